What follows belongs to an exercise in optimizing a design on an open flow for small area, a short achievable clock period and few clock cycles per item; a production flow would make more cautious choices. Where RTL was checked, it was by simulation tests only, not by an equivalence proof against the original. Runs are listed by start time; runs that overlapped did not see each other's results, and the first one shown may already differ from the original design. Not every run is shown, and edits may drop behaviour that the tests do not exercise. The RTL of runs 1 to 3 and 5 was laid out without a check of its function.

**design/flow/flow/run.sh**
```bash
#!/bin/bash
# The standard layout, with the resizer allowed to change cell footprints and asked for
# more setup slack than the constraint needs, so that it shortens the critical paths.
set -euo pipefail
bash standard.sh synth > synth.log 2>&1
bash standard.sh MATCH_CELL_FOOTPRINT=0 SETUP_SLACK_MARGIN=8.5 finish > layout.log 2>&1
```
**design/flow/standard.sh**
```bash
#!/bin/bash
# synth_recipe.tcl (not shown) runs the flow's synth.tcl, then flattens the netlist and writes it again
# the make line also repeats each setting of config.mk as NAME=value (left out here)
make -C /OpenROAD-flow-scripts/flow DESIGN_CONFIG=/design/flow/config.mk WORK_HOME=/design/flow/orfs CLKGATE_MAP_FILE= SYNTH_SCRIPT=/design/flow/synth_recipe.tcl "${@:-finish}"
```
**design/flow/config.mk**
```make
export PLATFORM = sky130hd
export DESIGN_NAME = cordic_vector
export DESIGN_NICKNAME = cordic_vector
export VERILOG_FILES = /design/flow/design.v
export SDC_FILE = /design/flow/constraint.sdc
export NUM_CORES = 4
export LEC_CHECK = 0
export CAP_MARGIN = 20
export CORE_MARGIN = 2
export CORE_UTILIZATION = 50
export SLEW_MARGIN = 20
```
**design/flow/constraint.sdc**
```tcl
create_clock -name core_clock -period 12.0 [get_ports {clk}]
set_input_delay 2.4000 -clock core_clock [delete_from_list [all_inputs] [get_ports {clk}]]
set_output_delay 2.4000 -clock core_clock [all_outputs]
set_load 0.01 [all_outputs]
```
**design/flow/design.v**
```verilog
module cordic_vector (
  input  logic        clk,
  input  logic        reset,
  input  logic [31:0] x_in,
  input  logic [31:0] y_in,
  input  logic        in_valid,
  output logic        in_ready,
  output logic [31:0] angle,
  output logic [31:0] magnitude,
  output logic        out_valid,
  input  logic        out_ready
);
  function automatic logic [31:0] ztab1(input logic [4:0] ztab1_k);
    ztab1 = (ztab1_k[4] ? (ztab1_k[3] ? (ztab1_k[2] ? (ztab1_k[1] ? (ztab1_k[0] ? 32'hCB4298FC : 32'hAD9631F8) : (ztab1_k[0] ? 32'hBB94DE00 : 32'h9DE876FC)) : (ztab1_k[1] ? (ztab1_k[0] ? 32'hC34D2A58 : 32'hA5A0C354) : (ztab1_k[0] ? 32'hB39F6F5C : 32'h95F30858))) : (ztab1_k[2] ? (ztab1_k[1] ? (ztab1_k[0] ? 32'h620E7CF6 : 32'h446215F2) : (ztab1_k[0] ? 32'h5260C1FA : 32'h34B45AF6)) : (ztab1_k[1] ? (ztab1_k[0] ? 32'h5A190E52 : 32'h3C6CA74E) : (ztab1_k[0] ? 32'h4A6B5356 : 32'h2CBEEC52)))) : (ztab1_k[3] ? (ztab1_k[2] ? (ztab1_k[1] ? (ztab1_k[0] ? 32'hFD868FA5 : 32'hDFDA28A1) : (ztab1_k[0] ? 32'hEDD8D4A9 : 32'hD02C6DA5)) : (ztab1_k[1] ? (ztab1_k[0] ? 32'hF5912101 : 32'hD7E4B9FD) : (ztab1_k[0] ? 32'hE5E36605 : 32'hC836FF01))) : (ztab1_k[2] ? (ztab1_k[1] ? (ztab1_k[0] ? 32'h2FCA864D : 32'h121E1F49) : (ztab1_k[0] ? 32'h201CCB51 : 32'h0270644D)) : (ztab1_k[1] ? (ztab1_k[0] ? 32'h27D517A9 : 32'h0A28B0A5) : (ztab1_k[0] ? 32'h18275CAD : 32'hFA7AF5A9)))));
  endfunction
  function automatic logic [31:0] ztab2(input logic [2:0] ztab2_k);
    ztab2 = (ztab2_k[2] ? (ztab2_k[1] ? (ztab2_k[0] ? 32'h06FE7B7A : 32'h02FFD004) : (ztab2_k[0] ? 32'h04FEA620 : 32'h00FFFAAA)) : (ztab2_k[1] ? (ztab2_k[0] ? 32'h05FE80D0 : 32'h01FFD55A) : (ztab2_k[0] ? 32'h03FEAB76 : 32'h00000000)));
  endfunction
  function automatic logic [31:0] ztab3(input logic [3:0] ztab3_k);
    ztab3 = (ztab3_k[3] ? (ztab3_k[2] ? (ztab3_k[1] ? (ztab3_k[0] ? 32'h00EFFF38 : 32'h006FFFE4) : (ztab3_k[0] ? 32'h00AFFF4E : 32'h002FFFFA)) : (ztab3_k[1] ? (ztab3_k[0] ? 32'h00CFFF3C : 32'h004FFFE8) : (ztab3_k[0] ? 32'h008FFF52 : 32'h000FFFFE))) : (ztab3_k[2] ? (ztab3_k[1] ? (ztab3_k[0] ? 32'h00DFFF3A : 32'h005FFFE6) : (ztab3_k[0] ? 32'h009FFF50 : 32'h001FFFFC)) : (ztab3_k[1] ? (ztab3_k[0] ? 32'h00BFFF3E : 32'h003FFFEA) : (ztab3_k[0] ? 32'h007FFF54 : 32'h00000000))));
  endfunction
  logic en;   
  logic        v0;
  logic [31:0] xr0, yr0;
  always_ff @(posedge clk or negedge reset)
    if (!reset) v0 <= 1'b0;
    else if (en) v0 <= in_valid;
  always_ff @(posedge clk) if (en) begin xr0 <= x_in; yr0 <= y_in; end
  logic sx1, sy1;
  logic [30:0] ax1, ay1;
  logic [32:0] x_1_1;
  logic [33:0] y_1_1;
  assign sx1 = xr0[31];
  assign sy1 = yr0[31];
  assign ax1 = xr0[30:0] ^ {31{sx1}};
  assign ay1 = yr0[30:0] ^ {31{sy1}};
  assign x_1_1 = {2'b0, ax1} + {2'b0, ay1} + {31'b0, sx1 & sy1, sx1 ^ sy1};
  assign y_1_1 = (sx1 == sy1) ? ({3'b0, ay1} + {3'b111, ~ax1} + 34'd1)
                            : ({3'b0, ax1} + {3'b111, ~ay1} + {32'b0, sx1, 1'b0});
  logic v1;
  logic [32:0] x1;
  logic [33:0] y1;
  logic [1:0] q1;
  always_ff @(posedge clk or negedge reset)
    if (!reset) v1 <= 1'b0;
    else if (en) v1 <= v0;
  always_ff @(posedge clk) if (en) begin
    x1 <= x_1_1;
    y1 <= y_1_1;
    q1 <= {sx1, sy1};
  end
  logic d1;
  assign d1 = ~y1[33];
  logic [33:0] ye_2_1;
  assign ye_2_1 = y1[33:0];
  logic [32:0] x_2_2;
  assign x_2_2 = x1 + (ye_2_1[33:1] ^ {33{~d1}}) + {32'b0, ~d1};
  logic [32:0] xs_2_1;
  assign xs_2_1 = {1'b0, x1[32:1]};
  logic [32:0] y_2_2;
  assign y_2_2 = y1[32:0] + (xs_2_1 ^ {33{d1}}) + {32'b0, d1};
  logic v2;
  logic [32:0] x2;
  logic [32:0] y2;
  logic [1:0] q2;
  logic [1:1] dd2;
  always_ff @(posedge clk or negedge reset)
    if (!reset) v2 <= 1'b0;
    else if (en) v2 <= v1;
  always_ff @(posedge clk) if (en) begin
    x2 <= x_2_2;
    y2 <= y_2_2;
    q2 <= q1;
    dd2 <= {d1};
  end
  logic d2;
  assign d2 = ~y2[32];
  logic [34:0] ye_3_2;
  assign ye_3_2 = {{2{y2[32]}}, y2};
  logic [32:0] x_3_3;
  assign x_3_3 = x2 + (ye_3_2[34:2] ^ {33{~d2}}) + {32'b0, ~d2};
  logic [31:0] xs_3_2;
  assign xs_3_2 = {1'b0, x2[32:2]};
  logic [31:0] y_3_3;
  assign y_3_3 = y2[31:0] + (xs_3_2 ^ {32{d2}}) + {31'b0, d2};
  logic v3;
  logic [32:0] x3;
  logic [31:0] y3;
  logic [1:0] q3;
  logic [2:1] dd3;
  always_ff @(posedge clk or negedge reset)
    if (!reset) v3 <= 1'b0;
    else if (en) v3 <= v2;
  always_ff @(posedge clk) if (en) begin
    x3 <= x_3_3;
    y3 <= y_3_3;
    q3 <= q2;
    dd3 <= {d2, dd2};
  end
  logic d3;
  assign d3 = ~y3[31];
  logic [35:0] ye_4_3;
  assign ye_4_3 = {{4{y3[31]}}, y3};
  logic [32:0] x_4_4;
  assign x_4_4 = x3 + (ye_4_3[35:3] ^ {33{~d3}}) + {32'b0, ~d3};
  logic [30:0] xs_4_3;
  assign xs_4_3 = {1'b0, x3[32:3]};
  logic [30:0] y_4_4;
  assign y_4_4 = y3[30:0] + (xs_4_3 ^ {31{d3}}) + {30'b0, d3};
  logic v4;
  logic [32:0] x4;
  logic [30:0] y4;
  logic [1:0] q4;
  logic [3:1] dd4;
  always_ff @(posedge clk or negedge reset)
    if (!reset) v4 <= 1'b0;
    else if (en) v4 <= v3;
  always_ff @(posedge clk) if (en) begin
    x4 <= x_4_4;
    y4 <= y_4_4;
    q4 <= q3;
    dd4 <= {d3, dd3};
  end
  logic d4;
  assign d4 = ~y4[30];
  logic [36:0] ye_5_4;
  assign ye_5_4 = {{6{y4[30]}}, y4};
  logic [32:0] x_5_5;
  assign x_5_5 = x4 + (ye_5_4[36:4] ^ {33{~d4}}) + {32'b0, ~d4};
  logic [29:0] xs_5_4;
  assign xs_5_4 = {1'b0, x4[32:4]};
  logic [29:0] y_5_5;
  assign y_5_5 = y4[29:0] + (xs_5_4 ^ {30{d4}}) + {29'b0, d4};
  logic v5;
  logic [32:0] x5;
  logic [29:0] y5;
  logic [1:0] q5;
  logic [4:1] dd5;
  always_ff @(posedge clk or negedge reset)
    if (!reset) v5 <= 1'b0;
    else if (en) v5 <= v4;
  always_ff @(posedge clk) if (en) begin
    x5 <= x_5_5;
    y5 <= y_5_5;
    q5 <= q4;
    dd5 <= {d4, dd4};
  end
  logic d5;
  assign d5 = ~y5[29];
  logic [37:0] ye_6_5;
  assign ye_6_5 = {{8{y5[29]}}, y5};
  logic [32:0] x_6_6;
  assign x_6_6 = x5 + (ye_6_5[37:5] ^ {33{~d5}}) + {32'b0, ~d5};
  logic [28:0] xs_6_5;
  assign xs_6_5 = {1'b0, x5[32:5]};
  logic [28:0] y_6_6;
  assign y_6_6 = y5[28:0] + (xs_6_5 ^ {29{d5}}) + {28'b0, d5};
  logic v6;
  logic [32:0] x6;
  logic [28:0] y6;
  logic [1:0] q6;
  logic [5:1] dd6;
  always_ff @(posedge clk or negedge reset)
    if (!reset) v6 <= 1'b0;
    else if (en) v6 <= v5;
  always_ff @(posedge clk) if (en) begin
    x6 <= x_6_6;
    y6 <= y_6_6;
    q6 <= q5;
    dd6 <= {d5, dd5};
  end
  logic d6;
  assign d6 = ~y6[28];
  logic [38:0] ye_7_6;
  assign ye_7_6 = {{10{y6[28]}}, y6};
  logic [32:0] x_7_7;
  assign x_7_7 = x6 + (ye_7_6[38:6] ^ {33{~d6}}) + {32'b0, ~d6};
  logic [27:0] xs_7_6;
  assign xs_7_6 = {1'b0, x6[32:6]};
  logic [27:0] y_7_7;
  assign y_7_7 = y6[27:0] + (xs_7_6 ^ {28{d6}}) + {27'b0, d6};
  logic v7;
  logic [32:0] x7;
  logic [27:0] y7;
  logic [1:0] q7;
  logic [6:1] dd7;
  always_ff @(posedge clk or negedge reset)
    if (!reset) v7 <= 1'b0;
    else if (en) v7 <= v6;
  always_ff @(posedge clk) if (en) begin
    x7 <= x_7_7;
    y7 <= y_7_7;
    q7 <= q6;
    dd7 <= {d6, dd6};
  end
  logic d7;
  assign d7 = ~y7[27];
  logic [39:0] ye_8_7;
  assign ye_8_7 = {{12{y7[27]}}, y7};
  logic [32:0] x_8_8;
  assign x_8_8 = x7 + (ye_8_7[39:7] ^ {33{~d7}}) + {32'b0, ~d7};
  logic [26:0] xs_8_7;
  assign xs_8_7 = {1'b0, x7[32:7]};
  logic [26:0] y_8_8;
  assign y_8_8 = y7[26:0] + (xs_8_7 ^ {27{d7}}) + {26'b0, d7};
  logic v8;
  logic [32:0] x8;
  logic [26:0] y8;
  logic [1:0] q8;
  logic [7:1] dd8;
  always_ff @(posedge clk or negedge reset)
    if (!reset) v8 <= 1'b0;
    else if (en) v8 <= v7;
  always_ff @(posedge clk) if (en) begin
    x8 <= x_8_8;
    y8 <= y_8_8;
    q8 <= q7;
    dd8 <= {d7, dd7};
  end
  logic d8;
  assign d8 = ~y8[26];
  logic [40:0] ye_9_8;
  assign ye_9_8 = {{14{y8[26]}}, y8};
  logic [32:0] x_9_9;
  assign x_9_9 = x8 + (ye_9_8[40:8] ^ {33{~d8}}) + {32'b0, ~d8};
  logic [25:0] xs_9_8;
  assign xs_9_8 = {1'b0, x8[32:8]};
  logic [25:0] y_9_9;
  assign y_9_9 = y8[25:0] + (xs_9_8 ^ {26{d8}}) + {25'b0, d8};
  logic v9;
  logic [32:0] x9;
  logic [25:0] y9;
  logic [1:0] q9;
  logic [8:1] dd9;
  always_ff @(posedge clk or negedge reset)
    if (!reset) v9 <= 1'b0;
    else if (en) v9 <= v8;
  always_ff @(posedge clk) if (en) begin
    x9 <= x_9_9;
    y9 <= y_9_9;
    q9 <= q8;
    dd9 <= {d8, dd8};
  end
  logic d9;
  assign d9 = ~y9[25];
  logic [41:0] ye_10_9;
  assign ye_10_9 = {{16{y9[25]}}, y9};
  logic [32:0] x_10_10;
  assign x_10_10 = x9 + (ye_10_9[41:9] ^ {33{~d9}}) + {32'b0, ~d9};
  logic [24:0] xs_10_9;
  assign xs_10_9 = {1'b0, x9[32:9]};
  logic [24:0] y_10_10;
  assign y_10_10 = y9[24:0] + (xs_10_9 ^ {25{d9}}) + {24'b0, d9};
  logic v10;
  logic [32:0] x10;
  logic [24:0] y10;
  logic [1:0] q10;
  logic [9:1] dd10;
  always_ff @(posedge clk or negedge reset)
    if (!reset) v10 <= 1'b0;
    else if (en) v10 <= v9;
  always_ff @(posedge clk) if (en) begin
    x10 <= x_10_10;
    y10 <= y_10_10;
    q10 <= q9;
    dd10 <= {d9, dd9};
  end
  logic d10;
  assign d10 = ~y10[24];
  logic [42:0] ye_11_10;
  assign ye_11_10 = {{18{y10[24]}}, y10};
  logic [32:0] x_11_11;
  assign x_11_11 = x10 + (ye_11_10[42:10] ^ {33{~d10}}) + {32'b0, ~d10};
  logic [23:0] xs_11_10;
  assign xs_11_10 = {1'b0, x10[32:10]};
  logic [23:0] y_11_11;
  assign y_11_11 = y10[23:0] + (xs_11_10 ^ {24{d10}}) + {23'b0, d10};
  logic v11;
  logic [32:0] x11;
  logic [23:0] y11;
  logic [1:0] q11;
  logic [10:1] dd11;
  always_ff @(posedge clk or negedge reset)
    if (!reset) v11 <= 1'b0;
    else if (en) v11 <= v10;
  always_ff @(posedge clk) if (en) begin
    x11 <= x_11_11;
    y11 <= y_11_11;
    q11 <= q10;
    dd11 <= {d10, dd10};
  end
  logic d11;
  assign d11 = ~y11[23];
  logic [43:0] ye_12_11;
  assign ye_12_11 = {{20{y11[23]}}, y11};
  logic [32:0] x_12_12;
  assign x_12_12 = x11 + (ye_12_11[43:11] ^ {33{~d11}}) + {32'b0, ~d11};
  logic [22:0] xs_12_11;
  assign xs_12_11 = {1'b0, x11[32:11]};
  logic [22:0] y_12_12;
  assign y_12_12 = y11[22:0] + (xs_12_11 ^ {23{d11}}) + {22'b0, d11};
  logic v12;
  logic [32:0] x12;
  logic [22:0] y12;
  logic [1:0] q12;
  logic [11:1] dd12;
  always_ff @(posedge clk or negedge reset)
    if (!reset) v12 <= 1'b0;
    else if (en) v12 <= v11;
  always_ff @(posedge clk) if (en) begin
    x12 <= x_12_12;
    y12 <= y_12_12;
    q12 <= q11;
    dd12 <= {d11, dd11};
  end
  logic d12;
  assign d12 = ~y12[22];
  logic [44:0] ye_13_12;
  assign ye_13_12 = {{22{y12[22]}}, y12};
  logic [32:0] x_13_13;
  assign x_13_13 = x12 + (ye_13_12[44:12] ^ {33{~d12}}) + {32'b0, ~d12};
  logic [21:0] xs_13_12;
  assign xs_13_12 = {1'b0, x12[32:12]};
  logic [21:0] y_13_13;
  assign y_13_13 = y12[21:0] + (xs_13_12 ^ {22{d12}}) + {21'b0, d12};
  logic v13;
  logic [32:0] x13;
  logic [21:0] y13;
  logic [1:0] q13;
  logic [12:1] dd13;
  always_ff @(posedge clk or negedge reset)
    if (!reset) v13 <= 1'b0;
    else if (en) v13 <= v12;
  always_ff @(posedge clk) if (en) begin
    x13 <= x_13_13;
    y13 <= y_13_13;
    q13 <= q12;
    dd13 <= {d12, dd12};
  end
  logic d13;
  assign d13 = ~y13[21];
  logic [45:0] ye_14_13;
  assign ye_14_13 = {{24{y13[21]}}, y13};
  logic [32:0] x_14_14;
  assign x_14_14 = x13 + (ye_14_13[45:13] ^ {33{~d13}}) + {32'b0, ~d13};
  logic [20:0] xs_14_13;
  assign xs_14_13 = {1'b0, x13[32:13]};
  logic [20:0] y_14_14;
  assign y_14_14 = y13[20:0] + (xs_14_13 ^ {21{d13}}) + {20'b0, d13};
  logic v14;
  logic [32:0] x14;
  logic [20:0] y14;
  logic [1:0] q14;
  logic [13:1] dd14;
  always_ff @(posedge clk or negedge reset)
    if (!reset) v14 <= 1'b0;
    else if (en) v14 <= v13;
  always_ff @(posedge clk) if (en) begin
    x14 <= x_14_14;
    y14 <= y_14_14;
    q14 <= q13;
    dd14 <= {d13, dd13};
  end
  logic d14;
  assign d14 = ~y14[20];
  logic [46:0] ye_15_14;
  assign ye_15_14 = {{26{y14[20]}}, y14};
  logic [32:0] x_15_15;
  assign x_15_15 = x14 + (ye_15_14[46:14] ^ {33{~d14}}) + {32'b0, ~d14};
  logic [19:0] xs_15_14;
  assign xs_15_14 = {1'b0, x14[32:14]};
  logic [19:0] y_15_15;
  assign y_15_15 = y14[19:0] + (xs_15_14 ^ {20{d14}}) + {19'b0, d14};
  logic v15;
  logic [32:0] x15;
  logic [19:0] y15;
  logic [1:0] q15;
  logic [14:1] dd15;
  always_ff @(posedge clk or negedge reset)
    if (!reset) v15 <= 1'b0;
    else if (en) v15 <= v14;
  always_ff @(posedge clk) if (en) begin
    x15 <= x_15_15;
    y15 <= y_15_15;
    q15 <= q14;
    dd15 <= {d14, dd14};
  end
  logic d15;
  assign d15 = ~y15[19];
  logic [47:0] ye_16_15;
  assign ye_16_15 = {{28{y15[19]}}, y15};
  logic [32:0] x_16_16;
  assign x_16_16 = x15 + (ye_16_15[47:15] ^ {33{~d15}}) + {32'b0, ~d15};
  logic [18:0] xs_16_15;
  assign xs_16_15 = {1'b0, x15[32:15]};
  logic [18:0] y_16_16;
  assign y_16_16 = y15[18:0] + (xs_16_15 ^ {19{d15}}) + {18'b0, d15};
  logic v16;
  logic [32:0] x16;
  logic [18:0] y16;
  logic [1:0] q16;
  logic [15:1] dd16;
  always_ff @(posedge clk or negedge reset)
    if (!reset) v16 <= 1'b0;
    else if (en) v16 <= v15;
  always_ff @(posedge clk) if (en) begin
    x16 <= x_16_16;
    y16 <= y_16_16;
    q16 <= q15;
    dd16 <= {d15, dd15};
  end
  logic d16;
  assign d16 = ~y16[18];
  logic [48:0] ye_17_16;
  assign ye_17_16 = {{30{y16[18]}}, y16};
  logic [32:0] x_17_17;
  assign x_17_17 = x16 + (ye_17_16[48:16] ^ {33{~d16}}) + {32'b0, ~d16};
  logic [17:0] xs_17_16;
  assign xs_17_16 = {1'b0, x16[32:16]};
  logic [17:0] y_17_17;
  assign y_17_17 = y16[17:0] + (xs_17_16 ^ {18{d16}}) + {17'b0, d16};
  logic v17;
  logic [32:0] x17;
  logic [17:0] y17;
  logic [1:0] q17;
  logic [16:1] dd17;
  always_ff @(posedge clk or negedge reset)
    if (!reset) v17 <= 1'b0;
    else if (en) v17 <= v16;
  always_ff @(posedge clk) if (en) begin
    x17 <= x_17_17;
    y17 <= y_17_17;
    q17 <= q16;
    dd17 <= {d16, dd16};
  end
  logic d17;
  assign d17 = ~y17[17];
  logic [16:0] xs_18_17;
  assign xs_18_17 = {1'b0, x17[32:17]};
  logic [16:0] y_18_18;
  assign y_18_18 = y17[16:0] + (xs_18_17 ^ {17{d17}}) + {16'b0, d17 ^ 1'b0};
  logic [3:0] c_18_18;
  assign c_18_18 = {3'b0, ~d17};
  logic v18;
  logic [32:0] x18;
  logic [16:0] y18;
  logic [3:0] c18;
  logic [1:0] q18;
  logic [17:1] dd18;
  always_ff @(posedge clk or negedge reset)
    if (!reset) v18 <= 1'b0;
    else if (en) v18 <= v17;
  always_ff @(posedge clk) if (en) begin
    x18 <= x17;
    y18 <= y_18_18;
    c18 <= c_18_18;
    q18 <= q17;
    dd18 <= {d17, dd17};
  end
  logic d18;
  assign d18 = ~y18[16];
  logic [4:0] l4_19_18;
  assign l4_19_18 = {1'b0, x18[3:0]} + {1'b0, c18};
  logic cy_19_18;
  assign cy_19_18 = (&x18[17:4]) & l4_19_18[4];
  logic [15:0] xs_19_18;
  assign xs_19_18 = {1'b0, x18[32:18]};
  logic [15:0] y_19_19;
  assign y_19_19 = y18[15:0] + (xs_19_18 ^ {16{d18}}) + {15'b0, d18 ^ cy_19_18};
  logic [3:0] c_19_19;
  assign c_19_19 = c18 + {3'b0, ~d18};
  logic v19;
  logic [32:0] x19;
  logic [15:0] y19;
  logic [3:0] c19;
  logic [1:0] q19;
  logic [18:1] dd19;
  always_ff @(posedge clk or negedge reset)
    if (!reset) v19 <= 1'b0;
    else if (en) v19 <= v18;
  always_ff @(posedge clk) if (en) begin
    x19 <= x18;
    y19 <= y_19_19;
    c19 <= c_19_19;
    q19 <= q18;
    dd19 <= {d18, dd18};
  end
  logic d19;
  assign d19 = ~y19[15];
  logic [4:0] l4_20_19;
  assign l4_20_19 = {1'b0, x19[3:0]} + {1'b0, c19};
  logic cy_20_19;
  assign cy_20_19 = (&x19[18:4]) & l4_20_19[4];
  logic [14:0] xs_20_19;
  assign xs_20_19 = {1'b0, x19[32:19]};
  logic [14:0] y_20_20;
  assign y_20_20 = y19[14:0] + (xs_20_19 ^ {15{d19}}) + {14'b0, d19 ^ cy_20_19};
  logic [3:0] c_20_20;
  assign c_20_20 = c19 + {3'b0, ~d19};
  logic v20;
  logic [32:0] x20;
  logic [14:0] y20;
  logic [3:0] c20;
  logic [1:0] q20;
  logic [19:1] dd20;
  always_ff @(posedge clk or negedge reset)
    if (!reset) v20 <= 1'b0;
    else if (en) v20 <= v19;
  always_ff @(posedge clk) if (en) begin
    x20 <= x19;
    y20 <= y_20_20;
    c20 <= c_20_20;
    q20 <= q19;
    dd20 <= {d19, dd19};
  end
  logic d20;
  assign d20 = ~y20[14];
  logic [4:0] l4_21_20;
  assign l4_21_20 = {1'b0, x20[3:0]} + {1'b0, c20};
  logic cy_21_20;
  assign cy_21_20 = (&x20[19:4]) & l4_21_20[4];
  logic [13:0] xs_21_20;
  assign xs_21_20 = {1'b0, x20[32:20]};
  logic [13:0] y_21_21;
  assign y_21_21 = y20[13:0] + (xs_21_20 ^ {14{d20}}) + {13'b0, d20 ^ cy_21_20};
  logic [3:0] c_21_21;
  assign c_21_21 = c20 + {3'b0, ~d20};
  logic v21;
  logic [32:0] x21;
  logic [13:0] y21;
  logic [3:0] c21;
  logic [1:0] q21;
  logic [20:1] dd21;
  always_ff @(posedge clk or negedge reset)
    if (!reset) v21 <= 1'b0;
    else if (en) v21 <= v20;
  always_ff @(posedge clk) if (en) begin
    x21 <= x20;
    y21 <= y_21_21;
    c21 <= c_21_21;
    q21 <= q20;
    dd21 <= {d20, dd20};
  end
  logic d21;
  assign d21 = ~y21[13];
  logic [4:0] l4_22_21;
  assign l4_22_21 = {1'b0, x21[3:0]} + {1'b0, c21};
  logic cy_22_21;
  assign cy_22_21 = (&x21[20:4]) & l4_22_21[4];
  logic [12:0] xs_22_21;
  assign xs_22_21 = {1'b0, x21[32:21]};
  logic [12:0] y_22_22;
  assign y_22_22 = y21[12:0] + (xs_22_21 ^ {13{d21}}) + {12'b0, d21 ^ cy_22_21};
  logic [3:0] c_22_22;
  assign c_22_22 = c21 + {3'b0, ~d21};
  logic v22;
  logic [32:0] x22;
  logic [12:0] y22;
  logic [3:0] c22;
  logic [1:0] q22;
  logic [21:1] dd22;
  always_ff @(posedge clk or negedge reset)
    if (!reset) v22 <= 1'b0;
    else if (en) v22 <= v21;
  always_ff @(posedge clk) if (en) begin
    x22 <= x21;
    y22 <= y_22_22;
    c22 <= c_22_22;
    q22 <= q21;
    dd22 <= {d21, dd21};
  end
  logic d22;
  assign d22 = ~y22[12];
  logic [4:0] l4_23_22;
  assign l4_23_22 = {1'b0, x22[3:0]} + {1'b0, c22};
  logic cy_23_22;
  assign cy_23_22 = (&x22[21:4]) & l4_23_22[4];
  logic [11:0] xs_23_22;
  assign xs_23_22 = {1'b0, x22[32:22]};
  logic [11:0] y_23_23;
  assign y_23_23 = y22[11:0] + (xs_23_22 ^ {12{d22}}) + {11'b0, d22 ^ cy_23_22};
  logic [3:0] c_23_23;
  assign c_23_23 = c22 + {3'b0, ~d22};
  logic v23;
  logic [32:0] x23;
  logic [11:0] y23;
  logic [3:0] c23;
  logic [1:0] q23;
  logic [22:1] dd23;
  always_ff @(posedge clk or negedge reset)
    if (!reset) v23 <= 1'b0;
    else if (en) v23 <= v22;
  always_ff @(posedge clk) if (en) begin
    x23 <= x22;
    y23 <= y_23_23;
    c23 <= c_23_23;
    q23 <= q22;
    dd23 <= {d22, dd22};
  end
  logic d23;
  assign d23 = ~y23[11];
  logic [4:0] l4_24_23;
  assign l4_24_23 = {1'b0, x23[3:0]} + {1'b0, c23};
  logic cy_24_23;
  assign cy_24_23 = (&x23[22:4]) & l4_24_23[4];
  logic [10:0] xs_24_23;
  assign xs_24_23 = {1'b0, x23[32:23]};
  logic [10:0] y_24_24;
  assign y_24_24 = y23[10:0] + (xs_24_23 ^ {11{d23}}) + {10'b0, d23 ^ cy_24_23};
  logic [3:0] c_24_24;
  assign c_24_24 = c23 + {3'b0, ~d23};
  logic v24;
  logic [32:0] x24;
  logic [10:0] y24;
  logic [3:0] c24;
  logic [1:0] q24;
  logic [23:1] dd24;
  always_ff @(posedge clk or negedge reset)
    if (!reset) v24 <= 1'b0;
    else if (en) v24 <= v23;
  always_ff @(posedge clk) if (en) begin
    x24 <= x23;
    y24 <= y_24_24;
    c24 <= c_24_24;
    q24 <= q23;
    dd24 <= {d23, dd23};
  end
  logic d24;
  assign d24 = ~y24[10];
  logic [4:0] l4_25_24;
  assign l4_25_24 = {1'b0, x24[3:0]} + {1'b0, c24};
  logic cy_25_24;
  assign cy_25_24 = (&x24[23:4]) & l4_25_24[4];
  logic [9:0] xs_25_24;
  assign xs_25_24 = {1'b0, x24[32:24]};
  logic [9:0] y_25_25;
  assign y_25_25 = y24[9:0] + (xs_25_24 ^ {10{d24}}) + {9'b0, d24 ^ cy_25_24};
  logic [3:0] c_25_25;
  assign c_25_25 = c24 + {3'b0, ~d24};
  logic v25;
  logic [32:0] x25;
  logic [9:0] y25;
  logic [3:0] c25;
  logic [1:0] q25;
  logic [24:1] dd25;
  always_ff @(posedge clk or negedge reset)
    if (!reset) v25 <= 1'b0;
    else if (en) v25 <= v24;
  always_ff @(posedge clk) if (en) begin
    x25 <= x24;
    y25 <= y_25_25;
    c25 <= c_25_25;
    q25 <= q24;
    dd25 <= {d24, dd24};
  end
  logic d25;
  assign d25 = ~y25[9];
  logic [4:0] l4_26_25;
  assign l4_26_25 = {1'b0, x25[3:0]} + {1'b0, c25};
  logic cy_26_25;
  assign cy_26_25 = (&x25[24:4]) & l4_26_25[4];
  logic [8:0] xs_26_25;
  assign xs_26_25 = {1'b0, x25[32:25]};
  logic [8:0] y_26_26;
  assign y_26_26 = y25[8:0] + (xs_26_25 ^ {9{d25}}) + {8'b0, d25 ^ cy_26_25};
  logic [3:0] c_26_26;
  assign c_26_26 = c25 + {3'b0, ~d25};
  logic v26;
  logic [32:0] x26;
  logic [8:0] y26;
  logic [3:0] c26;
  logic [1:0] q26;
  logic [25:1] dd26;
  always_ff @(posedge clk or negedge reset)
    if (!reset) v26 <= 1'b0;
    else if (en) v26 <= v25;
  always_ff @(posedge clk) if (en) begin
    x26 <= x25;
    y26 <= y_26_26;
    c26 <= c_26_26;
    q26 <= q25;
    dd26 <= {d25, dd25};
  end
  logic d26;
  assign d26 = ~y26[8];
  logic [4:0] l4_27_26;
  assign l4_27_26 = {1'b0, x26[3:0]} + {1'b0, c26};
  logic cy_27_26;
  assign cy_27_26 = (&x26[25:4]) & l4_27_26[4];
  logic [8:0] xs_27_26;
  assign xs_27_26 = {2'b0, x26[32:26]};
  logic [8:0] y_27_27;
  assign y_27_27 = y26[8:0] + (xs_27_26 ^ {9{d26}}) + {8'b0, d26 ^ cy_27_26};
  logic [3:0] c_27_27;
  assign c_27_27 = c26 + {3'b0, ~d26};
  logic v27;
  logic [32:0] x27;
  logic [8:0] y27;
  logic [3:0] c27;
  logic [1:0] q27;
  logic [26:1] dd27;
  always_ff @(posedge clk or negedge reset)
    if (!reset) v27 <= 1'b0;
    else if (en) v27 <= v26;
  always_ff @(posedge clk) if (en) begin
    x27 <= x26;
    y27 <= y_27_27;
    c27 <= c_27_27;
    q27 <= q26;
    dd27 <= {d26, dd26};
  end
  logic d27;
  assign d27 = ~y27[8];
  logic [4:0] l4_28_27;
  assign l4_28_27 = {1'b0, x27[3:0]} + {1'b0, c27};
  logic cy_28_27;
  assign cy_28_27 = (&x27[26:4]) & l4_28_27[4];
  logic [8:0] xs_28_27;
  assign xs_28_27 = {3'b0, x27[32:27]};
  logic [8:0] y_28_28;
  assign y_28_28 = y27[8:0] + (xs_28_27 ^ {9{d27}}) + {8'b0, d27 ^ cy_28_27};
  logic [3:0] c_28_28;
  assign c_28_28 = c27 + {3'b0, ~d27};
  logic v28;
  logic [32:0] x28;
  logic [8:0] y28;
  logic [3:0] c28;
  logic [1:0] q28;
  logic [27:1] dd28;
  always_ff @(posedge clk or negedge reset)
    if (!reset) v28 <= 1'b0;
    else if (en) v28 <= v27;
  always_ff @(posedge clk) if (en) begin
    x28 <= x27;
    y28 <= y_28_28;
    c28 <= c_28_28;
    q28 <= q27;
    dd28 <= {d27, dd27};
  end
  logic d28;
  assign d28 = ~y28[8];
  logic [4:0] l4_29_28;
  assign l4_29_28 = {1'b0, x28[3:0]} + {1'b0, c28};
  logic cy_29_28;
  assign cy_29_28 = (&x28[27:4]) & l4_29_28[4];
  logic [8:0] xs_29_28;
  assign xs_29_28 = {4'b0, x28[32:28]};
  logic [8:0] y_29_29;
  assign y_29_29 = y28[8:0] + (xs_29_28 ^ {9{d28}}) + {8'b0, d28 ^ cy_29_28};
  logic [3:0] c_29_29;
  assign c_29_29 = c28 + {3'b0, ~d28};
  logic v29;
  logic [32:0] x29;
  logic [8:0] y29;
  logic [3:0] c29;
  logic [1:0] q29;
  logic [28:1] dd29;
  always_ff @(posedge clk or negedge reset)
    if (!reset) v29 <= 1'b0;
    else if (en) v29 <= v28;
  always_ff @(posedge clk) if (en) begin
    x29 <= x28;
    y29 <= y_29_29;
    c29 <= c_29_29;
    q29 <= q28;
    dd29 <= {d28, dd28};
  end
  logic d29;
  assign d29 = ~y29[8];
  logic [4:0] l4_30_29;
  assign l4_30_29 = {1'b0, x29[3:0]} + {1'b0, c29};
  logic cy_30_29;
  assign cy_30_29 = (&x29[28:4]) & l4_30_29[4];
  logic [8:0] xs_30_29;
  assign xs_30_29 = {5'b0, x29[32:29]};
  logic [8:0] y_30_30;
  assign y_30_30 = y29[8:0] + (xs_30_29 ^ {9{d29}}) + {8'b0, d29 ^ cy_30_29};
  logic [3:0] c_30_30;
  assign c_30_30 = c29 + {3'b0, ~d29};
  logic v30;
  logic [32:0] x30;
  logic [8:0] y30;
  logic [3:0] c30;
  logic [1:0] q30;
  logic [29:1] dd30;
  always_ff @(posedge clk or negedge reset)
    if (!reset) v30 <= 1'b0;
    else if (en) v30 <= v29;
  always_ff @(posedge clk) if (en) begin
    x30 <= x29;
    y30 <= y_30_30;
    c30 <= c_30_30;
    q30 <= q29;
    dd30 <= {d29, dd29};
  end
  logic d30;
  assign d30 = ~y30[8];
  logic [4:0] l4_31_30;
  assign l4_31_30 = {1'b0, x30[3:0]} + {1'b0, c30};
  logic cy_31_30;
  assign cy_31_30 = (&x30[29:4]) & l4_31_30[4];
  logic [8:0] xs_31_30;
  assign xs_31_30 = {6'b0, x30[32:30]};
  logic [8:0] y_31_31;
  assign y_31_31 = y30[8:0] + (xs_31_30 ^ {9{d30}}) + {8'b0, d30 ^ cy_31_30};
  logic [3:0] c_31_31;
  assign c_31_31 = c30 + {3'b0, ~d30};
  logic v31;
  logic [32:0] x31;
  logic [8:0] y31;
  logic [3:0] c31;
  logic [1:0] q31;
  logic [29:1] dd31;
  always_ff @(posedge clk or negedge reset)
    if (!reset) v31 <= 1'b0;
    else if (en) v31 <= v30;
  always_ff @(posedge clk) if (en) begin
    x31 <= x30;
    y31 <= y_31_31;
    c31 <= c_31_31;
    q31 <= q30;
    dd31 <= {dd30};
  end
  logic d31;
  assign d31 = ~y31[8];
  logic [4:0] l4_32_31;
  assign l4_32_31 = {1'b0, x31[3:0]} + {1'b0, c31};
  logic cy_32_31;
  assign cy_32_31 = (&x31[30:4]) & l4_32_31[4];
  logic [3:0] c_32_32;
  assign c_32_32 = c31 + {3'b0, ~d31};
  logic v32;
  logic [32:0] x32;
  logic [3:0] c32;
  logic [1:0] q32;
  logic [29:1] dd32;
  always_ff @(posedge clk or negedge reset)
    if (!reset) v32 <= 1'b0;
    else if (en) v32 <= v31;
  always_ff @(posedge clk) if (en) begin
    x32 <= x31;
    c32 <= c_32_32;
    q32 <= q31;
    dd32 <= {dd31};
  end
  logic [55:0] pp0;
  assign pp0 = ~({23'b0, x32} << 0);
  logic [55:0] pp3;
  assign pp3 = ~({23'b0, x32} << 3);
  logic [55:0] pp7;
  assign pp7 = {23'b0, x32} << 7;
  logic [55:0] pp9;
  assign pp9 = {23'b0, x32} << 9;
  logic [55:0] pp11;
  assign pp11 = ~({23'b0, x32} << 11);
  logic [55:0] pp14;
  assign pp14 = ~({23'b0, x32} << 14);
  logic [55:0] pp17;
  assign pp17 = ~({23'b0, x32} << 17);
  logic [55:0] pp20;
  assign pp20 = {23'b0, x32} << 20;
  logic [55:0] pp22;
  assign pp22 = {23'b0, x32} << 22;
  logic [55:0] ppc;
  assign ppc = (c32[3] ? (c32[2] ? (c32[1] ? (c32[0] ? 56'h000000048DECFE : 56'h00000004403287) : (c32[0] ? 56'h00000003F27810 : 56'h00000003A4BD99)) : (c32[1] ? (c32[0] ? 56'h00000003570322 : 56'h000000030948AB) : (c32[0] ? 56'h00000002BB8E34 : 56'h000000026DD3BD))) : (c32[2] ? (c32[1] ? (c32[0] ? 56'h00000002201946 : 56'h00000001D25ECF) : (c32[0] ? 56'h0000000184A458 : 56'h0000000136E9E1)) : (c32[1] ? (c32[0] ? 56'h00000000E92F6A : 56'h000000009B74F3) : (c32[0] ? 56'h000000004DBA7C : 56'h00000000000005))));
  logic [55:0] pm_s0_0, pm_c0_0;
  assign pm_s0_0 = pp0 ^ pp3 ^ pp7;
  assign pm_c0_0 = ((pp0 & pp3) | (pp0 & pp7) | (pp3 & pp7)) << 1;
  logic [55:0] pm_s0_3, pm_c0_3;
  assign pm_s0_3 = pp9 ^ pp11 ^ pp14;
  assign pm_c0_3 = ((pp9 & pp11) | (pp9 & pp14) | (pp11 & pp14)) << 1;
  logic [55:0] pm_s0_6, pm_c0_6;
  assign pm_s0_6 = pp17 ^ pp20 ^ pp22;
  assign pm_c0_6 = ((pp17 & pp20) | (pp17 & pp22) | (pp20 & pp22)) << 1;
  logic [55:0] pm_s1_0, pm_c1_0;
  assign pm_s1_0 = pm_s0_0 ^ pm_c0_0 ^ pm_s0_3;
  assign pm_c1_0 = ((pm_s0_0 & pm_c0_0) | (pm_s0_0 & pm_s0_3) | (pm_c0_0 & pm_s0_3)) << 1;
  logic [55:0] pm_s1_3, pm_c1_3;
  assign pm_s1_3 = pm_c0_3 ^ pm_s0_6 ^ pm_c0_6;
  assign pm_c1_3 = ((pm_c0_3 & pm_s0_6) | (pm_c0_3 & pm_c0_6) | (pm_s0_6 & pm_c0_6)) << 1;
  logic [55:0] pm_s2_0, pm_c2_0;
  assign pm_s2_0 = pm_s1_0 ^ pm_c1_0 ^ pm_s1_3;
  assign pm_c2_0 = ((pm_s1_0 & pm_c1_0) | (pm_s1_0 & pm_s1_3) | (pm_c1_0 & pm_s1_3)) << 1;
  logic [55:0] pm_s3_0, pm_c3_0;
  assign pm_s3_0 = pm_s2_0 ^ pm_c2_0 ^ pm_c1_3;
  assign pm_c3_0 = ((pm_s2_0 & pm_c2_0) | (pm_s2_0 & pm_c1_3) | (pm_c2_0 & pm_c1_3)) << 1;
  logic [55:0] pm_s4_0, pm_c4_0;
  assign pm_s4_0 = pm_s3_0 ^ pm_c3_0 ^ ppc;
  assign pm_c4_0 = ((pm_s3_0 & pm_c3_0) | (pm_s3_0 & ppc) | (pm_c3_0 & ppc)) << 1;
  logic [23:0] plo;
  assign plo = {1'b0, pm_s4_0[22:0]} + {1'b0, pm_c4_0[22:0]};
  logic [31:0] mag_n, ang_n, zsum;
  logic [31:0] zt1, zt2, zt3, zb;
  assign zt1 = ztab1({q32, dd32[3:1]});
  assign zt2 = ztab2(dd32[6:4]);
  assign zt3 = ztab3(dd32[10:7]);
  assign zb = {12'b0, dd32[11], dd32[12], dd32[13], dd32[14], dd32[15], dd32[16], dd32[17],
                 dd32[18], dd32[19], dd32[20], dd32[21], dd32[22], dd32[23], dd32[24],
                 dd32[25], dd32[26], dd32[27], dd32[28], dd32[29], 1'b1};
  logic [31:0] zs_s0_0, zs_c0_0;
  assign zs_s0_0 = zt1 ^ zt2 ^ zt3;
  assign zs_c0_0 = ((zt1 & zt2) | (zt1 & zt3) | (zt2 & zt3)) << 1;
  logic [31:0] zs_s1_0, zs_c1_0;
  assign zs_s1_0 = zs_s0_0 ^ zs_c0_0 ^ zb;
  assign zs_c1_0 = ((zs_s0_0 & zs_c0_0) | (zs_s0_0 & zb) | (zs_c0_0 & zb)) << 1;
  logic [16:0] zlo;
  assign zlo = {1'b0, zs_s1_0[15:0]} + {1'b0, zs_c1_0[15:0]};
  logic vm, mc;
  logic [32:0] ma, mb;
  logic [15:0] zha, zhb, zl;
  logic zc, zf;
  always_ff @(posedge clk or negedge reset)
    if (!reset) vm <= 1'b0;
    else if (en) vm <= v32;
  always_ff @(posedge clk) if (en) begin
    ma <= pm_s4_0[55:23];
    mb <= pm_c4_0[55:23];
    mc <= plo[23];
    zha <= zs_s1_0[31:16];
    zhb <= zs_c1_0[31:16];
    zl <= zlo[15:0];
    zc <= zlo[16];
    zf <= (x32 == 33'd0);
  end
  logic [32:0] phi;
  assign phi = ma + mb + {32'b0, mc};
  assign mag_n = (phi[32:31] != 2'b00) ? 32'h7FFFFFFF : {1'b0, phi[30:0]};
  logic [15:0] zh;
  assign zh = zha + zhb + {15'b0, zc};
  assign ang_n = zf ? 32'h0 : {zh, zl};
  logic        rv, kv;
  logic [31:0] ra, rm, ka, km;
  logic        take, incoming, load_r;
  assign en       = ~kv;
  assign take     = rv & out_ready;
  assign incoming = en & vm;
  assign load_r   = ~rv | take;
  always_ff @(posedge clk or negedge reset)
    if (!reset) begin
      rv <= 1'b0;
      kv <= 1'b0;
    end else begin
      if (kv) begin
        if (take) kv <= 1'b0;
      end else if (incoming) begin
        if (load_r) rv <= 1'b1;
        else kv <= 1'b1;
      end else if (take) begin
        rv <= 1'b0;
      end
    end
  always_ff @(posedge clk) begin
    if (kv ? take : load_r) begin
      ra <= kv ? ka : ang_n;
      rm <= kv ? km : mag_n;
    end
    if (~kv) begin   
      ka <= ang_n;
      km <= mag_n;
    end
  end
  assign in_ready  = en;
  assign out_valid = rv;
  assign angle     = ra;
  assign magnitude = rm;
endmodule
```
==> metrics.yaml, run 1 <==
clock_network:
  hold_buffers: 0
  cts_buffers: 290
  clkLatencyLatePin_ns: 0.90
  htreeDepth: 5
  tritoncts: "built"
  clockRootBuffer: "clkbuf_16"
  clockBufferDepth: 4
  clkTransAtPathRegs_ns: 0.07
  clkSinkCount: 2605
yosys:
  synth_flop_cell: "edfxtp_1"
  synth-simple-area-share: 0.07127
  syn_area_sq_um: 146000
  synth_seq_cells: 2605
  synth.mux.area_fraction: 0.004945
  synth_fp_nets: 13133
  synthCells: 11517
  synthXorXnorAreaFrac: 0.1170
  synth_edf_count: 2505
  syn_avg_cell_area_sq_um: 12.68
  synth_compound_area_frac: 0.09999
  synth_fa_ha_area_frac: 0.1502
  synth_cell_types: 86
  synth_comb_area_leader: "adder cells"
  synth-seq-area-share: 0.5301
  yosys_warnings: 1
  async_flop_share: 0.01382
global_routing:
  grt_pass1_vias: 94004
  grt-ovfl-total: 0
  grtUsageTotal: 0.2357
  grt_pass1_wl_um: 543100
  grt_max_degree: 180
  antenna_found_initial: 11
place:
  dp_slack_ns: 6.375
  portBuffers: 133
  dp_hpwl_um: 251600
  dpl_cell_area_sq_um: 152200
  gp_congestion: 0.8900
timing:
  setup_tns_ns: 0
  fin_crit_sh: 0.4044
  setup_viol: 0
  hold_viol: 0
  worst_slack_ns: 7.147
  relSlewSlack: 0.2427
  period_minus_slack_ns: 4.853
  worst_slew_pin_slew_ns: 1.136
  skew_ns: 0.05519
  slew_violations: 0
  max_freq_mhz: 206.1
  rsz0062_at_grt: "yes"
cells_and_area:
  multi_input_comb_area_sq_um: 72620
  largest_reg_flops: 34
  fin_util: 0.6176
  drive_gt1_frac: 0.2270
  fillCellCount: 22393
  final_cell_mix: "2505 x edfxtp_1, 1170 x xnor2_1, 1103 x ha_1"
  top_register: "y1"
  final_common_cell: "edfxtp_1"
  syn2layout_area_growth_pct: 23.02
  stdcell_area_sq_um: 179600
  regArea_sq_um: 77410
  nets: 14520
setup_path:
  cp_data_required_time_ns: 12.63
  arrival_ns: 5.49
  path_class: "reg2reg"
  crit_chain: "buf_4 -> fa_1 -> fa_1 -> fa_1 -> inv_1 -> fa_1 -> inv_2 -> fa_1 -> ha_1 -> nor2b_1 -> o21ai_1 -> a31oi_2 -> o31a_1 -> nor4_2 -> o21ai_1"
  crit_slowest_cell: "fa_1"
  cpMostUsedCell: "fa_1"
  cp_max_fo: 3
  critPathLaunchType: "flip-flop"
  max_stage_delay_ns: 0.55
  setup.worst_path.end_class: "flip-flop"
detailed_routing:
  antenna_left: 0
  drc: 0
  vias_per_cell: 5.451
  first_pass_iters: 7
  wl_per_cell_um: 21.28
  first_iter_violations: 5538
  vias: 92828
  drt_wl_total_um: 362400
floorplan:
  initial_core_util: 0.5020
  rows: 198
  ios: 134
  die_w_um: 544.4
  die_area_sq_um: 296400
  fp.coreArea_sq_um: 290800
  die_h_um: 544.4
job:
  max_cap_viol_count: 0
hold_path:
  hold_class: "reg2reg"
outcome:
  status: "no timing/DRC/antenna violations"
[synth_stat cells, types with 36 or more instances]
cell | instances | share of area
fa_1 | 342 | 0.047
a31oi_1 | 59 | 0.0025
edfxtp_1 | 2505 | 0.52
nand3_1 | 214 | 0.0073
a21oi_1 | 659 | 0.023
inv_1 | 835 | 0.021
dfrtp_1 | 36 | 0.0062
dfxtp_1 | 64 | 0.0088
and3_1 | 117 | 0.0050
o21bai_1 | 122 | 0.0063
nor3_1 | 146 | 0.0050
a31o_2 | 38 | 0.0023
o21a_1 | 124 | 0.0064
nand2b_1 | 154 | 0.0066
o211ai_1 | 41 | 0.0021
buf_1 | 68 | 0.0017
or3_1 | 47 | 0.0020
clkbuf_1 | 116 | 0.0030
nand4_1 | 140 | 0.0060
ha_1 | 1206 | 0.10
a21o_1 | 382 | 0.020
a211oi_1 | 56 | 0.0029
and2_1 | 61 | 0.0026
nor2_1 | 548 | 0.014
xor2_1 | 699 | 0.042
nor2b_1 | 129 | 0.0055
mux2_2 | 53 | 0.0041
nand2_1 | 413 | 0.011
o21ai_0 | 378 | 0.013
xnor2_1 | 1252 | 0.075
[layer usage]
| layer | up-vias | track usage | part of all wire | routed length, um |
|---|---|---|---|---|
| li1 | 44529 | - | - | - |
| met1 | 45891 | 0.3006 | 0.42 | 153700 |
| met2 | 1786 | 0.4157 | 0.50 | 182900 |
| met3 | 622 | 0.02486 | 0.034 | 12430 |
| met4 | 0 | 0.08265 | 0.037 | 13400 |
| met5 | - | 0 | 0 | 0 |
[final timing paths]
kind                          from  slack (ns)      end  cells past startpoint
setup / recovery            x32[6]        7.15       mc                     15
hold / removal             dd13[6]        0.41  dd14[6]                      0
setup reg to reg            x32[6]        7.15       mc                     15
hold reg to reg            dd13[6]        0.41  dd14[6]                      0
max in group asynchronous    reset        9.70      v19                      2
min in group asynchronous    reset        1.93       v0                      2
[through the flow]
stage               hold slack (ns)  cells
detailed placement           0.4045  15431
global placement             0.4004  15431
floorplan                    0.4003  11517
global route                 0.4126  17030
CTS                          0.4076  16651
finish                       0.4054  17031
[cells by family after synthesis]
family          Yosys count
flops                  2605
mux                      63
fa+ha+maj              1548
compound gates         2230
xor+xnor               1951
buf+inv                1025
simple gates           2095
[cell type report]
class / count / area share
Clock buffer: 351 / 0.04262
Antenna cell: 5 / 0.00006966
Inverter: 837 / 0.01823
Multi-Input combinational cell: 7890 / 0.4043
Timing Repair inverter: 3 / 0.0001881
Timing Repair Buffer: 1277 / 0.06641
Clock inverter: 163 / 0.01006
Sequential cell: 2605 / 0.4310
Tap cell: 3900 / 0.02717
[what timing repair did]
action	in CTS	in global routing
endpoints found under the setup margin	2165	941
gates cloned	39	9
gates resized for setup	1386	862
setup buffers	667	365
pin swaps	653	751
[critical path: cells and delay by family (launching register included)]
family,cells,cell delay (ns)
buffers and inverters,3,0.28
adder cells (fa/ha/maj),6,2.88
AO/OA/AOI/OAI,4,0.68
flip-flops,1,0.50
AND/OR/NAND/NOR,2,0.26
Power of run 1 is not shown: default switching activity piles up to over one toggle a cycle in this logic, so the estimate is an artifact.
==> run 2: changes to the inputs <==
--- a/design/flow/design.v
+++ b/design/flow/design.v
@@ -20,23 +20,25 @@
     ztab3 = (ztab3_k[3] ? (ztab3_k[2] ? (ztab3_k[1] ? (ztab3_k[0] ? 32'h00EFFF38 : 32'h006FFFE4) : (ztab3_k[0] ? 32'h00AFFF4E : 32'h002FFFFA)) : (ztab3_k[1] ? (ztab3_k[0] ? 32'h00CFFF3C : 32'h004FFFE8) : (ztab3_k[0] ? 32'h008FFF52 : 32'h000FFFFE))) : (ztab3_k[2] ? (ztab3_k[1] ? (ztab3_k[0] ? 32'h00DFFF3A : 32'h005FFFE6) : (ztab3_k[0] ? 32'h009FFF50 : 32'h001FFFFC)) : (ztab3_k[1] ? (ztab3_k[0] ? 32'h00BFFF3E : 32'h003FFFEA) : (ztab3_k[0] ? 32'h007FFF54 : 32'h00000000))));
   endfunction
   logic en;   
-  logic        v0;
-  logic [31:0] xr0, yr0;
+  logic        v0, sx0, sy0;
+  logic [31:0] xa0, ya0;
   always_ff @(posedge clk or negedge reset)
     if (!reset) v0 <= 1'b0;
     else if (en) v0 <= in_valid;
-  always_ff @(posedge clk) if (en) begin xr0 <= x_in; yr0 <= y_in; end
-  logic sx1, sy1;
-  logic [30:0] ax1, ay1;
+  always_ff @(posedge clk) if (en) begin
+    sx0 <= x_in[31];
+    sy0 <= y_in[31];
+    xa0 <= (x_in ^ {32{x_in[31]}}) + {31'b0, x_in[31]};
+    ya0 <= (y_in ^ {32{y_in[31]}}) + {31'b0, y_in[31]};
+  end
+  logic sx1, sy1, m1;
   logic [32:0] x_1_1;
   logic [33:0] y_1_1;
-  assign sx1 = xr0[31];
-  assign sy1 = yr0[31];
-  assign ax1 = xr0[30:0] ^ {31{sx1}};
-  assign ay1 = yr0[30:0] ^ {31{sy1}};
-  assign x_1_1 = {2'b0, ax1} + {2'b0, ay1} + {31'b0, sx1 & sy1, sx1 ^ sy1};
-  assign y_1_1 = (sx1 == sy1) ? ({3'b0, ay1} + {3'b111, ~ax1} + 34'd1)
-                            : ({3'b0, ax1} + {3'b111, ~ay1} + {32'b0, sx1, 1'b0});
+  assign sx1 = sx0;
+  assign sy1 = sy0;
+  cv_add #(.W(33)) u_x1_0 (.a({1'b0, xa0}), .b({1'b0, ya0}), .ci(1'b0), .s(x_1_1));
+  assign m1 = (sx1 == sy1);
+  cv_add #(.W(34)) u_y1_0 (.a(({2'b0, xa0} ^ {34{m1}})), .b(({2'b0, ya0} ^ {34{~m1}})), .ci(1'b1), .s(y_1_1));
   logic v1;
   logic [32:0] x1;
   logic [33:0] y1;
@@ -54,11 +56,11 @@
   logic [33:0] ye_2_1;
   assign ye_2_1 = y1[33:0];
   logic [32:0] x_2_2;
-  assign x_2_2 = x1 + (ye_2_1[33:1] ^ {33{~d1}}) + {32'b0, ~d1};
+  cv_add #(.W(33)) u_x2_1 (.a(x1), .b((ye_2_1[33:1] ^ {33{~d1}})), .ci(~d1), .s(x_2_2));
   logic [32:0] xs_2_1;
   assign xs_2_1 = {1'b0, x1[32:1]};
   logic [32:0] y_2_2;
-  assign y_2_2 = y1[32:0] + (xs_2_1 ^ {33{d1}}) + {32'b0, d1};
+  cv_add #(.W(33)) u_y2_1 (.a(y1[32:0]), .b((xs_2_1 ^ {33{d1}})), .ci(d1), .s(y_2_2));
   logic v2;
   logic [32:0] x2;
   logic [32:0] y2;
@@ -78,11 +80,11 @@
   logic [34:0] ye_3_2;
   assign ye_3_2 = {{2{y2[32]}}, y2};
   logic [32:0] x_3_3;
-  assign x_3_3 = x2 + (ye_3_2[34:2] ^ {33{~d2}}) + {32'b0, ~d2};
+  cv_add #(.W(33)) u_x3_2 (.a(x2), .b((ye_3_2[34:2] ^ {33{~d2}})), .ci(~d2), .s(x_3_3));
   logic [31:0] xs_3_2;
   assign xs_3_2 = {1'b0, x2[32:2]};
   logic [31:0] y_3_3;
-  assign y_3_3 = y2[31:0] + (xs_3_2 ^ {32{d2}}) + {31'b0, d2};
+  cv_add #(.W(32)) u_y3_2 (.a(y2[31:0]), .b((xs_3_2 ^ {32{d2}})), .ci(d2), .s(y_3_3));
   logic v3;
   logic [32:0] x3;
   logic [31:0] y3;
@@ -102,11 +104,11 @@
   logic [35:0] ye_4_3;
   assign ye_4_3 = {{4{y3[31]}}, y3};
   logic [32:0] x_4_4;
-  assign x_4_4 = x3 + (ye_4_3[35:3] ^ {33{~d3}}) + {32'b0, ~d3};
+  cv_add #(.W(33)) u_x4_3 (.a(x3), .b((ye_4_3[35:3] ^ {33{~d3}})), .ci(~d3), .s(x_4_4));
   logic [30:0] xs_4_3;
   assign xs_4_3 = {1'b0, x3[32:3]};
   logic [30:0] y_4_4;
-  assign y_4_4 = y3[30:0] + (xs_4_3 ^ {31{d3}}) + {30'b0, d3};
+  cv_add #(.W(31)) u_y4_3 (.a(y3[30:0]), .b((xs_4_3 ^ {31{d3}})), .ci(d3), .s(y_4_4));
   logic v4;
   logic [32:0] x4;
   logic [30:0] y4;
@@ -126,11 +128,11 @@
   logic [36:0] ye_5_4;
   assign ye_5_4 = {{6{y4[30]}}, y4};
   logic [32:0] x_5_5;
-  assign x_5_5 = x4 + (ye_5_4[36:4] ^ {33{~d4}}) + {32'b0, ~d4};
+  cv_add #(.W(33)) u_x5_4 (.a(x4), .b((ye_5_4[36:4] ^ {33{~d4}})), .ci(~d4), .s(x_5_5));
   logic [29:0] xs_5_4;
   assign xs_5_4 = {1'b0, x4[32:4]};
   logic [29:0] y_5_5;
-  assign y_5_5 = y4[29:0] + (xs_5_4 ^ {30{d4}}) + {29'b0, d4};
+  cv_add #(.W(30)) u_y5_4 (.a(y4[29:0]), .b((xs_5_4 ^ {30{d4}})), .ci(d4), .s(y_5_5));
   logic v5;
   logic [32:0] x5;
   logic [29:0] y5;
@@ -150,11 +152,11 @@
   logic [37:0] ye_6_5;
   assign ye_6_5 = {{8{y5[29]}}, y5};
   logic [32:0] x_6_6;
-  assign x_6_6 = x5 + (ye_6_5[37:5] ^ {33{~d5}}) + {32'b0, ~d5};
+  cv_add #(.W(33)) u_x6_5 (.a(x5), .b((ye_6_5[37:5] ^ {33{~d5}})), .ci(~d5), .s(x_6_6));
   logic [28:0] xs_6_5;
   assign xs_6_5 = {1'b0, x5[32:5]};
   logic [28:0] y_6_6;
-  assign y_6_6 = y5[28:0] + (xs_6_5 ^ {29{d5}}) + {28'b0, d5};
+  cv_add #(.W(29)) u_y6_5 (.a(y5[28:0]), .b((xs_6_5 ^ {29{d5}})), .ci(d5), .s(y_6_6));
   logic v6;
   logic [32:0] x6;
   logic [28:0] y6;
@@ -174,11 +176,11 @@
   logic [38:0] ye_7_6;
   assign ye_7_6 = {{10{y6[28]}}, y6};
   logic [32:0] x_7_7;
-  assign x_7_7 = x6 + (ye_7_6[38:6] ^ {33{~d6}}) + {32'b0, ~d6};
+  cv_add #(.W(33)) u_x7_6 (.a(x6), .b((ye_7_6[38:6] ^ {33{~d6}})), .ci(~d6), .s(x_7_7));
   logic [27:0] xs_7_6;
   assign xs_7_6 = {1'b0, x6[32:6]};
   logic [27:0] y_7_7;
-  assign y_7_7 = y6[27:0] + (xs_7_6 ^ {28{d6}}) + {27'b0, d6};
+  cv_add #(.W(28)) u_y7_6 (.a(y6[27:0]), .b((xs_7_6 ^ {28{d6}})), .ci(d6), .s(y_7_7));
   logic v7;
   logic [32:0] x7;
   logic [27:0] y7;
@@ -198,11 +200,11 @@
   logic [39:0] ye_8_7;
   assign ye_8_7 = {{12{y7[27]}}, y7};
   logic [32:0] x_8_8;
-  assign x_8_8 = x7 + (ye_8_7[39:7] ^ {33{~d7}}) + {32'b0, ~d7};
+  cv_add #(.W(33)) u_x8_7 (.a(x7), .b((ye_8_7[39:7] ^ {33{~d7}})), .ci(~d7), .s(x_8_8));
   logic [26:0] xs_8_7;
   assign xs_8_7 = {1'b0, x7[32:7]};
   logic [26:0] y_8_8;
-  assign y_8_8 = y7[26:0] + (xs_8_7 ^ {27{d7}}) + {26'b0, d7};
+  cv_add #(.W(27)) u_y8_7 (.a(y7[26:0]), .b((xs_8_7 ^ {27{d7}})), .ci(d7), .s(y_8_8));
   logic v8;
   logic [32:0] x8;
   logic [26:0] y8;
@@ -222,11 +224,11 @@
   logic [40:0] ye_9_8;
   assign ye_9_8 = {{14{y8[26]}}, y8};
   logic [32:0] x_9_9;
-  assign x_9_9 = x8 + (ye_9_8[40:8] ^ {33{~d8}}) + {32'b0, ~d8};
+  cv_add #(.W(33)) u_x9_8 (.a(x8), .b((ye_9_8[40:8] ^ {33{~d8}})), .ci(~d8), .s(x_9_9));
   logic [25:0] xs_9_8;
   assign xs_9_8 = {1'b0, x8[32:8]};
   logic [25:0] y_9_9;
-  assign y_9_9 = y8[25:0] + (xs_9_8 ^ {26{d8}}) + {25'b0, d8};
+  cv_add #(.W(26)) u_y9_8 (.a(y8[25:0]), .b((xs_9_8 ^ {26{d8}})), .ci(d8), .s(y_9_9));
   logic v9;
   logic [32:0] x9;
   logic [25:0] y9;
@@ -246,11 +248,11 @@
   logic [41:0] ye_10_9;
   assign ye_10_9 = {{16{y9[25]}}, y9};
   logic [32:0] x_10_10;
-  assign x_10_10 = x9 + (ye_10_9[41:9] ^ {33{~d9}}) + {32'b0, ~d9};
+  cv_add #(.W(33)) u_x10_9 (.a(x9), .b((ye_10_9[41:9] ^ {33{~d9}})), .ci(~d9), .s(x_10_10));
   logic [24:0] xs_10_9;
   assign xs_10_9 = {1'b0, x9[32:9]};
   logic [24:0] y_10_10;
-  assign y_10_10 = y9[24:0] + (xs_10_9 ^ {25{d9}}) + {24'b0, d9};
+  cv_add #(.W(25)) u_y10_9 (.a(y9[24:0]), .b((xs_10_9 ^ {25{d9}})), .ci(d9), .s(y_10_10));
   logic v10;
   logic [32:0] x10;
   logic [24:0] y10;
@@ -270,11 +272,11 @@
   logic [42:0] ye_11_10;
   assign ye_11_10 = {{18{y10[24]}}, y10};
   logic [32:0] x_11_11;
-  assign x_11_11 = x10 + (ye_11_10[42:10] ^ {33{~d10}}) + {32'b0, ~d10};
+  cv_add #(.W(33)) u_x11_10 (.a(x10), .b((ye_11_10[42:10] ^ {33{~d10}})), .ci(~d10), .s(x_11_11));
   logic [23:0] xs_11_10;
   assign xs_11_10 = {1'b0, x10[32:10]};
   logic [23:0] y_11_11;
-  assign y_11_11 = y10[23:0] + (xs_11_10 ^ {24{d10}}) + {23'b0, d10};
+  cv_add #(.W(24)) u_y11_10 (.a(y10[23:0]), .b((xs_11_10 ^ {24{d10}})), .ci(d10), .s(y_11_11));
   logic v11;
   logic [32:0] x11;
   logic [23:0] y11;
@@ -294,11 +296,11 @@
   logic [43:0] ye_12_11;
   assign ye_12_11 = {{20{y11[23]}}, y11};
   logic [32:0] x_12_12;
-  assign x_12_12 = x11 + (ye_12_11[43:11] ^ {33{~d11}}) + {32'b0, ~d11};
+  cv_add #(.W(33)) u_x12_11 (.a(x11), .b((ye_12_11[43:11] ^ {33{~d11}})), .ci(~d11), .s(x_12_12));
   logic [22:0] xs_12_11;
   assign xs_12_11 = {1'b0, x11[32:11]};
   logic [22:0] y_12_12;
-  assign y_12_12 = y11[22:0] + (xs_12_11 ^ {23{d11}}) + {22'b0, d11};
+  cv_add #(.W(23)) u_y12_11 (.a(y11[22:0]), .b((xs_12_11 ^ {23{d11}})), .ci(d11), .s(y_12_12));
   logic v12;
   logic [32:0] x12;
   logic [22:0] y12;
@@ -318,11 +320,11 @@
   logic [44:0] ye_13_12;
   assign ye_13_12 = {{22{y12[22]}}, y12};
   logic [32:0] x_13_13;
-  assign x_13_13 = x12 + (ye_13_12[44:12] ^ {33{~d12}}) + {32'b0, ~d12};
+  cv_add #(.W(33)) u_x13_12 (.a(x12), .b((ye_13_12[44:12] ^ {33{~d12}})), .ci(~d12), .s(x_13_13));
   logic [21:0] xs_13_12;
   assign xs_13_12 = {1'b0, x12[32:12]};
   logic [21:0] y_13_13;
-  assign y_13_13 = y12[21:0] + (xs_13_12 ^ {22{d12}}) + {21'b0, d12};
+  cv_add #(.W(22)) u_y13_12 (.a(y12[21:0]), .b((xs_13_12 ^ {22{d12}})), .ci(d12), .s(y_13_13));
   logic v13;
   logic [32:0] x13;
   logic [21:0] y13;
@@ -342,11 +344,11 @@
   logic [45:0] ye_14_13;
   assign ye_14_13 = {{24{y13[21]}}, y13};
   logic [32:0] x_14_14;
-  assign x_14_14 = x13 + (ye_14_13[45:13] ^ {33{~d13}}) + {32'b0, ~d13};
+  cv_add #(.W(33)) u_x14_13 (.a(x13), .b((ye_14_13[45:13] ^ {33{~d13}})), .ci(~d13), .s(x_14_14));
   logic [20:0] xs_14_13;
   assign xs_14_13 = {1'b0, x13[32:13]};
   logic [20:0] y_14_14;
-  assign y_14_14 = y13[20:0] + (xs_14_13 ^ {21{d13}}) + {20'b0, d13};
+  cv_add #(.W(21)) u_y14_13 (.a(y13[20:0]), .b((xs_14_13 ^ {21{d13}})), .ci(d13), .s(y_14_14));
   logic v14;
   logic [32:0] x14;
   logic [20:0] y14;
@@ -366,11 +368,11 @@
   logic [46:0] ye_15_14;
   assign ye_15_14 = {{26{y14[20]}}, y14};
   logic [32:0] x_15_15;
-  assign x_15_15 = x14 + (ye_15_14[46:14] ^ {33{~d14}}) + {32'b0, ~d14};
+  cv_add #(.W(33)) u_x15_14 (.a(x14), .b((ye_15_14[46:14] ^ {33{~d14}})), .ci(~d14), .s(x_15_15));
   logic [19:0] xs_15_14;
   assign xs_15_14 = {1'b0, x14[32:14]};
   logic [19:0] y_15_15;
-  assign y_15_15 = y14[19:0] + (xs_15_14 ^ {20{d14}}) + {19'b0, d14};
+  cv_add #(.W(20)) u_y15_14 (.a(y14[19:0]), .b((xs_15_14 ^ {20{d14}})), .ci(d14), .s(y_15_15));
   logic v15;
   logic [32:0] x15;
   logic [19:0] y15;
@@ -390,11 +392,11 @@
   logic [47:0] ye_16_15;
   assign ye_16_15 = {{28{y15[19]}}, y15};
   logic [32:0] x_16_16;
-  assign x_16_16 = x15 + (ye_16_15[47:15] ^ {33{~d15}}) + {32'b0, ~d15};
+  cv_add #(.W(33)) u_x16_15 (.a(x15), .b((ye_16_15[47:15] ^ {33{~d15}})), .ci(~d15), .s(x_16_16));
   logic [18:0] xs_16_15;
   assign xs_16_15 = {1'b0, x15[32:15]};
   logic [18:0] y_16_16;
-  assign y_16_16 = y15[18:0] + (xs_16_15 ^ {19{d15}}) + {18'b0, d15};
+  cv_add #(.W(19)) u_y16_15 (.a(y15[18:0]), .b((xs_16_15 ^ {19{d15}})), .ci(d15), .s(y_16_16));
   logic v16;
   logic [32:0] x16;
   logic [18:0] y16;
@@ -414,11 +416,11 @@
   logic [48:0] ye_17_16;
   assign ye_17_16 = {{30{y16[18]}}, y16};
   logic [32:0] x_17_17;
-  assign x_17_17 = x16 + (ye_17_16[48:16] ^ {33{~d16}}) + {32'b0, ~d16};
+  cv_add #(.W(33)) u_x17_16 (.a(x16), .b((ye_17_16[48:16] ^ {33{~d16}})), .ci(~d16), .s(x_17_17));
   logic [17:0] xs_17_16;
   assign xs_17_16 = {1'b0, x16[32:16]};
   logic [17:0] y_17_17;
-  assign y_17_17 = y16[17:0] + (xs_17_16 ^ {18{d16}}) + {17'b0, d16};
+  cv_add #(.W(18)) u_y17_16 (.a(y16[17:0]), .b((xs_17_16 ^ {18{d16}})), .ci(d16), .s(y_17_17));
   logic v17;
   logic [32:0] x17;
   logic [17:0] y17;
@@ -438,7 +440,7 @@
   logic [16:0] xs_18_17;
   assign xs_18_17 = {1'b0, x17[32:17]};
   logic [16:0] y_18_18;
-  assign y_18_18 = y17[16:0] + (xs_18_17 ^ {17{d17}}) + {16'b0, d17 ^ 1'b0};
+  cv_add #(.W(17)) u_y18_17 (.a(y17[16:0]), .b((xs_18_17 ^ {17{d17}})), .ci(d17 ^ 1'b0), .s(y_18_18));
   logic [3:0] c_18_18;
   assign c_18_18 = {3'b0, ~d17};
   logic v18;
@@ -466,7 +468,7 @@
   logic [15:0] xs_19_18;
   assign xs_19_18 = {1'b0, x18[32:18]};
   logic [15:0] y_19_19;
-  assign y_19_19 = y18[15:0] + (xs_19_18 ^ {16{d18}}) + {15'b0, d18 ^ cy_19_18};
+  cv_add #(.W(16)) u_y19_18 (.a(y18[15:0]), .b((xs_19_18 ^ {16{d18}})), .ci(d18 ^ cy_19_18), .s(y_19_19));
   logic [3:0] c_19_19;
   assign c_19_19 = c18 + {3'b0, ~d18};
   logic v19;
@@ -494,7 +496,7 @@
   logic [14:0] xs_20_19;
   assign xs_20_19 = {1'b0, x19[32:19]};
   logic [14:0] y_20_20;
-  assign y_20_20 = y19[14:0] + (xs_20_19 ^ {15{d19}}) + {14'b0, d19 ^ cy_20_19};
+  cv_add #(.W(15)) u_y20_19 (.a(y19[14:0]), .b((xs_20_19 ^ {15{d19}})), .ci(d19 ^ cy_20_19), .s(y_20_20));
   logic [3:0] c_20_20;
   assign c_20_20 = c19 + {3'b0, ~d19};
   logic v20;
@@ -522,7 +524,7 @@
   logic [13:0] xs_21_20;
   assign xs_21_20 = {1'b0, x20[32:20]};
   logic [13:0] y_21_21;
-  assign y_21_21 = y20[13:0] + (xs_21_20 ^ {14{d20}}) + {13'b0, d20 ^ cy_21_20};
+  cv_add #(.W(14)) u_y21_20 (.a(y20[13:0]), .b((xs_21_20 ^ {14{d20}})), .ci(d20 ^ cy_21_20), .s(y_21_21));
   logic [3:0] c_21_21;
   assign c_21_21 = c20 + {3'b0, ~d20};
   logic v21;
@@ -550,7 +552,7 @@
   logic [12:0] xs_22_21;
   assign xs_22_21 = {1'b0, x21[32:21]};
   logic [12:0] y_22_22;
-  assign y_22_22 = y21[12:0] + (xs_22_21 ^ {13{d21}}) + {12'b0, d21 ^ cy_22_21};
+  cv_add #(.W(13)) u_y22_21 (.a(y21[12:0]), .b((xs_22_21 ^ {13{d21}})), .ci(d21 ^ cy_22_21), .s(y_22_22));
   logic [3:0] c_22_22;
   assign c_22_22 = c21 + {3'b0, ~d21};
   logic v22;
@@ -578,7 +580,7 @@
   logic [11:0] xs_23_22;
   assign xs_23_22 = {1'b0, x22[32:22]};
   logic [11:0] y_23_23;
-  assign y_23_23 = y22[11:0] + (xs_23_22 ^ {12{d22}}) + {11'b0, d22 ^ cy_23_22};
+  cv_add #(.W(12)) u_y23_22 (.a(y22[11:0]), .b((xs_23_22 ^ {12{d22}})), .ci(d22 ^ cy_23_22), .s(y_23_23));
   logic [3:0] c_23_23;
   assign c_23_23 = c22 + {3'b0, ~d22};
   logic v23;
@@ -606,7 +608,7 @@
   logic [10:0] xs_24_23;
   assign xs_24_23 = {1'b0, x23[32:23]};
   logic [10:0] y_24_24;
-  assign y_24_24 = y23[10:0] + (xs_24_23 ^ {11{d23}}) + {10'b0, d23 ^ cy_24_23};
+  cv_add #(.W(11)) u_y24_23 (.a(y23[10:0]), .b((xs_24_23 ^ {11{d23}})), .ci(d23 ^ cy_24_23), .s(y_24_24));
   logic [3:0] c_24_24;
   assign c_24_24 = c23 + {3'b0, ~d23};
   logic v24;
@@ -634,7 +636,7 @@
   logic [9:0] xs_25_24;
   assign xs_25_24 = {1'b0, x24[32:24]};
   logic [9:0] y_25_25;
-  assign y_25_25 = y24[9:0] + (xs_25_24 ^ {10{d24}}) + {9'b0, d24 ^ cy_25_24};
+  cv_add #(.W(10)) u_y25_24 (.a(y24[9:0]), .b((xs_25_24 ^ {10{d24}})), .ci(d24 ^ cy_25_24), .s(y_25_25));
   logic [3:0] c_25_25;
   assign c_25_25 = c24 + {3'b0, ~d24};
   logic v25;
@@ -662,7 +664,7 @@
   logic [8:0] xs_26_25;
   assign xs_26_25 = {1'b0, x25[32:25]};
   logic [8:0] y_26_26;
-  assign y_26_26 = y25[8:0] + (xs_26_25 ^ {9{d25}}) + {8'b0, d25 ^ cy_26_25};
+  cv_add #(.W(9)) u_y26_25 (.a(y25[8:0]), .b((xs_26_25 ^ {9{d25}})), .ci(d25 ^ cy_26_25), .s(y_26_26));
   logic [3:0] c_26_26;
   assign c_26_26 = c25 + {3'b0, ~d25};
   logic v26;
@@ -690,7 +692,7 @@
   logic [8:0] xs_27_26;
   assign xs_27_26 = {2'b0, x26[32:26]};
   logic [8:0] y_27_27;
-  assign y_27_27 = y26[8:0] + (xs_27_26 ^ {9{d26}}) + {8'b0, d26 ^ cy_27_26};
+  cv_add #(.W(9)) u_y27_26 (.a(y26[8:0]), .b((xs_27_26 ^ {9{d26}})), .ci(d26 ^ cy_27_26), .s(y_27_27));
   logic [3:0] c_27_27;
   assign c_27_27 = c26 + {3'b0, ~d26};
   logic v27;
@@ -718,7 +720,7 @@
   logic [8:0] xs_28_27;
   assign xs_28_27 = {3'b0, x27[32:27]};
   logic [8:0] y_28_28;
-  assign y_28_28 = y27[8:0] + (xs_28_27 ^ {9{d27}}) + {8'b0, d27 ^ cy_28_27};
+  cv_add #(.W(9)) u_y28_27 (.a(y27[8:0]), .b((xs_28_27 ^ {9{d27}})), .ci(d27 ^ cy_28_27), .s(y_28_28));
   logic [3:0] c_28_28;
   assign c_28_28 = c27 + {3'b0, ~d27};
   logic v28;
@@ -746,7 +748,7 @@
   logic [8:0] xs_29_28;
   assign xs_29_28 = {4'b0, x28[32:28]};
   logic [8:0] y_29_29;
-  assign y_29_29 = y28[8:0] + (xs_29_28 ^ {9{d28}}) + {8'b0, d28 ^ cy_29_28};
+  cv_add #(.W(9)) u_y29_28 (.a(y28[8:0]), .b((xs_29_28 ^ {9{d28}})), .ci(d28 ^ cy_29_28), .s(y_29_29));
   logic [3:0] c_29_29;
   assign c_29_29 = c28 + {3'b0, ~d28};
   logic v29;
@@ -774,7 +776,7 @@
   logic [8:0] xs_30_29;
   assign xs_30_29 = {5'b0, x29[32:29]};
   logic [8:0] y_30_30;
-  assign y_30_30 = y29[8:0] + (xs_30_29 ^ {9{d29}}) + {8'b0, d29 ^ cy_30_29};
+  cv_add #(.W(9)) u_y30_29 (.a(y29[8:0]), .b((xs_30_29 ^ {9{d29}})), .ci(d29 ^ cy_30_29), .s(y_30_30));
   logic [3:0] c_30_30;
   assign c_30_30 = c29 + {3'b0, ~d29};
   logic v30;
@@ -802,7 +804,7 @@
   logic [8:0] xs_31_30;
   assign xs_31_30 = {6'b0, x30[32:30]};
   logic [8:0] y_31_31;
-  assign y_31_31 = y30[8:0] + (xs_31_30 ^ {9{d30}}) + {8'b0, d30 ^ cy_31_30};
+  cv_add #(.W(9)) u_y31_30 (.a(y30[8:0]), .b((xs_31_30 ^ {9{d30}})), .ci(d30 ^ cy_31_30), .s(y_31_31));
   logic [3:0] c_31_31;
   assign c_31_31 = c30 + {3'b0, ~d30};
   logic v31;
@@ -887,8 +889,8 @@
   logic [55:0] pm_s4_0, pm_c4_0;
   assign pm_s4_0 = pm_s3_0 ^ pm_c3_0 ^ ppc;
   assign pm_c4_0 = ((pm_s3_0 & pm_c3_0) | (pm_s3_0 & ppc) | (pm_c3_0 & ppc)) << 1;
-  logic [23:0] plo;
-  assign plo = {1'b0, pm_s4_0[22:0]} + {1'b0, pm_c4_0[22:0]};
+  logic [8:0] plo;
+  assign plo = {1'b0, pm_s4_0[7:0]} + {1'b0, pm_c4_0[7:0]};
   logic [31:0] mag_n, ang_n, zsum;
   logic [31:0] zt1, zt2, zt3, zb;
   assign zt1 = ztab1({q32, dd32[3:1]});
@@ -903,31 +905,25 @@
   logic [31:0] zs_s1_0, zs_c1_0;
   assign zs_s1_0 = zs_s0_0 ^ zs_c0_0 ^ zb;
   assign zs_c1_0 = ((zs_s0_0 & zs_c0_0) | (zs_s0_0 & zb) | (zs_c0_0 & zb)) << 1;
-  logic [16:0] zlo;
-  assign zlo = {1'b0, zs_s1_0[15:0]} + {1'b0, zs_c1_0[15:0]};
-  logic vm, mc;
-  logic [32:0] ma, mb;
-  logic [15:0] zha, zhb, zl;
-  logic zc, zf;
+  logic vm, mc, zf;
+  logic [55:8] ma, mb;
+  logic [31:0] zha, zhb;
   always_ff @(posedge clk or negedge reset)
     if (!reset) vm <= 1'b0;
     else if (en) vm <= v32;
   always_ff @(posedge clk) if (en) begin
-    ma <= pm_s4_0[55:23];
-    mb <= pm_c4_0[55:23];
-    mc <= plo[23];
-    zha <= zs_s1_0[31:16];
-    zhb <= zs_c1_0[31:16];
-    zl <= zlo[15:0];
-    zc <= zlo[16];
+    ma <= pm_s4_0[55:8];
+    mb <= pm_c4_0[55:8];
+    mc <= plo[8];
+    zha <= zs_s1_0;
+    zhb <= zs_c1_0;
     zf <= (x32 == 33'd0);
   end
-  logic [32:0] phi;
-  assign phi = ma + mb + {32'b0, mc};
-  assign mag_n = (phi[32:31] != 2'b00) ? 32'h7FFFFFFF : {1'b0, phi[30:0]};
-  logic [15:0] zh;
-  assign zh = zha + zhb + {15'b0, zc};
-  assign ang_n = zf ? 32'h0 : {zh, zl};
+  logic [55:8] phi;
+  assign phi = ma + mb + {47'b0, mc};
+  assign mag_n = (phi[55:54] != 2'b00) ? 32'h7FFFFFFF : {1'b0, phi[53:23]};
+  assign zsum = zha + zhb;
+  assign ang_n = zf ? 32'h0 : zsum;
   logic        rv, kv;
   logic [31:0] ra, rm, ka, km;
   logic        take, incoming, load_r;
@@ -935,19 +931,28 @@
   assign take     = rv & out_ready;
   assign incoming = en & vm;
   assign load_r   = ~rv | take;
+  logic        rv_d, kv_d, rdy;
+  always_comb begin
+    rv_d = rv;
+    kv_d = kv;
+    if (kv) begin
+      if (take) kv_d = 1'b0;
+    end else if (incoming) begin
+      if (load_r) rv_d = 1'b1;
+      else kv_d = 1'b1;
+    end else if (take) begin
+      rv_d = 1'b0;
+    end
+  end
   always_ff @(posedge clk or negedge reset)
     if (!reset) begin
-      rv <= 1'b0;
-      kv <= 1'b0;
+      rv  <= 1'b0;
+      kv  <= 1'b0;
+      rdy <= 1'b1;
     end else begin
-      if (kv) begin
-        if (take) kv <= 1'b0;
-      end else if (incoming) begin
-        if (load_r) rv <= 1'b1;
-        else kv <= 1'b1;
-      end else if (take) begin
-        rv <= 1'b0;
-      end
+      rv  <= rv_d;
+      kv  <= kv_d;
+      rdy <= ~kv_d;
     end
   always_ff @(posedge clk) begin
     if (kv ? take : load_r) begin
@@ -959,8 +964,38 @@
       km <= mag_n;
     end
   end
-  assign in_ready  = en;
+  assign in_ready  = rdy;
   assign out_valid = rv;
   assign angle     = ra;
   assign magnitude = rm;
 endmodule
+module cv_add #(
+  parameter int W = 8
+) (
+  input  logic [W-1:0] a,
+  input  logic [W-1:0] b,
+  input  logic         ci,
+  output logic [W-1:0] s
+);
+  localparam int L = (W > 1) ? $clog2(W) : 1;
+  logic [(L+1)*W-1:0] g, p;
+  assign p[W-1:0] = a ^ b;
+  assign g[W-1:0] = (a & b) | {{(W-1){1'b0}}, (a[0] ^ b[0]) & ci};
+  for (genvar l = 0; l < L; l++) begin : g_lvl
+    for (genvar i = 0; i < W; i++) begin : g_bit
+      if ((i >> l) & 1) begin : g_op
+        localparam int J = ((i >> (l + 1)) << (l + 1)) + (1 << l) - 1;
+        assign g[(l+1)*W+i] = g[l*W+i] | (p[l*W+i] & g[l*W+J]);
+        assign p[(l+1)*W+i] = p[l*W+i] & p[l*W+J];
+      end else begin : g_pass
+        assign g[(l+1)*W+i] = g[l*W+i];
+        assign p[(l+1)*W+i] = p[l*W+i];
+      end
+    end
+  end
+  if (W > 1) begin : g_sum
+    assign s = p[W-1:0] ^ {g[L*W +: W-1], ci};
+  end else begin : g_sum1
+    assign s = p[0] ^ ci;
+  end
+endmodule
==> run 2 against run 1 <==
Net effect: wire length shrank 15%; highest routed layer is now met5; first-iteration DRC count shrank 8.2%; still clean; flip-flop and latch count grew 45; clock-buffer cell count grew 11; non-clock buffer count shrank 309; critical path depth grew 5; hold slack lost 0.014 ns; register-to-register slack gained 0.79 ns; synthesized area shrank 2.7%; utilization shrank 1.5 points.
==> metrics.yaml, run 2 <==
outcome:
  status: "no timing/DRC/antenna violations"
yosys:
  synth_most_common_cell: "edfxtp_1"
  syn_area_sq_um: 142100  # -2.7%
  synth_area_leaders: "edfxtp_1 54%, ha_1 9.4%, xnor2_1 7.2%, fa_1 6.8%, xor2_1 3.6%"
  synthCells: 10715  # -7.0%
  yosys.area.top_type: "edfxtp_1"
  synth_flop_cell: "edfxtp_1"
  synth.top_cell.area_share: 0.5388  # +0.02361
  synth_fp_nets: 12329  # -6.1%
  synthTopCellsByCount: "2549 x edfxtp_1, 1164 x xnor2_1, 1130 x inv_1, 1062 x ha_1, 578 x xor2_1"
  synth_cell_types: 90  # +4.7%
  syn_avg_cell_area_sq_um: 13.26  # +4.6%
  synth_seq_cells: 2650  # +1.7%
  synth_edf_count: 2549  # +1.8%
  async_flop_share: 0.01396  # +0.0001427
  synth-seq-area-share: 0.5544  # +0.02421
  yosys_warnings: 1  # unchanged
clock_network:
  cts_buffers: 298  # +2.8%
  clockRootBuffer: "clkbuf_16"
  clkSinkCount: 2650  # +1.7%
  clkTransAtPathRegs_ns: 0.06  # about the same
  clockBufferDepth: 4  # unchanged
  tritoncts: "built"
  clkLatencyLatePin_ns: 0.91  # about the same
  htreeDepth: 5  # unchanged
timing:
  setup_tns_ns: 0  # unchanged
  worst_slew_pin_slew_ns: 1.096  # -0.04021 ns
  period_minus_slack_ns: 4.061  # -0.7915 ns
  slew_violations: 0  # unchanged
  fin_crit_sh: 0.3384  # -0.06596
  max_freq_mhz: 246.2  # +19%
  relSlewSlack: 0.2695  # +0.02681
  setup_viol: 0  # unchanged
  rsz0062_at_grt: "yes"
  hold_viol: 0  # unchanged
  skew_ns: 0.06618  # +0.01098 ns
  worst_slack_ns: 7.939  # +0.7915 ns
floorplan:
  fp.coreArea_sq_um: 282500  # -2.9%
  ios: 134  # unchanged
  initial_core_util: 0.5028  # +0.0007988
  die_h_um: 537.0  # -1.4%
  rows: 195  # -1.5%
  die_w_um: 537.0  # -1.4%
  die_area_sq_um: 288400  # -2.7%
setup_path:
  path_class: "reg2reg"
  cp_max_fo: 2  # -1
  r2r-end: "y25[9]"
  ff2ff_setup_slack_ns: 7.94  # +0.79 ns
  r2r_start: "x24[1]"
  critPathLaunchType: "flip-flop"
  ff2ff_path_depth: 20  # +5
  cp_data_required_time_ns: 12.65  # +0.02 ns
  arrival_ns: 4.71  # -0.78 ns
  setup.worst_path.end_class: "flip-flop"
cells_and_area:
  syn2layout_area_growth_pct: 19.88
  nets: 13389  # -7.8%
  drive_gt1_frac: 0.1930  # -0.03398
  final_common_cell: "edfxtp_1"
  fillCellCount: 21855  # -2.4%
  final_cell_mix: "2549 x edfxtp_1, 1090 x xnor2_1, 1059 x inv_1"
  reg.largest.list: "ma (48), mb (48)"
  regArea_sq_um: 78750  # +1.7%
  fin_util: 0.6028  # -0.01479
  multi_input_comb_area_sq_um: 63220  # -13%
  stdcell_area_sq_um: 170300  # -5.2%
hold_path:
  holdPathEnd: "dd29[2]"
  hold_class: "reg2reg"
  worstHoldPathCells: 0  # unchanged
  worstHoldStart: "dd28[2]"
global_routing:
  grtUsageTotal: 0.2058  # -0.02995
  busiest_layer: "met2"
  grt_max_degree: 176  # -2.2%
  met1_usage: 0.2672  # -0.03342
  use_met2: 0.3569  # -0.05882
  antenna_found_initial: 13  # +2
  grt_pass1_wl_um: 466900  # -14%
  grt_pass1_vias: 84822  # -9.8%
  grt-ovfl-total: 0  # unchanged
  use_met3: 0.02823  # +0.003372
place:
  gp_congestion: 0.8513  # -4.3%
  dp_slack_ns: 6.036  # -0.3395 ns
  portBuffers: 133  # unchanged
  dp_hpwl_um: 210100  # -17%
  dpl_cell_area_sq_um: 147900  # -2.8%
detailed_routing:
  drc: 0  # unchanged
  vias: 83344  # -10%
  wl_per_cell_um: 19.59  # -7.9%
  first_iter_violations: 5083  # -8.2%
  vias_per_cell: 5.286  # -3.0%
  antenna_left: 0  # unchanged
  drt_wl_total_um: 308800  # -15%
  first_pass_iters: 6  # -1
job:
  max_cap_viol_count: 0  # unchanged
[run 2: layer usage]
layer | wire, um | vias to the layer above
li1 | - | 40068
met1 | 132300 | 41221
met2 | 154100 | 1548
met3 | 12700 | 503
met4 | 9664 | 4
met5 | 27 | -
[run 2: per-stage QoR]
stage / std cells / hold slack [ns]
final: 15766 / 0.3911
after detailed placement: 14442 / 0.4045
after global placement: 14442 / 0.4002
after global routing: 15763 / 0.3995
after floorplan: 10715 / 0.4003
after CTS: 15417 / 0.3933
[run 2: worst max path at each step]
| stage | startpoint | to | slack (ns) | cells past startpoint |
|---|---|---|---|---|
| final | x24[1] | y25[9] | 7.94 | 20 |
| after global routing | x24[1] | y25[9] | 7.71 | 20 |
| after CTS | x24[1] | y25[9] | 7.84 | 20 |
| after detailed placement | x_in[31] | xa0[29] | 6.04 | 12 |
| after global placement | x_in[31] | xa0[29] | 5.93 | 12 |
| after floorplan | kv | rv | 4.90 | 3 |
[run 2: layout make-up]
class                           instances  share of cell area
Sequential cell                      2650              0.4624
Multi-Input combinational cell       6723              0.3712
Timing Repair Buffer                  968             0.05631
Clock buffer                          362             0.04617
Tap cell                             3743             0.02750
Inverter                             1134             0.02552
Clock inverter                        180             0.01081
Antenna cell                            6          0.00008816
[run 2: cells by family after synthesis]
family / count (synthesis) / synth area share
flip-flops: 2650 / 0.5544
buffers and inverters: 1343 / 0.03552
adder cells (fa/ha/maj): 1546 / 0.1617
XOR/XNOR: 1743 / 0.1075
AND/OR/NAND/NOR: 1886 / 0.06641
multiplexers: 89 / 0.006729
AO/OA/AOI/OAI: 1458 / 0.06774
[run 2: what timing repair did]
| item | 4_1_cts | 5_1_grt |
|---|---|---|
| pin swaps | 463 | 523 |
| hold endpoints to repair | 0 | 0 |
| hold buffers | 0 | 0 |
| gates cloned | 32 | 18 |
| endpoints found under the setup margin | 1575 | 701 |
| gates resized for setup | 1032 | 700 |
| setup buffers | 401 | 325 |
[run 2: worst max-delay path, cell delays in order, from the launching register on]
cell and delay (ns):
edfxtp_1 0.39, ha_1 0.30, a31o_2 0.24, a21o_1 0.19, a21oi_2 0.18, nor4_4 0.06, xnor2_2 0.14, fa_2 0.38
fa_2 0.39, inv_2 0.06, a21o_1 0.12, a21oi_2 0.07, nor2b_1 0.11, o21ai_1 0.07, nand2b_1 0.11, and2_4 0.15
o21a_1 0.14, nor2_2 0.05, fa_2 0.37, xnor2_2 0.15, xnor2_1 0.13
Power of run 2 is left out for the same reason.
==> run 3: changes to the inputs <==
--- a/design/flow/design.v
+++ b/design/flow/design.v
@@ -447,6 +447,9 @@
   logic [32:0] x18;
   logic [16:0] y18;
   logic [3:0] c18;
+  logic [4:0] l4n_18;
+  assign l4n_18 = {1'b0, x17[3:0]} + {1'b0, c_18_18};
+  logic cyr18;
   logic [1:0] q18;
   logic [17:1] dd18;
   always_ff @(posedge clk or negedge reset)
@@ -456,25 +459,25 @@
     x18 <= x17;
     y18 <= y_18_18;
     c18 <= c_18_18;
+    cyr18 <= (&x17[17:4]) & l4n_18[4];
     q18 <= q17;
     dd18 <= {d17, dd17};
   end
   logic d18;
   assign d18 = ~y18[16];
-  logic [4:0] l4_19_18;
-  assign l4_19_18 = {1'b0, x18[3:0]} + {1'b0, c18};
-  logic cy_19_18;
-  assign cy_19_18 = (&x18[17:4]) & l4_19_18[4];
   logic [15:0] xs_19_18;
   assign xs_19_18 = {1'b0, x18[32:18]};
   logic [15:0] y_19_19;
-  cv_add #(.W(16)) u_y19_18 (.a(y18[15:0]), .b((xs_19_18 ^ {16{d18}})), .ci(d18 ^ cy_19_18), .s(y_19_19));
+  cv_add #(.W(16)) u_y19_18 (.a(y18[15:0]), .b((xs_19_18 ^ {16{d18}})), .ci(d18 ^ cyr18), .s(y_19_19));
   logic [3:0] c_19_19;
   assign c_19_19 = c18 + {3'b0, ~d18};
   logic v19;
   logic [32:0] x19;
   logic [15:0] y19;
   logic [3:0] c19;
+  logic [4:0] l4n_19;
+  assign l4n_19 = {1'b0, x18[3:0]} + {1'b0, c_19_19};
+  logic cyr19;
   logic [1:0] q19;
   logic [18:1] dd19;
   always_ff @(posedge clk or negedge reset)
@@ -484,25 +487,25 @@
     x19 <= x18;
     y19 <= y_19_19;
     c19 <= c_19_19;
+    cyr19 <= (&x18[18:4]) & l4n_19[4];
     q19 <= q18;
     dd19 <= {d18, dd18};
   end
   logic d19;
   assign d19 = ~y19[15];
-  logic [4:0] l4_20_19;
-  assign l4_20_19 = {1'b0, x19[3:0]} + {1'b0, c19};
-  logic cy_20_19;
-  assign cy_20_19 = (&x19[18:4]) & l4_20_19[4];
   logic [14:0] xs_20_19;
   assign xs_20_19 = {1'b0, x19[32:19]};
   logic [14:0] y_20_20;
-  cv_add #(.W(15)) u_y20_19 (.a(y19[14:0]), .b((xs_20_19 ^ {15{d19}})), .ci(d19 ^ cy_20_19), .s(y_20_20));
+  cv_add #(.W(15)) u_y20_19 (.a(y19[14:0]), .b((xs_20_19 ^ {15{d19}})), .ci(d19 ^ cyr19), .s(y_20_20));
   logic [3:0] c_20_20;
   assign c_20_20 = c19 + {3'b0, ~d19};
   logic v20;
   logic [32:0] x20;
   logic [14:0] y20;
   logic [3:0] c20;
+  logic [4:0] l4n_20;
+  assign l4n_20 = {1'b0, x19[3:0]} + {1'b0, c_20_20};
+  logic cyr20;
   logic [1:0] q20;
   logic [19:1] dd20;
   always_ff @(posedge clk or negedge reset)
@@ -512,25 +515,25 @@
     x20 <= x19;
     y20 <= y_20_20;
     c20 <= c_20_20;
+    cyr20 <= (&x19[19:4]) & l4n_20[4];
     q20 <= q19;
     dd20 <= {d19, dd19};
   end
   logic d20;
   assign d20 = ~y20[14];
-  logic [4:0] l4_21_20;
-  assign l4_21_20 = {1'b0, x20[3:0]} + {1'b0, c20};
-  logic cy_21_20;
-  assign cy_21_20 = (&x20[19:4]) & l4_21_20[4];
   logic [13:0] xs_21_20;
   assign xs_21_20 = {1'b0, x20[32:20]};
   logic [13:0] y_21_21;
-  cv_add #(.W(14)) u_y21_20 (.a(y20[13:0]), .b((xs_21_20 ^ {14{d20}})), .ci(d20 ^ cy_21_20), .s(y_21_21));
+  cv_add #(.W(14)) u_y21_20 (.a(y20[13:0]), .b((xs_21_20 ^ {14{d20}})), .ci(d20 ^ cyr20), .s(y_21_21));
   logic [3:0] c_21_21;
   assign c_21_21 = c20 + {3'b0, ~d20};
   logic v21;
   logic [32:0] x21;
   logic [13:0] y21;
   logic [3:0] c21;
+  logic [4:0] l4n_21;
+  assign l4n_21 = {1'b0, x20[3:0]} + {1'b0, c_21_21};
+  logic cyr21;
   logic [1:0] q21;
   logic [20:1] dd21;
   always_ff @(posedge clk or negedge reset)
@@ -540,25 +543,25 @@
     x21 <= x20;
     y21 <= y_21_21;
     c21 <= c_21_21;
+    cyr21 <= (&x20[20:4]) & l4n_21[4];
     q21 <= q20;
     dd21 <= {d20, dd20};
   end
   logic d21;
   assign d21 = ~y21[13];
-  logic [4:0] l4_22_21;
-  assign l4_22_21 = {1'b0, x21[3:0]} + {1'b0, c21};
-  logic cy_22_21;
-  assign cy_22_21 = (&x21[20:4]) & l4_22_21[4];
   logic [12:0] xs_22_21;
   assign xs_22_21 = {1'b0, x21[32:21]};
   logic [12:0] y_22_22;
-  cv_add #(.W(13)) u_y22_21 (.a(y21[12:0]), .b((xs_22_21 ^ {13{d21}})), .ci(d21 ^ cy_22_21), .s(y_22_22));
+  cv_add #(.W(13)) u_y22_21 (.a(y21[12:0]), .b((xs_22_21 ^ {13{d21}})), .ci(d21 ^ cyr21), .s(y_22_22));
   logic [3:0] c_22_22;
   assign c_22_22 = c21 + {3'b0, ~d21};
   logic v22;
   logic [32:0] x22;
   logic [12:0] y22;
   logic [3:0] c22;
+  logic [4:0] l4n_22;
+  assign l4n_22 = {1'b0, x21[3:0]} + {1'b0, c_22_22};
+  logic cyr22;
   logic [1:0] q22;
   logic [21:1] dd22;
   always_ff @(posedge clk or negedge reset)
@@ -568,25 +571,25 @@
     x22 <= x21;
     y22 <= y_22_22;
     c22 <= c_22_22;
+    cyr22 <= (&x21[21:4]) & l4n_22[4];
     q22 <= q21;
     dd22 <= {d21, dd21};
   end
   logic d22;
   assign d22 = ~y22[12];
-  logic [4:0] l4_23_22;
-  assign l4_23_22 = {1'b0, x22[3:0]} + {1'b0, c22};
-  logic cy_23_22;
-  assign cy_23_22 = (&x22[21:4]) & l4_23_22[4];
   logic [11:0] xs_23_22;
   assign xs_23_22 = {1'b0, x22[32:22]};
   logic [11:0] y_23_23;
-  cv_add #(.W(12)) u_y23_22 (.a(y22[11:0]), .b((xs_23_22 ^ {12{d22}})), .ci(d22 ^ cy_23_22), .s(y_23_23));
+  cv_add #(.W(12)) u_y23_22 (.a(y22[11:0]), .b((xs_23_22 ^ {12{d22}})), .ci(d22 ^ cyr22), .s(y_23_23));
   logic [3:0] c_23_23;
   assign c_23_23 = c22 + {3'b0, ~d22};
   logic v23;
   logic [32:0] x23;
   logic [11:0] y23;
   logic [3:0] c23;
+  logic [4:0] l4n_23;
+  assign l4n_23 = {1'b0, x22[3:0]} + {1'b0, c_23_23};
+  logic cyr23;
   logic [1:0] q23;
   logic [22:1] dd23;
   always_ff @(posedge clk or negedge reset)
@@ -596,25 +599,25 @@
     x23 <= x22;
     y23 <= y_23_23;
     c23 <= c_23_23;
+    cyr23 <= (&x22[22:4]) & l4n_23[4];
     q23 <= q22;
     dd23 <= {d22, dd22};
   end
   logic d23;
   assign d23 = ~y23[11];
-  logic [4:0] l4_24_23;
-  assign l4_24_23 = {1'b0, x23[3:0]} + {1'b0, c23};
-  logic cy_24_23;
-  assign cy_24_23 = (&x23[22:4]) & l4_24_23[4];
   logic [10:0] xs_24_23;
   assign xs_24_23 = {1'b0, x23[32:23]};
   logic [10:0] y_24_24;
-  cv_add #(.W(11)) u_y24_23 (.a(y23[10:0]), .b((xs_24_23 ^ {11{d23}})), .ci(d23 ^ cy_24_23), .s(y_24_24));
+  cv_add #(.W(11)) u_y24_23 (.a(y23[10:0]), .b((xs_24_23 ^ {11{d23}})), .ci(d23 ^ cyr23), .s(y_24_24));
   logic [3:0] c_24_24;
   assign c_24_24 = c23 + {3'b0, ~d23};
   logic v24;
   logic [32:0] x24;
   logic [10:0] y24;
   logic [3:0] c24;
+  logic [4:0] l4n_24;
+  assign l4n_24 = {1'b0, x23[3:0]} + {1'b0, c_24_24};
+  logic cyr24;
   logic [1:0] q24;
   logic [23:1] dd24;
   always_ff @(posedge clk or negedge reset)
@@ -624,25 +627,25 @@
     x24 <= x23;
     y24 <= y_24_24;
     c24 <= c_24_24;
+    cyr24 <= (&x23[23:4]) & l4n_24[4];
     q24 <= q23;
     dd24 <= {d23, dd23};
   end
   logic d24;
   assign d24 = ~y24[10];
-  logic [4:0] l4_25_24;
-  assign l4_25_24 = {1'b0, x24[3:0]} + {1'b0, c24};
-  logic cy_25_24;
-  assign cy_25_24 = (&x24[23:4]) & l4_25_24[4];
   logic [9:0] xs_25_24;
   assign xs_25_24 = {1'b0, x24[32:24]};
   logic [9:0] y_25_25;
-  cv_add #(.W(10)) u_y25_24 (.a(y24[9:0]), .b((xs_25_24 ^ {10{d24}})), .ci(d24 ^ cy_25_24), .s(y_25_25));
+  cv_add #(.W(10)) u_y25_24 (.a(y24[9:0]), .b((xs_25_24 ^ {10{d24}})), .ci(d24 ^ cyr24), .s(y_25_25));
   logic [3:0] c_25_25;
   assign c_25_25 = c24 + {3'b0, ~d24};
   logic v25;
   logic [32:0] x25;
   logic [9:0] y25;
   logic [3:0] c25;
+  logic [4:0] l4n_25;
+  assign l4n_25 = {1'b0, x24[3:0]} + {1'b0, c_25_25};
+  logic cyr25;
   logic [1:0] q25;
   logic [24:1] dd25;
   always_ff @(posedge clk or negedge reset)
@@ -652,25 +655,25 @@
     x25 <= x24;
     y25 <= y_25_25;
     c25 <= c_25_25;
+    cyr25 <= (&x24[24:4]) & l4n_25[4];
     q25 <= q24;
     dd25 <= {d24, dd24};
   end
   logic d25;
   assign d25 = ~y25[9];
-  logic [4:0] l4_26_25;
-  assign l4_26_25 = {1'b0, x25[3:0]} + {1'b0, c25};
-  logic cy_26_25;
-  assign cy_26_25 = (&x25[24:4]) & l4_26_25[4];
   logic [8:0] xs_26_25;
   assign xs_26_25 = {1'b0, x25[32:25]};
   logic [8:0] y_26_26;
-  cv_add #(.W(9)) u_y26_25 (.a(y25[8:0]), .b((xs_26_25 ^ {9{d25}})), .ci(d25 ^ cy_26_25), .s(y_26_26));
+  cv_add #(.W(9)) u_y26_25 (.a(y25[8:0]), .b((xs_26_25 ^ {9{d25}})), .ci(d25 ^ cyr25), .s(y_26_26));
   logic [3:0] c_26_26;
   assign c_26_26 = c25 + {3'b0, ~d25};
   logic v26;
   logic [32:0] x26;
   logic [8:0] y26;
   logic [3:0] c26;
+  logic [4:0] l4n_26;
+  assign l4n_26 = {1'b0, x25[3:0]} + {1'b0, c_26_26};
+  logic cyr26;
   logic [1:0] q26;
   logic [25:1] dd26;
   always_ff @(posedge clk or negedge reset)
@@ -680,25 +683,25 @@
     x26 <= x25;
     y26 <= y_26_26;
     c26 <= c_26_26;
+    cyr26 <= (&x25[25:4]) & l4n_26[4];
     q26 <= q25;
     dd26 <= {d25, dd25};
   end
   logic d26;
   assign d26 = ~y26[8];
-  logic [4:0] l4_27_26;
-  assign l4_27_26 = {1'b0, x26[3:0]} + {1'b0, c26};
-  logic cy_27_26;
-  assign cy_27_26 = (&x26[25:4]) & l4_27_26[4];
   logic [8:0] xs_27_26;
   assign xs_27_26 = {2'b0, x26[32:26]};
   logic [8:0] y_27_27;
-  cv_add #(.W(9)) u_y27_26 (.a(y26[8:0]), .b((xs_27_26 ^ {9{d26}})), .ci(d26 ^ cy_27_26), .s(y_27_27));
+  cv_add #(.W(9)) u_y27_26 (.a(y26[8:0]), .b((xs_27_26 ^ {9{d26}})), .ci(d26 ^ cyr26), .s(y_27_27));
   logic [3:0] c_27_27;
   assign c_27_27 = c26 + {3'b0, ~d26};
   logic v27;
   logic [32:0] x27;
   logic [8:0] y27;
   logic [3:0] c27;
+  logic [4:0] l4n_27;
+  assign l4n_27 = {1'b0, x26[3:0]} + {1'b0, c_27_27};
+  logic cyr27;
   logic [1:0] q27;
   logic [26:1] dd27;
   always_ff @(posedge clk or negedge reset)
@@ -708,25 +711,25 @@
     x27 <= x26;
     y27 <= y_27_27;
     c27 <= c_27_27;
+    cyr27 <= (&x26[26:4]) & l4n_27[4];
     q27 <= q26;
     dd27 <= {d26, dd26};
   end
   logic d27;
   assign d27 = ~y27[8];
-  logic [4:0] l4_28_27;
-  assign l4_28_27 = {1'b0, x27[3:0]} + {1'b0, c27};
-  logic cy_28_27;
-  assign cy_28_27 = (&x27[26:4]) & l4_28_27[4];
   logic [8:0] xs_28_27;
   assign xs_28_27 = {3'b0, x27[32:27]};
   logic [8:0] y_28_28;
-  cv_add #(.W(9)) u_y28_27 (.a(y27[8:0]), .b((xs_28_27 ^ {9{d27}})), .ci(d27 ^ cy_28_27), .s(y_28_28));
+  cv_add #(.W(9)) u_y28_27 (.a(y27[8:0]), .b((xs_28_27 ^ {9{d27}})), .ci(d27 ^ cyr27), .s(y_28_28));
   logic [3:0] c_28_28;
   assign c_28_28 = c27 + {3'b0, ~d27};
   logic v28;
   logic [32:0] x28;
   logic [8:0] y28;
   logic [3:0] c28;
+  logic [4:0] l4n_28;
+  assign l4n_28 = {1'b0, x27[3:0]} + {1'b0, c_28_28};
+  logic cyr28;
   logic [1:0] q28;
   logic [27:1] dd28;
   always_ff @(posedge clk or negedge reset)
@@ -736,25 +739,25 @@
     x28 <= x27;
     y28 <= y_28_28;
     c28 <= c_28_28;
+    cyr28 <= (&x27[27:4]) & l4n_28[4];
     q28 <= q27;
     dd28 <= {d27, dd27};
   end
   logic d28;
   assign d28 = ~y28[8];
-  logic [4:0] l4_29_28;
-  assign l4_29_28 = {1'b0, x28[3:0]} + {1'b0, c28};
-  logic cy_29_28;
-  assign cy_29_28 = (&x28[27:4]) & l4_29_28[4];
   logic [8:0] xs_29_28;
   assign xs_29_28 = {4'b0, x28[32:28]};
   logic [8:0] y_29_29;
-  cv_add #(.W(9)) u_y29_28 (.a(y28[8:0]), .b((xs_29_28 ^ {9{d28}})), .ci(d28 ^ cy_29_28), .s(y_29_29));
+  cv_add #(.W(9)) u_y29_28 (.a(y28[8:0]), .b((xs_29_28 ^ {9{d28}})), .ci(d28 ^ cyr28), .s(y_29_29));
   logic [3:0] c_29_29;
   assign c_29_29 = c28 + {3'b0, ~d28};
   logic v29;
   logic [32:0] x29;
   logic [8:0] y29;
   logic [3:0] c29;
+  logic [4:0] l4n_29;
+  assign l4n_29 = {1'b0, x28[3:0]} + {1'b0, c_29_29};
+  logic cyr29;
   logic [1:0] q29;
   logic [28:1] dd29;
   always_ff @(posedge clk or negedge reset)
@@ -764,25 +767,25 @@
     x29 <= x28;
     y29 <= y_29_29;
     c29 <= c_29_29;
+    cyr29 <= (&x28[28:4]) & l4n_29[4];
     q29 <= q28;
     dd29 <= {d28, dd28};
   end
   logic d29;
   assign d29 = ~y29[8];
-  logic [4:0] l4_30_29;
-  assign l4_30_29 = {1'b0, x29[3:0]} + {1'b0, c29};
-  logic cy_30_29;
-  assign cy_30_29 = (&x29[28:4]) & l4_30_29[4];
   logic [8:0] xs_30_29;
   assign xs_30_29 = {5'b0, x29[32:29]};
   logic [8:0] y_30_30;
-  cv_add #(.W(9)) u_y30_29 (.a(y29[8:0]), .b((xs_30_29 ^ {9{d29}})), .ci(d29 ^ cy_30_29), .s(y_30_30));
+  cv_add #(.W(9)) u_y30_29 (.a(y29[8:0]), .b((xs_30_29 ^ {9{d29}})), .ci(d29 ^ cyr29), .s(y_30_30));
   logic [3:0] c_30_30;
   assign c_30_30 = c29 + {3'b0, ~d29};
   logic v30;
   logic [32:0] x30;
   logic [8:0] y30;
   logic [3:0] c30;
+  logic [4:0] l4n_30;
+  assign l4n_30 = {1'b0, x29[3:0]} + {1'b0, c_30_30};
+  logic cyr30;
   logic [1:0] q30;
   logic [29:1] dd30;
   always_ff @(posedge clk or negedge reset)
@@ -792,19 +795,16 @@
     x30 <= x29;
     y30 <= y_30_30;
     c30 <= c_30_30;
+    cyr30 <= (&x29[29:4]) & l4n_30[4];
     q30 <= q29;
     dd30 <= {d29, dd29};
   end
   logic d30;
   assign d30 = ~y30[8];
-  logic [4:0] l4_31_30;
-  assign l4_31_30 = {1'b0, x30[3:0]} + {1'b0, c30};
-  logic cy_31_30;
-  assign cy_31_30 = (&x30[29:4]) & l4_31_30[4];
   logic [8:0] xs_31_30;
   assign xs_31_30 = {6'b0, x30[32:30]};
   logic [8:0] y_31_31;
-  cv_add #(.W(9)) u_y31_30 (.a(y30[8:0]), .b((xs_31_30 ^ {9{d30}})), .ci(d30 ^ cy_31_30), .s(y_31_31));
+  cv_add #(.W(9)) u_y31_30 (.a(y30[8:0]), .b((xs_31_30 ^ {9{d30}})), .ci(d30 ^ cyr30), .s(y_31_31));
   logic [3:0] c_31_31;
   assign c_31_31 = c30 + {3'b0, ~d30};
   logic v31;
@@ -823,48 +823,28 @@
     q31 <= q30;
     dd31 <= {dd30};
   end
-  logic d31;
-  assign d31 = ~y31[8];
-  logic [4:0] l4_32_31;
-  assign l4_32_31 = {1'b0, x31[3:0]} + {1'b0, c31};
-  logic cy_32_31;
-  assign cy_32_31 = (&x31[30:4]) & l4_32_31[4];
-  logic [3:0] c_32_32;
-  assign c_32_32 = c31 + {3'b0, ~d31};
-  logic v32;
-  logic [32:0] x32;
-  logic [3:0] c32;
-  logic [1:0] q32;
-  logic [29:1] dd32;
-  always_ff @(posedge clk or negedge reset)
-    if (!reset) v32 <= 1'b0;
-    else if (en) v32 <= v31;
-  always_ff @(posedge clk) if (en) begin
-    x32 <= x31;
-    c32 <= c_32_32;
-    q32 <= q31;
-    dd32 <= {dd31};
-  end
+  logic [3:0] cf;
+  assign cf = c31 + {3'b0, y31[8]};
   logic [55:0] pp0;
-  assign pp0 = ~({23'b0, x32} << 0);
+  assign pp0 = ~({23'b0, x31} << 0);
   logic [55:0] pp3;
-  assign pp3 = ~({23'b0, x32} << 3);
+  assign pp3 = ~({23'b0, x31} << 3);
   logic [55:0] pp7;
-  assign pp7 = {23'b0, x32} << 7;
+  assign pp7 = {23'b0, x31} << 7;
   logic [55:0] pp9;
-  assign pp9 = {23'b0, x32} << 9;
+  assign pp9 = {23'b0, x31} << 9;
   logic [55:0] pp11;
-  assign pp11 = ~({23'b0, x32} << 11);
+  assign pp11 = ~({23'b0, x31} << 11);
   logic [55:0] pp14;
-  assign pp14 = ~({23'b0, x32} << 14);
+  assign pp14 = ~({23'b0, x31} << 14);
   logic [55:0] pp17;
-  assign pp17 = ~({23'b0, x32} << 17);
+  assign pp17 = ~({23'b0, x31} << 17);
   logic [55:0] pp20;
-  assign pp20 = {23'b0, x32} << 20;
+  assign pp20 = {23'b0, x31} << 20;
   logic [55:0] pp22;
-  assign pp22 = {23'b0, x32} << 22;
+  assign pp22 = {23'b0, x31} << 22;
   logic [55:0] ppc;
-  assign ppc = (c32[3] ? (c32[2] ? (c32[1] ? (c32[0] ? 56'h000000048DECFE : 56'h00000004403287) : (c32[0] ? 56'h00000003F27810 : 56'h00000003A4BD99)) : (c32[1] ? (c32[0] ? 56'h00000003570322 : 56'h000000030948AB) : (c32[0] ? 56'h00000002BB8E34 : 56'h000000026DD3BD))) : (c32[2] ? (c32[1] ? (c32[0] ? 56'h00000002201946 : 56'h00000001D25ECF) : (c32[0] ? 56'h0000000184A458 : 56'h0000000136E9E1)) : (c32[1] ? (c32[0] ? 56'h00000000E92F6A : 56'h000000009B74F3) : (c32[0] ? 56'h000000004DBA7C : 56'h00000000000005))));
+  assign ppc = (cf[3] ? (cf[2] ? (cf[1] ? (cf[0] ? 56'h000000048DECFE : 56'h00000004403287) : (cf[0] ? 56'h00000003F27810 : 56'h00000003A4BD99)) : (cf[1] ? (cf[0] ? 56'h00000003570322 : 56'h000000030948AB) : (cf[0] ? 56'h00000002BB8E34 : 56'h000000026DD3BD))) : (cf[2] ? (cf[1] ? (cf[0] ? 56'h00000002201946 : 56'h00000001D25ECF) : (cf[0] ? 56'h0000000184A458 : 56'h0000000136E9E1)) : (cf[1] ? (cf[0] ? 56'h00000000E92F6A : 56'h000000009B74F3) : (cf[0] ? 56'h000000004DBA7C : 56'h00000000000005))));
   logic [55:0] pm_s0_0, pm_c0_0;
   assign pm_s0_0 = pp0 ^ pp3 ^ pp7;
   assign pm_c0_0 = ((pp0 & pp3) | (pp0 & pp7) | (pp3 & pp7)) << 1;
@@ -893,12 +873,12 @@
   assign plo = {1'b0, pm_s4_0[7:0]} + {1'b0, pm_c4_0[7:0]};
   logic [31:0] mag_n, ang_n, zsum;
   logic [31:0] zt1, zt2, zt3, zb;
-  assign zt1 = ztab1({q32, dd32[3:1]});
-  assign zt2 = ztab2(dd32[6:4]);
-  assign zt3 = ztab3(dd32[10:7]);
-  assign zb = {12'b0, dd32[11], dd32[12], dd32[13], dd32[14], dd32[15], dd32[16], dd32[17],
-                 dd32[18], dd32[19], dd32[20], dd32[21], dd32[22], dd32[23], dd32[24],
-                 dd32[25], dd32[26], dd32[27], dd32[28], dd32[29], 1'b1};
+  assign zt1 = ztab1({q31, dd31[3:1]});
+  assign zt2 = ztab2(dd31[6:4]);
+  assign zt3 = ztab3(dd31[10:7]);
+  assign zb = {12'b0, dd31[11], dd31[12], dd31[13], dd31[14], dd31[15], dd31[16], dd31[17],
+                 dd31[18], dd31[19], dd31[20], dd31[21], dd31[22], dd31[23], dd31[24],
+                 dd31[25], dd31[26], dd31[27], dd31[28], dd31[29], 1'b1};
   logic [31:0] zs_s0_0, zs_c0_0;
   assign zs_s0_0 = zt1 ^ zt2 ^ zt3;
   assign zs_c0_0 = ((zt1 & zt2) | (zt1 & zt3) | (zt2 & zt3)) << 1;
@@ -910,14 +890,14 @@
   logic [31:0] zha, zhb;
   always_ff @(posedge clk or negedge reset)
     if (!reset) vm <= 1'b0;
-    else if (en) vm <= v32;
+    else if (en) vm <= v31;
   always_ff @(posedge clk) if (en) begin
     ma <= pm_s4_0[55:8];
     mb <= pm_c4_0[55:8];
     mc <= plo[8];
     zha <= zs_s1_0;
     zhb <= zs_c1_0;
-    zf <= (x32 == 33'd0);
+    zf <= (x31 == 33'd0);
   end
   logic [55:8] phi;
   assign phi = ma + mb + {47'b0, mc};
==> design/flow/flow/run.sh (replaced) <==
#!/bin/bash
# The standard layout, with the resizer allowed to change cell footprints and asked for
# more setup slack than the constraint needs, so that it shortens the critical paths.
set -euo pipefail
bash standard.sh synth > synth.log 2>&1
bash standard.sh MATCH_CELL_FOOTPRINT=0 SETUP_SLACK_MARGIN=8.1 finish > layout.log 2>&1
--- a/design/flow/config.mk
+++ b/design/flow/config.mk
@@ -7,5 +7,5 @@
 export LEC_CHECK = 0
 export CAP_MARGIN = 20
 export CORE_MARGIN = 2
-export CORE_UTILIZATION = 50
+export CORE_UTILIZATION = 45
 export SLEW_MARGIN = 20
==> run 3 against run 2 <==
Net effect: setup slack improved by 0.098 ns; critical endpoint is now x2[31]; utilization shrank 8.2 points; synthesized area fell by 1.9%; wire length is 5.3% lower; final cell count decreased by 2.2%; sequential share of layout area up 1.7 points; via count shrank 4.9%; critical path depth down 4; maximum frequency is 2.5% higher; global-route usage fell by 2.3 points; first-iteration DRC count shrank 21%; non-clock buffer count decreased by 434.
==> metrics.yaml, run 3 <==
outcome:
  status: "no timing/DRC/antenna violations"
setup_path:
  cp_data_required_time_ns: 12.62  # -0.03 ns
  cp_max_fo: 5  # +3
  path_class: "reg2reg"
  ff2ff_path_depth: 16  # -20%
  arrival_ns: 4.58  # -0.13 ns
  max_stage_delay_ns: 0.49  # +0.10 ns
  crit_slowest_cell: "edfxtp_1"
  critPathLaunchType: "flip-flop"
  crit_chain: "buf_6 -> xor2_4 -> ha_4 -> nor2b_4 -> o21ai_4 -> a21oi_4 -> o31ai_4 -> a2111oi_4 -> buf_4 -> o31ai_4 -> a211oi_2 -> o2111a_2 -> o41a_1 -> o21a_1 -> nor2_1 -> xnor2_1"
  setup.worst_path.end_class: "flip-flop"
  cpMostUsedCell: "o31ai_4"
clock_network:
  clkSinkCount: 2594  # -2.1%
  clockBufferDepth: 4  # unchanged
  clkLatencyLatePin_ns: 0.91  # about the same
  clkTransAtPathRegs_ns: 0.06  # about the same
  clockRootBuffer: "clkbuf_16"
  cts_buffers: 289  # -3.0%
  htreeDepth: 5  # unchanged
  tritoncts: "built"
detailed_routing:
  antenna_left: 0  # unchanged
  first_iter_violations: 4036  # -21%
  vias: 79257  # -4.9%
  drc: 0  # unchanged
  wl_per_cell_um: 18.97  # -3.1%
  first_pass_iters: 5  # -1
  drt_wl_total_um: 292600  # -5.3%
  vias_per_cell: 5.139  # -2.8%
global_routing:
  grt-ovfl-total: 0  # unchanged
  grt_pass1_vias: 83128  # -2.0%
  antenna_found_initial: 2  # -11
  grt_max_degree: 186  # +5.7%
  grt_pass1_wl_um: 455700  # -2.4%
  grtUsageTotal: 0.1826  # -0.02315
yosys:
  syn_area_sq_um: 139300  # -1.9%
  synthCells: 10433  # -2.6%
  synth_most_common_cell: "edfxtp_1"
  synth_edf_count: 2494  # -2.2%
  synth-seq-area-share: 0.5531  # -0.001236
  yosys_warnings: 1  # unchanged
  syn_avg_cell_area_sq_um: 13.36  # +0.74%
  synth_cell_types: 99  # +10%
  synth_flop_cell: "edfxtp_1"
  synth_area_leaders: "edfxtp_1 54%, ha_1 9.6%, fa_1 7.0%, xnor2_1 6.6%, xor2_1 4.4%"
  async_flop_share: 0.01388  # -0.00008408
  synth_seq_cells: 2594  # -2.1%
  synthTopCellsByCount: "2494 x edfxtp_1, 1064 x ha_1, 1043 x xnor2_1, 988 x inv_1, 693 x xor2_1"
  synth_fp_nets: 12049  # -2.3%
  synth.top_cell.area_share: 0.5374  # -0.001359
  yosys.area.top_type: "edfxtp_1"
hold_path:
  hold_class: "reg2reg"
  worstHoldPathCells: 0  # unchanged
floorplan:
  fp.coreArea_sq_um: 308600  # +9.2%
  die_area_sq_um: 314100  # +8.9%
  die_h_um: 560.5  # +4.4%
  ios: 134  # unchanged
  rows: 204  # +4.6%
  initial_core_util: 0.4516  # -0.05125
  die_w_um: 560.5  # +4.4%
cells_and_area:
  final_cell_mix: "2494 x edfxtp_1, 1052 x ha_1, 1020 x xnor2_1"
  nets: 12687  # -5.2%
  final_common_cell: "edfxtp_1"
  reg.largest.list: "ma (48), mb (48)"
  syn2layout_area_growth_pct: 15.40
  fillCellCount: 25790  # +18%
  drive_gt1_frac: 0.1161  # -0.07685
timing:
  setup_tns_ns: 0  # unchanged
  max_freq_mhz: 252.3  # +2.5%
  worst_slew_pin_slew_ns: 1.176  # +0.08037 ns
  relSlewSlack: 0.2160  # -0.05358
  worst_slack_ns: 8.036  # +0.09757 ns
  skew_ns: 0.07374  # +0.007565 ns
  fin_crit_sh: 0.3303  # -0.008131
  rsz0062_at_grt: "yes"
  setup_viol: 0  # unchanged
  hold_viol: 0  # unchanged
  period_minus_slack_ns: 3.964  # -0.09757 ns
  slew_violations: 0  # unchanged
place:
  gp_congestion: 0.8621  # +1.3%
  dp_hpwl_um: 212900  # +1.3%
  portBuffers: 133  # unchanged
  dp_slack_ns: 6.160  # +0.1245 ns
job:
  max_cap_viol_count: 0  # unchanged
[run 3: cell count changes after synthesis, sizes merged, moves of 29 or more]
cell and change:
inv -143, xnor2 -121, xor2 +115, edfxtp -55
nand2 +36, a2bb2oi +31, o21a -29
[run 3: cell families (layout without fill, tap and decap cells)]
logic type | after synthesis | after routing | share of synthesized area
flops | 2594 | 2594 | 0.5531
compound gates | 1410 | 1413 | 0.06749
fa+ha+maj | 1548 | 1548 | 0.1651
other cells | 0 | 4 | 0
mux | 80 | 80 | 0.006186
xor+xnor | 1737 | 1737 | 0.1093
buf+inv | 1182 | 2044 | 0.03196
simple gates | 1882 | 1882 | 0.06688
[run 3: path summary, 6_finish.rpt]
kind,start,endpoint,slack [ns]
worst max-delay path,y1[32],x2[31],8.04
worst min-delay path,dd20[2],dd21[2],0.40
worst max register to register,y1[32],x2[31],8.04
worst min register to register,dd20[2],dd21[2],0.40
max in group asynchronous,reset,rdy,9.77
min in group asynchronous,reset,v6,1.89
[run 3: stage by stage]
stage | util | hold WS (ns) | std cells | instance area (sq um)
finish | 0.5211 | 0.3986 | 15422 | 160800
global route | 0.5211 | 0.4098 | 15422 | 160800
CTS | 0.5128 | 0.4015 | 15242 | 158200
detailed placement | 0.4722 | 0.4045 | 14565 | 145700
global placement | 0.4722 | 0.4003 | 14565 | 145700
floorplan | - | 0.4003 | 10433 | 139400
[run 3: layout make-up]
| type | instances | area (sq um) | share of cell area |
|---|---|---|---|
| repair inverters | 1 | 5.005 | 0.00003112 |
| diodes | 4 | 10.01 | 0.00006225 |
| well taps | 4120 | 5155 | 0.03206 |
| flip-flops and latches | 2594 | 77080 | 0.4793 |
| inverters | 991 | 3789 | 0.02356 |
| clock inverters | 157 | 1824 | 0.01134 |
| repair buffers | 534 | 5115 | 0.03181 |
| multi-input cells | 6660 | 60100 | 0.3737 |
| clock buffers | 361 | 7732 | 0.04808 |
[run 3: timing repair]
| item | CTS | global route |
|---|---|---|
| endpoints found under the setup margin | 1118 | 864 |
| setup buffers | 144 | 164 |
| hold buffers | 0 | 0 |
| pin swaps | 86 | 171 |
| cloned | 15 | 12 |
| resized for setup | 497 | 295 |
[run 3: worst max-delay path: cells and delay by family (launching register included)]
family | cells | cell delay [ns]
DFF | 1 | 0.49
buffers and inverters | 2 | 0.38
AOI/OAI and AO/OA | 9 | 2.09
xor gates and xnor gates | 2 | 0.27
adders and majority gates | 1 | 0.22
and+or+nand+nor | 2 | 0.27
[run 3: per-layer routing]
metal / vias to the layer above / global-route usage / routed length, um
li1: 38350 / - / -
met1: 39041 / 0.1999 / 111300
met2: 1231 / 0.3500 / 159100
met3: 635 / 0.02321 / 8783
met4: 0 / 0.07899 / 13380
met5: - / 0 / 0
Power of run 3 is left out for the same reason.
==> run 4: changes to the inputs <==
--- a/design/flow/design.v
+++ b/design/flow/design.v
@@ -957,16 +957,15 @@
   input  logic         ci,
   output logic [W-1:0] s
 );
-  localparam int L = (W > 1) ? $clog2(W) : 1;
+  localparam int L = (W > 32) ? 6 : (W > 16) ? 5 : (W > 8) ? 4 : (W > 4) ? 3 : (W > 2) ? 2 : 1;
   logic [(L+1)*W-1:0] g, p;
   assign p[W-1:0] = a ^ b;
   assign g[W-1:0] = (a & b) | {{(W-1){1'b0}}, (a[0] ^ b[0]) & ci};
   for (genvar l = 0; l < L; l++) begin : g_lvl
     for (genvar i = 0; i < W; i++) begin : g_bit
-      if ((i >> l) & 1) begin : g_op
-        localparam int J = ((i >> (l + 1)) << (l + 1)) + (1 << l) - 1;
-        assign g[(l+1)*W+i] = g[l*W+i] | (p[l*W+i] & g[l*W+J]);
-        assign p[(l+1)*W+i] = p[l*W+i] & p[l*W+J];
+      if (i >= (1 << l)) begin : g_op
+        assign g[(l+1)*W+i] = g[l*W+i] | (p[l*W+i] & g[l*W+i-(1<<l)]);
+        assign p[(l+1)*W+i] = p[l*W+i] & p[l*W+i-(1<<l)];
       end else begin : g_pass
         assign g[(l+1)*W+i] = g[l*W+i];
         assign p[(l+1)*W+i] = p[l*W+i];
==> run 4 against run 3 <==
Net effect: clock-buffer cell count shrank 7; synthesized cell count grew 12%; global-route usage grew 1.5 points; via count grew 13%; critical path depth shrank 15; critical path type is now reg2out; highest routed layer is now met5.
==> metrics.yaml, run 4 <==
detailed_routing:
  antenna_left: 0  # unchanged
  vias_per_cell: 5.363  # +4.4%
  drc: 0  # unchanged
  drt_wl_total_um: 332800  # +14%
  first_pass_iters: 5  # unchanged
  first_iter_violations: 5623  # +39%
  vias: 89723  # +13%
  wl_per_cell_um: 19.89  # +4.8%
setup_path:
  path_delay_family: "flip-flops"
  critPathLaunchType: "flip-flop"
  cp_data_required_time_ns: 9.60  # -3.02 ns
  path_class: "reg2out"
  r2r_start: "y4[30]"
  cp_max_fo: 1  # -4
  setup.worst_path.end_class: "output pin"
  crit_chain: "buf_6"
  r2r-end: "y5[29]"
  arrival_ns: 1.52  # -3.06 ns
  cp_num_buf_inv: 1  # -1
  crit_slowest_cell: "dfstp_2"
  ff2ff_setup_slack_ns: 8.10  # +0.06 ns
  ff2ff_path_depth: 13  # -3
  max_stage_delay_ns: 0.52  # +0.03 ns
global_routing:
  antenna_found_initial: 11  # +9
  grt_pass1_vias: 90088  # +8.4%
  grt_max_degree: 181  # -2.7%
  grt-ovfl-total: 0  # unchanged
  grtUsageTotal: 0.1973  # +0.01461
  grt_pass1_wl_um: 509400  # +12%
timing:
  setup_tns_ns: 0  # unchanged
  period_minus_slack_ns: 3.919  # -0.04452 ns
  max_freq_mhz: 255.1  # +1.1%
  hold_viol: 0  # unchanged
  rsz0062_at_grt: "yes"
  fin_crit_sh: 0.3266  # -0.003710
  worst_slew_pin_slew_ns: 1.051  # -0.1247 ns
  slew_violations: 0  # unchanged
  setup_viol: 0  # unchanged
  relSlewSlack: 0.2991  # +0.08312
  skew_ns: 0.06200  # -0.01174 ns
yosys:
  synth_fa_ha_area_frac: 0.1396  # -0.02544
  synth_area_leaders: "edfxtp_1 51%, ha_1 9.4%, xnor2_1 7.5%, fa_1 4.6%, xor2_1 4.3%"
  synth-seq-area-share: 0.5299  # -0.02319
  synthXorXnorAreaFrac: 0.1174  # +0.008068
  synth_seq_cells: 2595  # +0.039%
  synth_fp_nets: 13176  # +9.4%
  syn_area_sq_um: 145500  # +4.4%
  synthTopCellsByCount: "2495 x edfxtp_1, 1239 x xnor2_1, 1091 x ha_1, 777 x inv_1, 711 x xor2_1"
  synth_cell_types: 84  # -15%
  synth_comb_area_leader: "adder cells"
  synth.top_cell.area_share: 0.5149  # -0.02253
  synth.mux.area_fraction: 0.006131  # -0.00005536
  yosys.area.top_type: "edfxtp_1"
  async_flop_share: 0.01387  # about the same
  synth-simple-area-share: 0.08210  # +0.01523
  yosys_warnings: 1  # unchanged
  synthCells: 11684  # +12%
  synth_flop_cell: "edfxtp_1"
  syn_avg_cell_area_sq_um: 12.45  # -6.8%
  synth_edf_count: 2495  # +0.040%
  synth_most_common_cell: "edfxtp_1"
  synth_compound_area_frac: 0.09896  # +0.03147
place:
  portBuffers: 133  # unchanged
  dp_hpwl_um: 244600  # +15%
  gp_congestion: 0.9087  # +5.4%
cells_and_area:
  syn2layout_area_growth_pct: 13.87
  final_common_cell: "edfxtp_1"
  drive_gt1_frac: 0.09704  # -0.01908
  reg.largest.list: "ma (48), mb (48), y1 (34)"
  final_cell_mix: "2495 x edfxtp_1, 1224 x xnor2_1, 1077 x ha_1"
  nets: 13676  # +7.8%
floorplan:
  fp.coreArea_sq_um: 321400  # +4.2%
  die_w_um: 572.6  # +2.2%
  rows: 208  # +2.0%
  die_h_um: 572.6  # +2.2%
  die_area_sq_um: 327900  # +4.4%
  ios: 134  # unchanged
  initial_core_util: 0.4527  # +0.001145
clock_network:
  htreeDepth: 5  # unchanged
  clockBufferDepth: 4  # unchanged
  clkSinkCount: 2595  # +0.039%
  clkTransAtPathRegs_ns: 0.06  # about the same
  hold_buffers: 0  # unchanged
  clkLatencyLatePin_ns: 0.91  # about the same
  tritoncts: "built"
  cts_buffers: 291  # +0.69%
  clockRootBuffer: "clkbuf_16"
job:
  max_cap_viol_count: 0  # unchanged
outcome:
  status: "no timing/DRC/antenna violations"
hold_path:
  worstHoldStart: "dd12[11]"
  hold_class: "reg2reg"
  worstHoldPathCells: 0  # unchanged
  holdPathEnd: "dd13[11]"
## run 4: cell count changes in the layout (fill, tap and decap cells not counted), sizes merged, moves of 135 or more
cell   previous run  this run
a21oi           387       704
xnor2          1043      1239
fa              484       333
inv             992       782
a21o            169       341
nand2           338       473
o21ai           248       410
## run 4: worst max-delay path by stage
stage	startpoint	endpoint	slack, ns	cells after the start
finish	rdy	in_ready	8.08	1
global route	x11[11]	y12[22]	7.92	14
CTS	rdy	in_ready	7.99	1
detailed placement	y_in[31]	ya0[30]	6.04	12
global placement	y_in[31]	ya0[30]	5.99	12
floorplan	kv	c18	5.15	2
## run 4: timing repair
action | CTS | global route
pin swaps | 52 | 111
resized for setup | 420 | 295
setup buffers | 77 | 129
setup endpoints to repair | 1212 | 1319
cloned | 13 | 9
## run 4: kinds of logic (layout without fill, tap and decap cells)
logic type	after synthesis	after routing
and+or+nand+nor	2390	2390
AOI/OAI and AO/OA	2244	2244
DFF	2595	2595
xor gates and xnor gates	1950	1950
muxes	81	81
adders and majority gates	1424	1424
buffers and inverters	1000	1733
other	0	7
## run 4: per-layer routing
layer	up-vias	share of wire	track usage
li1	43380	-	-
met1	43947	0.42	0.2428
met2	1768	0.51	0.3552
met3	616	0.036	0.02377
met4	12	0.037	0.06933
met5	-	0.00022	0
## run 4: final cells by class
class | count | area, sq um
Tap cell | 4305 | 5386
Antenna cell | 7 | 17.52
Inverter | 778 | 2969
Clock buffer | 354 | 7717
Timing Repair Buffer | 429 | 4036
Fill cell | 27422 | 155700
Sequential cell | 2595 | 77110
Clock inverter | 172 | 1913
Multi-Input combinational cell | 8089 | 66540
## run 4: stage by stage
step	util	std cells	area (sq um)	hold slack, ns	setup slack (ns)
5_1_grt	0.5155	16728	165700	0.3737	7.920
2_1_floorplan	-	11684	145500	0.4003	5.154
3_3_place_gp	0.4730	15967	152000	0.4000	5.990
4_1_cts	0.5082	16584	163300	0.3642	7.987
6_report	0.5155	16729	165700	0.3760	8.081
3_5_place_dp	0.4730	15968	152000	0.4045	6.038
Testbench counts for the RTL of run 4, summed over its fixed seeds: cycles 2,320, items 2,048.
Power of run 4 is left out for the same reason.
==> run 5: changes to the inputs <==
--- a/design/flow/design.v
+++ b/design/flow/design.v
@@ -963,9 +963,10 @@
   assign g[W-1:0] = (a & b) | {{(W-1){1'b0}}, (a[0] ^ b[0]) & ci};
   for (genvar l = 0; l < L; l++) begin : g_lvl
     for (genvar i = 0; i < W; i++) begin : g_bit
-      if (i >= (1 << l)) begin : g_op
-        assign g[(l+1)*W+i] = g[l*W+i] | (p[l*W+i] & g[l*W+i-(1<<l)]);
-        assign p[(l+1)*W+i] = p[l*W+i] & p[l*W+i-(1<<l)];
+      if ((i >> l) & 1) begin : g_op
+        localparam int J = ((i >> (l + 1)) << (l + 1)) + (1 << l) - 1;
+        assign g[(l+1)*W+i] = g[l*W+i] | (p[l*W+i] & g[l*W+J]);
+        assign p[(l+1)*W+i] = p[l*W+i] & p[l*W+J];
       end else begin : g_pass
         assign g[(l+1)*W+i] = g[l*W+i];
         assign p[(l+1)*W+i] = p[l*W+i];
--- a/design/flow/config.mk
+++ b/design/flow/config.mk
@@ -8,4 +8,6 @@
 export CAP_MARGIN = 20
 export CORE_MARGIN = 2
 export CORE_UTILIZATION = 45
+export CTS_CLUSTER_DIAMETER = 150
+export CTS_CLUSTER_SIZE = 30
 export SLEW_MARGIN = 20
==> run 5 against run 4 <==
Net effect: still clean on timing, DRC and antenna; synthesized area is 4.2% lower; final cell count is 9.9% lower; flip-flop and latch count is 1 lower; global-route usage is 1.8 points lower; register-to-register slack worse by 0.04 ns; wire length is 13% lower; setup slack worse by 0.025 ns; critical path depth is 14 higher; sequential share of layout area is 3.5 points higher; via count is 13% lower; highest routed layer is now met4.
==> metrics.yaml, run 5 <==
yosys:
  async_flop_share: 0.01388  # about the same
  synth_most_common_cell: "edfxtp_1"
  synth_seq_cells: 2594  # -0.039%
  synth_area_leaders: "edfxtp_1 54%, ha_1 9.6%, fa_1 7.0%, xnor2_1 6.6%, xor2_1 4.4%"
  synth_cell_types: 99  # +18%
  yosys_warnings: 1  # unchanged
  syn_area_sq_um: 139300  # -4.2%
  synth_edf_count: 2494  # -0.040%
  synth_fp_nets: 12049  # -8.6%
  synth-seq-area-share: 0.5531  # +0.02319
  synth.top_cell.area_share: 0.5374  # +0.02253
  synthTopCellsByCount: "2494 x edfxtp_1, 1064 x ha_1, 1043 x xnor2_1, 988 x inv_1, 693 x xor2_1"
  yosys.area.top_type: "edfxtp_1"
  syn_avg_cell_area_sq_um: 13.36  # +7.3%
  synth_flop_cell: "edfxtp_1"
  synthCells: 10433  # -11%
clock_network:
  htreeDepth: 3  # -2
  clkSinkCount: 2594  # -0.039%
  clockRootBuffer: "clkbuf_16"
  clkLatencyLatePin_ns: 0.90  # about the same
  clockBufferDepth: 4  # unchanged
  cts_buffers: 101  # -65%
  clkTransAtPathRegs_ns: 0.12  # +0.06 ns
  tritoncts: "built"
global_routing:
  antenna_found_initial: 4  # -7
  grt_pass1_wl_um: 447600  # -12%
  grtUsageTotal: 0.1794  # -0.01783
  grt_max_degree: 186  # +2.8%
  grt_pass1_vias: 81158  # -9.9%
  grt-ovfl-total: 0  # unchanged
place:
  dp_hpwl_um: 212900  # -13%
  gp_congestion: 0.8621  # -5.1%
  portBuffers: 133  # unchanged
detailed_routing:
  vias_per_cell: 5.157  # -3.8%
  first_iter_violations: 4152  # -26%
  wl_per_cell_um: 19.11  # -3.9%
  first_pass_iters: 6  # +1
  drc: 0  # unchanged
  antenna_left: 0  # unchanged
  vias: 77692  # -13%
  drt_wl_total_um: 287900  # -13%
cells_and_area:
  final_cell_mix: "2494 x edfxtp_1, 1049 x ha_1, 1017 x xnor2_1"
  syn2layout_area_growth_pct: 10.54
  final_common_cell: "edfxtp_1"
  nets: 12506  # -8.6%
  reg.largest.list: "ma (48), mb (48)"
  drive_gt1_frac: 0.09496  # -0.002080
floorplan:
  die_area_sq_um: 314100  # -4.2%
  fp.coreArea_sq_um: 308600  # -4.0%
  die_w_um: 560.5  # -2.1%
  ios: 134  # unchanged
  initial_core_util: 0.4516  # -0.001145
  rows: 204  # -1.9%
  die_h_um: 560.5  # -2.1%
timing:
  setup_viol: 0  # unchanged
  max_freq_mhz: 253.5  # -0.64%
  relSlewSlack: 0.1297  # -0.1694
  setup_tns_ns: 0  # unchanged
  hold_viol: 0  # unchanged
  period_minus_slack_ns: 3.945  # +0.02523 ns
  rsz0062_at_grt: "yes"
  slew_violations: 0  # unchanged
  worst_slew_pin_slew_ns: 1.305  # +0.2541 ns
  skew_ns: 0.08005  # +0.01805 ns
  fin_crit_sh: 0.3287  # +0.002102
setup_path:
  cp_data_required_time_ns: 12.62  # +3.02 ns
  arrival_ns: 4.57  # +3.05 ns
  critPathLaunchType: "flip-flop"
  setup.worst_path.end_class: "flip-flop"
  cp_max_fo: 5  # +4
  path_class: "reg2reg"
job:
  max_cap_viol_count: 0  # unchanged
hold_path:
  hold_class: "reg2reg"
outcome:
  status: "no timing/DRC/antenna violations"
==> run 5: changes by cell type after synthesis, sizes merged, moves of 135 or more <==
cell	delta
inv	+211
nand2	-135
a21oi	-317
fa	+151
a21o	-172
o21ai	-162
xnor2	-196
==> run 5: kinds of logic (layout without fill, tap and decap cells) <==
group,after synthesis,count (layout),share of synthesized area
XOR/XNOR,1737,1737,0.1093
AND/OR/NAND/NOR,1882,1882,0.06688
adder cells (fa/ha/maj),1548,1548,0.1651
flip-flops,2594,2594,0.5531
AO/OA/AOI/OAI,1410,1413,0.06749
other,0,4,0
multiplexers,80,80,0.006186
buffers and inverters,1182,1687,0.03196
==> run 5: cell type report <==
cell class / count / area [sq um]
Clock buffer: 149 / 2760
Timing Repair inverter: 1 / 5.005
Multi-Input combinational cell: 6660 / 60150
Inverter: 991 / 3781
Tap cell: 4120 / 5155
Timing Repair Buffer: 541 / 5035
Clock inverter: 5 / 61.31
Antenna cell: 4 / 10.01
Fill cell: 26435 / 154600
Sequential cell: 2594 / 77080
==> run 5: repair_timing <==
item / 4_1_cts / 5_1_grt
cloned: 18 / 11
gates resized for setup: 516 / 293
hold buffers: 0 / 0
endpoints found under the setup margin: 1114 / 790
setup buffers: 146 / 167
pin swaps: 92 / 168
==> run 5: routing by layer <==
metal	vias up	track usage	share of wire
li1	37719	-	-
met1	38517	0.1986	0.38
met2	983	0.3492	0.55
met3	473	0.01823	0.024
met4	0	0.06788	0.042
met5	-	0	0
==> run 5: critical path, cell delays in order, from the launching register on <==
cell and delay [ns]:
edfxtp_1 0.54, buf_12 0.20, xor2_4 0.19, ha_4 0.22, nor2b_4 0.13, o21ai_4 0.19, a21oi_4 0.09, o31ai_4 0.35
a2111oi_4 0.16, o31ai_4 0.36, a211oi_2 0.15, o2111a_2 0.30, o41a_1 0.39, o21a_1 0.23, nor2_1 0.14, xnor2_1 0.08
==> run 5: path summary, 6_finish.rpt <==
path	from	to	slack, ns	cells past startpoint
worst max-delay path	y1[32]	x2[31]	8.06	15
worst min-delay path	dd17[7]	dd18[7]	0.38	0
worst max register to register	y1[32]	x2[31]	8.06	15
worst min register to register	dd17[7]	dd18[7]	0.38	0
max in group asynchronous	reset	rdy	9.78	2
min in group asynchronous	reset	v19	1.88	2
==> run 5: metrics by stage <==
| step | cell area [sq um] | util | setup slack, ns | hold slack (ns) | std cells |
|---|---|---|---|---|---|
| 2_1_floorplan | 139400 | - | 5.161 | 0.4003 | 10433 |
| 3_3_place_gp | 145700 | 0.4722 | 6.086 | 0.4003 | 14565 |
| 3_5_place_dp | 145700 | 0.4722 | 6.160 | 0.4045 | 14565 |
| 4_1_cts | 151400 | 0.4906 | 7.960 | 0.3641 | 14883 |
| 5_1_grt | 154000 | 0.4991 | 7.904 | 0.3676 | 15065 |
| 6_report | 154000 | 0.4991 | 8.055 | 0.3798 | 15065 |
Power of run 5 is left out for the same reason.
==> run 6: changes to the inputs <==
--- a/design/flow/design.v
+++ b/design/flow/design.v
@@ -928,12 +928,11 @@
     if (!reset) begin
       rv  <= 1'b0;
       kv  <= 1'b0;
-      rdy <= 1'b1;
     end else begin
       rv  <= rv_d;
       kv  <= kv_d;
-      rdy <= ~kv_d;
     end
+  always_ff @(posedge clk) rdy <= ~kv_d;
   always_ff @(posedge clk) begin
     if (kv ? take : load_r) begin
       ra <= kv ? ka : ang_n;
--- a/design/flow/config.mk
+++ b/design/flow/config.mk
@@ -8,6 +8,6 @@
 export CAP_MARGIN = 20
 export CORE_MARGIN = 2
 export CORE_UTILIZATION = 45
-export CTS_CLUSTER_DIAMETER = 150
-export CTS_CLUSTER_SIZE = 30
+export CTS_CLUSTER_DIAMETER = 120
+export CTS_CLUSTER_SIZE = 25
 export SLEW_MARGIN = 20
==> run 6 against run 5 <==
Net effect: setup slack better by 0.0087 ns; synthesized area is 0.25% higher; via count is 0.49% lower; first-iteration DRC count is 1.2% higher; wire length is 1.5% lower; utilization is 0.55 points lower; critical path depth is 1 higher; die area is 0.25% higher; hold slack better by 0.027 ns; maximum frequency is 0.22% higher; sequential share of layout area is 0.51 points higher; critical endpoint is now x4[25]; highest routed layer unchanged.
==> metrics.yaml, run 6 <==
setup_path:
  setup.worst_path.end_class: "flip-flop"
  cp_max_fo: 5  # unchanged
  arrival_ns: 4.63  # +0.06 ns
  cp_data_required_time_ns: 12.70  # +0.08 ns
  path_class: "reg2reg"
  critPathLaunchType: "flip-flop"
detailed_routing:
  drc: 0  # unchanged
  first_iter_violations: 4200  # +1.2%
  vias_per_cell: 5.170  # +0.25%
  drt_wl_total_um: 283500  # -1.5%
  vias: 77312  # -0.49%
  wl_per_cell_um: 18.96  # -0.78%
  first_pass_iters: 5  # -1
  antenna_left: 0  # unchanged
yosys:
  synth_area_leaders: "edfxtp_1 54%, ha_1 9.5%, fa_1 6.9%, xnor2_1 6.6%, xor2_1 4.4%"
  syn_avg_cell_area_sq_um: 13.34  # -0.12%
  synth_comb_area_leader: "adder cells"
  synth-simple-area-share: 0.06783  # +0.0009537
  synth.mux.area_fraction: 0.006091  # -0.00009596
  synth_most_common_cell: "edfxtp_1"
  synth_edf_count: 2494  # unchanged
  synth_cell_types: 98  # -1.0%
  synth.top_cell.area_share: 0.5361  # -0.001333
  synth_fa_ha_area_frac: 0.1647  # -0.0004095
  synth_fp_nets: 12087  # +0.32%
  yosys_warnings: 1  # unchanged
  synth-seq-area-share: 0.5517  # -0.001417
  yosys.area.top_type: "edfxtp_1"
  synthXorXnorAreaFrac: 0.1108  # +0.001520
  syn_area_sq_um: 139700  # +0.25%
  synth_flop_cell: "edfxtp_1"
  synthCells: 10471  # +0.36%
  async_flop_share: 0.01349  # -0.0003855
  synth_seq_cells: 2594  # unchanged
  synth_compound_area_frac: 0.06774  # +0.0002535
  synthTopCellsByCount: "2494 x edfxtp_1, 1064 x ha_1, 1059 x xnor2_1, 957 x inv_1, 705 x xor2_1"
global_routing:
  grt-ovfl-total: 0  # unchanged
  antenna_found_initial: 2  # -2
  grt_pass1_wl_um: 443200  # -1.0%
  grt_pass1_vias: 80432  # -0.89%
  grtUsageTotal: 0.1770  # -0.002427
  grt_max_degree: 192  # +3.2%
timing:
  slew_violations: 0  # unchanged
  hold_viol: 0  # unchanged
  relSlewSlack: 0.2688  # +0.1391
  rsz0062_at_grt: "yes"
  skew_ns: 0.1070  # +0.02695 ns
  fin_crit_sh: 0.3280  # -0.0007225
  setup_viol: 0  # unchanged
  max_freq_mhz: 254.1  # +0.22%
  period_minus_slack_ns: 3.936  # -0.008670 ns
  setup_tns_ns: 0  # unchanged
  worst_slew_pin_slew_ns: 1.097  # -0.2086 ns
cells_and_area:
  syn2layout_area_growth_pct: 9.140
  fillCellCount: 26633  # +0.75%
  drive_gt1_frac: 0.07072  # -0.02425
  fin_util: 0.4937  # -0.005484
  nets: 12382  # -0.99%
  reg.largest.list: "ma (48), mb (48)"
  final_cell_mix: "2494 x edfxtp_1, 1057 x ha_1, 1043 x xnor2_1"
  final_common_cell: "edfxtp_1"
floorplan:
  ios: 134  # unchanged
  die_area_sq_um: 314900  # +0.25%
  die_w_um: 561.2  # +0.12%
  rows: 204  # unchanged
  fp.coreArea_sq_um: 308800  # about the same
  die_h_um: 561.2  # +0.12%
  initial_core_util: 0.4523  # +0.0007490
job:
  max_cap_viol_count: 0  # unchanged
clock_network:
  clkSinkCount: 2594  # unchanged
  clockRootBuffer: "clkbuf_16"
  tritoncts: "built"
  clkTransAtPathRegs_ns: 0.10  # -0.02 ns
  htreeDepth: 3  # unchanged
  cts_buffers: 120  # +19%
  clockBufferDepth: 4  # unchanged
  clkLatencyLatePin_ns: 0.94  # +0.04 ns
place:
  gp_congestion: 0.8656  # +0.41%
  portBuffers: 133  # unchanged
  dp_hpwl_um: 212400  # -0.24%
outcome:
  status: "no timing/DRC/antenna violations"
hold_path:
  hold_class: "reg2reg"
==> run 6: layout make-up <==
cell class                      count  area [sq um]  area share
Tap cell                         4120          5155     0.03381
Sequential cell                  2594         77070      0.5055
Clock inverter                     14         125.1   0.0008207
Timing Repair inverter              1         5.005  0.00003283
Timing Repair Buffer              366          3482     0.02284
Inverter                          960          3671     0.02408
Antenna cell                        2         5.005  0.00003283
Clock buffer                      174          3248     0.02130
Multi-Input combinational cell   6723         59700      0.3916
==> run 6: timing repair <==
action                     CTS  global route
setup endpoints to repair  529           359
gates cloned                 7            12
setup buffers               62            88
resized for setup          343           207
hold buffers                 0             0
pin swaps                   33            83
==> run 6: logic make-up (layout without fill, tap and decap cells) <==
family,count (synthesis),in the layout
flops,2594,2594
simple gates,1891,1891
xor+xnor,1766,1766
fa+ha+maj,1548,1548
compound gates,1438,1439
buf+inv,1155,1515
mux,79,79
other cells,0,2
==> run 6: final timing paths <==
| kind | from | end | slack, ns | depth (start not counted) |
|---|---|---|---|---|
| worst max-delay path | y3[31] | x4[25] | 8.06 | 16 |
| worst min-delay path | q1[0] | q2[0] | 0.41 | 0 |
| worst max register to register | y3[31] | x4[25] | 8.06 | 16 |
| worst min register to register | q1[0] | q2[0] | 0.41 | 0 |
| max in group asynchronous | reset | kv | 9.77 | 2 |
| min in group asynchronous | reset | v6 | 1.91 | 2 |
==> run 6: critical path, stage by stage, from the launching register on <==
cell,delay (ns)
edfxtp_1,0.53
buf_12,0.20
clkbuf_16,0.16
xnor2_4,0.19
fa_2,0.27
nor2b_4,0.04
o21a_1,0.20
o21ai_2,0.22
a211oi_2,0.13
o32a_1,0.42
a221o_1,0.39
buf_4,0.18
a41oi_2,0.17
o21ai_1,0.16
a21oi_2,0.19
o21bai_1,0.09
xor2_1,0.14
==> run 6: metrics by stage <==
step,cell area [sq um],hold slack (ns),setup slack (ns),cells
2_1_floorplan,139700,0.4003,5.100,10471
3_3_place_gp,146000,0.4004,6.133,14595
3_5_place_dp,146000,0.4045,6.202,14595
4_1_cts,150600,0.3933,7.753,14852
5_1_grt,152500,0.4200,7.939,14953
6_report,152500,0.4071,8.064,14954
==> run 6: metal layers <==
metal  share of wire  global-route usage  vias to the layer above
li1                -                   -                    37636
met1            0.39              0.2013                    38190
met2            0.54              0.3421                     1057
met3           0.025             0.01637                      429
met4           0.038             0.06175                        0
met5               0                   0                        -
Testbench counts for the RTL of run 6, summed over its fixed seeds: cycles 2,320, items 2,048.
Power of run 6 is left out for the same reason.
==> run 7: changes to the inputs <==
--- a/design/flow/design.v
+++ b/design/flow/design.v
@@ -826,25 +826,25 @@
   logic [3:0] cf;
   assign cf = c31 + {3'b0, y31[8]};
   logic [55:0] pp0;
-  assign pp0 = ~({23'b0, x31} << 0);
+  assign pp0 = {23'b0, ~x31} << 0;
   logic [55:0] pp3;
-  assign pp3 = ~({23'b0, x31} << 3);
+  assign pp3 = {23'b0, ~x31} << 3;
   logic [55:0] pp7;
   assign pp7 = {23'b0, x31} << 7;
   logic [55:0] pp9;
   assign pp9 = {23'b0, x31} << 9;
   logic [55:0] pp11;
-  assign pp11 = ~({23'b0, x31} << 11);
+  assign pp11 = {23'b0, ~x31} << 11;
   logic [55:0] pp14;
-  assign pp14 = ~({23'b0, x31} << 14);
+  assign pp14 = {23'b0, ~x31} << 14;
   logic [55:0] pp17;
-  assign pp17 = ~({23'b0, x31} << 17);
+  assign pp17 = {23'b0, ~x31} << 17;
   logic [55:0] pp20;
   assign pp20 = {23'b0, x31} << 20;
   logic [55:0] pp22;
   assign pp22 = {23'b0, x31} << 22;
   logic [55:0] ppc;
-  assign ppc = (cf[3] ? (cf[2] ? (cf[1] ? (cf[0] ? 56'h000000048DECFE : 56'h00000004403287) : (cf[0] ? 56'h00000003F27810 : 56'h00000003A4BD99)) : (cf[1] ? (cf[0] ? 56'h00000003570322 : 56'h000000030948AB) : (cf[0] ? 56'h00000002BB8E34 : 56'h000000026DD3BD))) : (cf[2] ? (cf[1] ? (cf[0] ? 56'h00000002201946 : 56'h00000001D25ECF) : (cf[0] ? 56'h0000000184A458 : 56'h0000000136E9E1)) : (cf[1] ? (cf[0] ? 56'h00000000E92F6A : 56'h000000009B74F3) : (cf[0] ? 56'h000000004DBA7C : 56'h00000000000005))));
+  assign ppc = (cf[3] ? (cf[2] ? (cf[1] ? (cf[0] ? 56'hFB6FEE04903502 : 56'hFB6FEE04427A8B) : (cf[0] ? 56'hFB6FEE03F4C014 : 56'hFB6FEE03A7059D)) : (cf[1] ? (cf[0] ? 56'hFB6FEE03594B26 : 56'hFB6FEE030B90AF) : (cf[0] ? 56'hFB6FEE02BDD638 : 56'hFB6FEE02701BC1))) : (cf[2] ? (cf[1] ? (cf[0] ? 56'hFB6FEE0222614A : 56'hFB6FEE01D4A6D3) : (cf[0] ? 56'hFB6FEE0186EC5C : 56'hFB6FEE013931E5)) : (cf[1] ? (cf[0] ? 56'hFB6FEE00EB776E : 56'hFB6FEE009DBCF7) : (cf[0] ? 56'hFB6FEE00500280 : 56'hFB6FEE00024809))));
   logic [55:0] pm_s0_0, pm_c0_0;
   assign pm_s0_0 = pp0 ^ pp3 ^ pp7;
   assign pm_c0_0 = ((pp0 & pp3) | (pp0 & pp7) | (pp3 & pp7)) << 1;
@@ -885,9 +885,11 @@
   logic [31:0] zs_s1_0, zs_c1_0;
   assign zs_s1_0 = zs_s0_0 ^ zs_c0_0 ^ zb;
   assign zs_c1_0 = ((zs_s0_0 & zs_c0_0) | (zs_s0_0 & zb) | (zs_c0_0 & zb)) << 1;
-  logic vm, mc, zf;
+  logic vm, mc;
   logic [55:8] ma, mb;
-  logic [31:0] zha, zhb;
+  logic [31:0] zr;
+  logic [31:0] zs1;
+  cv_add #(.W(32)) u_zs1 (.a(zs_s1_0), .b(zs_c1_0), .ci(1'b0), .s(zs1));
   always_ff @(posedge clk or negedge reset)
     if (!reset) vm <= 1'b0;
     else if (en) vm <= v31;
@@ -895,15 +897,13 @@
     ma <= pm_s4_0[55:8];
     mb <= pm_c4_0[55:8];
     mc <= plo[8];
-    zha <= zs_s1_0;
-    zhb <= zs_c1_0;
-    zf <= (x31 == 33'd0);
+    zr <= (x31 == 33'd0) ? 32'h0 : zs1;
   end
   logic [55:8] phi;
   assign phi = ma + mb + {47'b0, mc};
   assign mag_n = (phi[55:54] != 2'b00) ? 32'h7FFFFFFF : {1'b0, phi[53:23]};
-  assign zsum = zha + zhb;
-  assign ang_n = zf ? 32'h0 : zsum;
+  assign zsum = zr;
+  assign ang_n = zr;
   logic        rv, kv;
   logic [31:0] ra, rm, ka, km;
   logic        take, incoming, load_r;
==> run 7 against run 6 <==
Net effect: synthesized cell count grew 0.31%; cell area rose by 1.0%; die area down 0.66%; wire length increased by 1.4%; hold slack worse by 0.030 ns; first-iteration DRC count shrank 10%; sequential share of layout area decreased by 1.1 points; still clean on timing, DRC and antenna; maximum frequency fell by 21%; clock skew down 0.017 ns; critical endpoint is now zr[28]; synthesized area down 0.66%; via count up 0.46%; register-to-register slack worse by 1.1 ns.
==> metrics.yaml, run 7 <==
yosys:
  synth_fp_nets: 12108  # +0.17%
  syn_area_sq_um: 138800  # -0.66%
  synth_seq_cells: 2565  # -1.1%
  async_flop_share: 0.01365  # +0.0001525
  synthTopCellsByCount: "2465 x edfxtp_1, 1128 x xnor2_1, 1072 x ha_1, 1037 x inv_1, 623 x xor2_1"
  synthCells: 10503  # +0.31%
  yosys.area.top_type: "edfxtp_1"
  synth_area_leaders: "edfxtp_1 53%, ha_1 9.7%, xnor2_1 7.1%, fa_1 6.7%, xor2_1 3.9%"
  synth-seq-area-share: 0.5491  # -0.002585
  yosys_warnings: 1  # unchanged
  synth_cell_types: 90  # -8.2%
  syn_avg_cell_area_sq_um: 13.21  # -0.97%
  synth_most_common_cell: "edfxtp_1"
  synth.top_cell.area_share: 0.5334  # -0.002689
  synth_flop_cell: "edfxtp_1"
  synth_edf_count: 2465  # -1.2%
floorplan:
  initial_core_util: 0.4530  # +0.0007049
  rows: 203  # -0.49%
  die_area_sq_um: 312800  # -0.66%
  die_w_um: 559.3  # -0.33%
  ios: 134  # unchanged
  die_h_um: 559.3  # -0.33%
  fp.coreArea_sq_um: 306300  # -0.82%
global_routing:
  grt_pass1_vias: 81118  # +0.85%
  grt-ovfl-total: 0  # unchanged
  grtUsageTotal: 0.1792  # +0.002254
  antenna_found_initial: 5  # +3
  grt_max_degree: 197  # +2.6%
  grt_pass1_wl_um: 446000  # +0.63%
detailed_routing:
  antenna_left: 0  # unchanged
  wl_per_cell_um: 19.02  # +0.33%
  first_iter_violations: 3782  # -10%
  drc: 0  # unchanged
  drt_wl_total_um: 287500  # +1.4%
  vias: 77667  # +0.46%
  first_pass_iters: 6  # +1
  vias_per_cell: 5.138  # -0.62%
clock_network:
  clockRootBuffer: "clkbuf_16"
  tritoncts: "built"
  clockBufferDepth: 4  # unchanged
  clkLatencyLatePin_ns: 0.93  # about the same
  htreeDepth: 3  # unchanged
  cts_buffers: 122  # +1.7%
  clkTransAtPathRegs_ns: 0.10  # about the same
  clkSinkCount: 2565  # -1.1%
timing:
  setup_viol: 0  # unchanged
  worst_slew_pin_slew_ns: 1.148  # +0.05164 ns
  rsz0062_at_grt: "yes"
  fin_crit_sh: 0.4178  # +0.08982
  setup_tns_ns: 0  # unchanged
  skew_ns: 0.09041  # -0.01659 ns
  max_freq_mhz: 199.5  # -21%
  hold_viol: 0  # unchanged
  relSlewSlack: 0.2344  # -0.03443
  slew_violations: 0  # unchanged
  period_minus_slack_ns: 5.014  # +1.078 ns
place:
  portBuffers: 133  # unchanged
  gp_congestion: 0.8938  # +3.3%
  dpl_cell_area_sq_um: 145200  # -0.59%
  dp_hpwl_um: 213900  # +0.72%
setup_path:
  path_class: "reg2reg"
  arrival_ns: 5.65  # +1.02 ns
  r2r_start: "dd31[3]"
  ff2ff_setup_slack_ns: 6.99  # -1.08 ns
  cp_max_fo: 5  # unchanged
  critPathLaunchType: "flip-flop"
  r2r-end: "zr[28]"
  crit_start: "dd31[3]"
  setup.worst_path.end_class: "flip-flop"
  cp_data_required_time_ns: 12.64  # -0.06 ns
  ff2ff_path_depth: 25  # +9
  endpoint: "zr[28]"
cells_and_area:
  drive_gt1_frac: 0.09746  # +0.02674
  final_cell_mix: "2465 x edfxtp_1, 1107 x xnor2_1, 1050 x ha_1"
  syn2layout_area_growth_pct: 11.01
  stdcell_area_sq_um: 154000  # +1.0%
  reg.largest.list: "ma (48), mb (48)"
  nets: 12543  # +1.3%
  final_common_cell: "edfxtp_1"
hold_path:
  hold_class: "reg2reg"
outcome:
  status: "no timing/DRC/antenna violations"
job:
  max_cap_viol_count: 0  # unchanged
## run 7: critical path: stages (launching register included)
cell	delay, ns
edfxtp_1	0.44
buf_12	0.16
clkinvlp_4	0.13
buf_6	0.15
buf_6	0.11
nand2_2	0.04
a311o_1	0.34
o21ai_2	0.13
fa_1	0.46
fa_1	0.57
ha_4	0.22
buf_6	0.11
a21o_1	0.17
a221oi_2	0.31
o31ai_4	0.16
a22oi_2	0.15
buf_6	0.13
a2111oi_4	0.07
o31ai_2	0.26
buf_4	0.17
buf_6	0.08
buf_6	0.08
buf_6	0.08
nand2_2	0.04
nor2_1	0.10
nor3_1	0.05
## run 7: final cells by class
cell class,count,area (sq um)
diodes,6,15.01
fillers,26345,152300
well taps,4100,5130
clock inverters,19,222.7
inverters,1039,3995
clock buffers,177,3312
flip-flops and latches,2565,76200
repair buffers,503,4823
multi-input cells,6707,60350
## run 7: layer usage
layer	track usage	vias up	wire, um
li1	-	37864	-
met1	0.1894	38346	106600
met2	0.3582	976	161500
met3	0.01913	481	7051
met4	0.06827	0	12390
met5	0	-	0
## run 7: kinds of logic (layout without fill, tap and decap cells)
| family | after synthesis | in the layout | synth area share |
|---|---|---|---|
| AOI/OAI and AO/OA | 1410 | 1410 | 0.06614 |
| and+or+nand+nor | 1894 | 1894 | 0.06788 |
| muxes | 113 | 113 | 0.008972 |
| xor gates and xnor gates | 1752 | 1752 | 0.1107 |
| adders and majority gates | 1538 | 1538 | 0.1638 |
| other | 0 | 6 | 0 |
| DFF | 2565 | 2565 | 0.5491 |
| buffers and inverters | 1231 | 1738 | 0.03337 |
## run 7: how the worst min path moves through the flow
| stage | start | endpoint | depth (start not counted) |
|---|---|---|---|
| 6_report | dd20[9] | dd21[9] | 0 |
| 5_1_grt | dd19[1] | dd20[1] | 0 |
| 4_1_cts | dd20[9] | dd21[9] | 0 |
| 3_5_place_dp | dd12[2] | dd13[2] | 0 |
| 3_3_place_gp | dd26[20] | dd27[20] | 0 |
| 2_1_floorplan | dd9[1] | dd10[1] | 0 |
## run 7: what timing repair did
item | in CTS | in global routing
endpoints found under the hold margin | 0 | 0
gates cloned | 8 | 10
hold buffers | 0 | 0
gates resized for setup | 534 | 327
pin swaps | 90 | 135
setup buffers | 113 | 166
setup endpoints to repair | 700 | 607
## run 7: metrics by stage
stage | setup slack, ns | std cells | utilization | hold WS [ns]
2_1_floorplan | 5.088 | 10503 | - | 0.4003
3_3_place_gp | 4.612 | 14614 | 0.4739 | 0.4003
3_5_place_dp | 4.753 | 14616 | 0.4740 | 0.4045
4_1_cts | 6.960 | 14933 | 0.4935 | 0.3782
5_1_grt | 6.774 | 15115 | 0.5029 | 0.3851
6_report | 6.986 | 15116 | 0.5029 | 0.3775
Testbench counts for the RTL of run 7, summed over its fixed seeds: cycles 2,320, items 2,048.
Power of run 7 is left out for the same reason.
==> run 8: changes to the inputs <==
--- a/design/flow/design.v
+++ b/design/flow/design.v
@@ -885,11 +885,9 @@
   logic [31:0] zs_s1_0, zs_c1_0;
   assign zs_s1_0 = zs_s0_0 ^ zs_c0_0 ^ zb;
   assign zs_c1_0 = ((zs_s0_0 & zs_c0_0) | (zs_s0_0 & zb) | (zs_c0_0 & zb)) << 1;
-  logic vm, mc;
+  logic vm, mc, zf;
   logic [55:8] ma, mb;
-  logic [31:0] zr;
-  logic [31:0] zs1;
-  cv_add #(.W(32)) u_zs1 (.a(zs_s1_0), .b(zs_c1_0), .ci(1'b0), .s(zs1));
+  logic [31:0] zha, zhb;
   always_ff @(posedge clk or negedge reset)
     if (!reset) vm <= 1'b0;
     else if (en) vm <= v31;
@@ -897,13 +895,15 @@
     ma <= pm_s4_0[55:8];
     mb <= pm_c4_0[55:8];
     mc <= plo[8];
-    zr <= (x31 == 33'd0) ? 32'h0 : zs1;
+    zha <= zs_s1_0;
+    zhb <= zs_c1_0;
+    zf <= (x31 == 33'd0);
   end
   logic [55:8] phi;
   assign phi = ma + mb + {47'b0, mc};
   assign mag_n = (phi[55:54] != 2'b00) ? 32'h7FFFFFFF : {1'b0, phi[53:23]};
-  assign zsum = zr;
-  assign ang_n = zr;
+  assign zsum = zha + zhb;
+  assign ang_n = zf ? 32'h0 : zsum;
   logic        rv, kv;
   logic [31:0] ra, rm, ka, km;
   logic        take, incoming, load_r;
==> design/flow/flow/run.sh (replaced) <==
#!/bin/bash
# The standard layout, with the resizer allowed to change cell footprints and asked for
# more setup slack than the constraint needs, so that it shortens the critical paths.
set -euo pipefail
bash standard.sh synth > synth.log 2>&1
bash standard.sh MATCH_CELL_FOOTPRINT=0 SETUP_SLACK_MARGIN=8.25 finish > layout.log 2>&1
--- a/design/flow/config.mk
+++ b/design/flow/config.mk
@@ -7,7 +7,7 @@
 export LEC_CHECK = 0
 export CAP_MARGIN = 20
 export CORE_MARGIN = 2
-export CORE_UTILIZATION = 45
+export CORE_UTILIZATION = 50
 export CTS_CLUSTER_DIAMETER = 120
 export CTS_CLUSTER_SIZE = 25
 export SLEW_MARGIN = 20
==> run 8 against run 7 <==
Net effect: via count is 0.34% higher; synthesized cell count is 1.2% lower; still clean; register-to-register slack better by 1.2 ns; wire length is 1.9% higher; flip-flop and latch count is 29 higher; setup slack better by 1.0 ns; non-clock buffer count is 56 higher; utilization is 5.5 points higher; global-route usage is 2.5 points higher; first-iteration DRC count is 3.9% higher; maximum frequency is 26% higher; synthesized area is 0.15% higher.
==> metrics.yaml, run 8 <==
outcome:
  status: "no timing/DRC/antenna violations"
timing:
  period_minus_slack_ns: 3.975  # -1.039 ns
  setup_tns_ns: 0  # unchanged
  rsz0062_at_grt: "yes"
  skew_ns: 0.04958  # -0.04083 ns
  setup_viol: 0  # unchanged
  hold_viol: 0  # unchanged
  fin_crit_sh: 0.3312  # -0.08659
  slew_violations: 0  # unchanged
  max_freq_mhz: 251.6  # +26%
  worst_slew_pin_slew_ns: 1.213  # +0.06463 ns
  worst_slack_ns: 8.025  # +1.039 ns
  relSlewSlack: 0.1913  # -0.04309
global_routing:
  grt_pass1_wl_um: 449500  # +0.78%
  grt_max_degree: 214  # +8.6%
  grt_pass1_vias: 80272  # -1.0%
  grt-ovfl-total: 0  # unchanged
  grtUsageTotal: 0.2047  # +0.02550
  antenna_found_initial: 2  # -3
clock_network:
  clockRootBuffer: "clkbuf_16"
  cts_buffers: 116  # -4.9%
  clkLatencyLatePin_ns: 0.83  # -0.10 ns
  clkSinkCount: 2594  # +1.1%
  clkTransAtPathRegs_ns: 0.11  # about the same
  hold_buffers: 0  # unchanged
  tritoncts: "built"
  htreeDepth: 3  # unchanged
  clockBufferDepth: 3  # -1
yosys:
  synth_flop_cell: "edfxtp_1"
  synth_area_leaders: "edfxtp_1 54%, ha_1 9.7%, fa_1 6.7%, xnor2_1 6.6%, xor2_1 4.5%"
  synth-seq-area-share: 0.5546  # +0.005446
  syn_avg_cell_area_sq_um: 13.40  # +1.4%
  synth_fp_nets: 11979  # -1.1%
  synth_edf_count: 2494  # +1.2%
  synth_most_common_cell: "edfxtp_1"
  yosys.area.top_type: "edfxtp_1"
  synthTopCellsByCount: "2494 x edfxtp_1, 1072 x ha_1, 1050 x xnor2_1, 882 x inv_1, 720 x xor2_1"
  synth.top_cell.area_share: 0.5389  # +0.005469
  synth_cell_types: 96  # +6.7%
  yosys_warnings: 1  # unchanged
  synth_seq_cells: 2594  # +1.1%
  syn_area_sq_um: 139000  # +0.15%
  async_flop_share: 0.01349  # -0.0001525
  synthCells: 10375  # -1.2%
setup_path:
  cp_data_required_time_ns: 12.58  # -0.06 ns
  critPathLaunchType: "input port"
  cp_max_fo: 3  # -2
  arrival_ns: 4.56  # -1.09 ns
  setup.worst_path.end_class: "flip-flop"
  path_class: "in2reg"
place:
  portBuffers: 133  # unchanged
  dp_hpwl_um: 214300  # +0.19%
  gp_congestion: 0.8891  # -0.53%
  dp_slack_ns: 6.071  # +1.318 ns
cells_and_area:
  final_common_cell: "edfxtp_1"
  reg.largest.list: "ma (48), mb (48)"
  nets: 12469  # -0.59%
  syn2layout_area_growth_pct: 11.07  # about the same
  final_cell_mix: "2494 x edfxtp_1, 1054 x ha_1, 1016 x xnor2_1"
  drive_gt1_frac: 0.1039  # +0.006401
  fin_util: 0.5583  # +0.05538
detailed_routing:
  wl_per_cell_um: 20.02  # +5.2%
  wl_met1_um: 110900  # +4.0%
  wl_met3_um: 7581  # +7.5%
  first_pass_iters: 5  # -1
  vias: 77928  # +0.34%
  top_layer_used: "met5"
  first_iter_violations: 3928  # +3.9%
  antenna_left: 0  # unchanged
  met2_length_um: 160400  # -0.68%
  vias_per_cell: 5.321  # +3.6%
  drt_wl_total_um: 293100  # +1.9%
  drc: 0  # unchanged
job:
  max_cap_viol_count: 0  # unchanged
floorplan:
  fp.coreArea_sq_um: 276500  # -9.7%
  ios: 134  # unchanged
  die_area_sq_um: 282200  # -9.8%
  initial_core_util: 0.5026  # +0.04961
  die_w_um: 531.2  # -5.0%
  die_h_um: 531.2  # -5.0%
  rows: 193  # -4.9%
hold_path:
  hold_class: "reg2reg"
run 8: cell count changes after synthesis, sizes merged, moves of 32 or more:
cell / previous run / this run
inv: 1037 / 882
mux2: 71 / 39
nand2: 331 / 379
xnor2: 1128 / 1050
xor2: 624 / 720
run 8: worst paths after layout:
kind,cells past startpoint,from,end,slack (ns)
setup / recovery,11,y_in[3],ya0[26],8.03
hold / removal,0,dd30[7],dd31[7],0.41
setup reg to reg,15,y5[29],x6[26],8.19
hold reg to reg,0,dd30[7],dd31[7],0.41
max in group asynchronous,2,reset,kv,9.69
min in group asynchronous,2,reset,rv,1.98
run 8: worst max-delay path, stage by stage:
cell	delay, ns
buf_8	0.10
or4b_4	0.55
o21ai_4	0.16
nand2_2	0.07
a21o_1	0.19
nand2b_4	0.15
or2_4	0.24
or3_4	0.34
a21oi_4	0.16
nor2_2	0.06
xor2_1	0.13
run 8: what timing repair did:
action	4_1_cts	5_1_grt
setup endpoints to repair	1537	1094
setup buffers	163	168
cloned	19	9
pin swaps	97	177
resized for setup	558	344
run 8: layer usage:
layer	track usage	vias up
met5	0	-
met4	0.08504	2
met3	0.02067	513
met2	0.3967	1109
met1	0.2253	38481
li1	-	37823
run 8: metrics by stage:
step / area (sq um) / cells / hold WS [ns]
final: 154400 / 14645 / 0.4133
after detailed placement: 144800 / 14093 / 0.4045
after global routing: 154400 / 14645 / 0.4219
after global placement: 144800 / 14092 / 0.4000
after CTS: 151200 / 14466 / 0.4135
after floorplan: 139000 / 10375 / 0.4003
run 8: final cells by class:
cell class / count / area, sq um
Clock inverter: 17 / 240.2
Inverter: 884 / 3408
Fill cell: 22529 / 122100
Clock buffer: 174 / 3184
Timing Repair Buffer: 559 / 5336
Tap cell: 3705 / 4636
Multi-Input combinational cell: 6710 / 60480
Sequential cell: 2594 / 77070
Antenna cell: 2 / 5.005
run 8: logic make-up after synthesis:
family / share of synthesized area
compound gates: 0.06720
flops: 0.5546
fa+ha+maj: 0.1634
xor+xnor: 0.1115
buf+inv: 0.02931
simple gates: 0.06760
mux: 0.006437
Testbench counts for the RTL of run 8, summed over its fixed seeds: cycles 2,320, items 2,048.
Power of run 8 is left out for the same reason.
==> run 9: changes to the inputs <==
--- a/design/flow/config.mk
+++ b/design/flow/config.mk
@@ -5,6 +5,7 @@
 export SDC_FILE = /design/flow/constraint.sdc
 export NUM_CORES = 4
 export LEC_CHECK = 0
+export ABC_AREA = 1
 export CAP_MARGIN = 20
 export CORE_MARGIN = 2
 export CORE_UTILIZATION = 50
==> run 9 against run 8 <==
Net effect: first-iteration DRC count is 64% higher; synthesized area is 6.1% higher; die area is 6.1% higher; still clean on timing, DRC and antenna; cell area is 2.8% higher; wire length is 18% higher; non-clock buffer count is 224 lower; synthesized cell count is 31% higher.
==> metrics.yaml, run 9 <==
place:
  portBuffers: 133  # unchanged
  dp_hpwl_um: 269700  # +26%
  gp_congestion: 0.9061  # +1.9%
  placed_cells: 17483  # +24%
  dpl_cell_area_sq_um: 153400  # +5.9%
yosys:
  syn_avg_cell_area_sq_um: 10.88  # -19%
  synthCells: 13548  # +31%
  synth.top_cell.area_share: 0.5079  # -0.03101
  synth_edf_count: 2494  # unchanged
  synth-seq-area-share: 0.5226  # -0.03191
  synthTopCellsByCount: "2563 x nand2_1, 2494 x edfxtp_1, 1929 x inv_1, 1072 x ha_1, 883 x nor2_1"
  synth_area_leaders: "edfxtp_1 51%, ha_1 9.1%, nand2_1 6.5%, fa_1 6.3%, inv_1 4.9%"
  synth_cell_types: 73  # -24%
  synth_most_common_cell: "nand2_1"
  async_flop_share: 0.01349  # unchanged
  yosys_warnings: 1  # unchanged
  syn_area_sq_um: 147500  # +6.1%
  synth_flop_cell: "edfxtp_1"
  synth_fp_nets: 15152  # +26%
  yosys.area.top_type: "edfxtp_1"
  synth_seq_cells: 2594  # unchanged
timing:
  rsz0062_at_grt: "yes"
  setup_tns_ns: 0  # unchanged
  slew_violations: 0  # unchanged
  worst_slew_pin_slew_ns: 1.054  # -0.1592 ns
  relSlewSlack: 0.2950  # +0.1037
  setup_viol: 0  # unchanged
  skew_ns: 0.05671  # +0.007138 ns
  hold_viol: 0  # unchanged
  period_minus_slack_ns: 3.871  # -0.1035 ns
  fin_crit_sh: 0.3226  # -0.008628
  max_freq_mhz: 258.3  # +2.7%
detailed_routing:
  vias: 93077  # +19%
  drt_wl_total_um: 346300  # +18%
  wl_per_cell_um: 19.42  # -3.0%
  drc: 0  # unchanged
  first_pass_iters: 10  # +5
  first_iter_violations: 6460  # +64%
  antenna_left: 0  # unchanged
  vias_per_cell: 5.221  # -1.9%
clock_network:
  tritoncts: "built"
  clockRootBuffer: "clkbuf_16"
  clockBufferDepth: 4  # +1
  cts_buffers: 123  # +6.0%
  hold_buffers: 0  # unchanged
  htreeDepth: 3  # unchanged
  clkTransAtPathRegs_ns: 0.10  # about the same
  clkSinkCount: 2594  # unchanged
  clkLatencyLatePin_ns: 0.93  # +0.10 ns
setup_path:
  arrival_ns: 1.47  # -3.09 ns
  max_stage_delay_ns: 0.44  # -0.11 ns
  setup.worst_path.end_class: "output pin"
  critPathLaunchType: "flip-flop"
  crit_start: "rm[25]"
  path_delay_family: "flip-flops"
  crit_slowest_cell: "edfxtp_1"
  cp_max_fo: 1  # -2
  ff2ff_setup_slack_ns: 8.28  # +0.09 ns
  cp_data_required_time_ns: 9.60  # -2.98 ns
  cp_num_buf_inv: 1  # unchanged
  path_class: "reg2out"
  crit_chain: "clkbuf_2"
  r2r_start: "x31[2]"
cells_and_area:
  fillCellCount: 25044  # +11%
  final_common_cell: "nand2_1"
  stdcell_area_sq_um: 158700  # +2.8%
  drive_gt1_frac: 0.04345  # -0.06041
  nets: 15437  # +24%
  multi_input_comb_area_sq_um: 62640  # +3.6%
  finalNonFillerCells: 17828  # +22%
  regArea_sq_um: 77070  # unchanged
  final_cell_mix: "2555 x nand2_1, 2494 x edfxtp_1, 1906 x inv_1"
  reg.largest.list: "ma (48), mb (48)"
  syn2layout_area_growth_pct: 7.599
  fin_util: 0.5405  # -0.01780
global_routing:
  grt-ovfl-total: 0  # unchanged
  grt_max_degree: 189  # -12%
  antenna_found_initial: 4  # +2
  grt_pass1_wl_um: 532800  # +19%
  grtUsageTotal: 0.2288  # +0.02403
  grt_pass1_vias: 92213  # +15%
floorplan:
  die_h_um: 547.1  # +3.0%
  die_w_um: 547.1  # +3.0%
  rows: 199  # +3.1%
  fp.coreArea_sq_um: 293600  # +6.2%
  die_area_sq_um: 299300  # +6.1%
  ios: 134  # unchanged
  initial_core_util: 0.5023  # about the same
hold_path:
  worstHoldStart: "dd28[23]"
  hold_class: "reg2reg"
outcome:
  status: "no timing/DRC/antenna violations"
job:
  max_cap_viol_count: 0  # unchanged
[run 9: changes by cell type after synthesis, moves of 44 or more]
| cell | delta |
|---|---|
| nand3_1 | +468 |
| nor2b_1 | -117 |
| and2_1 | -44 |
| xor2_1 | +44 |
| nor2_1 | +366 |
| clkbuf_1 | -48 |
| a21oi_1 | +201 |
| a21o_1 | -114 |
| nand2b_1 | -104 |
| o21a_1 | -126 |
| xnor2_1 | -292 |
| inv_1 | +1047 |
| and3_1 | -78 |
| nand2_1 | +2184 |
[run 9: routing by layer]
metal	vias up	global-route usage	share of wire
met2	1769	0.4002	0.49
met5	-	0	0
met1	45313	0.3011	0.43
met3	406	0.02357	0.039
li1	45589	-	-
met4	0	0.06575	0.033
[run 9: kinds of logic (layout without fill, tap and decap cells)]
logic type / count (synthesis) / count (layout) / synth area share
and+or+nand+nor: 4520 / 4520 / 0.1280
muxes: 26 / 26 / 0.001765
AOI/OAI and AO/OA: 1233 / 1234 / 0.04761
buffers and inverters: 2112 / 2464 / 0.05509
adders and majority gates: 1536 / 1536 / 0.1540
DFF: 2594 / 2594 / 0.5226
other: 0 / 8 / 0
xor gates and xnor gates: 1527 / 1527 / 0.09095
[run 9: final timing paths]
path                                  to  cells after the start
hold / removal                  dd29[23]                      0
setup / recovery           magnitude[25]                      1
setup reg to reg                  ma[22]                      9
min in group asynchronous             v2                      1
hold reg to reg                 dd29[23]                      0
max in group asynchronous             kv                      1
[run 9: area by class of cell]
type / count / area share
tap: 3919 / 0.03090
antenna: 8 / 0.0001262
inverter: 1936 / 0.04645
clock inverter: 20 / 0.002098
sequential: 2594 / 0.4857
multi-input combinational: 8843 / 0.3948
clock buffer: 173 / 0.02091
timing repair buffer: 335 / 0.01897
[run 9: repair_timing]
action	CTS	global route
cloned	3	4
setup buffers	65	72
setup endpoints to repair	1281	1005
pin swaps	2	22
resized for setup	209	102
[run 9: metrics by stage]
stage	setup WS (ns)	hold slack (ns)
floorplan	5.089	0.4003
global placement	6.653	0.4003
detailed placement	6.712	0.4045
CTS	8.039	0.4167
global route	8.060	0.4237
finish	8.129	0.4134
Power of run 9 is left out for the same reason.
==> run 10: changes to the inputs <==
==> design/flow/flow/run.sh (replaced) <==
#!/bin/bash
# The standard layout, with the resizer allowed to change cell footprints and asked for
# more setup slack than the constraint needs, so that it shortens the critical paths.
set -euo pipefail
bash standard.sh synth > synth.log 2>&1
bash standard.sh MATCH_CELL_FOOTPRINT=0 SETUP_SLACK_MARGIN=8.1 finish > layout.log 2>&1
--- a/design/flow/config.mk
+++ b/design/flow/config.mk
@@ -5,10 +5,9 @@
 export SDC_FILE = /design/flow/constraint.sdc
 export NUM_CORES = 4
 export LEC_CHECK = 0
-export ABC_AREA = 1
 export CAP_MARGIN = 20
 export CORE_MARGIN = 2
-export CORE_UTILIZATION = 50
+export CORE_UTILIZATION = 45
 export CTS_CLUSTER_DIAMETER = 120
 export CTS_CLUSTER_SIZE = 25
 export SLEW_MARGIN = 20
==> run 10 against run 9 <==
Net effect: still clean on timing, DRC and antenna; via count shrank 17%; non-clock buffer count grew 57; sequential share of layout area grew 2.0 points; global-route usage shrank 5.2 points; critical endpoint is now ya0[26].
==> metrics.yaml, run 10 <==
cells_and_area:
  nets: 12308  # -20%
  reg.largest.list: "ma (48), mb (48)"
  syn2layout_area_growth_pct: 9.713
  final_common_cell: "edfxtp_1"
  finalNonFillerCells: 14901  # -16%
  drive_gt1_frac: 0.07644  # +0.03299
  final_cell_mix: "2494 x edfxtp_1, 1064 x ha_1, 1033 x xnor2_1"
  fillCellCount: 26527  # +5.9%
floorplan:
  fp.coreArea_sq_um: 308100  # +4.9%
  die_h_um: 559.7  # +2.3%
  die_area_sq_um: 313300  # +4.7%
  rows: 204  # +2.5%
  die_w_um: 559.7  # +2.3%
  initial_core_util: 0.4511  # -0.05122
  ios: 134  # unchanged
global_routing:
  antenna_found_initial: 4  # unchanged
  grt_pass1_vias: 80348  # -13%
  grt_max_degree: 226  # +20%
  grt_pass1_wl_um: 441300  # -17%
  grt-ovfl-total: 0  # unchanged
  grtUsageTotal: 0.1765  # -0.05223
yosys:
  synth.top_cell.area_share: 0.5389  # +0.03101
  synth_most_common_cell: "edfxtp_1"
  synthTopCellsByCount: "2494 x edfxtp_1, 1072 x ha_1, 1050 x xnor2_1, 882 x inv_1, 720 x xor2_1"
  synth-seq-area-share: 0.5546  # +0.03191
  synth_area_leaders: "edfxtp_1 54%, ha_1 9.7%, fa_1 6.7%, xnor2_1 6.6%, xor2_1 4.5%"
  async_flop_share: 0.01349  # unchanged
  synth_cell_types: 96  # +32%
  syn_avg_cell_area_sq_um: 13.40  # +23%
  syn_area_sq_um: 139000  # -5.8%
  synth_flop_cell: "edfxtp_1"
  yosys.area.top_type: "edfxtp_1"
  yosys_warnings: 1  # unchanged
  synthCells: 10375  # -23%
  synth_fp_nets: 11979  # -21%
  synth_edf_count: 2494  # unchanged
  synth_seq_cells: 2594  # unchanged
detailed_routing:
  vias: 76807  # -17%
  drc: 0  # unchanged
  first_pass_iters: 6  # -4
  first_iter_violations: 4007  # -38%
  vias_per_cell: 5.154  # -1.3%
  drt_wl_total_um: 282400  # -18%
  wl_per_cell_um: 18.95  # -2.4%
  antenna_left: 0  # unchanged
hold_path:
  worstHoldStart: "dd19[11]"
  hold_class: "reg2reg"
timing:
  whs_ns: 0.3687  # -0.04468 ns
  period_minus_slack_ns: 3.925  # +0.05449 ns
  slew_violations: 0  # unchanged
  max_freq_mhz: 254.7  # -1.4%
  setup_tns_ns: 0  # unchanged
  relSlewSlack: 0.2594  # -0.03559
  setup_viol: 0  # unchanged
  worst_slack_ns: 8.075  # -0.05449 ns
  worst_slew_pin_slew_ns: 1.111  # +0.05696 ns
  fin_crit_sh: 0.3271  # +0.004541
  rsz0062_at_grt: "yes"
  hold_viol: 0  # unchanged
  skew_ns: 0.06741  # +0.01069 ns
setup_path:
  critPathLaunchType: "input port"
  setup.worst_path.end_class: "flip-flop"
  max_stage_delay_ns: 0.56  # +0.12 ns
  r2r_start: "y5[29]"
  crit_start: "y_in[4]"
  path_class: "in2reg"
  cp_max_fo: 3  # +2
  cp_data_required_time_ns: 12.67  # +3.07 ns
  crit_slowest_cell: "or4b_4"
  arrival_ns: 4.60  # +3.13 ns
  cp_num_buf_inv: 1  # unchanged
  path_delay_family: "simple AND/OR/NAND/NOR gates"
  crit_chain: "dlymetal6s2s_1 -> or4b_4 -> o21ai_4 -> nand2_2 -> a21o_1 -> nand2b_4 -> or2_4 -> or3_4 -> a21oi_2 -> nor2_1 -> xor2_1"
clock_network:
  clkLatencyLatePin_ns: 0.91  # -0.02 ns
  clockBufferDepth: 4  # unchanged
  tritoncts: "built"
  cts_buffers: 123  # unchanged
  hold_buffers: 0  # unchanged
  clkSinkCount: 2594  # unchanged
  clkTransAtPathRegs_ns: 0.10  # about the same
  clockRootBuffer: "clkbuf_16"
  htreeDepth: 3  # unchanged
outcome:
  status: "no timing/DRC/antenna violations"
place:
  dp_hpwl_um: 210100  # -22%
  portBuffers: 133  # unchanged
  placed_cells: 14501  # -17%
  dp_slack_ns: 6.053  # -0.6590 ns
  gp_congestion: 0.8616  # -4.9%
job:
  max_cap_viol_count: 0  # unchanged
## run 10: metal layers
metal | wire (um) | share of wire | up-vias | global-route usage
met5 | 26 | 0.000092 | - | 0
met4 | 10520 | 0.037 | 4 | 0.05809
met3 | 7235 | 0.026 | 393 | 0.01952
met2 | 155800 | 0.55 | 975 | 0.3471
met1 | 108800 | 0.39 | 37971 | 0.1946
li1 | - | - | 37464 | -
## run 10: final timing paths
kind	depth (start not counted)	slack, ns	end
min reg2reg	0	0.37	dd20[11]
max in group asynchronous	2	9.78	kv
min	0	0.37	dd20[11]
max reg2reg	14	8.09	x6[26]
min in group asynchronous	2	1.90	v27
max	11	8.07	ya0[26]
## run 10: layout make-up
cell class / instances / area, sq um / share of cell area
Clock inverter: 22 / 272.8 / 0.001789
Antenna cell: 2 / 5.005 / 0.00003282
Clock buffer: 178 / 3284 / 0.02154
Tap cell: 4120 / 5155 / 0.03381
Sequential cell: 2594 / 77070 / 0.5055
Inverter: 884 / 3363 / 0.02206
Multi-Input combinational cell: 6709 / 59440 / 0.3899
Timing Repair Buffer: 392 / 3880 / 0.02545
## run 10: timing repair
action,4_1_cts,5_1_grt
setup buffers,70,109
setup endpoints to repair,963,1228
gates cloned,7,11
resized for setup,394,235
pin swaps,45,93
## run 10: logic make-up after synthesis
family	synth area share
xor+xnor	0.1115
buf+inv	0.02931
mux	0.006437
fa+ha+maj	0.1634
compound gates	0.06720
simple gates	0.06760
flops	0.5546
## run 10: through the flow
step	util	instance area (sq um)
after global routing	0.4949	152500
after detailed placement	0.4717	145300
after floorplan	-	139000
final	0.4949	152500
after global placement	0.4717	145300
after CTS	0.4880	150300
Power of run 10 is left out for the same reason.
==> run 11: changes to the inputs <==
--- a/design/flow/config.mk
+++ b/design/flow/config.mk
@@ -5,6 +5,7 @@
 export SDC_FILE = /design/flow/constraint.sdc
 export NUM_CORES = 4
 export LEC_CHECK = 0
+export ABC_AREA = 1
 export CAP_MARGIN = 20
 export CORE_MARGIN = 2
 export CORE_UTILIZATION = 45
==> run 11 against run 10 <==
Net effect: first-iteration DRC count up 35%; via count is 17% higher; critical endpoint is now angle[3]; hold slack got worse by 0.024 ns; sequential share of layout area is 1.8 points lower; setup slack better by 0.041 ns; critical path depth down 10; largest cell class unchanged; critical path type is now reg2out; global-route usage up 0.29 points; utilization decreased by 1.0 points.
==> metrics.yaml, run 11 <==
setup_path:
  crit_slowest_cell: "edfxtp_1"
  r2r-end: "ma[21]"
  crit_chain: "clkbuf_2"
  path_class: "reg2out"
  cp_max_fo: 1  # -2
  crit_start: "ra[3]"
  ff2ff_setup_slack_ns: 8.18  # +0.09 ns
  cp_data_required_time_ns: 9.60  # -3.07 ns
  worstSetupPathDepth: 1  # -10
  arrival_ns: 1.48  # -3.12 ns
  ff2ff_path_depth: 8  # -6
  r2r_start: "x31[10]"
  path_delay_family: "flip-flops"
  endpoint: "angle[3]"
  setup.worst_path.end_class: "output pin"
  max_stage_delay_ns: 0.40  # -0.16 ns
  cp_num_buf_inv: 1  # unchanged
  critPathLaunchType: "flip-flop"
yosys:
  synth_cell_types: 73  # -24%
  synthCells: 13548  # +31%
  synth_area_leaders: "edfxtp_1 51%, ha_1 9.1%, nand2_1 6.5%, fa_1 6.3%, inv_1 4.9%"
  yosys_warnings: 1  # unchanged
  syn_avg_cell_area_sq_um: 10.88  # -19%
  synth_most_common_cell: "nand2_1"
  synthTopCellsByCount: "2563 x nand2_1, 2494 x edfxtp_1, 1929 x inv_1, 1072 x ha_1, 883 x nor2_1"
  synth_edf_count: 2494  # unchanged
  synth-seq-area-share: 0.5226  # -0.03191
  synth_flop_cell: "edfxtp_1"
  yosys.area.top_type: "edfxtp_1"
  async_flop_share: 0.01349  # unchanged
  synth_seq_cells: 2594  # unchanged
  syn_area_sq_um: 147500  # +6.1%
  synth.top_cell.area_share: 0.5079  # -0.03101
  synth_fp_nets: 15152  # +26%
global_routing:
  antenna_found_initial: 6  # +2
  grtUsageTotal: 0.1794  # +0.002855
  grt_pass1_vias: 87703  # +9.2%
  grt_max_degree: 171  # -24%
  grt_pass1_wl_um: 474500  # +7.5%
  grt-ovfl-total: 0  # unchanged
clock_network:
  hold_buffers: 0  # unchanged
  htreeDepth: 3  # unchanged
  clkTransAtPathRegs_ns: 0.10  # about the same
  clockRootBuffer: "clkbuf_16"
  tritoncts: "built"
  clkSinkCount: 2594  # unchanged
  clkLatencyLatePin_ns: 0.94  # +0.03 ns
  cts_buffers: 124  # +0.81%
  clockBufferDepth: 4  # unchanged
cells_and_area:
  fillCellCount: 29682  # +12%
  final_common_cell: "nand2_1"
  regArea_sq_um: 77070  # about the same
  syn2layout_area_growth_pct: 7.302
  multi_input_comb_area_sq_um: 62390  # +5.0%
  reg.largest.list: "ma (48), mb (48)"
  nets: 15379  # +25%
  final_cell_mix: "2559 x nand2_1, 2494 x edfxtp_1, 1916 x inv_1"
  drive_gt1_frac: 0.03739  # -0.03906
timing:
  hold_viol: 0  # unchanged
  worst_slew_pin_slew_ns: 1.098  # -0.01259 ns
  slew_violations: 0  # unchanged
  fin_crit_sh: 0.3237  # -0.003453
  period_minus_slack_ns: 3.884  # -0.04144 ns
  setup_tns_ns: 0  # unchanged
  rsz0062_at_grt: "yes"
  max_freq_mhz: 257.5  # +1.1%
  skew_ns: 0.09290  # +0.02549 ns
  setup_viol: 0  # unchanged
  relSlewSlack: 0.2678  # +0.008393
floorplan:
  fp.coreArea_sq_um: 326600  # +6.0%
  die_h_um: 576.4  # +3.0%
  ios: 134  # unchanged
  rows: 210  # +2.9%
  die_w_um: 576.4  # +3.0%
  die_area_sq_um: 332300  # +6.1%
  initial_core_util: 0.4515  # about the same
place:
  dp_hpwl_um: 233500  # +11%
  portBuffers: 133  # unchanged
  gp_congestion: 0.8899  # +3.3%
detailed_routing:
  first_pass_iters: 6  # unchanged
  wl_per_cell_um: 16.46  # -13%
  vias_per_cell: 4.933  # -4.3%
  drc: 0  # unchanged
  first_iter_violations: 5401  # +35%
  drt_wl_total_um: 299700  # +6.1%
  vias: 89809  # +17%
  antenna_left: 0  # unchanged
job:
  max_cap_viol_count: 0  # unchanged
hold_path:
  hold_class: "reg2reg"
outcome:
  status: "no timing/DRC/antenna violations"
==> run 11: repair_timing <==
| item | 4_1_cts | 5_1_grt |
|---|---|---|
| resized for setup | 163 | 59 |
| cloned | 0 | 1 |
| pin swaps | 0 | 3 |
| endpoints found under the hold margin | 0 | 0 |
| endpoints found under the setup margin | 518 | 834 |
| setup buffers | 5 | 69 |
==> run 11: worst min path at each step <==
stage / startpoint / to / cells after the start
after CTS: dd22[15] / dd23[15] / 0
after detailed placement: dd10[5] / dd11[5] / 0
after global placement: dd20[9] / dd21[9] / 0
after global routing: dd19[14] / dd20[14] / 0
final: dd19[14] / dd20[14] / 0
after floorplan: dd9[1] / dd10[1] / 0
==> run 11: through the flow <==
stage / hold WS, ns / util / setup slack [ns] / cell area [sq um] / std cells
after floorplan: 0.4003 / - / 5.089 / 147500 / 13548
after global placement: 0.4001 / 0.4715 / 6.835 / 154000 / 17920
after detailed placement: 0.4045 / 0.4715 / 6.818 / 154000 / 17920
after CTS: 0.3358 / 0.4821 / 7.934 / 157500 / 18131
after global routing: 0.3455 / 0.4845 / 7.996 / 158200 / 18203
final: 0.3447 / 0.4845 / 8.116 / 158200 / 18204
==> run 11: kinds of logic after synthesis <==
kind of cell / count (synthesis) / share of synthesized area
DFF: 2594 / 0.5226
buffers and inverters: 2112 / 0.05509
muxes: 26 / 0.001765
xor gates and xnor gates: 1527 / 0.09095
adders and majority gates: 1536 / 0.1540
AOI/OAI and AO/OA: 1233 / 0.04761
and+or+nand+nor: 4520 / 0.1280
==> run 11: final cells by class <==
cell class	count	share of cell area
flip-flops and latches	2594	0.4871
multi-input cells	8842	0.3943
inverters	1936	0.04631
well taps	4346	0.03437
clock buffers	180	0.02121
repair buffers	277	0.01474
clock inverters	26	0.001937
diodes	3	0.00004745
==> run 11: metal layers <==
layer  vias up  share of wire  track usage
met5         -       0.000043            0
met4         2          0.029      0.04855
met3       341          0.030      0.01818
met2      1148           0.52       0.3367
met1     42852           0.42       0.2172
li1      45466              -            -
Power of run 11 is left out for the same reason.
==> run 12: changes to the inputs <==
--- a/design/flow/config.mk
+++ b/design/flow/config.mk
@@ -8,7 +8,7 @@
 export ABC_AREA = 1
 export CAP_MARGIN = 20
 export CORE_MARGIN = 2
-export CORE_UTILIZATION = 45
+export CORE_UTILIZATION = 50
 export CTS_CLUSTER_DIAMETER = 120
 export CTS_CLUSTER_SIZE = 25
 export SLEW_MARGIN = 20
==> run 12 against run 11 <==
Net effect: still clean on timing, DRC and antenna; via count rose by 3.2%; clock skew fell by 0.040 ns; register-to-register slack got worse by 0.02 ns; global-route usage rose by 4.8 points; synthesized cell count did not move; clock-buffer cell count fell by 7.
==> metrics.yaml, run 12 <==
outcome:
  status: "no timing/DRC/antenna violations"
hold_path:
  worstHoldPathCells: 0  # unchanged
  worstHoldStart: "dd24[15]"
  holdPathEnd: "dd25[15]"
  hold_class: "reg2reg"
cells_and_area:
  fillCellCount: 25108  # -15%
  nets: 15371  # -0.052%
  syn2layout_area_growth_pct: 7.033
  final_cell_mix: "2558 x nand2_1, 2494 x edfxtp_1, 1920 x inv_1"
  final_common_cell: "nand2_1"
  drive_gt1_frac: 0.03585  # -0.001536
  reg.largest.list: "ma (48), mb (48)"
setup_path:
  crit_slowest_cell: "edfxtp_1"
  path_delay_family: "flip-flops"
  cp_num_buf_inv: 1  # unchanged
  arrival_ns: 1.47  # about the same
  setup.worst_path.end_class: "output pin"
  critPathLaunchType: "flip-flop"
  r2r_start: "x31[2]"
  cp_max_fo: 1  # unchanged
  ff2ff_setup_slack_ns: 8.16  # -0.02 ns
  cp_data_required_time_ns: 9.60  # about the same
  crit_chain: "clkbuf_2"
  path_class: "reg2out"
  ff2ff_path_depth: 9  # +1
  r2r-end: "ma[22]"
  max_stage_delay_ns: 0.43  # +0.03 ns
yosys:
  yosys.area.top_type: "edfxtp_1"
  synth_edf_count: 2494  # unchanged
  synth_cell_types: 73  # unchanged
  synthCells: 13548  # unchanged
  syn_avg_cell_area_sq_um: 10.88  # unchanged
  synth_most_common_cell: "nand2_1"
  syn_area_sq_um: 147500  # unchanged
  synth_flop_cell: "edfxtp_1"
  synth_seq_cells: 2594  # unchanged
  async_flop_share: 0.01349  # unchanged
  synthTopCellsByCount: "2563 x nand2_1, 2494 x edfxtp_1, 1929 x inv_1, 1072 x ha_1, 883 x nor2_1"
  synth-seq-area-share: 0.5226  # unchanged
  synth_fp_nets: 15152  # unchanged
  synth.top_cell.area_share: 0.5079  # unchanged
  synth_area_leaders: "edfxtp_1 51%, ha_1 9.1%, nand2_1 6.5%, fa_1 6.3%, inv_1 4.9%"
  yosys_warnings: 1  # unchanged
job:
  max_cap_viol_count: 0  # unchanged
detailed_routing:
  wl_per_cell_um: 19.38  # +18%
  vias_per_cell: 5.217  # +5.7%
  antenna_left: 0  # unchanged
  first_iter_violations: 6377  # +18%
  drc: 0  # unchanged
  drt_wl_total_um: 344200  # +15%
  vias: 92654  # +3.2%
  first_pass_iters: 6  # unchanged
timing:
  period_minus_slack_ns: 3.868  # -0.01647 ns
  hold_viol: 0  # unchanged
  setup_viol: 0  # unchanged
  worst_slew_pin_slew_ns: 0.9908  # -0.1075 ns
  rsz0062_at_grt: "yes"
  max_freq_mhz: 258.6  # +0.43%
  fin_crit_sh: 0.3223  # -0.001372
  skew_ns: 0.05290  # -0.04000 ns
  slew_violations: 0  # unchanged
  setup_tns_ns: 0  # unchanged
  relSlewSlack: 0.3395  # +0.07164
floorplan:
  rows: 199  # -5.2%
  die_area_sq_um: 299300  # -9.9%
  initial_core_util: 0.5023  # +0.05082
  ios: 134  # unchanged
  fp.coreArea_sq_um: 293600  # -10%
  die_h_um: 547.1  # -5.1%
  die_w_um: 547.1  # -5.1%
clock_network:
  clkSinkCount: 2594  # unchanged
  hold_buffers: 0  # unchanged
  tritoncts: "built"
  clockRootBuffer: "clkbuf_16"
  cts_buffers: 123  # -0.81%
  htreeDepth: 3  # unchanged
  clkLatencyLatePin_ns: 0.94  # about the same
  clockBufferDepth: 4  # unchanged
  clkTransAtPathRegs_ns: 0.09  # about the same
place:
  gp_congestion: 0.9061  # +1.8%
  dp_hpwl_um: 269700  # +15%
  portBuffers: 133  # unchanged
global_routing:
  grt_max_degree: 189  # +11%
  grtUsageTotal: 0.2273  # +0.04794
  grt-ovfl-total: 0  # unchanged
  antenna_found_initial: 3  # -3
  grt_pass1_wl_um: 530100  # +12%
  grt_pass1_vias: 91843  # +4.7%
==> run 12: cell counts after synthesis <==
Identical to the previous run, type by type.
==> run 12: repair_timing <==
item,CTS,global route
pin swaps,0,5
endpoints found under the setup margin,1158,1011
cloned,0,6
resized for setup,172,59
setup buffers,24,48
==> run 12: cell type report <==
type	instances	area, sq um	area share
Sequential cell	2594	77070	0.4883
Clock buffer	173	3318	0.02102
Timing Repair Buffer	269	2430	0.01540
Inverter	1936	7317	0.04636
Multi-Input combinational cell	8843	62440	0.3956
Clock inverter	20	332.8	0.002109
Antenna cell	6	15.01	0.00009513
Tap cell	3919	4903	0.03107
==> run 12: cells by family after synthesis <==
logic type      count (synthesis)  share of synthesized area
xor+xnor                     1527                    0.09095
buf+inv                      2112                    0.05509
mux                            26                   0.001765
compound gates               1233                    0.04761
simple gates                 4520                     0.1280
fa+ha+maj                    1536                     0.1540
flops                        2594                     0.5226
==> run 12: how the worst max path moves through the flow <==
| stage | start | depth (start not counted) | end |
|---|---|---|---|
| 2_1_floorplan | kv | 3 | c18 |
| 3_3_place_gp | x_in[31] | 11 | xa0[26] |
| 3_5_place_dp | x_in[31] | 11 | xa0[28] |
| 4_1_cts | rm[25] | 1 | magnitude[25] |
| 5_1_grt | ra[12] | 1 | angle[12] |
| 6_report | rm[11] | 1 | magnitude[11] |
==> run 12: per-layer routing <==
| metal | up-vias | global-route usage | part of all wire |
|---|---|---|---|
| met5 | - | 0 | 0 |
| met4 | 0 | 0.06378 | 0.033 |
| met3 | 380 | 0.02271 | 0.037 |
| met2 | 1718 | 0.3989 | 0.50 |
| met1 | 45085 | 0.2993 | 0.43 |
| li1 | 45471 | - | - |
==> run 12: metrics by stage <==
stage	worst slack (ns)	instances	cell area [sq um]	utilization	hold WS [ns]
2_1_floorplan	5.089	13548	147500	-	0.4003
3_3_place_gp	6.653	17482	153400	0.5225	0.4003
3_5_place_dp	6.712	17483	153400	0.5226	0.4045
4_1_cts	8.039	17700	157100	0.5351	0.4167
5_1_grt	8.060	17755	157800	0.5376	0.4237
6_report	8.132	17760	157800	0.5376	0.4152
Power of run 12 is left out for the same reason.
==> run 13: changes to the inputs <==
--- a/design/flow/config.mk
+++ b/design/flow/config.mk
@@ -8,7 +8,7 @@
 export ABC_AREA = 1
 export CAP_MARGIN = 20
 export CORE_MARGIN = 2
-export CORE_UTILIZATION = 50
+export CORE_UTILIZATION = 55
 export CTS_CLUSTER_DIAMETER = 120
 export CTS_CLUSTER_SIZE = 25
 export SLEW_MARGIN = 20
==> run 13 against run 12 <==
Net effect: final cell count shrank 2.2%; sequential share of layout area grew 0.21 points; die area decreased by 9.0%; first-iteration DRC count up 3.5%; clock-buffer cell count decreased by 15; wire length down 2.1%; critical path depth stayed put; largest cell class unchanged; highest routed layer is now met5.
==> metrics.yaml, run 13 <==
setup_path:
  critPathLaunchType: "flip-flop"
  crit_chain: "clkbuf_2"
  ff2ff_setup_slack_ns: 8.21  # +0.05 ns
  ff2ff_path_depth: 9  # unchanged
  worstSetupPathDepth: 1  # unchanged
  path_class: "reg2out"
  cp_num_buf_inv: 1  # unchanged
  cp_max_fo: 1  # unchanged
  r2r-end: "ma[22]"
  arrival_ns: 1.50  # +0.03 ns
  crit_slowest_cell: "edfxtp_1"
  max_stage_delay_ns: 0.46  # +0.03 ns
  cp_data_required_time_ns: 9.60  # about the same
  r2r_start: "x31[0]"
  path_delay_family: "flip-flops"
  setup.worst_path.end_class: "output pin"
timing:
  worst_slew_pin_slew_ns: 1.055  # +0.06460 ns
  slew_violations: 0  # unchanged
  max_freq_mhz: 256.6  # -0.75%
  setup_tns_ns: 0  # unchanged
  fin_crit_sh: 0.3247  # +0.002453
  rsz0062_at_grt: "yes"
  setup_viol: 0  # unchanged
  whs_ns: 0.4189  # +0.003706 ns
  worst_slack_ns: 8.103  # -0.02943 ns
  skew_ns: 0.07358  # +0.02068 ns
  period_minus_slack_ns: 3.897  # +0.02943 ns
  relSlewSlack: 0.2964  # -0.04306
  hold_viol: 0  # unchanged
place:
  gp_congestion: 0.9377  # +3.5%
  dp_hpwl_um: 265100  # -1.7%
  dp_slack_ns: 6.763  # +0.05075 ns
  portBuffers: 133  # unchanged
yosys:
  synth_flop_cell: "edfxtp_1"
  async_flop_share: 0.01349  # unchanged
  syn_avg_cell_area_sq_um: 10.88  # unchanged
  synth_edf_count: 2494  # unchanged
  synth_cell_types: 73  # unchanged
  synth-seq-area-share: 0.5226  # unchanged
  yosys.area.top_type: "edfxtp_1"
  syn_area_sq_um: 147500  # unchanged
  synth_seq_cells: 2594  # unchanged
  synth_area_leaders: "edfxtp_1 51%, ha_1 9.1%, nand2_1 6.5%, fa_1 6.3%, inv_1 4.9%"
  synthTopCellsByCount: "2563 x nand2_1, 2494 x edfxtp_1, 1929 x inv_1, 1072 x ha_1, 883 x nor2_1"
  synth_fp_nets: 15152  # unchanged
  yosys_warnings: 1  # unchanged
  synth.top_cell.area_share: 0.5079  # unchanged
  synth_most_common_cell: "nand2_1"
  synthCells: 13548  # unchanged
clock_network:
  hold_buffers: 0  # unchanged
  clockBufferDepth: 4  # unchanged
  htreeDepth: 3  # unchanged
  clockRootBuffer: "clkbuf_16"
  clkSinkCount: 2594  # unchanged
  cts_buffers: 120  # -2.4%
  tritoncts: "built"
  clkTransAtPathRegs_ns: 0.10  # about the same
  clkLatencyLatePin_ns: 0.93  # about the same
cells_and_area:
  syn2layout_area_growth_pct: 6.574
  fin_util: 0.5881  # +0.05049
  regArea_sq_um: 77070  # unchanged
  final_common_cell: "nand2_1"
  drive_gt1_frac: 0.03296  # -0.002892
  multi_input_comb_area_sq_um: 62450  # about the same
  reg.largest.list: "ma (48), mb (48)"
  nets: 15359  # -0.078%
  fillCellCount: 21945  # -13%
  final_cell_mix: "2557 x nand2_1, 2494 x edfxtp_1, 1915 x inv_1"
detailed_routing:
  drc: 0  # unchanged
  drt_wl_total_um: 337100  # -2.1%
  first_pass_iters: 7  # +1
  vias: 92771  # +0.13%
  antenna_left: 0  # unchanged
  first_iter_violations: 6598  # +3.5%
  vias_per_cell: 5.343  # +2.4%
  wl_per_cell_um: 19.42  # +0.18%
floorplan:
  initial_core_util: 0.5519  # +0.04954
  die_w_um: 521.8  # -4.6%
  die_h_um: 521.8  # -4.6%
  ios: 134  # unchanged
  fp.coreArea_sq_um: 267200  # -9.0%
  rows: 190  # -4.5%
  die_area_sq_um: 272300  # -9.0%
hold_path:
  worstHoldPathCells: 0  # unchanged
  hold_class: "reg2reg"
  holdPathEnd: "dd18[10]"
  worstHoldStart: "dd17[10]"
global_routing:
  grtUsageTotal: 0.2479  # +0.02056
  antenna_found_initial: 18  # +15
  grt_pass1_vias: 92724  # +0.96%
  grt-ovfl-total: 0  # unchanged
  grt_pass1_wl_um: 525800  # -0.81%
  grt_max_degree: 180  # -4.8%
outcome:
  status: "no timing/DRC/antenna violations"
job:
  max_cap_viol_count: 0  # unchanged
run 13: cell counts after synthesis:
Identical to the previous run, type by type.
run 13: area by class of cell:
cell class	count	share of cell area
inverters	1936	0.04665
well taps	3552	0.02828
multi-input cells	8842	0.3974
flip-flops and latches	2594	0.4904
repair buffers	261	0.01597
clock buffers	158	0.02031
diodes	5	0.00007962
clock inverters	14	0.0009156
run 13: worst max-delay path by stage:
stage / slack, ns / end / startpoint
floorplan: 5.09 / c18 / kv
global placement: 6.70 / xa0[28] / x_in[31]
detailed placement: 6.76 / xa0[28] / x_in[31]
CTS: 8.00 / angle[31] / ra[31]
global route: 8.04 / angle[31] / ra[31]
finish: 8.10 / angle[31] / ra[31]
run 13: metrics by stage:
step / cell area, sq um / std cells
after global routing: 157100 / 17359
after floorplan: 147500 / 13548
after CTS: 156500 / 17317
after detailed placement: 153000 / 17125
after global placement: 153000 / 17125
final: 157200 / 17362
run 13: cells by family after synthesis:
family                   Yosys count  synth area share
flip-flops                      2594            0.5226
XOR/XNOR                        1527           0.09095
multiplexers                      26          0.001765
adder cells (fa/ha/maj)         1536            0.1540
AND/OR/NAND/NOR                 4520            0.1280
buffers and inverters           2112           0.05509
AO/OA/AOI/OAI                   1233           0.04761
run 13: timing repair:
item,4_1_cts,5_1_grt
pin swaps,1,4
cloned,0,1
setup buffers,20,39
setup endpoints to repair,661,857
resized for setup,141,68
run 13: per-layer routing:
layer | global-route usage | part of all wire | up-vias
met1 | 0.3298 | 0.44 | 45306
li1 | - | - | 45407
met2 | 0.4333 | 0.50 | 1663
met3 | 0.01959 | 0.035 | 393
met4 | 0.07580 | 0.033 | 2
met5 | 0 | 0.000039 | -
Power of run 13 is left out for the same reason.
==> run 14: changes to the inputs <==
--- a/design/flow/design.v
+++ b/design/flow/design.v
@@ -887,7 +887,11 @@
   assign zs_c1_0 = ((zs_s0_0 & zs_c0_0) | (zs_s0_0 & zb) | (zs_c0_0 & zb)) << 1;
   logic vm, mc, zf;
   logic [55:8] ma, mb;
-  logic [31:0] zha, zhb;
+  logic [16:0] zlo;
+  assign zlo = {1'b0, zs_s1_0[15:0]} + {1'b0, zs_c1_0[15:0]};
+  logic [31:16] zha, zhb;
+  logic [15:0] zl;
+  logic zc;
   always_ff @(posedge clk or negedge reset)
     if (!reset) vm <= 1'b0;
     else if (en) vm <= v31;
@@ -895,14 +899,18 @@
     ma <= pm_s4_0[55:8];
     mb <= pm_c4_0[55:8];
     mc <= plo[8];
-    zha <= zs_s1_0;
-    zhb <= zs_c1_0;
+    zha <= zs_s1_0[31:16];
+    zhb <= zs_c1_0[31:16];
+    zl <= zlo[15:0];
+    zc <= zlo[16];
     zf <= (x31 == 33'd0);
   end
   logic [55:8] phi;
   assign phi = ma + mb + {47'b0, mc};
   assign mag_n = (phi[55:54] != 2'b00) ? 32'h7FFFFFFF : {1'b0, phi[53:23]};
-  assign zsum = zha + zhb;
+  logic [31:16] zh;
+  assign zh = zha + zhb + {15'b0, zc};
+  assign zsum = {zh, zl};
   assign ang_n = zf ? 32'h0 : zsum;
   logic        rv, kv;
   logic [31:0] ra, rm, ka, km;
--- a/design/flow/config.mk
+++ b/design/flow/config.mk
@@ -5,10 +5,9 @@
 export SDC_FILE = /design/flow/constraint.sdc
 export NUM_CORES = 4
 export LEC_CHECK = 0
-export ABC_AREA = 1
 export CAP_MARGIN = 20
 export CORE_MARGIN = 2
-export CORE_UTILIZATION = 55
+export CORE_UTILIZATION = 45
 export CTS_CLUSTER_DIAMETER = 120
 export CTS_CLUSTER_SIZE = 25
 export SLEW_MARGIN = 20
==> run 14 against run 13 <==
Net effect: wire length shrank 15%; setup slack lost 0.79 ns; register-to-register slack lost 0.90 ns; hold slack lost 0.032 ns; clock-buffer cell count grew 19; sequential share of layout area grew 0.86 points; global-route usage shrank 6.8 points; maximum frequency shrank 17%; final cell count shrank 13%; still clean.
==> metrics.yaml, run 14 <==
global_routing:
  use_met3: 0.01826  # -0.001330
  met1_usage: 0.1957  # -0.1341
  use_met2: 0.3561  # -0.07713
  grt_pass1_vias: 81378  # -12%
  antenna_found_initial: 1  # -17
  busiest_layer: "met2"
  grt_pass1_wl_um: 448400  # -15%
  grtUsageTotal: 0.1795  # -0.06838
  grt-ovfl-total: 0  # unchanged
  grt_max_degree: 177  # -1.7%
detailed_routing:
  vias: 77671  # -16%
  antenna_left: 0  # unchanged
  vias_per_cell: 5.150  # -3.6%
  first_pass_iters: 7  # unchanged
  drc: 0  # unchanged
  drt_wl_total_um: 288200  # -15%
  wl_per_cell_um: 19.11  # -1.6%
  first_iter_violations: 4176  # -37%
place:
  gp_congestion: 0.8732  # -6.9%
  portBuffers: 133  # unchanged
  dp_hpwl_um: 212200  # -20%
cells_and_area:
  reg.largest.list: "ma (48), mb (48)"
  final_cell_mix: "2480 x edfxtp_1, 1098 x xnor2_1, 1050 x inv_1, 1050 x ha_1, 614 x xor2_1"
  fillCellCount: 26715  # +22%
  nets: 12494  # -19%
  syn2layout_area_growth_pct: 10.36
  regArea_sq_um: 76650  # -0.55%
  multi_input_comb_area_sq_um: 59620  # -4.5%
  final_common_cell: "edfxtp_1"
  drive_gt1_frac: 0.08831  # +0.05535
  fin_util: 0.4981  # -0.09000
floorplan:
  initial_core_util: 0.4514  # -0.1005
  die_area_sq_um: 313700  # +15%
  die_h_um: 560.1  # +7.3%
  die_w_um: 560.1  # +7.3%
  fp.coreArea_sq_um: 308300  # +15%
  rows: 204  # +7.4%
  ios: 134  # unchanged
timing:
  setup_viol: 0  # unchanged
  hold_viol: 0  # unchanged
  setup_tns_ns: 0  # unchanged
  rsz0062_at_grt: "yes"
  relSlewSlack: 0.3182  # +0.02184
  max_freq_mhz: 213.3  # -17%
  slew_violations: 0  # unchanged
  period_minus_slack_ns: 4.687  # +0.7903 ns
  fin_crit_sh: 0.3906  # +0.06586
  worst_slew_pin_slew_ns: 1.023  # -0.03276 ns
  skew_ns: 0.09137  # +0.01780 ns
setup_path:
  cp_data_required_time_ns: 12.65  # +3.05 ns
  ff2ff_path_depth: 20  # +11
  cp_max_fo: 5  # +4
  r2r_start: "dd31[2]"
  r2r-end: "zl[14]"
  arrival_ns: 5.34  # +3.84 ns
  path_class: "reg2reg"
  setup.worst_path.end_class: "flip-flop"
  ff2ff_setup_slack_ns: 7.31  # -0.90 ns
  critPathLaunchType: "flip-flop"
hold_path:
  worstHoldPathCells: 0  # unchanged
  worstHoldStart: "dd2"
  hold_class: "reg2reg"
  holdPathEnd: "dd3[1]"
yosys:
  yosys.area.top_type: "edfxtp_1"
  synth_most_common_cell: "edfxtp_1"
  synth_area_leaders: "edfxtp_1 54%, ha_1 9.6%, xnor2_1 7.0%, fa_1 6.7%, xor2_1 3.9%"
  synth.top_cell.area_share: 0.5351  # +0.02723
  synth_flop_cell: "edfxtp_1"
  synth_edf_count: 2480  # -0.56%
  synthCells: 10505  # -22%
  synth_seq_cells: 2580  # -0.54%
  synth_cell_types: 98  # +34%
  async_flop_share: 0.01357  # +0.00007322
  synth_fp_nets: 12108  # -20%
  yosys_warnings: 1  # unchanged
  synthTopCellsByCount: "2480 x edfxtp_1, 1115 x xnor2_1, 1074 x inv_1, 1069 x ha_1, 622 x xor2_1"
  synth-seq-area-share: 0.5508  # +0.02811
  syn_area_sq_um: 139200  # -5.6%
  syn_avg_cell_area_sq_um: 13.25  # +22%
clock_network:
  clkTransAtPathRegs_ns: 0.09  # about the same
  clockBufferDepth: 4  # unchanged
  cts_buffers: 121  # +0.83%
  clkSinkCount: 2580  # -0.54%
  clockRootBuffer: "clkbuf_16"
  clkLatencyLatePin_ns: 0.92  # about the same
  tritoncts: "built"
  htreeDepth: 3  # unchanged
outcome:
  status: "no timing/DRC/antenna violations"
job:
  max_cap_viol_count: 0  # unchanged
-- run 14: logic make-up (layout without fill, tap and decap cells) --
kind of cell,Yosys count,after routing,share of synthesized area
buffers and inverters,1273,1729,0.03460
other,0,1,0
XOR/XNOR,1737,1737,0.1093
adder cells (fa/ha/maj),1535,1535,0.1631
multiplexers,81,81,0.006455
flip-flops,2580,2580,0.5508
AND/OR/NAND/NOR,1851,1851,0.06629
AO/OA/AOI/OAI,1448,1448,0.06944
-- run 14: routing by layer --
layer,share of wire,up-vias,routed length (um)
li1,-,37794,-
met3,0.023,472,6589
met5,0,-,0
met2,0.56,947,161400
met1,0.38,38458,109200
met4,0.038,0,10960
-- run 14: timing repair --
action	CTS	global route
gates resized for setup	496	254
hold buffers	0	0
cloned	14	13
setup buffers	119	113
endpoints found under the hold margin	0	0
pin swaps	66	108
endpoints found under the setup margin	1443	1013
-- run 14: how the worst max path moves through the flow --
stage	startpoint	end	slack (ns)
after floorplan	kv	c18	5.13
after global placement	y_in[31]	ya0[30]	5.32
after detailed placement	y_in[31]	ya0[30]	5.44
after CTS	dd31[2]	zl[15]	7.28
after global routing	dd31[2]	zl[15]	7.11
final	dd31[2]	zl[14]	7.31
-- run 14: critical path, stage by stage (launching register included) --
cell and delay [ns]:
edfxtp_1 0.52, inv_4 0.16, ha_4 0.15, inv_2 0.04, mux4_2 0.51, fa_1 0.47, fa_1 0.51, inv_2 0.05
ha_4 0.21, buf_4 0.13, buf_6 0.11, a21oi_4 0.15, o21bai_1 0.09, a21oi_2 0.15, nor2b_1 0.06, o21a_1 0.19
nor3_2 0.14, nor2_2 0.06, or4_4 0.46, a41oi_4 0.17, xnor2_1 0.10
-- run 14: layout make-up --
| type | instances | area share |
|---|---|---|
| timing repair inverter | 1 | 0.00003258 |
| timing repair buffer | 459 | 0.02956 |
| sequential | 2580 | 0.4990 |
| antenna | 1 | 0.00001629 |
| multi-input combinational | 6652 | 0.3882 |
| inverter | 1076 | 0.02683 |
| tap | 4120 | 0.03356 |
| clock inverter | 16 | 0.001206 |
| clock buffer | 177 | 0.02156 |
-- run 14: through the flow --
stage	cells	hold WS, ns	cell area [sq um]	setup WS [ns]
2_1_floorplan	10505	0.4003	139200	5.129
3_3_place_gp	14628	0.4015	145500	5.323
3_5_place_dp	14629	0.4045	145500	5.443
4_1_cts	14955	0.3790	151400	7.279
5_1_grt	15082	0.3872	153600	7.115
6_report	15082	0.3864	153600	7.313
Testbench counts for the RTL of run 14, summed over its fixed seeds: cycles 2,320, items 2,048.
Power of run 14 is left out for the same reason.
==> run 15: changes to the inputs <==
==> design/flow/flow/run.sh (replaced) <==
#!/bin/bash
# The standard layout, with the resizer allowed to change cell footprints and asked for
# more setup slack than the constraint needs, so that it shortens the critical paths.
set -euo pipefail
bash standard.sh synth > synth.log 2>&1
bash standard.sh MATCH_CELL_FOOTPRINT=0 SETUP_SLACK_MARGIN=8.0 finish > layout.log 2>&1
==> run 15 against run 14 <==
Net effect: still clean; synthesized cell count unchanged; register-to-register slack hardly changed; first-iteration DRC count is 0.31% higher; clock skew grew 0.0060 ns; critical path depth is the same; sequential share of layout area rose by 0.25 points; synthesized area is the same; cell area shrank 0.50%; via count shrank 0.63%; maximum frequency is 0.14% lower; wire length shrank 1.5%; hold slack got worse by 0.0019 ns; critical endpoint unchanged.
==> metrics.yaml, run 15 <==
outcome:
  status: "no timing/DRC/antenna violations"
global_routing:
  antenna_found_initial: 4  # +3
  grt_pass1_wl_um: 445900  # -0.54%
  grtUsageTotal: 0.1784  # -0.001087
  grt_pass1_vias: 81185  # -0.24%
  grt_max_degree: 210  # +19%
  grt-ovfl-total: 0  # unchanged
detailed_routing:
  first_pass_iters: 5  # -2
  drc: 0  # unchanged
  vias: 77183  # -0.63%
  first_iter_violations: 4189  # +0.31%
  antenna_left: 0  # unchanged
  vias_per_cell: 5.141  # -0.16%
  drt_wl_total_um: 284000  # -1.5%
  wl_per_cell_um: 18.91  # -1.0%
floorplan:
  initial_core_util: 0.4514  # unchanged
  die_h_um: 560.1  # unchanged
  die_w_um: 560.1  # unchanged
  rows: 204  # unchanged
  fp.coreArea_sq_um: 308300  # unchanged
  ios: 134  # unchanged
  die_area_sq_um: 313700  # unchanged
yosys:
  synth.top_cell.area_share: 0.5351  # unchanged
  synth_area_leaders: "edfxtp_1 54%, ha_1 9.6%, xnor2_1 7.0%, fa_1 6.7%, xor2_1 3.9%"
  syn_area_sq_um: 139200  # unchanged
  synth_flop_cell: "edfxtp_1"
  synthTopCellsByCount: "2480 x edfxtp_1, 1115 x xnor2_1, 1074 x inv_1, 1069 x ha_1, 622 x xor2_1"
  synth_seq_cells: 2580  # unchanged
  synth_edf_count: 2480  # unchanged
  synth_fp_nets: 12108  # unchanged
  async_flop_share: 0.01357  # unchanged
  synth_cell_types: 98  # unchanged
  yosys_warnings: 1  # unchanged
  synth-seq-area-share: 0.5508  # unchanged
  syn_avg_cell_area_sq_um: 13.25  # unchanged
  synthCells: 10505  # unchanged
  yosys.area.top_type: "edfxtp_1"
  synth_most_common_cell: "edfxtp_1"
cells_and_area:
  nets: 12422  # -0.58%
  final_common_cell: "edfxtp_1"
  drive_gt1_frac: 0.06989  # -0.01843
  final_cell_mix: "2480 x edfxtp_1, 1104 x xnor2_1, 1057 x inv_1"
  reg.largest.list: "ma (48), mb (48)"
  syn2layout_area_growth_pct: 9.808
setup_path:
  cp_data_required_time_ns: 12.65  # about the same
  crit_chain: "inv_4 -> ha_4 -> inv_2 -> mux4_2 -> fa_1 -> fa_1 -> inv_2 -> ha_4 -> buf_4 -> buf_6 -> a21oi_4 -> o21bai_1 -> a21oi_2 -> nor2b_1 -> o21a_1 -> nor3_2 -> nor2_2 -> or4_4 -> a41oi_4 -> xnor2_1"
  cp_max_fo: 5  # unchanged
  max_stage_delay_ns: 0.52  # about the same
  path_class: "reg2reg"
  critPathLaunchType: "flip-flop"
  arrival_ns: 5.34  # about the same
  setup.worst_path.end_class: "flip-flop"
  ff2ff_setup_slack_ns: 7.31  # about the same
  crit_slowest_cell: "edfxtp_1"
timing:
  skew_ns: 0.09739  # +0.006017 ns
  setup_viol: 0  # unchanged
  hold_viol: 0  # unchanged
  rsz0062_at_grt: "yes"
  setup_tns_ns: 0  # unchanged
  worst_slew_pin_slew_ns: 1.025  # +0.001985 ns
  fin_crit_sh: 0.3912  # +0.0005650
  slew_violations: 0  # unchanged
  period_minus_slack_ns: 4.694  # +0.006780 ns
  max_freq_mhz: 213.0  # -0.14%
  relSlewSlack: 0.3169  # -0.001324
clock_network:
  htreeDepth: 3  # unchanged
  clockBufferDepth: 4  # unchanged
  clockRootBuffer: "clkbuf_16"
  hold_buffers: 0  # unchanged
  cts_buffers: 121  # unchanged
  clkSinkCount: 2580  # unchanged
  clkLatencyLatePin_ns: 0.92  # about the same
  tritoncts: "built"
  clkTransAtPathRegs_ns: 0.09  # about the same
place:
  portBuffers: 133  # unchanged
  dp_hpwl_um: 212200  # unchanged
  gp_congestion: 0.8732  # unchanged
hold_path:
  hold_class: "reg2reg"
job:
  max_cap_viol_count: 0  # unchanged
## run 15: path summary, 6_finish.rpt
kind	startpoint	to	cells past startpoint
max	dd31[2]	zl[14]	20
min	dd2	dd3[1]	0
max reg2reg	dd31[2]	zl[14]	20
min reg2reg	dd2	dd3[1]	0
max in group asynchronous	reset	kv	2
min in group asynchronous	reset	v25	2
## run 15: logic make-up after synthesis
| family | synth area share |
|---|---|
| DFF | 0.5508 |
| and+or+nand+nor | 0.06629 |
| xor gates and xnor gates | 0.1093 |
| adders and majority gates | 0.1631 |
| AOI/OAI and AO/OA | 0.06944 |
| buffers and inverters | 0.03460 |
| muxes | 0.006455 |
## run 15: timing repair
action,4_1_cts,5_1_grt
setup endpoints to repair,1364,981
resized for setup,353,197
setup buffers,88,83
gates cloned,10,6
pin swaps,49,66
## run 15: worst max-delay path: cells and delay by family (launching register included)
kind	cells	cell delay, ns
adders and majority gates	4	1.34
xor gates and xnor gates	1	0.10
muxes	1	0.51
buffers and inverters	5	0.49
DFF	1	0.52
AOI/OAI and AO/OA	5	0.75
and+or+nand+nor	4	0.72
## run 15: layout make-up
| type | instances | area [sq um] |
|---|---|---|
| repair inverters | 1 | 5.005 |
| well taps | 4120 | 5155 |
| repair buffers | 387 | 4235 |
| flip-flops and latches | 2580 | 76650 |
| multi-input cells | 6652 | 59180 |
| clock buffers | 177 | 3312 |
| fillers | 26728 | 155500 |
| inverters | 1076 | 4089 |
| diodes | 3 | 7.507 |
| clock inverters | 16 | 185.2 |
## run 15: metal layers
layer | share of wire | wire length, um | up-vias | global-route usage
li1 | - | - | 37638 | -
met1 | 0.38 | 108000 | 38189 | 0.1943
met2 | 0.56 | 158800 | 907 | 0.3532
met3 | 0.023 | 6562 | 447 | 0.01857
met4 | 0.037 | 10580 | 2 | 0.06202
met5 | 0.000046 | 13 | - | 0
## run 15: per-stage QoR
| step | area, sq um | utilization | worst slack, ns | std cells | hold WS (ns) |
|---|---|---|---|---|---|
| global route | 152800 | 0.4956 | 7.115 | 15010 | 0.3872 |
| CTS | 151300 | 0.4906 | 7.279 | 14920 | 0.3790 |
| global placement | 145500 | 0.4719 | 5.323 | 14628 | 0.4015 |
| detailed placement | 145500 | 0.4720 | 5.443 | 14629 | 0.4045 |
| finish | 152800 | 0.4956 | 7.306 | 15012 | 0.3846 |
| floorplan | 139200 | - | 5.129 | 10505 | 0.4003 |
Power of run 15 is left out for the same reason.

afterwards: timing with drivers on the ports:
How much do the figures lean on ideal ports? The routed layouts below were timed once more, with nothing changed but the port constraints.
Step 1 (the two cells are an assumption about what drives the block):
set clk [get_ports {clk}]
set_driving_cell -lib_cell sky130_fd_sc_hd__clkbuf_16 $clk
set_driving_cell -lib_cell sky130_fd_sc_hd__buf_2 [delete_from_list [all_inputs] $clk]
Step 2 times the ports against the registers' clock, not the clock port: input delays grow and output delays shrink by t, the midpoint of the rising clock arrivals with the driver on.
Slacks: ideal ports / drivers / drivers and shift; pairs: ideal ports / drivers.
run	shift t [ns]	setup slack, ns	clock arrival spread, ns	worst data-port slew with drivers (ns)
run 1	0.979	7.147 / 7.147 / 7.147	0.058 / 0.059	0.15
run 2	0.969	7.939 / 7.939 / 7.171	0.070 / 0.070	0.08
run 3	0.981	8.036 / 7.975 / 7.177	0.084 / 0.084	0.08
run 4	0.992	8.081 / 7.970 / 7.223	0.073 / 0.073	0.08
run 5	0.974	8.055 / 7.962 / 7.185	0.094 / 0.093	0.08
run 6	0.992	8.064 / 8.064 / 7.257	0.114 / 0.114	0.08
run 7	0.983	6.986 / 6.986 / 6.838	0.096 / 0.096	0.19
run 8	0.911	8.025 / 8.081 / 7.170	0.064 / 0.064	0.08
run 9	0.996	8.129 / 8.033 / 7.380	0.081 / 0.081	0.04
run 10	0.995	8.075 / 8.012 / 7.143	0.091 / 0.091	0.07
run 11	1.001	8.116 / 8.007 / 7.277	0.096 / 0.096	0.07
run 12	0.994	8.132 / 8.036 / 7.246	0.077 / 0.077	0.04
run 13	0.994	8.103 / 8.001 / 7.274	0.078 / 0.078	0.05
run 14	0.979	7.313 / 7.313 / 7.199	0.092 / 0.091	0.08
run 15	0.978	7.306 / 7.306 / 7.119	0.099 / 0.099	0.08
After both steps every run listed still meets setup and hold. For run 10, which loses most, drivers alone change the setup slack by -0.063 ns; drivers and shift together by -0.932 ns.
